Background: an optimization exercise with open tools, aiming at a short achievable clock period and few clock cycles. Do not read the settings as production practice.
In this exercise RTL edits were held to simulation tests only and were not proved equivalent to the original.
Order is by start time. A run may have started before the one above it ended, and the first run may already hold edits.
The series may have gaps, and a smaller design here may also do less where the tests do not look.
No activity file was given, so power comes from the tool's default toggle rates.

## flow/run.sh

```bash
#!/bin/bash
# synth_recipe.tcl (not shown) runs the flow's synth.tcl, then flattens the netlist and writes it again
# the make line also repeats each setting of config.mk as NAME=value (left out here)
make -C /OpenROAD-flow-scripts/flow DESIGN_CONFIG=/design/flow/config.mk WORK_HOME=/design/flow/orfs CLKGATE_MAP_FILE= SYNTH_SCRIPT=/design/flow/synth_recipe.tcl finish
```

## flow/config.mk

```make
export PLATFORM = sky130hd
export DESIGN_NAME = blocking_sa_cache
export DESIGN_NICKNAME = blocking_sa_cache
export VERILOG_FILES = /design/flow/design.v
export SDC_FILE = /design/flow/constraint.sdc
export NUM_CORES = 4
export LEC_CHECK = 0
export CAP_MARGIN = 20
export CORE_MARGIN = 2
export CORE_UTILIZATION = 40
export SLEW_MARGIN = 20
```

## flow/constraint.sdc

```tcl
create_clock -name core_clock -period 7.0 [get_ports {clk}]
set_input_delay 1.4000 -clock core_clock [delete_from_list [all_inputs] [get_ports {clk}]]
set_output_delay 1.4000 -clock core_clock [all_outputs]
set_load 0.01 [all_outputs]
```

## flow/design.v

```verilog
module blocking_sa_cache #(
  parameter int addr_width_p          = 32,
  parameter int data_width_p          = 32,
  parameter int block_size_in_words_p = 4,
  parameter int sets_p                = 4,
  parameter int ways_p                = 2
) (
  input  logic                                   clk,
  input  logic                                   reset,
  input  logic [2+addr_width_p+data_width_p-1:0] cache_pkt_i,
  input  logic                                   v_i,
  output logic                                   ready_o,
  output logic [data_width_p-1:0]                data_o,
  output logic                                   v_o,
  input  logic                                   yumi_i,
  output logic [addr_width_p:0]                  dma_pkt_o,
  output logic                                   dma_pkt_v_o,
  input  logic                                   dma_pkt_yumi_i,
  input  logic [data_width_p-1:0]                dma_data_i,
  input  logic                                   dma_data_v_i,
  output logic                                   dma_data_ready_o,
  output logic [data_width_p-1:0]                dma_data_o,
  output logic                                   dma_data_v_o,
  input  logic                                   dma_data_yumi_i,
  output logic                                   v_we_o
);
  localparam int off_w       = $clog2(data_width_p / 8);
  localparam int blk_w       = $clog2(block_size_in_words_p);
  localparam int idx_w       = $clog2(sets_p);
  localparam int way_w       = $clog2(ways_p);
  localparam int tag_w       = addr_width_p - idx_w - blk_w - off_w;
  localparam int data_addr_w = idx_w + way_w + blk_w;
  localparam int words_p     = sets_p * ways_p * block_size_in_words_p;
  localparam int pkt_w       = 2 + addr_width_p + data_width_p;
  typedef enum logic [1:0] {OP_LW = 2'b00, OP_SW = 2'b01, OP_TAGST = 2'b10, OP_RSVD = 2'b11} opcode_e;
  typedef enum logic [2:0] {IDLE, LOOKUP, WB_REQ, WB_SEND, FILL_REQ, FILL_RECV} state_e;
  state_e                         state, state_next;
  opcode_e                        req_op;
  logic [addr_width_p-1:0]        req_addr;
  logic [data_width_p-1:0]        req_data;
  logic [tag_w-1:0]               tag_mem [sets_p][ways_p];
  logic [data_width_p-1:0]        data_mem [words_p];
  logic [sets_p-1:0][ways_p-1:0]  valid_bits;
  logic [sets_p-1:0][ways_p-1:0]  dirty_bits;
  logic [sets_p-1:0][way_w-1:0]   victim_cnt;
  logic [way_w-1:0]               victim_way;
  logic [blk_w-1:0]               word_cnt;
  logic [idx_w-1:0]               req_idx;
  logic [tag_w-1:0]               req_tag;
  logic [blk_w-1:0]               req_word;
  logic [way_w-1:0]               tagst_way;
  logic                           hit, inv_found, victim_dirty;
  logic [way_w-1:0]               hit_way, inv_way, miss_way;
  logic [data_addr_w-1:0]         hit_addr, stream_addr;
  logic                           accept, miss_go, sw_write, tagst_write, fill_write, fill_last;
  logic                           last_word;
  logic                           unused_addr_bits;
  assign req_idx     = req_addr[off_w+blk_w +: idx_w];
  assign req_tag     = req_addr[addr_width_p-1 -: tag_w];
  assign req_word    = req_addr[off_w +: blk_w];
  assign tagst_way   = req_data[way_w:1];
  assign hit_addr    = {req_idx, hit_way, req_word};
  assign stream_addr = {req_idx, victim_way, word_cnt};
  assign last_word   = (word_cnt == blk_w'(block_size_in_words_p - 1));
  assign unused_addr_bits = ^req_addr[off_w-1:0];
  always_comb begin
    hit       = 1'b0;
    hit_way   = '0;
    inv_found = 1'b0;
    inv_way   = '0;
    for (int w = ways_p - 1; w >= 0; w--) begin
      if (valid_bits[req_idx][w] && (tag_mem[req_idx][w] == req_tag)) begin
        hit     = 1'b1;
        hit_way = way_w'(w);
      end
      if (!valid_bits[req_idx][w]) begin
        inv_found = 1'b1;
        inv_way   = way_w'(w);
      end
    end
    miss_way     = inv_found ? inv_way : victim_cnt[req_idx];
    victim_dirty = valid_bits[req_idx][miss_way] && dirty_bits[req_idx][miss_way];
  end
  always_comb begin
    state_next       = state;
    ready_o          = 1'b0;
    v_o              = 1'b0;
    data_o           = '0;
    dma_pkt_v_o      = 1'b0;
    dma_pkt_o        = '0;
    dma_data_v_o     = 1'b0;
    dma_data_o       = '0;
    dma_data_ready_o = 1'b0;
    v_we_o           = 1'b0;
    accept           = 1'b0;
    miss_go          = 1'b0;
    sw_write         = 1'b0;
    tagst_write      = 1'b0;
    fill_write       = 1'b0;
    fill_last        = 1'b0;
    if (!reset) begin
      case (state)
        IDLE: begin
          ready_o = 1'b1;
          accept  = v_i;
          if (v_i) state_next = LOOKUP;
        end
        LOOKUP: begin
          case (req_op)
            OP_LW, OP_SW: begin
              if (hit) begin
                v_o = 1'b1;
                if (req_op == OP_LW) data_o = data_mem[hit_addr];
                if (yumi_i) begin
                  state_next = IDLE;
                  if (req_op == OP_SW) begin
                    sw_write = 1'b1;
                    v_we_o   = 1'b1;
                  end
                end
              end else begin
                miss_go    = 1'b1;
                state_next = victim_dirty ? WB_REQ : FILL_REQ;
              end
            end
            OP_TAGST: begin
              v_o = 1'b1;
              if (yumi_i) begin
                tagst_write = 1'b1;
                state_next  = IDLE;
              end
            end
            default: begin
              v_o = 1'b1;
              if (yumi_i) state_next = IDLE;
            end
          endcase
        end
        WB_REQ: begin
          dma_pkt_v_o = 1'b1;
          dma_pkt_o   = {1'b1, tag_mem[req_idx][victim_way], req_idx, {(blk_w+off_w){1'b0}}};
          if (dma_pkt_yumi_i) state_next = WB_SEND;
        end
        WB_SEND: begin
          dma_data_v_o = 1'b1;
          dma_data_o   = data_mem[stream_addr];
          if (dma_data_yumi_i && last_word) state_next = FILL_REQ;
        end
        FILL_REQ: begin
          dma_pkt_v_o = 1'b1;
          dma_pkt_o   = {1'b0, req_addr[addr_width_p-1:blk_w+off_w], {(blk_w+off_w){1'b0}}};
          if (dma_pkt_yumi_i) state_next = FILL_RECV;
        end
        FILL_RECV: begin
          dma_data_ready_o = 1'b1;
          if (dma_data_v_i) begin
            fill_write = 1'b1;
            if (last_word) begin
              fill_last  = 1'b1;
              state_next = LOOKUP;
            end
          end
        end
        default: state_next = IDLE;
      endcase
    end
  end
  always_ff @(posedge clk) begin
    if (reset) begin
      state      <= IDLE;
      req_op     <= OP_LW;
      req_addr   <= '0;
      req_data   <= '0;
      valid_bits <= '0;
      dirty_bits <= '0;
      victim_cnt <= '0;
      victim_way <= '0;
      word_cnt   <= '0;
    end else begin
      state <= state_next;
      if (accept) begin
        req_op   <= opcode_e'(cache_pkt_i[pkt_w-1 -: 2]);
        req_addr <= cache_pkt_i[data_width_p +: addr_width_p];
        req_data <= cache_pkt_i[data_width_p-1:0];
      end
      if (miss_go) victim_way <= miss_way;
      if ((state == WB_SEND && dma_data_yumi_i) || fill_write) word_cnt <= word_cnt + blk_w'(1);
      if (sw_write) dirty_bits[req_idx][hit_way] <= 1'b1;
      if (tagst_write) begin
        valid_bits[req_idx][tagst_way] <= req_data[0];
        dirty_bits[req_idx][tagst_way] <= 1'b0;
      end
      if (fill_last) begin
        valid_bits[req_idx][victim_way] <= 1'b1;
        dirty_bits[req_idx][victim_way] <= 1'b0;
        victim_cnt[req_idx]             <= victim_cnt[req_idx] + way_w'(1);
      end
    end
  end
  always_ff @(posedge clk) begin
    if (sw_write)    data_mem[hit_addr]               <= req_data;
    if (fill_write)  data_mem[stream_addr]            <= dma_data_i;
    if (tagst_write) tag_mem[req_idx][tagst_way]      <= req_tag;
    if (fill_last)   tag_mem[req_idx][victim_way]     <= req_tag;
  end
endmodule
```

==> run_summary.xml, run 1 <==
<?xml version="1.0" encoding="UTF-8"?>
<metrics>
  <group name="grt">
    <metric name="grt_start_max_net_pins" unit="">85</metric>
    <metric name="gr-total-overflow" unit="">0</metric>
    <metric name="wire_length_of_the_first_global_routing_pass" unit="um">266000</metric>
    <metric name="antenna_found_initial" unit="">4</metric>
    <metric name="vias_in_the_first_global_route" unit="">36700</metric>
    <metric name="global_route.usage.total" unit="">0.236</metric>
  </group>
  <group name="sta">
    <metric name="timing.hold.ws" unit="ns">0.474</metric>
    <metric name="setup_tns" unit="ns">0</metric>
    <metric name="max_clock_freq" unit="MHz">146</metric>
    <metric name="final-hold-violation-count" unit="">0</metric>
    <metric name="drv_slew" unit="">0</metric>
    <metric name="timing.max_slew.rel_slack" unit="">0.252</metric>
    <metric name="final-setup-viol-count" unit="">0</metric>
    <metric name="fin_skew" unit="ns">0.0246</metric>
    <metric name="worst_slew_pin_slew" unit="ns">1.12</metric>
    <metric name="grt_setup_unrepaired" unit="">false</metric>
    <metric name="post-route-period-util" unit="">0.978</metric>
    <metric name="min_period" unit="ns">6.84</metric>
  </group>
  <group name="finish">
    <metric name="ff_latch_area" unit="um^2">38900</metric>
    <metric name="multi_input_area" unit="um^2">22100</metric>
    <metric name="layoutNonFillerInstCount" unit="">5903</metric>
    <metric name="postLayoutCellArea" unit="um^2">72100</metric>
    <metric name="area_growth" unit="%">16.4</metric>
    <metric name="nFillCells" unit="">12800</metric>
    <metric name="layout_cell_share_with_drive_strength_beyond_1" unit="">0.301</metric>
    <metric name="layout.nets" unit="">3865</metric>
  </group>
  <group name="clock_tree">
    <metric name="tritoncts.num_buffers" unit="">144</metric>
    <metric name="post_cts_hold_buffer_count" unit="">0</metric>
    <metric name="cts_num_sinks" unit="">1324</metric>
    <metric name="cts.path.max_buffers" unit="">3</metric>
    <metric name="clock-root-buffer" unit="">clkbuf_16</metric>
    <metric name="clk_pin_slew_worst_paths" unit="ns">0.06</metric>
    <metric name="cts-htree-levels" unit="">4</metric>
    <metric name="tritoncts" unit="">built</metric>
    <metric name="worstSkewPairLatency" unit="ns">0.80</metric>
  </group>
  <group name="placed_design">
    <metric name="dp.final_hpwl" unit="um">105000</metric>
    <metric name="numPortBuffers" unit="">201</metric>
    <metric name="globalplace.congestion" unit="">0.824</metric>
    <metric name="dpl_cell_area" unit="um^2">67300</metric>
    <metric name="placed_cells_incl_taps" unit="">5627</metric>
  </group>
  <group name="routing">
    <metric name="routed_via_density" unit="">6.12</metric>
    <metric name="avgRoutedWirePerCell" unit="um">31.5</metric>
    <metric name="routed_wl" unit="um">186000</metric>
    <metric name="postRouteAntennaNets" unit="">0</metric>
    <metric name="dr_total_vias" unit="">36100</metric>
    <metric name="remaining_drc_errors" unit="">0</metric>
    <metric name="detailedRoute.firstPassIterationCount" unit="">5</metric>
    <metric name="detailedRoute.firstIterationViolations" unit="">3754</metric>
  </group>
  <group name="floorplanning">
    <metric name="boundaryPins" unit="">208</metric>
    <metric name="rows" unit="">144</metric>
    <metric name="die_x" unit="um">398</metric>
    <metric name="core" unit="um^2">154000</metric>
    <metric name="die_height" unit="um">398</metric>
    <metric name="design.die.area" unit="um^2">158000</metric>
    <metric name="start_util" unit="">0.402</metric>
  </group>
  <group name="synth">
    <metric name="async_reset_ff_frac" unit="">0</metric>
    <metric name="synth-seq-area-share" unit="">0.627</metric>
    <metric name="yosys_register_bits" unit="">1324</metric>
    <metric name="synth_area" unit="um^2">62000</metric>
    <metric name="yosys_most_used_dff" unit="">edfxtp_1</metric>
    <metric name="synth-edff-count" unit="">1232</metric>
    <metric name="syn-instance-count" unit="">3519</metric>
    <metric name="netlist-cell-type-count" unit="">62</metric>
    <metric name="synth_area_per_cell" unit="um^2">17.6</metric>
    <metric name="yosysWarningCount" unit="">1</metric>
  </group>
  <group name="min_path">
    <metric name="hold_path_class" unit="">flip-flop to flip-flop</metric>
  </group>
  <group name="setup_path">
    <metric name="cp.arrival" unit="ns">5.44</metric>
    <metric name="worst-path-max-fanout" unit="">21</metric>
    <metric name="worstSetupPathType" unit="">flip-flop to primary output</metric>
    <metric name="worstPathRequired" unit="ns">5.60</metric>
    <metric name="crit_path_end_kind" unit="">primary output</metric>
    <metric name="r2r_setup_slack" unit="ns">1.27</metric>
    <metric name="startpoint_type" unit="">flip-flop</metric>
  </group>
  <group name="power">
    <metric name="max-vdd-ir-drop" unit="uV">265</metric>
    <metric name="cellLeakagePower" unit="nW">22.9</metric>
    <metric name="power_density_over_cell_area" unit="nW/um^2">251</metric>
  </group>
  <group name="run_status">
    <metric name="status" unit="">timing/DRC/antenna clean</metric>
  </group>
  <group name="run">
    <metric name="maximum_capacitance_violations" unit="">0</metric>
  </group>
</metrics>
-- Yosys cell counts, drive strengths merged, types with 23 or more instances --
cell type,count,area share
inv,23,0.0014
edfxtp,1232,0.60
nand2,355,0.021
dfxtp,92,0.030
clkbuf,202,0.012
nand3b,54,0.0065
o22ai,92,0.0093
o31ai,35,0.0047
mux2i,74,0.012
buf,76,0.0062
o21ai,47,0.0038
mux2,93,0.019
a211oi,44,0.0076
nor2,150,0.0091
and3,37,0.0037
xnor2,28,0.0040
a21oi,92,0.0074
mux4,616,0.22
-- cells in the final DEF (no fill, tap or decap), types with 56 or more instances in the layout --
| cell | n |
|---|---|
| clkbuf_16 | 148 |
| edfxtp_1 | 1232 |
| mux2i_1 | 74 |
| mux2_2 | 64 |
| buf_4 | 92 |
| dfxtp_1 | 83 |
| o22ai_1 | 92 |
| buf_12 | 56 |
| clkdlybuf4s50_1 | 200 |
| mux4_2 | 616 |
| a21oi_1 | 92 |
| nand2_1 | 345 |
| nor2_1 | 149 |
-- worst max-delay path, stage by stage (launching register included) --
cell and delay, ns:
dfxtp_4 0.45, buf_4 0.20, mux2_2 0.37, a22oi_1 0.24, o2111ai_1 0.17, or4_1 0.51
or4_2 0.74, a41o_4 0.30, buf_12 0.19, buf_12 0.20, mux2_4 0.30, a211oi_2 0.32
clkdlybuf4s50_1 0.63
-- sequential cells by signal, summed over array words and instances, names as in the netlist, named ones only --
| name | cells |
|---|---|
| word_cnt | 2 |
| victim_cnt | 4 |
| req_addr | 30 |
| state | 3 |
| victim_way | 1 |
| dirty_bits | 8 |
| data_mem | 1024 |
| req_data | 32 |
| req_op | 2 |
| valid_bits | 8 |
| tag_mem | 208 |
-- path summary, 6_finish.rpt --
check	startpoint	to	cells after the start
setup / recovery	req_addr[5]	data_o[2]	12
hold / removal	req_data[11]	req_data[11]	2
setup reg to reg	req_addr[5]	data_mem[8][7]	11
hold reg to reg	req_data[11]	req_data[11]	2
-- per-stage QoR --
stage	util	power (mW)	setup WS [ns]
2_1_floorplan	-	10.1	2.07
6_report	0.468	18.1	0.155
5_1_grt	0.468	18.6	0.0156
3_5_place_dp	0.437	10.7	0.564
3_3_place_gp	0.437	10.7	0.566
4_1_cts	0.467	18.2	0.0111
-- metal layers --
metal / share of wire / wire length (um) / track usage / vias up
li1: - / - / - / 15000
met1: 0.41 / 76300 / 0.323 / 19300
met2: 0.48 / 89900 / 0.381 / 1483
met3: 0.076 / 14200 / 0.0488 / 301
met4: 0.031 / 5790 / 0.0749 / 6
met5: 0.00018 / 34 / 0 / -
-- power by group --
group          switching, mW  total, mW  internal, mW
Sequential             0.107       8.92          8.82
Combinational          0.946       1.64         0.697
Clock                   3.18       7.51          4.33
-- cells by family after synthesis --
family,count (synthesis),synth area share
muxes,783,0.254
and+or+nand+nor,685,0.0498
xor gates and xnor gates,41,0.00579
AOI/OAI and AO/OA,365,0.0400
buffers and inverters,303,0.0199
adders and majority gates,17,0.00343
other,1,0.0000605
DFF,1324,0.627
-- final cells by class --
type / instances / area share
diodes: 1 / 0.0000347
clock buffers: 184 / 0.0532
clock inverters: 77 / 0.0105
inverters: 25 / 0.00139
multi-input cells: 1895 / 0.306
flip-flops and latches: 1324 / 0.539
well taps: 2044 / 0.0355
repair buffers: 353 / 0.0544
-- what timing repair did --
action | CTS | global route
setup endpoints to repair | 26 | 20
gates resized for setup | 2 | 3
cloned | 0 | 1
setup buffers | 6 | 5
pin swaps | 0 | 1
Testbench counts, summed over its fixed seeds: cycles 25,199.
==> inputs of run 2 (changes only) <==
==> flow/design.v (replaced) <==
module blocking_sa_cache #(
  parameter int addr_width_p          = 32,
  parameter int data_width_p          = 32,
  parameter int block_size_in_words_p = 4,
  parameter int sets_p                = 4,
  parameter int ways_p                = 2
) (
  input  logic                                   clk,
  input  logic                                   reset,
  input  logic [2+addr_width_p+data_width_p-1:0] cache_pkt_i,
  input  logic                                   v_i,
  output logic                                   ready_o,
  output logic [data_width_p-1:0]                data_o,
  output logic                                   v_o,
  input  logic                                   yumi_i,
  output logic [addr_width_p:0]                  dma_pkt_o,
  output logic                                   dma_pkt_v_o,
  input  logic                                   dma_pkt_yumi_i,
  input  logic [data_width_p-1:0]                dma_data_i,
  input  logic                                   dma_data_v_i,
  output logic                                   dma_data_ready_o,
  output logic [data_width_p-1:0]                dma_data_o,
  output logic                                   dma_data_v_o,
  input  logic                                   dma_data_yumi_i,
  output logic                                   v_we_o
);
  localparam int off_w   = $clog2(data_width_p / 8);
  localparam int blk_w   = $clog2(block_size_in_words_p);
  localparam int idx_w   = $clog2(sets_p);
  localparam int way_w   = $clog2(ways_p);
  localparam int tag_w   = addr_width_p - idx_w - blk_w - off_w;
  localparam int baddr_w = addr_width_p - blk_w - off_w;
  localparam int line_w  = idx_w + way_w;
  localparam int lines_p = sets_p * ways_p;
  localparam int pkt_w   = 2 + addr_width_p + data_width_p;
  localparam int qd_p    = 8;               
  localparam int qc_w    = $clog2(qd_p + 1);
  localparam int qi_w    = $clog2(qd_p);
  localparam int id_w    = 3;               
  localparam int ids_p   = 1 << id_w;
  localparam logic [1:0] OP_LW = 2'b00, OP_SW = 2'b01, OP_TAGST = 2'b10;
  typedef enum logic [2:0] {E_IDLE, E_WB_DATA, E_FILL_PKT, E_FILL_DATA} estate_e;
  logic [tag_w-1:0]              tag_mem  [sets_p][ways_p];
  logic [sets_p-1:0][ways_p-1:0] valid_bits;
  logic [sets_p-1:0][ways_p-1:0] dirty_bits;
  logic [sets_p-1:0]             victim_cnt;
  logic [lines_p-1:0]            line_pend;             
  logic [id_w-1:0]               line_pid [lines_p];    
  logic [id_w-1:0]               id_ctr;
  logic [ids_p-1:0]              fill_done;
  logic [data_width_p-1:0]       data_mem [lines_p * block_size_in_words_p];
  logic [qd_p-1:0]               q_v;
  logic [1:0]                    q_op   [qd_p];
  logic [line_w-1:0]             q_line [qd_p];
  logic [blk_w-1:0]              q_word [qd_p];
  logic [data_width_p-1:0]       q_data [qd_p];
  logic                          q_nf   [qd_p];    
  logic [id_w-1:0]               q_id   [qd_p];
  logic [qc_w-1:0]               q_cnt;
  logic                          ready_r;
  logic [1:0]                    p_v;
  logic                          p_wb   [2];
  logic [tag_w-1:0]              p_otag [2];
  logic [line_w-1:0]             p_line [2];
  logic [baddr_w-1:0]            p_addr [2];
  logic [id_w-1:0]               p_id   [2];
  logic [qi_w-1:0]               p_pos  [2];    
  estate_e                       e_state;
  logic [line_w-1:0]             a_line;
  logic [baddr_w-1:0]            a_addr;
  logic [id_w-1:0]               a_id;
  logic [blk_w-1:0]              a_cnt;
  logic [block_size_in_words_p-1:0] a_arrived;
  logic [1:0]               in_op;
  logic [addr_width_p-1:0]  in_addr;
  logic [data_width_p-1:0]  in_data;
  logic [idx_w-1:0]         in_idx;
  logic [tag_w-1:0]         in_tag;
  logic [blk_w-1:0]         in_word;
  logic                     in_way_tagst;
  logic                     m0, m1, hit, hit_way, vic_way, vic_wb;
  logic [line_w-1:0]        use_line;
  logic                     accept, pop, is_mem, is_miss;
  assign in_op   = cache_pkt_i[pkt_w-1 -: 2];
  assign in_addr = cache_pkt_i[data_width_p +: addr_width_p];
  assign in_data = cache_pkt_i[data_width_p-1:0];
  assign in_idx  = in_addr[off_w+blk_w +: idx_w];
  assign in_tag  = in_addr[addr_width_p-1 -: tag_w];
  assign in_word = in_addr[off_w +: blk_w];
  assign in_way_tagst = in_data[1];
  always_comb begin
    m0      = valid_bits[in_idx][0] && (tag_mem[in_idx][0] == in_tag);
    m1      = valid_bits[in_idx][1] && (tag_mem[in_idx][1] == in_tag);
    hit     = m0 || m1;
    hit_way = !m0;
    vic_way = !valid_bits[in_idx][0] ? 1'b0 :
              !valid_bits[in_idx][1] ? 1'b1 : victim_cnt[in_idx];
    vic_wb  = valid_bits[in_idx][vic_way] && dirty_bits[in_idx][vic_way];
  end
  assign is_mem   = (in_op == OP_LW) || (in_op == OP_SW);
  assign is_miss  = is_mem && !hit;
  assign use_line = {in_idx, hit ? hit_way : vic_way};
  assign ready_o = ready_r;
  assign accept  = v_i && ready_r && !reset;
  logic head_ok;
  always_comb begin
    head_ok = !q_nf[0] || fill_done[q_id[0]] ||
              ((e_state == E_FILL_DATA) && (a_id == q_id[0]) && a_arrived[q_word[0]]);
  end
  assign v_o    = q_v[0] && head_ok;
  assign pop    = v_o && yumi_i;
  assign v_we_o = pop && (q_op[0] == OP_SW);
  assign data_o = data_mem[{q_line[0], q_word[0]}];
  logic hazard, start_ok, start;
  always_comb begin
    hazard = 1'b0;
    for (int i = 0; i < qd_p; i++)
      if (qi_w'(i) < p_pos[0] && q_v[i] && !q_op[i][1] && q_line[i] == p_line[0])
        hazard = 1'b1;
  end
  assign start_ok = (e_state == E_IDLE) && p_v[0] && !hazard;
  assign start    = start_ok && dma_pkt_yumi_i;
  always_comb begin
    dma_pkt_v_o = 1'b0;
    dma_pkt_o   = {1'b0, a_addr, {(blk_w+off_w){1'b0}}};
    if (e_state == E_IDLE) begin
      dma_pkt_v_o = start_ok;
      dma_pkt_o   = p_wb[0] ? {1'b1, p_otag[0], p_line[0][line_w-1 -: idx_w], {(blk_w+off_w){1'b0}}}
                            : {1'b0, p_addr[0], {(blk_w+off_w){1'b0}}};
    end else if (e_state == E_FILL_PKT) begin
      dma_pkt_v_o = 1'b1;
    end
  end
  assign dma_data_v_o     = (e_state == E_WB_DATA);
  assign dma_data_o       = data_mem[{a_line, a_cnt}];
  assign dma_data_ready_o = (e_state == E_FILL_DATA);
  logic fill_wr, fill_last;
  assign fill_wr   = (e_state == E_FILL_DATA) && dma_data_v_i;
  assign fill_last = fill_wr && (a_cnt == blk_w'(block_size_in_words_p - 1));
  logic [qi_w-1:0] ins_pos;
  logic            new_nf;
  logic [id_w-1:0] new_id;
  logic [qc_w-1:0] q_cnt_n;
  logic [1:0]      p_cnt, p_cnt_n;
  assign ins_pos = qi_w'(q_cnt - qc_w'(pop));
  assign q_cnt_n = q_cnt + qc_w'(accept) - qc_w'(pop);
  assign p_cnt   = 2'(p_v[0]) + 2'(p_v[1]);
  assign p_cnt_n = p_cnt + 2'(accept && is_miss) - 2'(start);
  always_comb begin
    if (is_miss) begin
      new_nf = 1'b1;
      new_id = id_ctr;
    end else begin
      new_nf = is_mem && line_pend[use_line];
      new_id = line_pid[use_line];
    end
  end
  always_ff @(posedge clk) begin
    if (reset) begin
      valid_bits <= '0;
      dirty_bits <= '0;
      victim_cnt <= '0;
      line_pend  <= '0;
      id_ctr     <= '0;
      fill_done  <= '0;
      q_v        <= '0;
      q_cnt      <= '0;
      ready_r    <= 1'b1;
      p_v        <= '0;
      e_state    <= E_IDLE;
      a_cnt      <= '0;
      a_arrived  <= '0;
    end else begin
      ready_r <= (q_cnt_n < qc_w'(qd_p)) && (p_cnt_n < 2'd2);
      q_cnt   <= q_cnt_n;
      if (accept) begin
        if (in_op == OP_TAGST) begin
          valid_bits[in_idx][in_way_tagst] <= in_data[0];
          dirty_bits[in_idx][in_way_tagst] <= 1'b0;
        end else if (is_mem && hit) begin
          if (in_op == OP_SW) dirty_bits[in_idx][hit_way] <= 1'b1;
        end else if (is_miss) begin
          valid_bits[in_idx][vic_way] <= 1'b1;
          dirty_bits[in_idx][vic_way] <= (in_op == OP_SW);
          victim_cnt[in_idx]          <= ~victim_cnt[in_idx];
          line_pend[use_line]         <= 1'b1;
          fill_done[id_ctr]           <= 1'b0;
          id_ctr                      <= id_ctr + id_w'(1);
        end
      end
      for (int i = 0; i < qd_p; i++) begin
        if (pop) q_v[i] <= (i < qd_p - 1) ? q_v[i+1] : 1'b0;
        if (accept && qi_w'(i) == ins_pos) q_v[i] <= 1'b1;
      end
      if (start) begin
        p_v[0] <= p_v[1];
        p_v[1] <= 1'b0;
      end
      if (accept && is_miss) begin
        if (start ? !p_v[1] : !p_v[0]) p_v[0] <= 1'b1;
        else                           p_v[1] <= 1'b1;
      end
      case (e_state)
        E_IDLE: if (start) begin
          e_state <= p_wb[0] ? E_WB_DATA : E_FILL_DATA;
          a_cnt   <= '0;
          a_arrived <= '0;
        end
        E_WB_DATA: if (dma_data_yumi_i) begin
          a_cnt <= a_cnt + blk_w'(1);
          if (a_cnt == blk_w'(block_size_in_words_p - 1)) e_state <= E_FILL_PKT;
        end
        E_FILL_PKT: if (dma_pkt_yumi_i) begin
          e_state   <= E_FILL_DATA;
          a_cnt     <= '0;
          a_arrived <= '0;
        end
        E_FILL_DATA: if (dma_data_v_i) begin
          a_cnt <= a_cnt + blk_w'(1);
          a_arrived[a_cnt] <= 1'b1;
          if (fill_last) begin
            e_state        <= E_IDLE;
            fill_done[a_id] <= 1'b1;
            if (line_pid[a_line] == a_id && !(accept && is_miss && use_line == a_line))
              line_pend[a_line] <= 1'b0;
          end
        end
        default: e_state <= E_IDLE;
      endcase
    end
  end
  logic [qi_w-1:0] p_pos_dec [2];
  always_comb begin
    for (int k = 0; k < 2; k++) p_pos_dec[k] = p_pos[k] - qi_w'(pop);
  end
  always_ff @(posedge clk) begin
    if (accept) begin
      if (in_op == OP_TAGST) tag_mem[in_idx][in_way_tagst] <= in_tag;
      else if (is_miss) begin
        tag_mem[in_idx][vic_way] <= in_tag;
        line_pid[use_line]       <= id_ctr;
      end
    end
    for (int i = 0; i < qd_p; i++) begin
      if (pop && i < qd_p - 1) begin
        q_op[i]   <= q_op[i+1];
        q_line[i] <= q_line[i+1];
        q_word[i] <= q_word[i+1];
        q_data[i] <= q_data[i+1];
        q_nf[i]   <= q_nf[i+1];
        q_id[i]   <= q_id[i+1];
      end
      if (accept && qi_w'(i) == ins_pos) begin
        q_op[i]   <= in_op;
        q_line[i] <= use_line;
        q_word[i] <= in_word;
        q_data[i] <= in_data;
        q_nf[i]   <= new_nf;
        q_id[i]   <= new_id;
      end
    end
    p_pos[0] <= p_pos_dec[0];
    p_pos[1] <= p_pos_dec[1];
    if (start) begin
      p_wb[0]   <= p_wb[1];
      p_otag[0] <= p_otag[1];
      p_line[0] <= p_line[1];
      p_addr[0] <= p_addr[1];
      p_id[0]   <= p_id[1];
      p_pos[0]  <= p_pos_dec[1];
    end
    if (accept && is_miss) begin
      if (start ? !p_v[1] : !p_v[0]) begin
        p_wb[0]   <= vic_wb;
        p_otag[0] <= tag_mem[in_idx][vic_way];
        p_line[0] <= use_line;
        p_addr[0] <= in_addr[addr_width_p-1 -: baddr_w];
        p_id[0]   <= id_ctr;
        p_pos[0]  <= ins_pos;
      end else begin
        p_wb[1]   <= vic_wb;
        p_otag[1] <= tag_mem[in_idx][vic_way];
        p_line[1] <= use_line;
        p_addr[1] <= in_addr[addr_width_p-1 -: baddr_w];
        p_id[1]   <= id_ctr;
        p_pos[1]  <= ins_pos;
      end
    end
    if (start) begin
      a_line <= p_line[0];
      a_addr <= p_addr[0];
      a_id   <= p_id[0];
    end
    if (fill_wr) data_mem[{a_line, a_cnt}] <= dma_data_i;
    if (v_o && q_op[0] == OP_SW) data_mem[{q_line[0], q_word[0]}] <= q_data[0];
  end
endmodule
==> run 2 against run 1 <==
  * Highest routed layer unchanged
  * Via count is 62% higher
  * Synthesized cell count grew 73%
  * Cell area grew 50%
  * Sequential cell count is 506 higher
  * Largest cell class unchanged
  * Global-route usage rose by 1.1 points
  * Sequential power increased by 48%
  * Critical path type unchanged
==> run_summary.xml, run 2 <==
<?xml version="1.0" encoding="UTF-8"?>
<metrics>
  <group name="routing">
    <metric name="routed_via_density" unit="">6.24</metric>
    <metric name="detailroute.wirelength.met3" unit="um">26900</metric>
    <metric name="detailroute.wirelength.met2" unit="um">143000</metric>
    <metric name="postRouteAntennaNets" unit="">0</metric>
    <metric name="avgRoutedWirePerCell" unit="um">32.6</metric>
    <metric name="remaining_drc_errors" unit="">0</metric>
    <metric name="highest-signal-layer" unit="">met5</metric>
    <metric name="detailedRoute.firstPassIterationCount" unit="">6</metric>
    <metric name="dr_total_vias" unit="">58700</metric>
    <metric name="detailedRoute.firstIterationViolations" unit="">7097</metric>
    <metric name="routed_wl" unit="um">306000</metric>
    <metric name="m1WireLength" unit="um">125000</metric>
  </group>
  <group name="floorplanning">
    <metric name="die_x" unit="um">493</metric>
    <metric name="rows" unit="">179</metric>
    <metric name="die_height" unit="um">493</metric>
    <metric name="start_util" unit="">0.402</metric>
    <metric name="boundaryPins" unit="">208</metric>
    <metric name="design.die.area" unit="um^2">243000</metric>
    <metric name="core" unit="um^2">238000</metric>
  </group>
  <group name="power">
    <metric name="cellLeakagePower" unit="nW">34.9</metric>
    <metric name="power_frac_seq" unit="">0.437</metric>
    <metric name="power.clock.fraction" unit="">0.356</metric>
    <metric name="max-vdd-ir-drop" unit="uV">242</metric>
    <metric name="power_switching_share" unit="">0.284</metric>
    <metric name="internal_power" unit="mW">21.6</metric>
    <metric name="power_density_over_cell_area" unit="nW/um^2">278</metric>
    <metric name="switching_power" unit="mW">8.57</metric>
    <metric name="combinationalPowerShare" unit="">0.207</metric>
  </group>
  <group name="setup_path">
    <metric name="start_point_of_the_critical_path" unit="">a_line[1]</metric>
    <metric name="worst-path-max-fanout" unit="">18</metric>
    <metric name="setup.worst_path.end" unit="">dma_data_o[10]</metric>
    <metric name="slowest_delay" unit="ns">0.89</metric>
    <metric name="crit_path_end_kind" unit="">primary output</metric>
    <metric name="crit-reg2reg-capture" unit="">q_data[3][23]</metric>
    <metric name="worstSetupPathType" unit="">flip-flop to primary output</metric>
    <metric name="r2r_setup_slack" unit="ns">1.55</metric>
    <metric name="rr_startpoint" unit="">q_word[0][0]</metric>
    <metric name="cp.arrival" unit="ns">4.56</metric>
    <metric name="timing.critical_path.cells" unit="">inv_1, and3_2, buf_4, a22oi_1, nand4_1, clkdlybuf4s50_1</metric>
    <metric name="critPathSlowestCell" unit="">and3_2</metric>
    <metric name="worstPathRequired" unit="ns">5.60</metric>
    <metric name="startpoint_type" unit="">flip-flop</metric>
    <metric name="worst-r2r-cell-count" unit="">17</metric>
  </group>
  <group name="placed_design">
    <metric name="globalplace.congestion" unit="">0.829</metric>
    <metric name="worst_setup_slack_before_clock_tree_synthesis" unit="ns">0.640</metric>
    <metric name="numPortBuffers" unit="">201</metric>
    <metric name="dpl_cell_area" unit="um^2">102000</metric>
    <metric name="placed_cells_incl_taps" unit="">9013</metric>
    <metric name="dp.final_hpwl" unit="um">175000</metric>
  </group>
  <group name="sta">
    <metric name="min_period" unit="ns">5.96</metric>
    <metric name="post-route-worst-setup-slack" unit="ns">1.04</metric>
    <metric name="post-route-period-util" unit="">0.852</metric>
    <metric name="max_clock_freq" unit="MHz">168</metric>
    <metric name="timing.max_slew.rel_slack" unit="">0.175</metric>
    <metric name="setup_tns" unit="ns">0</metric>
    <metric name="fin_skew" unit="ns">0.0762</metric>
    <metric name="worst_slew_pin_slew" unit="ns">1.23</metric>
    <metric name="grt_setup_unrepaired" unit="">false</metric>
    <metric name="final-hold-violation-count" unit="">0</metric>
    <metric name="final-setup-viol-count" unit="">0</metric>
    <metric name="drv_slew" unit="">0</metric>
  </group>
  <group name="finish">
    <metric name="layout_cell_share_with_drive_strength_beyond_1" unit="">0.409</metric>
    <metric name="layout.nets" unit="">6225</metric>
    <metric name="multi_input_area" unit="um^2">40200</metric>
    <metric name="area_growth" unit="%">13.1</metric>
    <metric name="postLayoutCellArea" unit="um^2">108000</metric>
    <metric name="final_cell_mix" unit="">edfxtp_1, mux2_2, mux4_2</metric>
    <metric name="largest_register_ffs" unit="">1024</metric>
    <metric name="layoutNonFillerInstCount" unit="">9406</metric>
    <metric name="ff_latch_area" unit="um^2">53600</metric>
    <metric name="regMostFlops" unit="">data_mem</metric>
    <metric name="nFillCells" unit="">20600</metric>
    <metric name="largestRegisters" unit="">data_mem (1024), q_data (256), tag_mem (208)</metric>
    <metric name="most_common_library_cell_in_the_layout_ignoring_fill_and_taps" unit="">edfxtp_1</metric>
  </group>
  <group name="synth">
    <metric name="syn-instance-count" unit="">6105</metric>
    <metric name="synth_area" unit="um^2">95800</metric>
    <metric name="post-synth-top-area-cell" unit="">edfxtp_1</metric>
    <metric name="yosys_most_used_dff" unit="">edfxtp_1</metric>
    <metric name="post_synth_main_area_contributors" unit="">edfxtp_1, mux4_2, mux2_2, dfxtp_1, nand2_1</metric>
    <metric name="netlist-cell-type-count" unit="">71</metric>
    <metric name="async_reset_ff_frac" unit="">0</metric>
    <metric name="yosysWarningCount" unit="">14</metric>
    <metric name="synth.top_cell.area_share" unit="">0.531</metric>
    <metric name="synth-edff-count" unit="">1693</metric>
    <metric name="ys_top_cells_by_count" unit="">edfxtp_1, mux2_2, mux4_2</metric>
    <metric name="synth_area_per_cell" unit="um^2">15.7</metric>
    <metric name="synth-seq-area-share" unit="">0.559</metric>
    <metric name="post-synth-top-count-cell" unit="">edfxtp_1</metric>
    <metric name="yosys_register_bits" unit="">1830</metric>
  </group>
  <group name="clock_tree">
    <metric name="post_cts_hold_buffer_count" unit="">0</metric>
    <metric name="tritoncts.num_buffers" unit="">203</metric>
    <metric name="post_cts_buffers" unit="">0</metric>
    <metric name="cts-htree-levels" unit="">4</metric>
    <metric name="cts_num_sinks" unit="">1830</metric>
    <metric name="clock-root-buffer" unit="">clkbuf_16</metric>
    <metric name="clk_pin_slew_worst_paths" unit="ns">0.06</metric>
    <metric name="cts.path.max_buffers" unit="">3</metric>
    <metric name="cts.repair.resized" unit="">0</metric>
    <metric name="tritoncts" unit="">built</metric>
    <metric name="worstSkewPairLatency" unit="ns">0.92</metric>
  </group>
  <group name="min_path">
    <metric name="whs_path_depth" unit="">0</metric>
    <metric name="hold_path_class" unit="">flip-flop to flip-flop</metric>
  </group>
  <group name="grt">
    <metric name="global_route.usage.total" unit="">0.248</metric>
    <metric name="wire_length_of_the_first_global_routing_pass" unit="um">435000</metric>
    <metric name="vias_in_the_first_global_route" unit="">58800</metric>
    <metric name="grt_start_max_net_pins" unit="">91</metric>
    <metric name="antenna_found_initial" unit="">22</metric>
    <metric name="gr-total-overflow" unit="">0</metric>
  </group>
  <group name="run">
    <metric name="maximum_capacitance_violations" unit="">0</metric>
  </group>
  <group name="run_status">
    <metric name="status" unit="">timing/DRC/antenna clean</metric>
  </group>
</metrics>
[run 2: cell count changes in the layout (fill, tap and decap cells not counted), moves of 49 or more]
cell and delta:
a22oi_1 +101, buf_4 +55, clkbuf_16 +61, edfxtp_1 +461, mux2_2 +1219, mux2i_1 +72, mux4_2 +64, nand2_1 +166
nand3b_1 -52, nor2_1 -49, o21ai_0 +55, o22ai_1 -86
[run 2: power by group through the flow]
stage	Combinational [mW]	Clock (mW)	Sequential, mW
6_report	6.23	10.7	13.2
5_1_grt	6.60	11.3	13.2
3_3_place_gp	6.14	0	13.4
4_1_cts	6.21	10.9	13.2
3_5_place_dp	6.19	0	13.4
2_1_floorplan	4.17	0	12.8
[run 2: through the flow]
step,power [mW],utilization,hold WS (ns)
final,30.2,0.455,0.431
after global routing,31.1,0.455,0.444
after CTS,30.3,0.455,0.430
after detailed placement,19.6,0.427,0.415
after global placement,19.6,0.426,0.419
after floorplan,17.0,-,0.406
[run 2: layout make-up]
cell class,instances,area share
Antenna cell,9,0.000208
Timing Repair Buffer,376,0.0332
Clock inverter,94,0.00945
Multi-Input combinational cell,3588,0.371
Sequential cell,1830,0.495
Clock buffer,282,0.0523
Inverter,60,0.00210
Tap cell,3167,0.0366
[run 2: cell families (layout without fill, tap and decap cells)]
family          after synthesis  in the layout  synth area share
xor+xnor                     90             90           0.00823
simple gates                860            860            0.0392
other cells                   1             13         0.0000391
compound gates              464            464            0.0318
flops                      1830           1830             0.559
fa+ha+maj                    61             61           0.00804
buf+inv                     690            812            0.0276
mux                        2109           2109             0.326
[run 2: layer usage]
layer | vias to the layer above | track usage
li1 | 24200 | -
met1 | 30900 | 0.343
met2 | 2981 | 0.388
met3 | 625 | 0.0483
met4 | 14 | 0.0909
met5 | - | 0
[run 2: how the worst min path moves through the flow]
stage	end	startpoint	slack [ns]
2_1_floorplan	a_line[0]	p_line[0][0]	0.41
3_5_place_dp	a_id[0]	p_id[0][0]	0.42
3_3_place_gp	a_id[2]	p_id[0][2]	0.42
6_report	a_id[1]	p_id[0][1]	0.43
4_1_cts	a_id[0]	p_id[0][0]	0.43
5_1_grt	a_id[0]	p_id[0][0]	0.44
[run 2: critical path: cells and delay by family, from the launching register on]
family | cells | cell delay (ns)
simple gates | 2 | 1.21
flops | 1 | 0.65
compound gates | 1 | 0.21
buf+inv | 3 | 1.58
Testbench counts for the RTL of run 2, summed over its fixed seeds: cycles 16,324.
==> inputs of run 3 (changes only) <==
--- a/flow/design.v
+++ b/flow/design.v
@@ -35,9 +35,10 @@
   localparam int pkt_w   = 2 + addr_width_p + data_width_p;
-  localparam int qd_p    = 8;               
+  localparam int last_w  = block_size_in_words_p - 1;
+  localparam int qd_p    = 12;              
   localparam int qc_w    = $clog2(qd_p + 1);
   localparam int qi_w    = $clog2(qd_p);
-  localparam int id_w    = 3;               
+  localparam int id_w    = 4;               
   localparam int ids_p   = 1 << id_w;
   localparam logic [1:0] OP_LW = 2'b00, OP_SW = 2'b01, OP_TAGST = 2'b10;
-  typedef enum logic [2:0] {E_IDLE, E_WB_DATA, E_FILL_PKT, E_FILL_DATA} estate_e;
+  typedef enum logic [2:0] {E_IDLE, E_PKT, E_WB_DATA, E_FILL_PKT, E_FILL_DATA} estate_e;
   logic [tag_w-1:0]              tag_mem  [sets_p][ways_p];
@@ -49,3 +50,2 @@
   logic [id_w-1:0]               id_ctr;
-  logic [ids_p-1:0]              fill_done;
   logic [data_width_p-1:0]       data_mem [lines_p * block_size_in_words_p];
@@ -56,3 +56,3 @@
   logic [data_width_p-1:0]       q_data [qd_p];
-  logic                          q_nf   [qd_p];    
+  logic                          q_w    [qd_p];    
   logic [id_w-1:0]               q_id   [qd_p];
@@ -60,2 +60,4 @@
   logic                          ready_r;
+  logic                          o_v, o_vsw;
+  logic [data_width_p-1:0]       o_data;
   logic [1:0]                    p_v;
@@ -68,2 +70,3 @@
   estate_e                       e_state;
+  logic                          a_wb;
   logic [line_w-1:0]             a_line;
@@ -73,2 +76,5 @@
   logic [block_size_in_words_p-1:0] a_arrived;
+  logic                          pkt_v_r, wd_v_r, rd_rdy_r;
+  logic [addr_width_p:0]         pkt_r;
+  logic [data_width_p-1:0]       wd_r;
   logic [1:0]               in_op;
@@ -82,3 +88,4 @@
   logic [line_w-1:0]        use_line;
-  logic                     accept, pop, is_mem, is_miss;
+  logic                     accept, is_mem, is_miss;
+  logic                     fill_wr, fill_last;
   assign in_op   = cache_pkt_i[pkt_w-1 -: 2];
@@ -90,5 +97,12 @@
   assign in_way_tagst = in_data[1];
+  logic [sets_p-1:0][ways_p-1:0] line_eq;
+  logic [ways_p-1:0]             set_wait;
+  logic [id_w-1:0]               set_pid [ways_p];
+  logic [lines_p-1:0][block_size_in_words_p-1:0] line_wait;
   always_comb begin
-    m0      = valid_bits[in_idx][0] && (tag_mem[in_idx][0] == in_tag);
-    m1      = valid_bits[in_idx][1] && (tag_mem[in_idx][1] == in_tag);
+    for (int s = 0; s < sets_p; s++)
+      for (int w = 0; w < ways_p; w++)
+        line_eq[s][w] = valid_bits[s][w] && (tag_mem[s][w] == in_tag);
+    m0      = line_eq[in_idx][0];
+    m1      = line_eq[in_idx][1];
     hit     = m0 || m1;
@@ -98,2 +112,10 @@
     vic_wb  = valid_bits[in_idx][vic_way] && dirty_bits[in_idx][vic_way];
+    for (int l = 0; l < lines_p; l++)
+      for (int k = 0; k < block_size_in_words_p; k++)
+        line_wait[l][k] = line_pend[l] &&
+          !((a_id == line_pid[l]) && (a_arrived[k] || (fill_wr && a_cnt == blk_w'(k))));
+    for (int w = 0; w < ways_p; w++) begin
+      set_wait[w] = line_wait[{in_idx, 1'(w)}][in_word];
+      set_pid[w]  = line_pid[{in_idx, 1'(w)}];
+    end
   end
@@ -102,14 +124,22 @@
   assign use_line = {in_idx, hit ? hit_way : vic_way};
-  assign ready_o = ready_r;
-  assign accept  = v_i && ready_r && !reset;
-  logic head_ok;
+  assign accept   = v_i && ready_r;
+  assign fill_wr   = (e_state == E_FILL_DATA) && dma_data_v_i;
+  assign fill_last = fill_wr && (a_cnt == blk_w'(last_w));
+  logic fill_sw;    
+  assign fill_sw = q_v[0] && q_w[0] && (q_op[0] == OP_SW) && (a_id == q_id[0]) && (a_cnt == q_word[0]);
+  logic head_arriving, head_ok, head_go, move;
+  logic [qd_p-1:0] q_arr;    
   always_comb begin
-    head_ok = !q_nf[0] || fill_done[q_id[0]] ||
-              ((e_state == E_FILL_DATA) && (a_id == q_id[0]) && a_arrived[q_word[0]]);
+    for (int i = 0; i < qd_p; i++)
+      q_arr[i] = fill_wr && q_w[i] && (a_id == q_id[i]) && (a_cnt == q_word[i]);
   end
-  assign v_o    = q_v[0] && head_ok;
-  assign pop    = v_o && yumi_i;
-  assign v_we_o = pop && (q_op[0] == OP_SW);
-  assign data_o = data_mem[{q_line[0], q_word[0]}];
-  logic hazard, start_ok, start;
+  assign head_arriving = q_arr[0];
+  assign head_ok = !q_w[0] || head_arriving;
+  assign head_go = q_v[0] && !q_w[0];                      
+  assign move    = q_v[0] && head_ok && (!o_v || yumi_i);  
+  assign v_o    = o_v;
+  assign data_o = o_data;
+  assign v_we_o = o_vsw && yumi_i;
+  assign ready_o = ready_r;
+  logic hazard, start;
   always_comb begin
@@ -120,21 +150,8 @@
   end
-  assign start_ok = (e_state == E_IDLE) && p_v[0] && !hazard;
-  assign start    = start_ok && dma_pkt_yumi_i;
-  always_comb begin
-    dma_pkt_v_o = 1'b0;
-    dma_pkt_o   = {1'b0, a_addr, {(blk_w+off_w){1'b0}}};
-    if (e_state == E_IDLE) begin
-      dma_pkt_v_o = start_ok;
-      dma_pkt_o   = p_wb[0] ? {1'b1, p_otag[0], p_line[0][line_w-1 -: idx_w], {(blk_w+off_w){1'b0}}}
-                            : {1'b0, p_addr[0], {(blk_w+off_w){1'b0}}};
-    end else if (e_state == E_FILL_PKT) begin
-      dma_pkt_v_o = 1'b1;
-    end
-  end
-  assign dma_data_v_o     = (e_state == E_WB_DATA);
-  assign dma_data_o       = data_mem[{a_line, a_cnt}];
-  assign dma_data_ready_o = (e_state == E_FILL_DATA);
-  logic fill_wr, fill_last;
-  assign fill_wr   = (e_state == E_FILL_DATA) && dma_data_v_i;
-  assign fill_last = fill_wr && (a_cnt == blk_w'(block_size_in_words_p - 1));
+  assign start = p_v[0] && !hazard && ((e_state == E_IDLE) || fill_last);
+  assign dma_pkt_v_o      = pkt_v_r;
+  assign dma_pkt_o        = pkt_r;
+  assign dma_data_v_o     = wd_v_r;
+  assign dma_data_o       = wd_r;
+  assign dma_data_ready_o = rd_rdy_r;
   logic [qi_w-1:0] ins_pos;
@@ -144,14 +161,11 @@
   logic [1:0]      p_cnt, p_cnt_n;
-  assign ins_pos = qi_w'(q_cnt - qc_w'(pop));
-  assign q_cnt_n = q_cnt + qc_w'(accept) - qc_w'(pop);
+  logic            push_p0;
+  assign ins_pos = qi_w'(q_cnt - qc_w'(move));
+  assign q_cnt_n = q_cnt + qc_w'(accept) - qc_w'(move);
   assign p_cnt   = 2'(p_v[0]) + 2'(p_v[1]);
   assign p_cnt_n = p_cnt + 2'(accept && is_miss) - 2'(start);
+  assign push_p0 = start ? !p_v[1] : !p_v[0];
   always_comb begin
-    if (is_miss) begin
-      new_nf = 1'b1;
-      new_id = id_ctr;
-    end else begin
-      new_nf = is_mem && line_pend[use_line];
-      new_id = line_pid[use_line];
-    end
+    new_nf = is_mem && (!hit || (m0 ? set_wait[0] : set_wait[1]));
+    new_id = !hit ? id_ctr : (m0 ? set_pid[0] : set_pid[1]);
   end
@@ -164,3 +178,2 @@
       id_ctr     <= '0;
-      fill_done  <= '0;
       q_v        <= '0;
@@ -168,2 +181,4 @@
       ready_r    <= 1'b1;
+      o_v        <= 1'b0;
+      o_vsw      <= 1'b0;
       p_v        <= '0;
@@ -172,2 +187,5 @@
       a_arrived  <= '0;
+      pkt_v_r    <= 1'b0;
+      wd_v_r     <= 1'b0;
+      rd_rdy_r   <= 1'b0;
     end else begin
@@ -185,4 +203,2 @@
           victim_cnt[in_idx]          <= ~victim_cnt[in_idx];
-          line_pend[use_line]         <= 1'b1;
-          fill_done[id_ctr]           <= 1'b0;
           id_ctr                      <= id_ctr + id_w'(1);
@@ -191,5 +207,12 @@
       for (int i = 0; i < qd_p; i++) begin
-        if (pop) q_v[i] <= (i < qd_p - 1) ? q_v[i+1] : 1'b0;
+        if (move) q_v[i] <= (i < qd_p - 1) ? q_v[i+1] : 1'b0;
         if (accept && qi_w'(i) == ins_pos) q_v[i] <= 1'b1;
       end
+      if (move) begin
+        o_v   <= 1'b1;
+        o_vsw <= (q_op[0] == OP_SW);
+      end else if (yumi_i) begin
+        o_v   <= 1'b0;
+        o_vsw <= 1'b0;
+      end
       if (start) begin
@@ -199,10 +222,18 @@
       if (accept && is_miss) begin
-        if (start ? !p_v[1] : !p_v[0]) p_v[0] <= 1'b1;
-        else                           p_v[1] <= 1'b1;
+        if (push_p0) p_v[0] <= 1'b1;
+        else         p_v[1] <= 1'b1;
       end
       case (e_state)
-        E_IDLE: if (start) begin
-          e_state <= p_wb[0] ? E_WB_DATA : E_FILL_DATA;
+        E_IDLE: ;
+        E_PKT: if (dma_pkt_yumi_i) begin
+          pkt_v_r <= 1'b0;
           a_cnt   <= '0;
-          a_arrived <= '0;
+          if (a_wb) begin
+            e_state <= E_WB_DATA;
+            wd_v_r  <= 1'b1;
+          end else begin
+            e_state   <= E_FILL_DATA;
+            rd_rdy_r  <= 1'b1;
+            a_arrived <= '0;
+          end
         end
@@ -210,3 +241,7 @@
           a_cnt <= a_cnt + blk_w'(1);
-          if (a_cnt == blk_w'(block_size_in_words_p - 1)) e_state <= E_FILL_PKT;
+          if (a_cnt == blk_w'(last_w)) begin
+            e_state <= E_FILL_PKT;
+            wd_v_r  <= 1'b0;
+            pkt_v_r <= 1'b1;
+          end
         end
@@ -214,2 +249,4 @@
           e_state   <= E_FILL_DATA;
+          pkt_v_r   <= 1'b0;
+          rd_rdy_r  <= 1'b1;
           a_cnt     <= '0;
@@ -221,6 +258,4 @@
           if (fill_last) begin
-            e_state        <= E_IDLE;
-            fill_done[a_id] <= 1'b1;
-            if (line_pid[a_line] == a_id && !(accept && is_miss && use_line == a_line))
-              line_pend[a_line] <= 1'b0;
+            e_state         <= E_IDLE;
+            rd_rdy_r        <= 1'b0;
           end
@@ -229,2 +264,9 @@
       endcase
+      if (start) begin
+        e_state   <= E_PKT;
+        pkt_v_r   <= 1'b1;
+        a_arrived <= '0;
+      end
+      if (fill_last && line_pid[a_line] == a_id) line_pend[a_line] <= 1'b0;
+      if (accept && is_miss) line_pend[use_line] <= 1'b1;
     end
@@ -233,3 +275,3 @@
   always_comb begin
-    for (int k = 0; k < 2; k++) p_pos_dec[k] = p_pos[k] - qi_w'(pop);
+    for (int k = 0; k < 2; k++) p_pos_dec[k] = p_pos[k] - qi_w'(move);
   end
@@ -244,3 +286,5 @@
     for (int i = 0; i < qd_p; i++) begin
-      if (pop && i < qd_p - 1) begin
+      if (!move)               q_w[i] <= q_w[i] && !q_arr[i];
+      else if (i < qd_p - 1)   q_w[i] <= q_w[i+1] && !q_arr[i+1];
+      if (move && i < qd_p - 1) begin
         q_op[i]   <= q_op[i+1];
@@ -249,3 +293,2 @@
         q_data[i] <= q_data[i+1];
-        q_nf[i]   <= q_nf[i+1];
         q_id[i]   <= q_id[i+1];
@@ -257,3 +300,3 @@
         q_data[i] <= in_data;
-        q_nf[i]   <= new_nf;
+        q_w[i]    <= new_nf;
         q_id[i]   <= new_id;
@@ -261,2 +304,5 @@
     end
+    if (move) begin
+      o_data <= head_arriving ? dma_data_i : data_mem[{q_line[0], q_word[0]}];
+    end
     p_pos[0] <= p_pos_dec[0];
@@ -272,3 +318,3 @@
     if (accept && is_miss) begin
-      if (start ? !p_v[1] : !p_v[0]) begin
+      if (push_p0) begin
         p_wb[0]   <= vic_wb;
@@ -289,2 +335,3 @@
     if (start) begin
+      a_wb   <= p_wb[0];
       a_line <= p_line[0];
@@ -292,5 +339,12 @@
       a_id   <= p_id[0];
+      pkt_r  <= p_wb[0] ? {1'b1, p_otag[0], p_line[0][line_w-1 -: idx_w], {(blk_w+off_w){1'b0}}}
+                        : {1'b0, p_addr[0], {(blk_w+off_w){1'b0}}};
+    end else if (e_state == E_WB_DATA && dma_data_yumi_i && a_cnt == blk_w'(last_w)) begin
+      pkt_r  <= {1'b0, a_addr, {(blk_w+off_w){1'b0}}};
     end
-    if (fill_wr) data_mem[{a_line, a_cnt}] <= dma_data_i;
-    if (v_o && q_op[0] == OP_SW) data_mem[{q_line[0], q_word[0]}] <= q_data[0];
+    if (e_state == E_PKT && dma_pkt_yumi_i) wd_r <= data_mem[{a_line, blk_w'(0)}];
+    else if (e_state == E_WB_DATA && dma_data_yumi_i)
+      wd_r <= data_mem[{a_line, a_cnt + blk_w'(1)}];
+    if (fill_wr) data_mem[{a_line, a_cnt}] <= fill_sw ? q_data[0] : dma_data_i;
+    if (head_go && q_op[0] == OP_SW) data_mem[{q_line[0], q_word[0]}] <= q_data[0];
   end
--- a/flow/config.mk
+++ b/flow/config.mk
@@ -7,5 +7,8 @@
 export LEC_CHECK = 0
-export CAP_MARGIN = 20
+export ABC_CLOCK_PERIOD_IN_PS = 3200
+export CAP_MARGIN = 40
 export CORE_MARGIN = 2
 export CORE_UTILIZATION = 40
-export SLEW_MARGIN = 20
+export SETUP_SLACK_MARGIN = 3.6
+export SLEW_MARGIN = 40
+export TNS_END_PERCENT = 100
==> run 3 against run 2 <==
  * Cell area rose by 19%
  * Fmax increased by 72%
  * Still clean on timing, DRC and antenna
  * Clock skew grew 0.021 ns
  * Synthesized cell count rose by 49%
==> run_summary.xml, run 3 <==
<?xml version="1.0" encoding="UTF-8"?>
<metrics>
  <group name="clock_tree">
    <metric name="cts_num_sinks" unit="">2124</metric>
    <metric name="cts-htree-levels" unit="">4</metric>
    <metric name="tritoncts.num_buffers" unit="">236</metric>
    <metric name="worstSkewPairLatency" unit="ns">0.94</metric>
    <metric name="post_cts_hold_buffer_count" unit="">0</metric>
    <metric name="cts.path.max_buffers" unit="">4</metric>
    <metric name="clock-root-buffer" unit="">clkbuf_16</metric>
    <metric name="clk_pin_slew_worst_paths" unit="ns">0.06</metric>
    <metric name="tritoncts" unit="">built</metric>
  </group>
  <group name="floorplanning">
    <metric name="die_x" unit="um">528</metric>
    <metric name="design.die.area" unit="um^2">279000</metric>
    <metric name="start_util" unit="">0.402</metric>
    <metric name="core" unit="um^2">274000</metric>
    <metric name="boundaryPins" unit="">208</metric>
    <metric name="rows" unit="">192</metric>
    <metric name="die_height" unit="um">528</metric>
  </group>
  <group name="synth">
    <metric name="yosys_register_bits" unit="">2124</metric>
    <metric name="synth-seq-area-share" unit="">0.566</metric>
    <metric name="post-synth-top-area-cell" unit="">edfxtp_1</metric>
    <metric name="netlist-cell-type-count" unit="">76</metric>
    <metric name="synth_area_per_cell" unit="um^2">12.1</metric>
    <metric name="yosysWarningCount" unit="">15</metric>
    <metric name="post_synth_main_area_contributors" unit="">edfxtp_1, mux4_2, a21oi_1, nand2_1, nor2_1</metric>
    <metric name="syn-instance-count" unit="">9099</metric>
    <metric name="async_reset_ff_frac" unit="">0</metric>
    <metric name="synth_area" unit="um^2">110000</metric>
    <metric name="yosys_most_used_dff" unit="">edfxtp_1</metric>
    <metric name="post-synth-top-count-cell" unit="">edfxtp_1</metric>
    <metric name="ys_top_cells_by_count" unit="">edfxtp_1, nand2_1, a21oi_1</metric>
    <metric name="synth.top_cell.area_share" unit="">0.538</metric>
    <metric name="synth-edff-count" unit="">1970</metric>
  </group>
  <group name="setup_path">
    <metric name="critPathSlowestCell" unit="">edfxtp_1</metric>
    <metric name="critical_path.top_delay_family" unit="">buffers and inverters</metric>
    <metric name="worstSetupPathType" unit="">flip-flop to flip-flop</metric>
    <metric name="worst-path-max-fanout" unit="">8</metric>
    <metric name="timing.critical_path.cells" unit="">buf_12, xnor2_2, nand4_1, buf_4, nor3_4, o211ai_1, bufinv_8, ha_4, ha_4, xor2_4, buf_6, or3_4, buf_16, buf_6, mux2_2</metric>
    <metric name="cp_num_buf_inv" unit="">6</metric>
    <metric name="crit_path_end_kind" unit="">flip-flop</metric>
    <metric name="r2r_setup_slack" unit="ns">3.54</metric>
    <metric name="slowest_delay" unit="ns">0.43</metric>
    <metric name="worstPathRequired" unit="ns">7.62</metric>
    <metric name="cp.arrival" unit="ns">4.08</metric>
    <metric name="startpoint_type" unit="">flip-flop</metric>
  </group>
  <group name="routing">
    <metric name="routed_via_density" unit="">6.12</metric>
    <metric name="routed_wl" unit="um">382000</metric>
    <metric name="remaining_drc_errors" unit="">0</metric>
    <metric name="postRouteAntennaNets" unit="">0</metric>
    <metric name="detailedRoute.firstPassIterationCount" unit="">9</metric>
    <metric name="detailedRoute.firstIterationViolations" unit="">12200</metric>
    <metric name="avgRoutedWirePerCell" unit="um">29.6</metric>
    <metric name="dr_total_vias" unit="">79000</metric>
  </group>
  <group name="sta">
    <metric name="worst_slew_pin_slew" unit="ns">0.951</metric>
    <metric name="final-setup-viol-count" unit="">0</metric>
    <metric name="final-hold-violation-count" unit="">0</metric>
    <metric name="grt_setup_unrepaired" unit="">true</metric>
    <metric name="post-route-period-util" unit="">0.495</metric>
    <metric name="setup_tns" unit="ns">0</metric>
    <metric name="fin_skew" unit="ns">0.0971</metric>
    <metric name="max_clock_freq" unit="MHz">289</metric>
    <metric name="min_period" unit="ns">3.46</metric>
    <metric name="drv_slew" unit="">0</metric>
    <metric name="timing.max_slew.rel_slack" unit="">0.366</metric>
  </group>
  <group name="placed_design">
    <metric name="dp.final_hpwl" unit="um">215000</metric>
    <metric name="globalplace.congestion" unit="">0.870</metric>
    <metric name="numPortBuffers" unit="">201</metric>
  </group>
  <group name="grt">
    <metric name="gr-total-overflow" unit="">0</metric>
    <metric name="global_route.usage.total" unit="">0.263</metric>
    <metric name="vias_in_the_first_global_route" unit="">74900</metric>
    <metric name="grt_start_max_net_pins" unit="">86</metric>
    <metric name="antenna_found_initial" unit="">14</metric>
    <metric name="wire_length_of_the_first_global_routing_pass" unit="um">536000</metric>
  </group>
  <group name="run">
    <metric name="maximum_capacitance_violations" unit="">0</metric>
  </group>
  <group name="finish">
    <metric name="multi_input_area" unit="um^2">47200</metric>
    <metric name="nFillCells" unit="">23700</metric>
    <metric name="layout_cell_share_with_drive_strength_beyond_1" unit="">0.228</metric>
    <metric name="most_common_library_cell_in_the_layout_ignoring_fill_and_taps" unit="">edfxtp_1</metric>
    <metric name="largest_register_ffs" unit="">1024</metric>
    <metric name="post-route-util" unit="">0.472</metric>
    <metric name="regMostFlops" unit="">data_mem</metric>
    <metric name="area_growth" unit="%">17.5</metric>
    <metric name="ff_latch_area" unit="um^2">62300</metric>
    <metric name="final_cell_mix" unit="">edfxtp_1, nand2_1, a21oi_1</metric>
    <metric name="layout.nets" unit="">9269</metric>
    <metric name="largestRegisters" unit="">data_mem (1024), q_data (384), tag_mem (208)</metric>
  </group>
  <group name="power">
    <metric name="max-vdd-ir-drop" unit="uV">268</metric>
    <metric name="total_chip_power" unit="mW">41.7</metric>
    <metric name="cellLeakagePower" unit="nW">44.9</metric>
    <metric name="power_density_over_cell_area" unit="nW/um^2">323</metric>
  </group>
  <group name="run_status">
    <metric name="status" unit="">timing/DRC/antenna clean</metric>
  </group>
  <group name="min_path">
    <metric name="hold_path_class" unit="">flip-flop to flip-flop</metric>
  </group>
</metrics>
run 3: changes by cell type after synthesis, moves of 80 or more:
cell / change
mux2_2: -1168
o21ai_0: +80
a21oi_1: +1046
clkbuf_1: +172
nand2_1: +908
edfxtp_1: +277
nor2_1: +1011
xor2_1: +241
run 3: final cells by class:
cell class | instances | share of cell area
repair inverters | 5 | 0.000416
well taps | 3589 | 0.0347
repair buffers | 670 | 0.0572
inverters | 57 | 0.00278
flip-flops and latches | 2124 | 0.482
multi-input cells | 6026 | 0.365
diodes | 6 | 0.000116
clock buffers | 297 | 0.0483
clock inverters | 130 | 0.00959
run 3: worst paths after layout:
path,startpoint,end,cells after the start
max,a_id[2],q_word[8][0],15
min,p_id[0][0],a_id[0],0
max reg2reg,a_id[2],q_word[8][0],15
min reg2reg,p_id[0][0],a_id[0],0
run 3: cells by family (layout without fill, tap and decap cells):
group	Yosys count	count (layout)	synth area share
simple gates	2913	2965	0.107
other cells	1	10	0.0000341
xor+xnor	366	367	0.0292
flops	2124	2124	0.566
compound gates	1620	1620	0.0806
buf+inv	1006	1159	0.0365
mux	1025	1026	0.176
fa+ha+maj	44	44	0.00508
run 3: report_power, final:
part / switching, mW / internal, mW / total (mW)
combinational: 7.67 / 5.14 / 12.8
sequential: 0.850 / 15.8 / 16.6
clock: 5.24 / 7.08 / 12.3
total: 13.8 / 28.0 / 41.7
run 3: worst reg2reg max path, stage by stage, from the launching register on:
cell and delay (ns):
edfxtp_1 0.43, buf_12 0.17, xnor2_2 0.12, nand4_1 0.13, buf_4 0.14, nor3_4 0.04, o211ai_1 0.25, bufinv_8 0.25
ha_4 0.17, ha_4 0.18, xor2_4 0.17, buf_6 0.16, or3_4 0.42, buf_16 0.20, buf_6 0.14, mux2_2 0.26
run 3: layer usage:
metal	routed length, um	global-route usage	part of all wire	up-vias
met5	152	0	0.00040	-
met4	21300	0.125	0.056	10
met3	48200	0.0638	0.13	1013
met2	173000	0.406	0.45	5605
met1	140000	0.350	0.37	38600
li1	-	-	-	33700
run 3: what timing repair did:
item / in CTS / in global routing
endpoints found under the setup margin: 2342 / 1569
cloned: 64 / 20
setup buffers: 94 / 87
resized for setup: 372 / 191
pin swaps: 65 / 61
run 3: stage by stage:
step | hold slack (ns) | cell area (um^2) | std cells | worst slack (ns)
2_1_floorplan | 0.403 | 112000 | 9102 | 2.82
3_3_place_gp | 0.412 | 116000 | 12200 | 1.24
3_5_place_dp | 0.421 | 117000 | 12200 | 1.17
4_1_cts | 0.417 | 127000 | 12800 | 3.53
5_1_grt | 0.439 | 129000 | 12900 | 3.46
6_report | 0.410 | 129000 | 12900 | 3.54
Testbench counts for the RTL of run 3, summed over its fixed seeds: cycles 16,242.
==> inputs of run 4 (changes only) <==
==> flow/design.v (replaced) <==
module blocking_sa_cache #(
  parameter int addr_width_p          = 32,
  parameter int data_width_p          = 32,
  parameter int block_size_in_words_p = 4,
  parameter int sets_p                = 4,
  parameter int ways_p                = 2
) (
  input  logic                                   clk,
  input  logic                                   reset,
  input  logic [2+addr_width_p+data_width_p-1:0] cache_pkt_i,
  input  logic                                   v_i,
  output logic                                   ready_o,
  output logic [data_width_p-1:0]                data_o,
  output logic                                   v_o,
  input  logic                                   yumi_i,
  output logic [addr_width_p:0]                  dma_pkt_o,
  output logic                                   dma_pkt_v_o,
  input  logic                                   dma_pkt_yumi_i,
  input  logic [data_width_p-1:0]                dma_data_i,
  input  logic                                   dma_data_v_i,
  output logic                                   dma_data_ready_o,
  output logic [data_width_p-1:0]                dma_data_o,
  output logic                                   dma_data_v_o,
  input  logic                                   dma_data_yumi_i,
  output logic                                   v_we_o
);
  localparam int off_w   = $clog2(data_width_p / 8);
  localparam int blk_w   = $clog2(block_size_in_words_p);
  localparam int idx_w   = $clog2(sets_p);
  localparam int way_w   = $clog2(ways_p);
  localparam int tag_w   = addr_width_p - idx_w - blk_w - off_w;
  localparam int baddr_w = addr_width_p - blk_w - off_w;
  localparam int line_w  = idx_w + way_w;
  localparam int lines_p = sets_p * ways_p;
  localparam int words_p = block_size_in_words_p;
  localparam int pkt_w   = 2 + addr_width_p + data_width_p;
  localparam int last_w  = block_size_in_words_p - 1;
  localparam int qd_p    = 12;              
  localparam int qc_w    = $clog2(qd_p + 1);
  localparam int qi_w    = $clog2(qd_p);
  localparam int pd_p    = 2;               
  localparam int pc_w    = $clog2(pd_p + 1);
  localparam int id_w    = 4;               
  localparam logic [1:0] OP_LW = 2'b00, OP_SW = 2'b01, OP_TAGST = 2'b10;
  typedef enum logic [2:0] {E_IDLE, E_PKT, E_WB_DATA, E_FILL_PKT, E_FILL_DATA} estate_e;
  logic [tag_w-1:0]              tag_mem  [sets_p][ways_p];
  logic [sets_p-1:0][ways_p-1:0] valid_bits;
  logic [sets_p-1:0][ways_p-1:0] dirty_bits;
  logic [sets_p-1:0]             victim_cnt;
  logic [lines_p-1:0]            line_pend;             
  logic [id_w-1:0]               line_pid [lines_p];    
  logic [id_w-1:0]               id_ctr;
  logic [data_width_p-1:0]       data_mem [lines_p * words_p];
  logic                          s_v, s_m0, s_m1;
  logic [1:0]                    s_op;
  logic [addr_width_p-1:0]       s_addr;
  logic [data_width_p-1:0]       s_data;
  logic                          ready_r;
  logic [qd_p-1:0]               q_v;
  logic [1:0]                    q_op   [qd_p];
  logic [line_w-1:0]             q_line [qd_p];
  logic [blk_w-1:0]              q_word [qd_p];
  logic [data_width_p-1:0]       q_data [qd_p];
  logic                          q_w    [qd_p];    
  logic [id_w-1:0]               q_id   [qd_p];
  logic [qc_w-1:0]               q_cnt;
  logic                          o_v, o_vsw;
  logic [data_width_p-1:0]       o_data;
  logic [pd_p-1:0]               p_v;
  logic                          p_wb   [pd_p];
  logic [tag_w-1:0]              p_otag [pd_p];
  logic [line_w-1:0]             p_line [pd_p];
  logic [baddr_w-1:0]            p_addr [pd_p];
  logic [id_w-1:0]               p_id   [pd_p];
  logic [qi_w-1:0]               p_pos  [pd_p];    
  logic [pc_w-1:0]               p_cnt;
  estate_e                       e_state;
  logic                          a_wb;
  logic [line_w-1:0]             a_line;
  logic [baddr_w-1:0]            a_addr;
  logic [id_w-1:0]               a_id;
  logic [blk_w-1:0]              a_cnt;
  logic [words_p-1:0]            a_arrived;
  logic                          pkt_v_r, wd_v_r, rd_rdy_r;
  logic [addr_width_p:0]         pkt_r;
  logic [data_width_p-1:0]       wd_r;
  logic accept;
  assign accept = v_i && ready_r;
  logic [idx_w-1:0]              in_idx;
  logic [tag_w-1:0]              in_tag;
  logic [sets_p-1:0][ways_p-1:0] line_eq;
  assign in_idx = cache_pkt_i[data_width_p+off_w+blk_w +: idx_w];
  assign in_tag = cache_pkt_i[data_width_p+addr_width_p-1 -: tag_w];
  always_comb begin
    for (int s = 0; s < sets_p; s++)
      for (int w = 0; w < ways_p; w++)
        line_eq[s][w] = valid_bits[s][w] && (tag_mem[s][w] == in_tag);
  end
  logic [idx_w-1:0]         s_idx;
  logic [tag_w-1:0]         s_tag;
  logic [blk_w-1:0]         s_word;
  logic                     s_way_tagst;
  logic                     m0, m1, hit, hit_way, vic_way, vic_wb;
  logic [line_w-1:0]        use_line;
  logic                     is_mem, is_miss;
  logic                     fill_wr, fill_last;
  assign s_idx       = s_addr[off_w+blk_w +: idx_w];
  assign s_tag       = s_addr[addr_width_p-1 -: tag_w];
  assign s_word      = s_addr[off_w +: blk_w];
  assign s_way_tagst = s_data[1];
  logic [lines_p-1:0][words_p-1:0]   line_wait;
  logic [ways_p-1:0]                 set_wait;
  logic [id_w-1:0]                   set_pid [ways_p];
  always_comb begin
    m0      = s_m0;
    m1      = s_m1;
    hit     = m0 || m1;
    hit_way = !m0;
    vic_way = !valid_bits[s_idx][0] ? 1'b0 :
              !valid_bits[s_idx][1] ? 1'b1 : victim_cnt[s_idx];
    vic_wb  = valid_bits[s_idx][vic_way] && dirty_bits[s_idx][vic_way];
    for (int l = 0; l < lines_p; l++)
      for (int k = 0; k < words_p; k++)
        line_wait[l][k] = line_pend[l] &&
          !((a_id == line_pid[l]) && (a_arrived[k] || (fill_wr && a_cnt == blk_w'(k))));
    for (int w = 0; w < ways_p; w++) begin
      set_wait[w] = line_wait[{s_idx, 1'(w)}][s_word];
      set_pid[w]  = line_pid[{s_idx, 1'(w)}];
    end
  end
  assign is_mem   = (s_op == OP_LW) || (s_op == OP_SW);
  assign is_miss  = s_v && is_mem && !hit;
  assign use_line = {s_idx, hit ? hit_way : vic_way};
  logic            new_w;
  logic [id_w-1:0] new_id;
  always_comb begin
    new_w  = is_mem && (!hit || (m0 ? set_wait[0] : set_wait[1]));
    new_id = !hit ? id_ctr : (m0 ? set_pid[0] : set_pid[1]);
  end
  assign fill_wr   = (e_state == E_FILL_DATA) && dma_data_v_i;
  assign fill_last = fill_wr && (a_cnt == blk_w'(last_w));
  logic fill_sw;    
  assign fill_sw = q_v[0] && q_w[0] && (q_op[0] == OP_SW) && (a_id == q_id[0]) && (a_cnt == q_word[0]);
  logic head_ok, head_go, move;
  logic [qd_p-1:0] q_arr;    
  always_comb begin
    for (int i = 0; i < qd_p; i++)
      q_arr[i] = fill_wr && q_w[i] && (a_id == q_id[i]) && (a_cnt == q_word[i]);
  end
  assign head_ok = !q_w[0] || q_arr[0];
  assign head_go = q_v[0] && !q_w[0];                      
  assign move    = q_v[0] && head_ok && (!o_v || yumi_i);  
  assign v_o     = o_v;
  assign data_o  = o_data;
  assign v_we_o  = o_vsw && yumi_i;
  assign ready_o = ready_r;
  logic [1:0] hazard0, hazard1, hazard_new;    
  logic       start, hz_ok;
  always_comb begin
    hazard0    = '0;
    hazard1    = '0;
    hazard_new = '0;
    for (int i = 0; i < qd_p; i++)
      for (int x = 0; x < 2; x++)
        if (i >= x && q_v[i] && !q_op[i][1]) begin
          if (qi_w'(i) < p_pos[0] && q_line[i] == p_line[0]) hazard0[x]    = 1'b1;
          if (qi_w'(i) < p_pos[1] && q_line[i] == p_line[1]) hazard1[x]    = 1'b1;
          if (q_line[i] == use_line)                         hazard_new[x] = 1'b1;
        end
  end
  assign start = p_v[0] && hz_ok && ((e_state == E_IDLE) || fill_last);
  assign dma_pkt_v_o      = pkt_v_r;
  assign dma_pkt_o        = pkt_r;
  assign dma_data_v_o     = wd_v_r;
  assign dma_data_o       = wd_r;
  assign dma_data_ready_o = rd_rdy_r;
  logic [qc_w-1:0] q_cnt_n;
  logic [pc_w-1:0] p_cnt_n;
  logic            push;
  logic [qd_p:0]   q_at;
  logic [pd_p:0]   p_at;
  logic [qi_w-1:0] pos_new, pos_new_m;    
  assign push = is_miss;
  always_comb begin
    for (int i = 0; i <= qd_p; i++) q_at[i] = (q_cnt == qc_w'(i));
    for (int k = 0; k <= pd_p; k++) p_at[k] = (p_cnt == pc_w'(k));
  end
  assign pos_new   = qi_w'(q_cnt);
  assign pos_new_m = qi_w'(q_cnt - qc_w'(1));
  assign q_cnt_n = move  ? q_cnt + qc_w'(s_v) - qc_w'(1) : q_cnt + qc_w'(s_v);
  assign p_cnt_n = start ? p_cnt + pc_w'(push) - pc_w'(1) : p_cnt + pc_w'(push);
  always_ff @(posedge clk) begin
    if (reset) begin
      s_v        <= 1'b0;
      valid_bits <= '0;
      dirty_bits <= '0;
      victim_cnt <= '0;
      line_pend  <= '0;
      id_ctr     <= '0;
      q_v        <= '0;
      q_cnt      <= '0;
      ready_r    <= 1'b1;
      o_v        <= 1'b0;
      o_vsw      <= 1'b0;
      p_v        <= '0;
      p_cnt      <= '0;
      hz_ok      <= 1'b0;
      e_state    <= E_IDLE;
      a_cnt      <= '0;
      a_arrived  <= '0;
      pkt_v_r    <= 1'b0;
      wd_v_r     <= 1'b0;
      rd_rdy_r   <= 1'b0;
    end else begin
      s_v <= accept;
      ready_r <= !accept && (q_cnt_n < qc_w'(qd_p)) && (p_cnt_n < pc_w'(pd_p));
      q_cnt   <= q_cnt_n;
      p_cnt   <= p_cnt_n;
      if (start) hz_ok <= p_v[1] ? !hazard1[move] : (push && !hazard_new[move]);
      else       hz_ok <= p_v[0] ? !hazard0[move] : (push && !hazard_new[move]);
      if (s_v) begin
        if (s_op == OP_TAGST) begin
          valid_bits[s_idx][s_way_tagst] <= s_data[0];
          dirty_bits[s_idx][s_way_tagst] <= 1'b0;
        end else if (is_mem && hit) begin
          if (s_op == OP_SW) dirty_bits[s_idx][hit_way] <= 1'b1;
        end else if (is_miss) begin
          valid_bits[s_idx][vic_way] <= 1'b1;
          dirty_bits[s_idx][vic_way] <= (s_op == OP_SW);
          victim_cnt[s_idx]          <= ~victim_cnt[s_idx];
          id_ctr                     <= id_ctr + id_w'(1);
        end
      end
      for (int i = 0; i < qd_p; i++)
        q_v[i] <= move ? ((s_v && q_at[i+1]) || ((i < qd_p - 1) && q_v[(i+1) % qd_p]))
                       : ((s_v && q_at[i]) || q_v[i]);
      if (move) begin
        o_v   <= 1'b1;
        o_vsw <= (q_op[0] == OP_SW);
      end else if (yumi_i) begin
        o_v   <= 1'b0;
        o_vsw <= 1'b0;
      end
      for (int k = 0; k < pd_p; k++)
        p_v[k] <= start ? ((push && p_at[k+1]) || ((k < pd_p - 1) && p_v[(k+1) % pd_p]))
                        : ((push && p_at[k]) || p_v[k]);
      case (e_state)
        E_IDLE: ;
        E_PKT: if (dma_pkt_yumi_i) begin
          pkt_v_r <= 1'b0;
          a_cnt   <= '0;
          if (a_wb) begin
            e_state <= E_WB_DATA;
            wd_v_r  <= 1'b1;
          end else begin
            e_state  <= E_FILL_DATA;
            rd_rdy_r <= 1'b1;
          end
        end
        E_WB_DATA: if (dma_data_yumi_i) begin
          a_cnt <= a_cnt + blk_w'(1);
          if (a_cnt == blk_w'(last_w)) begin
            e_state <= E_FILL_PKT;
            wd_v_r  <= 1'b0;
            pkt_v_r <= 1'b1;
          end
        end
        E_FILL_PKT: if (dma_pkt_yumi_i) begin
          e_state  <= E_FILL_DATA;
          pkt_v_r  <= 1'b0;
          rd_rdy_r <= 1'b1;
          a_cnt    <= '0;
        end
        E_FILL_DATA: if (dma_data_v_i) begin
          a_cnt <= a_cnt + blk_w'(1);
          a_arrived[a_cnt] <= 1'b1;
          if (fill_last) begin
            e_state  <= E_IDLE;
            rd_rdy_r <= 1'b0;
          end
        end
        default: e_state <= E_IDLE;
      endcase
      if (start) begin
        e_state   <= E_PKT;
        pkt_v_r   <= 1'b1;
        a_arrived <= '0;
      end
      if (fill_last && line_pid[a_line] == a_id) line_pend[a_line] <= 1'b0;
      if (is_miss) line_pend[use_line] <= 1'b1;
    end
  end
  always_ff @(posedge clk) begin
    if (accept) begin
      s_op   <= cache_pkt_i[pkt_w-1 -: 2];
      s_addr <= cache_pkt_i[data_width_p +: addr_width_p];
      s_data <= cache_pkt_i[data_width_p-1:0];
      s_m0   <= line_eq[in_idx][0];
      s_m1   <= line_eq[in_idx][1];
    end
    if (s_v) begin
      if (s_op == OP_TAGST) tag_mem[s_idx][s_way_tagst] <= s_tag;
      else if (is_miss) begin
        tag_mem[s_idx][vic_way] <= s_tag;
        line_pid[use_line]      <= id_ctr;
      end
    end
    for (int i = 0; i < qd_p; i++) begin
      logic ins_h, ins_s;
      int   j;
      ins_h = s_v && q_at[i];
      ins_s = s_v && q_at[i+1];
      j     = (i < qd_p - 1) ? i + 1 : i;
      if (move) begin
        q_op[i]   <= ins_s ? s_op     : q_op[j];
        q_line[i] <= ins_s ? use_line : q_line[j];
        q_word[i] <= ins_s ? s_word   : q_word[j];
        q_data[i] <= ins_s ? s_data   : q_data[j];
        q_w[i]    <= ins_s ? new_w    : q_w[j] && !q_arr[j];
        q_id[i]   <= ins_s ? new_id   : q_id[j];
      end else begin
        q_op[i]   <= ins_h ? s_op     : q_op[i];
        q_line[i] <= ins_h ? use_line : q_line[i];
        q_word[i] <= ins_h ? s_word   : q_word[i];
        q_data[i] <= ins_h ? s_data   : q_data[i];
        q_w[i]    <= ins_h ? new_w    : q_w[i] && !q_arr[i];
        q_id[i]   <= ins_h ? new_id   : q_id[i];
      end
    end
    if (move) o_data <= q_arr[0] ? dma_data_i : data_mem[{q_line[0], q_word[0]}];
    for (int k = 0; k < pd_p; k++) begin
      logic            ins;
      int              j;
      logic [qi_w-1:0] pos;
      j   = (start && k < pd_p - 1) ? k + 1 : k;
      ins = push && (start ? p_at[k+1] : p_at[k]);
      pos = p_pos[j];
      if (ins) begin
        p_wb[k]   <= vic_wb;
        p_otag[k] <= tag_mem[s_idx][vic_way];
        p_line[k] <= use_line;
        p_addr[k] <= s_addr[addr_width_p-1 -: baddr_w];
        p_id[k]   <= id_ctr;
        p_pos[k]  <= move ? pos_new_m : pos_new;
      end else begin
        p_wb[k]   <= p_wb[j];
        p_otag[k] <= p_otag[j];
        p_line[k] <= p_line[j];
        p_addr[k] <= p_addr[j];
        p_id[k]   <= p_id[j];
        p_pos[k]  <= move ? pos - qi_w'(1) : pos;
      end
    end
    if (start) begin
      a_wb   <= p_wb[0];
      a_line <= p_line[0];
      a_addr <= p_addr[0];
      a_id   <= p_id[0];
      pkt_r  <= p_wb[0] ? {1'b1, p_otag[0], p_line[0][line_w-1 -: idx_w], {(blk_w+off_w){1'b0}}}
                        : {1'b0, p_addr[0], {(blk_w+off_w){1'b0}}};
    end else if (e_state == E_WB_DATA && dma_data_yumi_i && a_cnt == blk_w'(last_w)) begin
      pkt_r  <= {1'b0, a_addr, {(blk_w+off_w){1'b0}}};
    end
    if (e_state == E_PKT && dma_pkt_yumi_i) wd_r <= data_mem[{a_line, blk_w'(0)}];
    else if (e_state == E_WB_DATA && dma_data_yumi_i)
      wd_r <= data_mem[{a_line, a_cnt + blk_w'(1)}];
    if (fill_wr) data_mem[{a_line, a_cnt}] <= fill_sw ? q_data[0] : dma_data_i;
    if (head_go && q_op[0] == OP_SW) data_mem[{q_line[0], q_word[0]}] <= q_data[0];
  end
endmodule
--- a/flow/config.mk
+++ b/flow/config.mk
@@ -7,3 +7,3 @@
 export LEC_CHECK = 0
-export ABC_CLOCK_PERIOD_IN_PS = 3200
+export ABC_CLOCK_PERIOD_IN_PS = 3000
 export CAP_MARGIN = 40
@@ -11,3 +11,3 @@
 export CORE_UTILIZATION = 40
-export SETUP_SLACK_MARGIN = 3.6
+export SETUP_SLACK_MARGIN = 3.9
 export SLEW_MARGIN = 40
==> run 4 against run 3 <==
  * Power shrank 10%
  * Non-clock buffer count fell by 34
  * Register-to-register slack improved by 0.28 ns
  * Clock skew increased by 0.021 ns
  * Sequential power grew 2%
  * Critical path type unchanged
==> run_summary.xml, run 4 <==
<?xml version="1.0" encoding="UTF-8"?>
<metrics>
  <group name="floorplanning">
    <metric name="rows" unit="">193</metric>
    <metric name="core" unit="um^2">277000</metric>
    <metric name="boundaryPins" unit="">208</metric>
    <metric name="die_height" unit="um">532</metric>
    <metric name="die_x" unit="um">532</metric>
    <metric name="design.die.area" unit="um^2">283000</metric>
    <metric name="start_util" unit="">0.402</metric>
  </group>
  <group name="synth">
    <metric name="ys_top_cells_by_count" unit="">nor2_1, edfxtp_1, a21oi_1</metric>
    <metric name="syn-instance-count" unit="">9532</metric>
    <metric name="synth_area_per_cell" unit="um^2">11.7</metric>
    <metric name="post-synth-top-area-cell" unit="">edfxtp_1</metric>
    <metric name="post_synth_main_area_contributors" unit="">edfxtp_1, mux4_2, dfxtp_1, nor2_1, a21oi_1</metric>
    <metric name="yosysWarningCount" unit="">14</metric>
    <metric name="yosys_most_used_dff" unit="">edfxtp_1</metric>
    <metric name="netlist-cell-type-count" unit="">88</metric>
    <metric name="post-synth-top-count-cell" unit="">nor2_1</metric>
    <metric name="synth_area" unit="um^2">111000</metric>
    <metric name="synth-seq-area-share" unit="">0.544</metric>
    <metric name="yosys_register_bits" unit="">2192</metric>
    <metric name="synth.top_cell.area_share" unit="">0.450</metric>
    <metric name="async_reset_ff_frac" unit="">0</metric>
    <metric name="synth-edff-count" unit="">1667</metric>
  </group>
  <group name="grt">
    <metric name="grt_start_max_net_pins" unit="">89</metric>
    <metric name="antenna_found_initial" unit="">26</metric>
    <metric name="gr-total-overflow" unit="">0</metric>
    <metric name="global_route.usage.total" unit="">0.284</metric>
    <metric name="vias_in_the_first_global_route" unit="">81100</metric>
    <metric name="wire_length_of_the_first_global_routing_pass" unit="um">586000</metric>
  </group>
  <group name="sta">
    <metric name="max_clock_freq" unit="MHz">314</metric>
    <metric name="post-route-period-util" unit="">0.454</metric>
    <metric name="final-hold-violation-count" unit="">0</metric>
    <metric name="worst_slew_pin_slew" unit="ns">0.962</metric>
    <metric name="setup_tns" unit="ns">0</metric>
    <metric name="fin_skew" unit="ns">0.118</metric>
    <metric name="drv_slew" unit="">0</metric>
    <metric name="timing.max_slew.rel_slack" unit="">0.358</metric>
    <metric name="timing.hold.ws" unit="ns">0.394</metric>
    <metric name="min_period" unit="ns">3.18</metric>
    <metric name="final-setup-viol-count" unit="">0</metric>
    <metric name="grt_setup_unrepaired" unit="">true</metric>
  </group>
  <group name="run">
    <metric name="maximum_capacitance_violations" unit="">0</metric>
  </group>
  <group name="finish">
    <metric name="post-route-util" unit="">0.464</metric>
    <metric name="layoutNonFillerInstCount" unit="">13300</metric>
    <metric name="regMostFlops" unit="">data_mem</metric>
    <metric name="largest_register_ffs" unit="">1024</metric>
    <metric name="largestRegisters" unit="">data_mem (1024), q_data (384), tag_mem (208)</metric>
    <metric name="layout.nets" unit="">9534</metric>
    <metric name="area_growth" unit="%">15.4</metric>
    <metric name="layout_cell_share_with_drive_strength_beyond_1" unit="">0.197</metric>
    <metric name="most_common_library_cell_in_the_layout_ignoring_fill_and_taps" unit="">nor2_1</metric>
    <metric name="final_cell_mix" unit="">nor2_1, edfxtp_1, a21oi_1</metric>
  </group>
  <group name="power">
    <metric name="power_density_over_cell_area" unit="nW/um^2">292</metric>
    <metric name="max-vdd-ir-drop" unit="uV">220</metric>
    <metric name="cellLeakagePower" unit="nW">44.3</metric>
  </group>
  <group name="placed_design">
    <metric name="placed_cells_incl_taps" unit="">12700</metric>
    <metric name="numPortBuffers" unit="">201</metric>
    <metric name="dp.final_hpwl" unit="um">237000</metric>
    <metric name="globalplace.congestion" unit="">0.900</metric>
  </group>
  <group name="clock_tree">
    <metric name="cts_num_sinks" unit="">2192</metric>
    <metric name="clock-root-buffer" unit="">clkbuf_16</metric>
    <metric name="worstSkewPairLatency" unit="ns">0.95</metric>
    <metric name="cts-htree-levels" unit="">4</metric>
    <metric name="cts.path.max_buffers" unit="">4</metric>
    <metric name="tritoncts.num_buffers" unit="">241</metric>
    <metric name="tritoncts" unit="">built</metric>
    <metric name="post_cts_hold_buffer_count" unit="">0</metric>
    <metric name="clk_pin_slew_worst_paths" unit="ns">0.07</metric>
  </group>
  <group name="setup_path">
    <metric name="worst-r2r-cell-count" unit="">5</metric>
    <metric name="crit-reg2reg-capture" unit="">o_data[20]</metric>
    <metric name="worstPathRequired" unit="ns">7.66</metric>
    <metric name="cp.arrival" unit="ns">3.84</metric>
    <metric name="crit_path_end_kind" unit="">flip-flop</metric>
    <metric name="worst-path-max-fanout" unit="">88</metric>
    <metric name="r2r_setup_slack" unit="ns">3.82</metric>
    <metric name="startpoint_type" unit="">flip-flop</metric>
    <metric name="worstSetupPathType" unit="">flip-flop to flip-flop</metric>
  </group>
  <group name="min_path">
    <metric name="hold_path_class" unit="">flip-flop to flip-flop</metric>
    <metric name="whs_path_depth" unit="">0</metric>
    <metric name="holdPathEnd" unit="">a_addr[27]</metric>
    <metric name="min-delay-start" unit="">p_addr[0][27]</metric>
  </group>
  <group name="run_status">
    <metric name="status" unit="">timing/DRC/antenna clean</metric>
  </group>
  <group name="routing">
    <metric name="routed_wl" unit="um">415000</metric>
    <metric name="detailedRoute.firstIterationViolations" unit="">14000</metric>
    <metric name="dr_total_vias" unit="">84600</metric>
    <metric name="remaining_drc_errors" unit="">0</metric>
    <metric name="routed_via_density" unit="">6.36</metric>
    <metric name="detailedRoute.firstPassIterationCount" unit="">9</metric>
    <metric name="postRouteAntennaNets" unit="">0</metric>
    <metric name="avgRoutedWirePerCell" unit="um">31.2</metric>
  </group>
</metrics>
==> run 4: logic make-up (layout without fill, tap and decap cells) <==
group                      count (synthesis)  in the layout  synth area share
other                                      1             16         0.0000337
AOI/OAI and AO/OA                       2017           2017             0.103
muxes                                   1017           1017             0.173
xor gates and xnor gates                 433            433            0.0341
DFF                                     2192           2192             0.544
and+or+nand+nor                         2736           2740             0.101
buffers and inverters                   1090           1133            0.0399
adders and majority gates                 46             46           0.00517
==> run 4: how the worst max path moves through the flow <==
stage | to | slack (ns) | cells after the start
finish | o_data[20] | 3.82 | 5
detailed placement | p_otag[0][14] | 1.85 | 10
floorplan | p_pos[1][0] | 3.05 | 9
global placement | p_otag[0][25] | 1.92 | 10
CTS | wd_r[13] | 3.86 | 11
global route | v_we_o | 3.86 | 3
==> run 4: worst max-delay path: stages (launching register included) <==
cell	delay, ns
dfxtp_4	0.61
buf_12	0.45
mux4_2	0.42
mux4_2	0.46
mux2i_1	0.59
o21ai_0	0.18
==> run 4: metrics by stage <==
stage	total power [mW]	cell area (um^2)	setup WS [ns]
global route	38.8	128000	3.86
CTS	37.4	128000	3.86
floorplan	22.1	112000	3.05
global placement	24.3	117000	1.92
finish	37.6	128000	3.82
detailed placement	24.5	118000	1.85
==> run 4: area by class of cell <==
cell class              instances  area [um^2]
clock buffers                 317         6630
well taps                    3705         4640
clock inverters               125         1120
repair inverters                3         26.3
inverters                      52          238
multi-input cells            6257        47800
fillers                     24500       148000
repair buffers                636         7320
diodes                         12         30.0
flip-flops and latches       2192        60600
==> run 4: metal layers <==
layer / GRT usage / up-vias / part of all wire
met3: 0.0797 / 1301 / 0.14
met2: 0.437 / 6365 / 0.45
met5: 0 / - / 0.00022
met1: 0.372 / 41700 / 0.36
li1: - / 35200 / -
met4: 0.127 / 14 / 0.053
==> run 4: timing repair <==
item                       in CTS  in global routing
resized for setup             327                 91
setup endpoints to repair    2713               1002
gates cloned                   31                  3
setup buffers                  76                 18
pin swaps                      25                  6
==> run 4: power by group <==
part	switching [mW]	internal (mW)	leakage (nW)
combinational	4.31	3.55	20.9
sequential	1.30	15.7	19.5
clock	5.49	7.24	3.82
Testbench counts for the RTL of run 4, summed over its fixed seeds: cycles 16,391.
==> inputs of run 5 (changes only) <==
--- a/flow/config.mk
+++ b/flow/config.mk
@@ -11,3 +11,3 @@
 export CORE_UTILIZATION = 40
-export SETUP_SLACK_MARGIN = 3.9
+export SETUP_SLACK_MARGIN = 4.3
 export SLEW_MARGIN = 40
==> run 5 against run 4 <==
  * Still clean
  * Fmax is 1.6% higher
  * Register-to-register slack gained 0.25 ns
  * Area after synthesis stayed put
  * Worst hold slack improved by 0.017 ns
  * First-iteration DRC count up 6.7%
  * Setup slack improved by 0.049 ns
  * Die area is the same
  * Sequential cell count is the same
  * Via count is 6.7% higher
  * Critical path depth fell by 2
  * Global-route usage grew 1.7 points
  * Critical path type is now input port to primary output
  * Critical endpoint is now v_we_o
  * Largest cell class unchanged
==> run_summary.xml, run 5 <==
<?xml version="1.0" encoding="UTF-8"?>
<metrics>
  <group name="run_status">
    <metric name="status" unit="">timing/DRC/antenna clean</metric>
  </group>
  <group name="finish">
    <metric name="ff_latch_area" unit="um^2">60600</metric>
    <metric name="regMostFlops" unit="">data_mem</metric>
    <metric name="most_common_library_cell_in_the_layout_ignoring_fill_and_taps" unit="">nor2_1</metric>
    <metric name="layout_cell_share_with_drive_strength_beyond_1" unit="">0.346</metric>
    <metric name="nFillCells" unit="">23000</metric>
    <metric name="area_growth" unit="%">28.1</metric>
    <metric name="largest_register_ffs" unit="">1024</metric>
    <metric name="multi_input_area" unit="um^2">54400</metric>
    <metric name="final_cell_mix" unit="">nor2_1, edfxtp_1, a21oi_1</metric>
    <metric name="layout.nets" unit="">9997</metric>
    <metric name="post-route-util" unit="">0.515</metric>
    <metric name="largestRegisters" unit="">data_mem (1024), q_data (384), tag_mem (208)</metric>
    <metric name="layoutNonFillerInstCount" unit="">13800</metric>
  </group>
  <group name="routing">
    <metric name="avgRoutedWirePerCell" unit="um">34.2</metric>
    <metric name="postRouteAntennaNets" unit="">0</metric>
    <metric name="detailedRoute.firstIterationViolations" unit="">15000</metric>
    <metric name="routed_wl" unit="um">471000</metric>
    <metric name="remaining_drc_errors" unit="">0</metric>
    <metric name="routed_via_density" unit="">6.56</metric>
    <metric name="dr_total_vias" unit="">90200</metric>
    <metric name="detailedRoute.firstPassIterationCount" unit="">11</metric>
  </group>
  <group name="sta">
    <metric name="post-route-period-util" unit="">0.448</metric>
    <metric name="drv_slew" unit="">0</metric>
    <metric name="setup_tns" unit="ns">0</metric>
    <metric name="post-route-worst-setup-slack" unit="ns">3.87</metric>
    <metric name="fin_skew" unit="ns">0.0712</metric>
    <metric name="max_clock_freq" unit="MHz">319</metric>
    <metric name="final-hold-violation-count" unit="">0</metric>
    <metric name="min_period" unit="ns">3.13</metric>
    <metric name="timing.max_slew.rel_slack" unit="">0.236</metric>
    <metric name="timing.hold.ws" unit="ns">0.410</metric>
    <metric name="grt_setup_unrepaired" unit="">true</metric>
    <metric name="worst_slew_pin_slew" unit="ns">1.15</metric>
    <metric name="final-setup-viol-count" unit="">0</metric>
  </group>
  <group name="clock_tree">
    <metric name="cts.path.max_buffers" unit="">4</metric>
    <metric name="cts-htree-levels" unit="">4</metric>
    <metric name="tritoncts" unit="">built</metric>
    <metric name="worstSkewPairLatency" unit="ns">0.97</metric>
    <metric name="tritoncts.num_buffers" unit="">241</metric>
    <metric name="clk_pin_slew_worst_paths" unit="ns">0.06</metric>
    <metric name="cts_num_sinks" unit="">2192</metric>
    <metric name="clock-root-buffer" unit="">clkbuf_16</metric>
  </group>
  <group name="setup_path">
    <metric name="rr_startpoint" unit="">a_cnt[1]</metric>
    <metric name="cp.arrival" unit="ns">1.73</metric>
    <metric name="worstSetupPathType" unit="">input port to primary output</metric>
    <metric name="start_point_of_the_critical_path" unit="">yumi_i</metric>
    <metric name="r2r_setup_slack" unit="ns">4.07</metric>
    <metric name="worst-path-max-fanout" unit="">2</metric>
    <metric name="worstPathRequired" unit="ns">5.60</metric>
    <metric name="crit_path_end_kind" unit="">primary output</metric>
    <metric name="startpoint_type" unit="">input port</metric>
  </group>
  <group name="synth">
    <metric name="ys_top_cells_by_count" unit="">nor2_1, edfxtp_1, a21oi_1</metric>
    <metric name="yosys_most_used_dff" unit="">edfxtp_1</metric>
    <metric name="post-synth-top-area-cell" unit="">edfxtp_1</metric>
    <metric name="synth.top_cell.area_share" unit="">0.450</metric>
    <metric name="synth_area" unit="um^2">111000</metric>
    <metric name="post-synth-top-count-cell" unit="">nor2_1</metric>
    <metric name="netlist-cell-type-count" unit="">88</metric>
    <metric name="syn-instance-count" unit="">9532</metric>
    <metric name="synth_area_per_cell" unit="um^2">11.7</metric>
    <metric name="synth-seq-area-share" unit="">0.544</metric>
    <metric name="yosys_register_bits" unit="">2192</metric>
    <metric name="post_synth_main_area_contributors" unit="">edfxtp_1, mux4_2, dfxtp_1, nor2_1, a21oi_1</metric>
    <metric name="async_reset_ff_frac" unit="">0</metric>
    <metric name="yosysWarningCount" unit="">14</metric>
    <metric name="synth-edff-count" unit="">1667</metric>
  </group>
  <group name="grt">
    <metric name="grt_start_max_net_pins" unit="">66</metric>
    <metric name="global_route.usage.total" unit="">0.301</metric>
    <metric name="antenna_found_initial" unit="">16</metric>
    <metric name="wire_length_of_the_first_global_routing_pass" unit="um">618000</metric>
    <metric name="gr-total-overflow" unit="">0</metric>
    <metric name="vias_in_the_first_global_route" unit="">83500</metric>
  </group>
  <group name="run">
    <metric name="maximum_capacitance_violations" unit="">0</metric>
  </group>
  <group name="floorplanning">
    <metric name="die_height" unit="um">532</metric>
    <metric name="rows" unit="">193</metric>
    <metric name="design.die.area" unit="um^2">283000</metric>
    <metric name="boundaryPins" unit="">208</metric>
    <metric name="core" unit="um^2">277000</metric>
    <metric name="die_x" unit="um">532</metric>
    <metric name="start_util" unit="">0.402</metric>
  </group>
  <group name="placed_design">
    <metric name="worst_setup_slack_before_clock_tree_synthesis" unit="ns">1.70</metric>
    <metric name="dp.final_hpwl" unit="um">247000</metric>
    <metric name="placed_cells_incl_taps" unit="">12700</metric>
    <metric name="numPortBuffers" unit="">201</metric>
    <metric name="globalplace.congestion" unit="">0.907</metric>
  </group>
  <group name="min_path">
    <metric name="hold_path_class" unit="">flip-flop to flip-flop</metric>
    <metric name="min-delay-start" unit="">p_addr[0][2]</metric>
  </group>
  <group name="power">
    <metric name="power_density_over_cell_area" unit="nW/um^2">283</metric>
    <metric name="max-vdd-ir-drop" unit="uV">215</metric>
    <metric name="cellLeakagePower" unit="nW">49.2</metric>
  </group>
</metrics>
-- run 5: cell counts after synthesis --
Identical to the previous run, type by type.
-- run 5: final timing paths --
kind | to | depth (start not counted)
setup / recovery | v_we_o | 3
hold / removal | a_addr[2] | 0
setup reg to reg | wd_r[4] | 12
hold reg to reg | a_addr[2] | 0
-- run 5: stage by stage --
step | power [mW] | instance area [um^2]
2_1_floorplan | 23.6 | 116000
3_3_place_gp | 25.5 | 120000
3_5_place_dp | 25.8 | 121000
4_1_cts | 39.2 | 135000
5_1_grt | 41.4 | 143000
6_report | 40.4 | 143000
-- run 5: kinds of logic (layout without fill, tap and decap cells) --
family	Yosys count	in the layout	share of synthesized area
compound gates	2017	2017	0.103
other cells	1	18	0.0000337
xor+xnor	433	433	0.0341
simple gates	2736	2765	0.101
fa+ha+maj	46	46	0.00517
flops	2192	2192	0.544
mux	1017	1017	0.173
buf+inv	1090	1569	0.0399
-- run 5: critical path: stages --
cell    delay [ns]
buf_12        0.10
and2_4        0.13
buf_6         0.11
-- run 5: where the power goes --
| group | internal (mW) | switching (mW) | total (mW) |
|---|---|---|---|
| registers | 15.7 | 1.60 | 17.3 |
| clock network | 7.19 | 5.58 | 12.8 |
| logic | 5.03 | 5.31 | 10.3 |
| total | 27.9 | 12.5 | 40.4 |
-- run 5: what timing repair did --
| action | 4_1_cts | 5_1_grt |
|---|---|---|
| cloned | 74 | 125 |
| hold buffers | 0 | 0 |
| setup buffers | 263 | 122 |
| pin swaps | 111 | 150 |
| endpoints found under the setup margin | 3494 | 2432 |
| resized for setup | 1059 | 907 |
-- run 5: area by class of cell --
class                      instances  share of cell area
sequential                      2192               0.425
tap                             3705              0.0325
inverter                          52             0.00192
multi-input combinational       6282               0.382
clock inverter                   131             0.00808
timing repair buffer            1070               0.103
antenna                           14            0.000246
timing repair inverter             7            0.000904
clock buffer                     309              0.0459
-- run 5: per-layer routing --
metal  up-vias  share of wire  GRT usage
met5         -        0.00080    0.00405
met4        12          0.071      0.163
li1      36200              -          -
met1     44400           0.35      0.390
met3      1836           0.16     0.0963
met2      7751           0.43      0.447
==> inputs of run 6 (changes only) <==
--- a/flow/design.v
+++ b/flow/design.v
@@ -40,3 +40,3 @@
   localparam int qi_w    = $clog2(qd_p);
-  localparam int pd_p    = 2;               
+  localparam int pd_p    = 3;               
   localparam int pc_w    = $clog2(pd_p + 1);
@@ -64,2 +64,3 @@
   logic                          q_w    [qd_p];    
+  logic                          q_x    [qd_p];    
   logic [id_w-1:0]               q_id   [qd_p];
@@ -93,7 +94,2 @@
   assign in_tag = cache_pkt_i[data_width_p+addr_width_p-1 -: tag_w];
-  always_comb begin
-    for (int s = 0; s < sets_p; s++)
-      for (int w = 0; w < ways_p; w++)
-        line_eq[s][w] = valid_bits[s][w] && (tag_mem[s][w] == in_tag);
-  end
   logic [idx_w-1:0]         s_idx;
@@ -133,7 +129,38 @@
   assign use_line = {s_idx, hit ? hit_way : vic_way};
-  logic            new_w;
-  logic [id_w-1:0] new_id;
   always_comb begin
-    new_w  = is_mem && (!hit || (m0 ? set_wait[0] : set_wait[1]));
-    new_id = !hit ? id_ctr : (m0 ? set_pid[0] : set_pid[1]);
+    for (int s = 0; s < sets_p; s++)
+      for (int w = 0; w < ways_p; w++)
+        line_eq[s][w] = valid_bits[s][w] && (tag_mem[s][w] == in_tag);
+  end
+  logic [1:0] in_op;
+  logic       in_retag;
+  assign in_op    = cache_pkt_i[pkt_w-1 -: 2];
+  assign in_retag = (in_op == OP_TAGST) ||
+                    (!in_op[1] && !line_eq[in_idx][0] && !line_eq[in_idx][1]);
+  logic [lines_p-1:0] line_busy, busy_n;
+  logic [ways_p-1:0]  set_busy;
+  logic               lx;                           
+  logic [data_width_p-1:0] rd_way [ways_p];
+  logic [data_width_p-1:0] s_rd;
+  always_comb begin
+    for (int w = 0; w < ways_p; w++) begin
+      set_busy[w] = line_busy[{s_idx, 1'(w)}];
+      rd_way[w]   = data_mem[{s_idx, 1'(w), s_word}];
+    end
+    lx   = is_mem && hit && !(m0 ? set_busy[0] : set_busy[1]);
+    s_rd = m0 ? rd_way[0] : rd_way[1];
+  end
+  logic                    new_w, new_x;
+  logic [id_w-1:0]         new_id;
+  logic [data_width_p-1:0] new_data;
+  always_comb begin
+    new_w    = is_mem && (!hit || (m0 ? set_wait[0] : set_wait[1]));
+    new_x    = is_mem && !lx;
+    new_id   = !hit ? id_ctr : (m0 ? set_pid[0] : set_pid[1]);
+    new_data = (lx && s_op == OP_LW) ? s_rd : s_data;
+    for (int l = 0; l < lines_p; l++) begin
+      busy_n[l] = line_pend[l] || (s_v && new_x && use_line == line_w'(l));
+      for (int i = 0; i < qd_p; i++)
+        if (q_v[i] && q_x[i] && q_line[i] == line_w'(l)) busy_n[l] = 1'b1;
+    end
   end
@@ -150,3 +177,3 @@
   assign head_ok = !q_w[0] || q_arr[0];
-  assign head_go = q_v[0] && !q_w[0];                      
+  assign head_go = q_v[0] && q_x[0] && !q_w[0];           
   assign move    = q_v[0] && head_ok && (!o_v || yumi_i);  
@@ -164,3 +191,3 @@
       for (int x = 0; x < 2; x++)
-        if (i >= x && q_v[i] && !q_op[i][1]) begin
+        if (i >= x && q_v[i] && q_x[i]) begin
           if (qi_w'(i) < p_pos[0] && q_line[i] == p_line[0]) hazard0[x]    = 1'b1;
@@ -198,2 +225,3 @@
       line_pend  <= '0;
+      line_busy  <= '0;
       id_ctr     <= '0;
@@ -215,4 +243,6 @@
       s_v <= accept;
-      ready_r <= !accept && (q_cnt_n < qc_w'(qd_p)) && (p_cnt_n < pc_w'(pd_p));
+      ready_r <= (q_cnt_n + qc_w'(accept) < qc_w'(qd_p)) &&
+                 (p_cnt_n + pc_w'(accept) < pc_w'(pd_p)) && !(accept && in_retag);
       q_cnt   <= q_cnt_n;
+      line_busy <= busy_n;
       p_cnt   <= p_cnt_n;
@@ -317,3 +347,4 @@
         q_word[i] <= ins_s ? s_word   : q_word[j];
-        q_data[i] <= ins_s ? s_data   : q_data[j];
+        q_data[i] <= ins_s ? new_data : q_data[j];
+        q_x[i]    <= ins_s ? new_x    : q_x[j];
         q_w[i]    <= ins_s ? new_w    : q_w[j] && !q_arr[j];
@@ -324,3 +355,4 @@
         q_word[i] <= ins_h ? s_word   : q_word[i];
-        q_data[i] <= ins_h ? s_data   : q_data[i];
+        q_data[i] <= ins_h ? new_data : q_data[i];
+        q_x[i]    <= ins_h ? new_x    : q_x[i];
         q_w[i]    <= ins_h ? new_w    : q_w[i] && !q_arr[i];
@@ -329,3 +361,4 @@
     end
-    if (move) o_data <= q_arr[0] ? dma_data_i : data_mem[{q_line[0], q_word[0]}];
+    if (move) o_data <= !q_x[0]  ? q_data[0] :
+                        q_arr[0] ? dma_data_i : data_mem[{q_line[0], q_word[0]}];
     for (int k = 0; k < pd_p; k++) begin
@@ -368,2 +401,3 @@
     if (head_go && q_op[0] == OP_SW) data_mem[{q_line[0], q_word[0]}] <= q_data[0];
+    if (s_v && lx && s_op == OP_SW)  data_mem[{s_idx, !s_m0, s_word}]  <= s_data;
   end
==> run 6 against run 5 <==
  * The run now fails in global routing (5_1_grt)
  * Synthesized cell count up 32%
  * Area after synthesis up 28%
==> run_summary.xml, run 6 <==
<?xml version="1.0" encoding="UTF-8"?>
<metrics>
  <group name="placed_design">
    <metric name="globalplace.congestion" unit="">0.960</metric>
    <metric name="dp.final_hpwl" unit="um">364000</metric>
    <metric name="numPortBuffers" unit="">201</metric>
    <metric name="worst_setup_slack_before_clock_tree_synthesis" unit="ns">0.882</metric>
    <metric name="dpl_cell_area" unit="um^2">149000</metric>
  </group>
  <group name="synth">
    <metric name="synth.top_cell.area_share" unit="">0.367</metric>
    <metric name="synth_compound_area_frac" unit="">0.114</metric>
    <metric name="synth_area_per_cell" unit="um^2">11.3</metric>
    <metric name="post-synth-top-area-cell" unit="">edfxtp_1</metric>
    <metric name="yosys_most_used_dff" unit="">edfxtp_1</metric>
    <metric name="yosys_register_bits" unit="">2285</metric>
    <metric name="synth-edff-count" unit="">1735</metric>
    <metric name="synth_comb_area_leader" unit="">multiplexers</metric>
    <metric name="syn-instance-count" unit="">12600</metric>
    <metric name="netlist-cell-type-count" unit="">92</metric>
    <metric name="synth-simple-area-share" unit="">0.0890</metric>
    <metric name="synth_area" unit="um^2">142000</metric>
    <metric name="post_synth_main_area_contributors" unit="">edfxtp_1, mux4_2, mux2i_1, dfxtp_1, a21oi_1</metric>
    <metric name="post-synth-top-count-cell" unit="">edfxtp_1</metric>
    <metric name="synth-seq-area-share" unit="">0.445</metric>
    <metric name="yosysWarningCount" unit="">16</metric>
    <metric name="synth_xor_xnor_area_share" unit="">0.0270</metric>
    <metric name="yosys-mux-area-fraction" unit="">0.274</metric>
    <metric name="async_reset_ff_frac" unit="">0</metric>
    <metric name="synthAdderAreaFrac" unit="">0.00441</metric>
    <metric name="ys_top_cells_by_count" unit="">edfxtp_1, mux2i_1, nand2_1</metric>
  </group>
  <group name="floorplanning">
    <metric name="start_util" unit="">0.402</metric>
    <metric name="rows" unit="">218</metric>
    <metric name="die_height" unit="um">600</metric>
    <metric name="boundaryPins" unit="">208</metric>
    <metric name="die_x" unit="um">600</metric>
  </group>
  <group name="grt">
    <metric name="wire_length_of_the_first_global_routing_pass" unit="um">1470000</metric>
    <metric name="global_route.usage.total" unit="">0.605</metric>
    <metric name="grt_start_max_net_pins" unit="">87</metric>
    <metric name="vias_in_the_first_global_route" unit="">152000</metric>
    <metric name="gr-total-overflow" unit="">787</metric>
  </group>
  <group name="clock_tree">
    <metric name="cts-htree-levels" unit="">5</metric>
    <metric name="cts_num_sinks" unit="">2285</metric>
    <metric name="post_cts_hold_buffer_count" unit="">0</metric>
    <metric name="cts.path.max_buffers" unit="">4</metric>
    <metric name="tritoncts.num_buffers" unit="">272</metric>
    <metric name="clock-root-buffer" unit="">clkbuf_16</metric>
  </group>
  <group name="run_status">
    <metric name="status" unit="">stopped before the end</metric>
    <metric name="outcome.stop_stage" unit="">global routing (5_1_grt)</metric>
    <metric name="error_line" unit="">[ERROR GRT-0116] Global routing finished with congestion. Check the congestion regions in the DRC Viewer.</metric>
  </group>
</metrics>
run 6: cell count changes after synthesis, moves of 214 or more:
cell	change
nor2_1	-1135
o21ai_0	+590
nand2_1	+962
nor3_1	+288
o22ai_1	-278
mux4_2	+351
mux2i_1	+1221
buf_2	+214
o221a_2	+268
run 6: timing repair:
| action | 4_1_cts |
|---|---|
| gates resized for setup | 4564 |
| setup buffers | 1022 |
| pin swaps | 547 |
| endpoints found under the setup margin | 3645 |
| gates cloned | 601 |
run 6: routing by layer:
layer | overflow | GRT usage
met5 | 10 | 0.430
met4 | 257 | 0.487
met3 | 86 | 0.553
met2 | 352 | 0.710
met1 | 82 | 0.609
run 6: through the flow:
stage,utilization,instances
floorplan,-,12600
global placement,0.419,16300
detailed placement,0.422,16400
CTS,0.557,18500
run 6: logic make-up after synthesis:
kind of cell,after synthesis
adders and majority gates,50
muxes,2560
buffers and inverters,1588
other,1
and+or+nand+nor,2969
DFF,2285
xor gates and xnor gates,438
AOI/OAI and AO/OA,2671
run 6: worst min path at each step:
stage,start,to,cells after the start
2_1_floorplan,p_line[0][0],a_line[0],0
3_3_place_gp,p_id[0][3],a_id[3],0
3_5_place_dp,p_id[0][0],a_id[0],0
4_1_cts,p_id[0][0],a_id[0],0
run 6: power groups by stage:
stage                     logic, mW  registers (mW)  clock network [mW]
after floorplan                8.44            17.2                   0
after CTS                      15.0            17.8                14.5
after detailed placement       11.0            18.0                   0
after global placement         10.6            18.1                   0
Testbench counts for the RTL of run 6, summed over its fixed seeds: cycles 15,946.
==> inputs of run 7 (changes only) <==
--- a/flow/config.mk
+++ b/flow/config.mk
@@ -7,3 +7,3 @@
 export LEC_CHECK = 0
-export ABC_CLOCK_PERIOD_IN_PS = 3000
+export ABC_CLOCK_PERIOD_IN_PS = 2800
 export CAP_MARGIN = 40
@@ -11,3 +11,3 @@
 export CORE_UTILIZATION = 40
-export SETUP_SLACK_MARGIN = 4.3
+export SETUP_SLACK_MARGIN = 4.6
 export SLEW_MARGIN = 40
==> run 7 against run 6 <==
  * The flow again stops in global routing (5_1_grt)
  * Synthesized cell count stayed put
  * Area after synthesis stayed put
==> run_summary.xml, run 7 <==
<?xml version="1.0" encoding="UTF-8"?>
<metrics>
  <group name="synth">
    <metric name="post-synth-top-area-cell" unit="">edfxtp_1</metric>
    <metric name="synth.top_cell.area_share" unit="">0.367</metric>
    <metric name="syn-instance-count" unit="">12600</metric>
    <metric name="post_synth_main_area_contributors" unit="">edfxtp_1, mux4_2, mux2i_1, dfxtp_1, a21oi_1</metric>
    <metric name="ys_top_cells_by_count" unit="">edfxtp_1, mux2i_1, nand2_1</metric>
    <metric name="synth_area" unit="um^2">142000</metric>
    <metric name="synth-seq-area-share" unit="">0.445</metric>
    <metric name="yosys_most_used_dff" unit="">edfxtp_1</metric>
    <metric name="netlist-cell-type-count" unit="">92</metric>
    <metric name="async_reset_ff_frac" unit="">0</metric>
    <metric name="yosysWarningCount" unit="">16</metric>
    <metric name="synth-edff-count" unit="">1735</metric>
    <metric name="yosys_register_bits" unit="">2285</metric>
    <metric name="synth_area_per_cell" unit="um^2">11.3</metric>
    <metric name="post-synth-top-count-cell" unit="">edfxtp_1</metric>
  </group>
  <group name="floorplanning">
    <metric name="die_height" unit="um">600</metric>
    <metric name="start_util" unit="">0.402</metric>
    <metric name="die_x" unit="um">600</metric>
    <metric name="boundaryPins" unit="">208</metric>
    <metric name="rows" unit="">218</metric>
  </group>
  <group name="clock_tree">
    <metric name="tritoncts.num_buffers" unit="">272</metric>
    <metric name="cts_num_sinks" unit="">2285</metric>
    <metric name="cts.path.max_buffers" unit="">4</metric>
    <metric name="post_cts_hold_buffer_count" unit="">0</metric>
    <metric name="cts-htree-levels" unit="">5</metric>
    <metric name="clock-root-buffer" unit="">clkbuf_16</metric>
  </group>
  <group name="grt">
    <metric name="gr-total-overflow" unit="">363</metric>
    <metric name="grt_start_max_net_pins" unit="">68</metric>
    <metric name="vias_in_the_first_global_route" unit="">158000</metric>
    <metric name="global_route.usage.total" unit="">0.645</metric>
    <metric name="wire_length_of_the_first_global_routing_pass" unit="um">1570000</metric>
  </group>
  <group name="placed_design">
    <metric name="worst_setup_slack_before_clock_tree_synthesis" unit="ns">1.72</metric>
    <metric name="globalplace.congestion" unit="">0.971</metric>
    <metric name="dp.final_hpwl" unit="um">367000</metric>
    <metric name="numPortBuffers" unit="">201</metric>
  </group>
  <group name="run_status">
    <metric name="error_line" unit="">[ERROR GRT-0116] Global routing finished with congestion. Check the congestion regions in the DRC Viewer.</metric>
    <metric name="status" unit="">stopped before the end</metric>
    <metric name="outcome.stop_stage" unit="">global routing (5_1_grt)</metric>
  </group>
</metrics>
run 7: cell counts after synthesis:
No cell type changed its count.
run 7: power groups by stage:
stage	Combinational, mW	Clock, mW	Sequential, mW
CTS	16.2	14.5	17.8
floorplan	8.49	0	17.2
global placement	10.6	0	18.1
detailed placement	11.1	0	18.1
run 7: how the worst max path moves through the flow:
stage | to | from | cells past startpoint | slack (ns)
2_1_floorplan | data_mem[15][0] | dma_data_v_i | 4 | 3.04
3_3_place_gp | q_data[9][25] | dma_data_v_i | 11 | 1.21
3_5_place_dp | q_data[8][28] | dma_data_v_i | 12 | 1.72
4_1_cts | dirty_bits[3] | s_addr[4] | 12 | 3.69
run 7: cell families after synthesis:
family / synth area share
and+or+nand+nor: 0.0890
AOI/OAI and AO/OA: 0.114
muxes: 0.274
DFF: 0.445
buffers and inverters: 0.0465
xor gates and xnor gates: 0.0270
adders and majority gates: 0.00441
other: 0.0000264
run 7: through the flow:
| step | instances | cell area (um^2) | hold WS, ns |
|---|---|---|---|
| 4_1_cts | 18600 | 201000 | 0.444 |
| 3_5_place_dp | 16400 | 149000 | 0.434 |
| 3_3_place_gp | 16300 | 148000 | 0.440 |
| 2_1_floorplan | 12600 | 146000 | 0.424 |
run 7: routing by layer:
layer,overflow,global-route usage
met1,23,0.660
met2,167,0.754
met3,37,0.588
met4,131,0.504
met5,5,0.459
run 7: repair_timing:
item,CTS
pin swaps,532
setup buffers,1074
gates resized for setup,4398
cloned,672
endpoints found under the setup margin,3680
==> inputs of run 8 (changes only) <==
--- a/flow/design.v
+++ b/flow/design.v
@@ -37,3 +37,3 @@
   localparam int last_w  = block_size_in_words_p - 1;
-  localparam int qd_p    = 12;              
+  localparam int qd_p    = 16;              
   localparam int qc_w    = $clog2(qd_p + 1);
--- a/flow/config.mk
+++ b/flow/config.mk
@@ -7,7 +7,7 @@
 export LEC_CHECK = 0
-export ABC_CLOCK_PERIOD_IN_PS = 2800
+export ABC_CLOCK_PERIOD_IN_PS = 3000
 export CAP_MARGIN = 40
 export CORE_MARGIN = 2
-export CORE_UTILIZATION = 40
-export SETUP_SLACK_MARGIN = 4.6
+export CORE_UTILIZATION = 30
+export SETUP_SLACK_MARGIN = 4.3
 export SLEW_MARGIN = 40
==> run 8 against run 7 <==
  * The run again fails in global routing (5_1_grt)
  * Area after synthesis rose by 4.3%
  * Synthesized cell count rose by 1.9%
==> run_summary.xml, run 8 <==
<?xml version="1.0" encoding="UTF-8"?>
<metrics>
  <group name="grt">
    <metric name="gr-total-overflow" unit="">1</metric>
    <metric name="grt_start_max_net_pins" unit="">86</metric>
    <metric name="global_route.usage.total" unit="">0.435</metric>
  </group>
  <group name="synth">
    <metric name="synth_area_per_cell" unit="um^2">11.6</metric>
    <metric name="synth_area" unit="um^2">148000</metric>
    <metric name="yosys_most_used_dff" unit="">edfxtp_1</metric>
    <metric name="yosys_register_bits" unit="">2470</metric>
    <metric name="synth-seq-area-share" unit="">0.451</metric>
    <metric name="post_synth_main_area_contributors" unit="">edfxtp_1, mux4_2, mux2i_1, dfxtp_1, nand2_1</metric>
    <metric name="netlist-cell-type-count" unit="">89</metric>
    <metric name="yosysWarningCount" unit="">16</metric>
    <metric name="post-synth-top-count-cell" unit="">mux2i_1</metric>
    <metric name="synth.top_cell.area_share" unit="">0.352</metric>
    <metric name="syn-instance-count" unit="">12800</metric>
    <metric name="synth-edff-count" unit="">1735</metric>
    <metric name="post-synth-top-area-cell" unit="">edfxtp_1</metric>
    <metric name="ys_top_cells_by_count" unit="">mux2i_1, nand2_1, edfxtp_1</metric>
    <metric name="async_reset_ff_frac" unit="">0</metric>
  </group>
  <group name="clock_tree">
    <metric name="post_cts_hold_buffer_count" unit="">0</metric>
    <metric name="tritoncts.num_buffers" unit="">274</metric>
    <metric name="cts.path.max_buffers" unit="">4</metric>
    <metric name="clock-root-buffer" unit="">clkbuf_16</metric>
    <metric name="cts_num_sinks" unit="">2470</metric>
    <metric name="cts-htree-levels" unit="">5</metric>
  </group>
  <group name="floorplanning">
    <metric name="start_util" unit="">0.301</metric>
    <metric name="rows" unit="">258</metric>
    <metric name="die_x" unit="um">707</metric>
    <metric name="boundaryPins" unit="">208</metric>
    <metric name="die_height" unit="um">707</metric>
  </group>
  <group name="run_status">
    <metric name="error_line" unit="">[ERROR GRT-0232] Routing congestion too high. Check the congestion heatmap in the GUI.</metric>
    <metric name="outcome.stop_stage" unit="">global routing (5_1_grt)</metric>
    <metric name="status" unit="">stopped before the end</metric>
  </group>
  <group name="placed_design">
    <metric name="placed_cells_incl_taps" unit="">18500</metric>
    <metric name="dp.final_hpwl" unit="um">378000</metric>
    <metric name="globalplace.congestion" unit="">0.944</metric>
    <metric name="numPortBuffers" unit="">201</metric>
  </group>
</metrics>
-- run 8: repair_timing --
item	in CTS
setup buffers	976
gates resized for setup	3953
pin swaps	495
endpoints found under the setup margin	3860
hold endpoints to repair	0
gates cloned	551
-- run 8: cell families after synthesis --
kind of cell / Yosys count / share of synthesized area
adders and majority gates: 49 / 0.00414
xor gates and xnor gates: 488 / 0.0289
AOI/OAI and AO/OA: 2193 / 0.0846
other: 1 / 0.0000253
muxes: 3164 / 0.304
DFF: 2470 / 0.451
buffers and inverters: 1523 / 0.0437
and+or+nand+nor: 2918 / 0.0831
-- run 8: how the worst max path moves through the flow --
stage                       from              to  slack, ns  cells past startpoint
global placement          yumi_i  q_data[15][17]       1.51                      8
detailed placement  dma_data_v_i   p_addr[1][16]       1.43                      9
CTS                         s_m0   q_data[0][17]       3.78                     12
floorplan           dma_data_v_i    p_addr[1][0]       3.28                      8
-- run 8: power groups by stage --
| stage | Combinational (mW) | Clock (mW) | Sequential (mW) |
|---|---|---|---|
| 4_1_cts | 13.2 | 15.0 | 19.2 |
| 3_5_place_dp | 10.2 | 0 | 19.4 |
| 3_3_place_gp | 9.90 | 0 | 19.4 |
| 2_1_floorplan | 7.79 | 0 | 18.5 |
-- run 8: per-layer routing --
| layer | track usage | GRT overflow |
|---|---|---|
| met3 | 0.396 | 0 |
| met4 | 0.370 | 0 |
| met2 | 0.515 | 0 |
| met5 | 0.342 | 1 |
| met1 | 0.424 | 0 |
-- run 8: metrics by stage --
| stage | setup slack [ns] | power [mW] | hold WS (ns) | cell area (um^2) |
|---|---|---|---|---|
| CTS | 3.78 | 47.3 | 0.467 | 202000 |
| detailed placement | 1.43 | 29.6 | 0.451 | 158000 |
| global placement | 1.51 | 29.3 | 0.451 | 157000 |
| floorplan | 3.28 | 26.2 | 0.424 | 150000 |
Testbench counts for the RTL of run 8, summed over its fixed seeds: cycles 15,886.
==> inputs of run 9 (changes only) <==
--- a/flow/config.mk
+++ b/flow/config.mk
@@ -10,3 +10,3 @@
 export CORE_MARGIN = 2
-export CORE_UTILIZATION = 30
+export CORE_UTILIZATION = 22
 export SETUP_SLACK_MARGIN = 4.3
==> run 9 against run 8 <==
  * The run again fails in global routing (5_1_grt)
  * Area after synthesis stayed put
  * Synthesized cell count stayed put
==> run_summary.xml, run 9 <==
<?xml version="1.0" encoding="UTF-8"?>
<metrics>
  <group name="run_status">
    <metric name="status" unit="">stopped before the end</metric>
    <metric name="outcome.stop_stage" unit="">global routing (5_1_grt)</metric>
    <metric name="error_line" unit="">[ERROR RSZ-0074] Failed to build tree from global routes for pin &#x27;rebuffer5319/X&#x27; and net &#x27;net5318&#x27; at grid (286350, 500250): found route to 1 pins, expected 2</metric>
  </group>
  <group name="synth">
    <metric name="netlist-cell-type-count" unit="">89</metric>
    <metric name="post_synth_main_area_contributors" unit="">edfxtp_1, mux4_2, mux2i_1, dfxtp_1, nand2_1</metric>
    <metric name="async_reset_ff_frac" unit="">0</metric>
    <metric name="syn-instance-count" unit="">12800</metric>
    <metric name="ys_top_cells_by_count" unit="">mux2i_1, nand2_1, edfxtp_1</metric>
    <metric name="post-synth-top-area-cell" unit="">edfxtp_1</metric>
    <metric name="yosys_most_used_dff" unit="">edfxtp_1</metric>
    <metric name="post-synth-top-count-cell" unit="">mux2i_1</metric>
    <metric name="synth.top_cell.area_share" unit="">0.352</metric>
    <metric name="synth_area" unit="um^2">148000</metric>
    <metric name="yosys_register_bits" unit="">2470</metric>
    <metric name="synth-seq-area-share" unit="">0.451</metric>
    <metric name="yosysWarningCount" unit="">16</metric>
    <metric name="synth-edff-count" unit="">1735</metric>
    <metric name="synth_area_per_cell" unit="um^2">11.6</metric>
  </group>
  <group name="floorplanning">
    <metric name="die_x" unit="um">825</metric>
    <metric name="die_height" unit="um">825</metric>
    <metric name="rows" unit="">301</metric>
    <metric name="boundaryPins" unit="">208</metric>
    <metric name="start_util" unit="">0.221</metric>
  </group>
  <group name="placed_design">
    <metric name="globalplace.congestion" unit="">0.928</metric>
    <metric name="numPortBuffers" unit="">201</metric>
    <metric name="dpl_cell_area" unit="um^2">161000</metric>
    <metric name="dp.final_hpwl" unit="um">381000</metric>
  </group>
  <group name="clock_tree">
    <metric name="cts.path.max_buffers" unit="">4</metric>
    <metric name="cts-htree-levels" unit="">5</metric>
    <metric name="cts_num_sinks" unit="">2470</metric>
    <metric name="tritoncts.num_buffers" unit="">267</metric>
    <metric name="clock-root-buffer" unit="">clkbuf_16</metric>
    <metric name="post_cts_hold_buffer_count" unit="">0</metric>
  </group>
  <group name="grt">
    <metric name="grt_start_max_net_pins" unit="">79</metric>
  </group>
</metrics>
## run 9: cell counts after synthesis
No cell type changed its count.
## run 9: cells by family after synthesis
family | Yosys count | share of synthesized area
buffers and inverters | 1523 | 0.0437
adder cells (fa/ha/maj) | 49 | 0.00414
AO/OA/AOI/OAI | 2193 | 0.0846
XOR/XNOR | 488 | 0.0289
flip-flops | 2470 | 0.451
multiplexers | 3164 | 0.304
other | 1 | 0.0000253
AND/OR/NAND/NOR | 2918 | 0.0831
## run 9: stage by stage
| step | cells | worst slack (ns) | power, mW |
|---|---|---|---|
| after floorplan | 12800 | 3.28 | 26.2 |
| after global placement | 20900 | 1.71 | 29.3 |
| after detailed placement | 20900 | 1.65 | 29.6 |
| after CTS | 22900 | 3.59 | 47.7 |
## run 9: what timing repair did
item | in CTS
pin swaps | 388
cloned | 560
setup buffers | 974
resized for setup | 4080
endpoints found under the setup margin | 3820
## run 9: how the worst min path moves through the flow
| stage | slack, ns | to |
|---|---|---|
| after global placement | 0.45 | a_id[3] |
| after CTS | 0.47 | a_id[3] |
| after floorplan | 0.42 | a_line[0] |
| after detailed placement | 0.45 | a_id[3] |
## run 9: power by group through the flow
| stage | Sequential, mW | Clock (mW) | Combinational, mW |
|---|---|---|---|
| 2_1_floorplan | 18.5 | 0 | 7.79 |
| 3_3_place_gp | 19.5 | 0 | 9.75 |
| 3_5_place_dp | 19.5 | 0 | 10.1 |
| 4_1_cts | 19.3 | 14.6 | 13.8 |
==> inputs of run 10 (changes only) <==
--- a/flow/design.v
+++ b/flow/design.v
@@ -54,2 +54,5 @@
   logic                          s_v, s_m0, s_m1;
+  logic [ways_p-1:0]             s_busy;           
+  logic                          s_lx;             
+  logic [lines_p*words_p-1:0]    s_we;             
   logic [1:0]                    s_op;
@@ -139,4 +142,3 @@
                     (!in_op[1] && !line_eq[in_idx][0] && !line_eq[in_idx][1]);
-  logic [lines_p-1:0] line_busy, busy_n;
-  logic [ways_p-1:0]  set_busy;
+  logic [lines_p-1:0] busy_n;
   logic               lx;                           
@@ -146,6 +148,5 @@
     for (int w = 0; w < ways_p; w++) begin
-      set_busy[w] = line_busy[{s_idx, 1'(w)}];
       rd_way[w]   = data_mem[{s_idx, 1'(w), s_word}];
     end
-    lx   = is_mem && hit && !(m0 ? set_busy[0] : set_busy[1]);
+    lx   = s_lx;
     s_rd = m0 ? rd_way[0] : rd_way[1];
@@ -166,2 +167,13 @@
   end
+  logic [lines_p*words_p-1:0] in_we;
+  logic [blk_w-1:0]           in_word;
+  logic                       in_m0, in_wx;
+  assign in_word = cache_pkt_i[data_width_p+off_w +: blk_w];
+  always_comb begin
+    in_m0 = line_eq[in_idx][0];
+    in_wx = in_m0 ? !busy_n[{in_idx, 1'b0}]
+                  : line_eq[in_idx][1] && !busy_n[{in_idx, 1'b1}];
+    in_we = '0;
+    if (in_op == OP_SW && in_wx) in_we[{in_idx, !in_m0, in_word}] = 1'b1;
+  end
   assign fill_wr   = (e_state == E_FILL_DATA) && dma_data_v_i;
@@ -225,3 +237,2 @@
       line_pend  <= '0;
-      line_busy  <= '0;
       id_ctr     <= '0;
@@ -246,3 +257,2 @@
       q_cnt   <= q_cnt_n;
-      line_busy <= busy_n;
       p_cnt   <= p_cnt_n;
@@ -329,2 +339,5 @@
       s_m1   <= line_eq[in_idx][1];
+      for (int w = 0; w < ways_p; w++) s_busy[w] <= busy_n[{in_idx, 1'(w)}];
+      s_we   <= in_we;
+      s_lx   <= !in_op[1] && in_wx;
     end
@@ -401,3 +414,4 @@
     if (head_go && q_op[0] == OP_SW) data_mem[{q_line[0], q_word[0]}] <= q_data[0];
-    if (s_v && lx && s_op == OP_SW)  data_mem[{s_idx, !s_m0, s_word}]  <= s_data;
+    for (int k = 0; k < lines_p * words_p; k++)
+      if (s_v && s_we[k]) data_mem[k] <= s_data;
   end
--- a/flow/config.mk
+++ b/flow/config.mk
@@ -10,4 +10,5 @@
 export CORE_MARGIN = 2
-export CORE_UTILIZATION = 22
-export SETUP_SLACK_MARGIN = 4.3
+export CORE_UTILIZATION = 33
+export PLACE_DENSITY_LB_ADDON = 0.1
+export SETUP_SLACK_MARGIN = 4.0
 export SLEW_MARGIN = 40
==> run 10 against run 9 <==
  * Now clean on timing, DRC and antenna
  * Area after synthesis decreased by 0.36%
  * Synthesized cell count rose by 8.0%
==> run_summary.xml, run 10 <==
<?xml version="1.0" encoding="UTF-8"?>
<metrics>
  <group name="floorplanning">
    <metric name="die_x" unit="um">673</metric>
    <metric name="start_util" unit="">0.331</metric>
    <metric name="boundaryPins" unit="">208</metric>
    <metric name="design.die.area" unit="um^2">453000</metric>
    <metric name="die_height" unit="um">673</metric>
    <metric name="rows" unit="">245</metric>
    <metric name="core" unit="um^2">445000</metric>
  </group>
  <group name="finish">
    <metric name="largest_register_ffs" unit="">1024</metric>
    <metric name="nFillCells" unit="">40700</metric>
    <metric name="layoutNonFillerInstCount" unit="">20200</metric>
    <metric name="regMostFlops" unit="">data_mem</metric>
    <metric name="area_growth" unit="%">32.3</metric>
    <metric name="largestRegisters" unit="">data_mem (1024), q_data (512), tag_mem (208)</metric>
    <metric name="final_cell_mix" unit="">edfxtp_1, nor2_1, a21oi_1</metric>
    <metric name="postLayoutCellArea" unit="um^2">195000</metric>
    <metric name="layout.nets" unit="">14200</metric>
    <metric name="layout_cell_share_with_drive_strength_beyond_1" unit="">0.374</metric>
    <metric name="most_common_library_cell_in_the_layout_ignoring_fill_and_taps" unit="">edfxtp_1</metric>
  </group>
  <group name="sta">
    <metric name="final-hold-violation-count" unit="">0</metric>
    <metric name="fin_skew" unit="ns">0.0975</metric>
    <metric name="drv_slew" unit="">0</metric>
    <metric name="final-setup-viol-count" unit="">0</metric>
    <metric name="post-route-worst-setup-slack" unit="ns">3.61</metric>
    <metric name="timing.max_slew.rel_slack" unit="">0.293</metric>
    <metric name="grt_setup_unrepaired" unit="">true</metric>
    <metric name="min_period" unit="ns">3.39</metric>
    <metric name="worst_slew_pin_slew" unit="ns">1.06</metric>
    <metric name="max_clock_freq" unit="MHz">295</metric>
    <metric name="timing.hold.ws" unit="ns">0.467</metric>
    <metric name="setup_tns" unit="ns">0</metric>
    <metric name="post-route-period-util" unit="">0.484</metric>
  </group>
  <group name="placed_design">
    <metric name="placed_cells_incl_taps" unit="">18900</metric>
    <metric name="dp.final_hpwl" unit="um">425000</metric>
    <metric name="globalplace.congestion" unit="">0.930</metric>
    <metric name="worst_setup_slack_before_clock_tree_synthesis" unit="ns">1.34</metric>
    <metric name="numPortBuffers" unit="">201</metric>
    <metric name="dpl_cell_area" unit="um^2">158000</metric>
  </group>
  <group name="synth">
    <metric name="ys_top_cells_by_count" unit="">nand2_1, edfxtp_1, nor2_1</metric>
    <metric name="yosys-mux-area-fraction" unit="">0.236</metric>
    <metric name="synth_area_per_cell" unit="um^2">10.7</metric>
    <metric name="synth_area" unit="um^2">148000</metric>
    <metric name="synth.top_cell.area_share" unit="">0.360</metric>
    <metric name="yosys_register_bits" unit="">2495</metric>
    <metric name="synth_comb_area_leader" unit="">multiplexers</metric>
    <metric name="yosys_most_used_dff" unit="">edfxtp_1</metric>
    <metric name="synth-edff-count" unit="">1768</metric>
    <metric name="async_reset_ff_frac" unit="">0</metric>
    <metric name="synthAdderAreaFrac" unit="">0.00492</metric>
    <metric name="synth_compound_area_frac" unit="">0.118</metric>
    <metric name="syn-instance-count" unit="">13800</metric>
    <metric name="yosysWarningCount" unit="">16</metric>
    <metric name="synth-seq-area-share" unit="">0.458</metric>
    <metric name="synth_xor_xnor_area_share" unit="">0.0290</metric>
    <metric name="post_synth_main_area_contributors" unit="">edfxtp_1, mux4_2, dfxtp_1, mux2i_1, nand2_1</metric>
    <metric name="synth-simple-area-share" unit="">0.108</metric>
    <metric name="post-synth-top-count-cell" unit="">nand2_1</metric>
    <metric name="post-synth-top-area-cell" unit="">edfxtp_1</metric>
    <metric name="netlist-cell-type-count" unit="">84</metric>
  </group>
  <group name="setup_path">
    <metric name="worstPathRequired" unit="ns">7.81</metric>
    <metric name="worst-path-max-fanout" unit="">6</metric>
    <metric name="worst-r2r-cell-count" unit="">16</metric>
    <metric name="startpoint_type" unit="">flip-flop</metric>
    <metric name="worstSetupPathType" unit="">flip-flop to flip-flop</metric>
    <metric name="cp.arrival" unit="ns">4.20</metric>
    <metric name="crit_path_end_kind" unit="">flip-flop</metric>
    <metric name="r2r_setup_slack" unit="ns">3.61</metric>
    <metric name="crit-reg2reg-capture" unit="">q_data[1][31]</metric>
  </group>
  <group name="grt">
    <metric name="antenna_found_initial" unit="">33</metric>
    <metric name="wire_length_of_the_first_global_routing_pass" unit="um">1000000</metric>
    <metric name="grt_start_max_net_pins" unit="">75</metric>
    <metric name="global_route.usage.total" unit="">0.318</metric>
    <metric name="vias_in_the_first_global_route" unit="">118000</metric>
    <metric name="gr-total-overflow" unit="">0</metric>
  </group>
  <group name="run_status">
    <metric name="status" unit="">timing/DRC/antenna clean</metric>
  </group>
  <group name="clock_tree">
    <metric name="cts-htree-levels" unit="">5</metric>
    <metric name="tritoncts.num_buffers" unit="">315</metric>
    <metric name="cts_num_sinks" unit="">2495</metric>
    <metric name="cts.path.max_buffers" unit="">4</metric>
    <metric name="clk_pin_slew_worst_paths" unit="ns">0.06</metric>
    <metric name="clock-root-buffer" unit="">clkbuf_16</metric>
    <metric name="worstSkewPairLatency" unit="ns">1.02</metric>
    <metric name="tritoncts" unit="">built</metric>
  </group>
  <group name="min_path">
    <metric name="whs_path_depth" unit="">2</metric>
    <metric name="hold_path_class" unit="">flip-flop to flip-flop</metric>
    <metric name="holdPathEnd" unit="">victim_cnt[3]</metric>
    <metric name="min-delay-start" unit="">victim_cnt[3]</metric>
  </group>
  <group name="run">
    <metric name="maximum_capacitance_violations" unit="">0</metric>
  </group>
  <group name="routing">
    <metric name="detailedRoute.firstPassIterationCount" unit="">7</metric>
    <metric name="remaining_drc_errors" unit="">0</metric>
    <metric name="detailedRoute.firstIterationViolations" unit="">19000</metric>
    <metric name="dr_total_vias" unit="">130000</metric>
    <metric name="postRouteAntennaNets" unit="">0</metric>
    <metric name="routed_via_density" unit="">6.41</metric>
    <metric name="avgRoutedWirePerCell" unit="um">38.5</metric>
    <metric name="routed_wl" unit="um">779000</metric>
  </group>
  <group name="power">
    <metric name="cellLeakagePower" unit="nW">67.3</metric>
    <metric name="max-vdd-ir-drop" unit="uV">225</metric>
    <metric name="power_density_over_cell_area" unit="nW/um^2">285</metric>
  </group>
</metrics>
[run 10: cell families after synthesis]
logic type | Yosys count
AO/OA/AOI/OAI | 3128
XOR/XNOR | 489
adder cells (fa/ha/maj) | 58
buffers and inverters | 1613
flip-flops | 2495
multiplexers | 2173
other | 1
AND/OR/NAND/NOR | 3870
[run 10: cell type report]
type                       count  area, um^2  share of cell area
antenna                       16        40.0            0.000205
clock buffer                 420        8660              0.0443
clock inverter               150        1450             0.00740
inverter                      87         524             0.00269
multi-input combinational   9732       88100               0.451
sequential                  2495       67700               0.347
tap                         5928        7420              0.0380
timing repair buffer        1403       21000               0.107
timing repair inverter        14         325             0.00167
[run 10: repair_timing]
| action | CTS | global route |
|---|---|---|
| pin swaps | 125 | 806 |
| hold buffers | 0 | 0 |
| resized for setup | 1658 | 3004 |
| setup buffers | 327 | 197 |
| setup endpoints to repair | 3817 | 2725 |
| gates cloned | 115 | 138 |
[run 10: through the flow]
step                      power (mW)  utilization
after CTS                       52.9        0.403
after detailed placement        34.2        0.355
after global routing            57.1        0.438
after global placement          33.8        0.352
after floorplan                 29.4            -
final                           55.6        0.438
[run 10: per-layer routing]
metal / GRT usage / part of all wire / vias to the layer above
met1: 0.425 / 0.38 / 65500
met5: 0 / 0.00080 / -
met3: 0.0934 / 0.13 / 2300
li1: - / - / 52100
met2: 0.462 / 0.42 / 9728
met4: 0.172 / 0.069 / 16
[run 10: report_power, final]
| part | internal, mW | switching [mW] | total [mW] |
|---|---|---|---|
| clock network | 9.42 | 7.16 | 16.6 |
| registers | 18.2 | 2.14 | 20.4 |
| logic | 8.37 | 10.3 | 18.6 |
| total | 36.0 | 19.6 | 55.6 |
[run 10: worst max-delay path, cell delays in order (launching register included)]
cell	delay, ns
dfxtp_4	0.36
buf_12	0.14
buf_6	0.11
buf_6	0.11
buf_12	0.13
buf_6	0.11
buf_8	0.13
buf_12	0.13
clkbuf_16	0.15
mux4_2	0.35
mux4_2	0.49
nand2_2	0.10
a31oi_4	0.17
buf_12	0.22
clkbuf_16	0.17
mux2i_4	0.21
a22oi_1	0.13
[run 10: how the worst max path moves through the flow]
| stage | from | to | slack (ns) | depth (start not counted) |
|---|---|---|---|---|
| final | flip-flop | q_data[1][31] | 3.61 | 16 |
| after CTS | cache_pkt_i[35] | s_we[17] | 3.59 | 9 |
| after detailed placement | cache_pkt_i[59] | s_we[24] | 1.34 | 9 |
| after global placement | cache_pkt_i[59] | s_we[7] | 1.42 | 9 |
| after floorplan | dma_data_v_i | data_mem[0][0] | 2.97 | 5 |
| after global routing | s_addr[4] | s_we[28] | 3.50 | 13 |
Testbench counts for the RTL of run 10, summed over its fixed seeds: cycles 15,886.
==> inputs of run 11 (changes only) <==
--- a/flow/design.v
+++ b/flow/design.v
@@ -54,5 +54,2 @@
   logic                          s_v, s_m0, s_m1;
-  logic [ways_p-1:0]             s_busy;           
-  logic                          s_lx;             
-  logic [lines_p*words_p-1:0]    s_we;             
   logic [1:0]                    s_op;
@@ -67,3 +64,2 @@
   logic                          q_w    [qd_p];    
-  logic                          q_x    [qd_p];    
   logic [id_w-1:0]               q_id   [qd_p];
@@ -97,2 +93,7 @@
   assign in_tag = cache_pkt_i[data_width_p+addr_width_p-1 -: tag_w];
+  always_comb begin
+    for (int s = 0; s < sets_p; s++)
+      for (int w = 0; w < ways_p; w++)
+        line_eq[s][w] = valid_bits[s][w] && (tag_mem[s][w] == in_tag);
+  end
   logic [idx_w-1:0]         s_idx;
@@ -132,47 +133,7 @@
   assign use_line = {s_idx, hit ? hit_way : vic_way};
+  logic            new_w;
+  logic [id_w-1:0] new_id;
   always_comb begin
-    for (int s = 0; s < sets_p; s++)
-      for (int w = 0; w < ways_p; w++)
-        line_eq[s][w] = valid_bits[s][w] && (tag_mem[s][w] == in_tag);
-  end
-  logic [1:0] in_op;
-  logic       in_retag;
-  assign in_op    = cache_pkt_i[pkt_w-1 -: 2];
-  assign in_retag = (in_op == OP_TAGST) ||
-                    (!in_op[1] && !line_eq[in_idx][0] && !line_eq[in_idx][1]);
-  logic [lines_p-1:0] busy_n;
-  logic               lx;                           
-  logic [data_width_p-1:0] rd_way [ways_p];
-  logic [data_width_p-1:0] s_rd;
-  always_comb begin
-    for (int w = 0; w < ways_p; w++) begin
-      rd_way[w]   = data_mem[{s_idx, 1'(w), s_word}];
-    end
-    lx   = s_lx;
-    s_rd = m0 ? rd_way[0] : rd_way[1];
-  end
-  logic                    new_w, new_x;
-  logic [id_w-1:0]         new_id;
-  logic [data_width_p-1:0] new_data;
-  always_comb begin
-    new_w    = is_mem && (!hit || (m0 ? set_wait[0] : set_wait[1]));
-    new_x    = is_mem && !lx;
-    new_id   = !hit ? id_ctr : (m0 ? set_pid[0] : set_pid[1]);
-    new_data = (lx && s_op == OP_LW) ? s_rd : s_data;
-    for (int l = 0; l < lines_p; l++) begin
-      busy_n[l] = line_pend[l] || (s_v && new_x && use_line == line_w'(l));
-      for (int i = 0; i < qd_p; i++)
-        if (q_v[i] && q_x[i] && q_line[i] == line_w'(l)) busy_n[l] = 1'b1;
-    end
-  end
-  logic [lines_p*words_p-1:0] in_we;
-  logic [blk_w-1:0]           in_word;
-  logic                       in_m0, in_wx;
-  assign in_word = cache_pkt_i[data_width_p+off_w +: blk_w];
-  always_comb begin
-    in_m0 = line_eq[in_idx][0];
-    in_wx = in_m0 ? !busy_n[{in_idx, 1'b0}]
-                  : line_eq[in_idx][1] && !busy_n[{in_idx, 1'b1}];
-    in_we = '0;
-    if (in_op == OP_SW && in_wx) in_we[{in_idx, !in_m0, in_word}] = 1'b1;
+    new_w  = is_mem && (!hit || (m0 ? set_wait[0] : set_wait[1]));
+    new_id = !hit ? id_ctr : (m0 ? set_pid[0] : set_pid[1]);
   end
@@ -189,3 +150,3 @@
   assign head_ok = !q_w[0] || q_arr[0];
-  assign head_go = q_v[0] && q_x[0] && !q_w[0];           
+  assign head_go = q_v[0] && !q_w[0];                      
   assign move    = q_v[0] && head_ok && (!o_v || yumi_i);  
@@ -203,3 +164,3 @@
       for (int x = 0; x < 2; x++)
-        if (i >= x && q_v[i] && q_x[i]) begin
+        if (i >= x && q_v[i] && !q_op[i][1]) begin
           if (qi_w'(i) < p_pos[0] && q_line[i] == p_line[0]) hazard0[x]    = 1'b1;
@@ -254,4 +215,3 @@
       s_v <= accept;
-      ready_r <= (q_cnt_n + qc_w'(accept) < qc_w'(qd_p)) &&
-                 (p_cnt_n + pc_w'(accept) < pc_w'(pd_p)) && !(accept && in_retag);
+      ready_r <= !accept && (q_cnt_n < qc_w'(qd_p)) && (p_cnt_n < pc_w'(pd_p));
       q_cnt   <= q_cnt_n;
@@ -339,5 +299,2 @@
       s_m1   <= line_eq[in_idx][1];
-      for (int w = 0; w < ways_p; w++) s_busy[w] <= busy_n[{in_idx, 1'(w)}];
-      s_we   <= in_we;
-      s_lx   <= !in_op[1] && in_wx;
     end
@@ -360,4 +317,3 @@
         q_word[i] <= ins_s ? s_word   : q_word[j];
-        q_data[i] <= ins_s ? new_data : q_data[j];
-        q_x[i]    <= ins_s ? new_x    : q_x[j];
+        q_data[i] <= ins_s ? s_data   : q_data[j];
         q_w[i]    <= ins_s ? new_w    : q_w[j] && !q_arr[j];
@@ -368,4 +324,3 @@
         q_word[i] <= ins_h ? s_word   : q_word[i];
-        q_data[i] <= ins_h ? new_data : q_data[i];
-        q_x[i]    <= ins_h ? new_x    : q_x[i];
+        q_data[i] <= ins_h ? s_data   : q_data[i];
         q_w[i]    <= ins_h ? new_w    : q_w[i] && !q_arr[i];
@@ -374,4 +329,3 @@
     end
-    if (move) o_data <= !q_x[0]  ? q_data[0] :
-                        q_arr[0] ? dma_data_i : data_mem[{q_line[0], q_word[0]}];
+    if (move) o_data <= q_arr[0] ? dma_data_i : data_mem[{q_line[0], q_word[0]}];
     for (int k = 0; k < pd_p; k++) begin
@@ -414,4 +368,2 @@
     if (head_go && q_op[0] == OP_SW) data_mem[{q_line[0], q_word[0]}] <= q_data[0];
-    for (int k = 0; k < lines_p * words_p; k++)
-      if (s_v && s_we[k]) data_mem[k] <= s_data;
   end
--- a/flow/config.mk
+++ b/flow/config.mk
@@ -10,5 +10,4 @@
 export CORE_MARGIN = 2
-export CORE_UTILIZATION = 33
-export PLACE_DENSITY_LB_ADDON = 0.1
-export SETUP_SLACK_MARGIN = 4.0
+export CORE_UTILIZATION = 40
+export SETUP_SLACK_MARGIN = 4.3
 export SLEW_MARGIN = 40
==> run 11 against run 10 <==
  * Now fails the layout checks on capacitance limit, slew limit
  * Core utilization is 13 points higher
  * Power fell by 12%
  * Synthesized cell count shrank 22%
  * Area after synthesis shrank 17%
  * Die area fell by 32%
  * Final cell count shrank 22%
  * Clock power shrank 11%
  * Wire length shrank 23%
  * Worst hold slack worse by 0.0047 ns
  * Sequential share of layout area increased by 3.7 points
  * Via count down 14%
  * Critical endpoint is now q_data[4][10]
  * Largest cell class is now sequential cells
==> run_summary.xml, run 11 <==
<?xml version="1.0" encoding="UTF-8"?>
<metrics>
  <group name="sta">
    <metric name="grt_setup_unrepaired" unit="">true</metric>
    <metric name="drv_slew" unit="">34</metric>
    <metric name="final-hold-violation-count" unit="">0</metric>
    <metric name="setup_tns" unit="ns">0</metric>
    <metric name="max_clock_freq" unit="MHz">269</metric>
    <metric name="fin_skew" unit="ns">0.0806</metric>
    <metric name="post-route-period-util" unit="">0.530</metric>
    <metric name="min_period" unit="ns">3.71</metric>
    <metric name="final-setup-viol-count" unit="">0</metric>
    <metric name="timing.hold.ws" unit="ns">0.463</metric>
    <metric name="worst_slew_pin_slew" unit="ns">1.59</metric>
    <metric name="timing.max_slew.rel_slack" unit="">-0.0577</metric>
  </group>
  <group name="setup_path">
    <metric name="worstPathRequired" unit="ns">7.74</metric>
    <metric name="worst-path-max-fanout" unit="">6</metric>
    <metric name="critical_path.top_delay_family" unit="">buffers and inverters</metric>
    <metric name="cp.arrival" unit="ns">4.46</metric>
    <metric name="r2r_setup_slack" unit="ns">3.29</metric>
    <metric name="crit-reg2reg-capture" unit="">q_data[4][10]</metric>
    <metric name="startpoint_type" unit="">input port</metric>
    <metric name="cp_num_buf_inv" unit="">8</metric>
    <metric name="critPathSlowestCell" unit="">mux2i_4</metric>
    <metric name="slowest_delay" unit="ns">0.61</metric>
    <metric name="start_point_of_the_critical_path" unit="">dma_data_v_i</metric>
    <metric name="rr_startpoint" unit="">a_id[3]</metric>
    <metric name="crit_path_end_kind" unit="">flip-flop</metric>
    <metric name="worst-r2r-cell-count" unit="">14</metric>
    <metric name="worst_path_most_repeated_cell" unit="">buf_6</metric>
    <metric name="worstSetupPathType" unit="">input port to flip-flop</metric>
    <metric name="timing.critical_path.cells" unit="">buf_6, and4bb_4, clkinvlp_4, o31ai_4, buf_12, nand3_4, buf_6, buf_12, buf_16, clkinv_16, mux2i_4, buf_6, nor2_1, nor2_1</metric>
  </group>
  <group name="synth">
    <metric name="synth-edff-count" unit="">1733</metric>
    <metric name="synth_area_per_cell" unit="um^2">11.3</metric>
    <metric name="post-synth-top-area-cell" unit="">edfxtp_1</metric>
    <metric name="netlist-cell-type-count" unit="">82</metric>
    <metric name="yosysWarningCount" unit="">14</metric>
    <metric name="yosys_register_bits" unit="">2444</metric>
    <metric name="syn-instance-count" unit="">10800</metric>
    <metric name="synth.top_cell.area_share" unit="">0.427</metric>
    <metric name="ys_top_cells_by_count" unit="">nor2_1, edfxtp_1, a21oi_1</metric>
    <metric name="post_synth_main_area_contributors" unit="">edfxtp_1, mux4_2, dfxtp_1, nor2_1, a21oi_1</metric>
    <metric name="yosys_most_used_dff" unit="">edfxtp_1</metric>
    <metric name="synth-seq-area-share" unit="">0.543</metric>
    <metric name="async_reset_ff_frac" unit="">0</metric>
    <metric name="synth_area" unit="um^2">122000</metric>
    <metric name="post-synth-top-count-cell" unit="">nor2_1</metric>
  </group>
  <group name="min_path">
    <metric name="holdPathEnd" unit="">a_id[0]</metric>
    <metric name="hold_path_class" unit="">flip-flop to flip-flop</metric>
    <metric name="min-delay-start" unit="">p_id[0][0]</metric>
    <metric name="whs_path_depth" unit="">0</metric>
  </group>
  <group name="finish">
    <metric name="layoutNonFillerInstCount" unit="">15900</metric>
    <metric name="largestRegisters" unit="">data_mem (1024), q_data (512), tag_mem (208)</metric>
    <metric name="nFillCells" unit="">22200</metric>
    <metric name="regMostFlops" unit="">data_mem</metric>
    <metric name="most_common_library_cell_in_the_layout_ignoring_fill_and_taps" unit="">nor2_1</metric>
    <metric name="area_growth" unit="%">41.8</metric>
    <metric name="ff_latch_area" unit="um^2">66300</metric>
    <metric name="layout.nets" unit="">11800</metric>
    <metric name="largest_register_ffs" unit="">1024</metric>
    <metric name="layout_cell_share_with_drive_strength_beyond_1" unit="">0.435</metric>
    <metric name="final_cell_mix" unit="">nor2_1, edfxtp_1, a21oi_2</metric>
    <metric name="multi_input_area" unit="um^2">65900</metric>
  </group>
  <group name="floorplanning">
    <metric name="boundaryPins" unit="">208</metric>
    <metric name="design.die.area" unit="um^2">309000</metric>
    <metric name="core" unit="um^2">303000</metric>
    <metric name="die_height" unit="um">556</metric>
    <metric name="start_util" unit="">0.403</metric>
    <metric name="die_x" unit="um">556</metric>
    <metric name="rows" unit="">202</metric>
  </group>
  <group name="routing">
    <metric name="detailedRoute.firstIterationViolations" unit="">19300</metric>
    <metric name="detailedRoute.firstPassIterationCount" unit="">11</metric>
    <metric name="detailroute.wirelength.met3" unit="um">99200</metric>
    <metric name="routed_wl" unit="um">598000</metric>
    <metric name="avgRoutedWirePerCell" unit="um">37.6</metric>
    <metric name="m1WireLength" unit="um">186000</metric>
    <metric name="highest-signal-layer" unit="">met5</metric>
    <metric name="detailroute.wirelength.met2" unit="um">249000</metric>
    <metric name="remaining_drc_errors" unit="">0</metric>
    <metric name="routed_via_density" unit="">7.05</metric>
    <metric name="postRouteAntennaNets" unit="">0</metric>
    <metric name="dr_total_vias" unit="">112000</metric>
  </group>
  <group name="power">
    <metric name="switching_power" unit="mW">16.2</metric>
    <metric name="cellLeakagePower" unit="nW">59.8</metric>
    <metric name="max-vdd-ir-drop" unit="uV">268</metric>
    <metric name="power_density_over_cell_area" unit="nW/um^2">283</metric>
    <metric name="power.clock.fraction" unit="">0.302</metric>
    <metric name="internal_power" unit="mW">32.8</metric>
    <metric name="power_switching_share" unit="">0.330</metric>
    <metric name="power_frac_seq" unit="">0.407</metric>
    <metric name="combinationalPowerShare" unit="">0.291</metric>
  </group>
  <group name="clock_tree">
    <metric name="clock-root-buffer" unit="">clkbuf_16</metric>
    <metric name="worstSkewPairLatency" unit="ns">0.94</metric>
    <metric name="post_cts_hold_buffer_count" unit="">0</metric>
    <metric name="clk_pin_slew_worst_paths" unit="ns">0.08</metric>
    <metric name="tritoncts" unit="">built</metric>
    <metric name="cts-htree-levels" unit="">5</metric>
    <metric name="tritoncts.num_buffers" unit="">279</metric>
    <metric name="cts.path.max_buffers" unit="">4</metric>
    <metric name="cts_num_sinks" unit="">2444</metric>
  </group>
  <group name="grt">
    <metric name="gr-total-overflow" unit="">0</metric>
    <metric name="global_route.usage.total" unit="">0.313</metric>
    <metric name="wire_length_of_the_first_global_routing_pass" unit="um">703000</metric>
    <metric name="grt_start_max_net_pins" unit="">78</metric>
    <metric name="antenna_found_initial" unit="">44</metric>
    <metric name="vias_in_the_first_global_route" unit="">96500</metric>
  </group>
  <group name="placed_design">
    <metric name="dp.final_hpwl" unit="um">260000</metric>
    <metric name="numPortBuffers" unit="">201</metric>
    <metric name="placed_cells_incl_taps" unit="">14200</metric>
    <metric name="globalplace.congestion" unit="">0.911</metric>
  </group>
  <group name="run_status">
    <metric name="so_faults" unit="">capacitance limit, slew limit</metric>
    <metric name="status" unit="">failed layout checks</metric>
  </group>
  <group name="run">
    <metric name="maximum_capacitance_violations" unit="">2</metric>
  </group>
</metrics>
## run 11: layout make-up
| cell class | instances | area share |
|---|---|---|
| Tap cell | 3978 | 0.0288 |
| Multi-Input combinational cell | 7201 | 0.381 |
| Clock buffer | 373 | 0.0454 |
| Antenna cell | 36 | 0.000521 |
| Timing Repair inverter | 25 | 0.00306 |
| Sequential cell | 2444 | 0.384 |
| Timing Repair Buffer | 1650 | 0.150 |
| Inverter | 71 | 0.00224 |
| Clock inverter | 114 | 0.00582 |
## run 11: per-layer routing
layer  vias up  GRT usage
met5         -    0.00109
met2     11600      0.482
met4        52      0.198
met1     54400      0.385
li1      42000          -
met3      4045     0.0944
## run 11: through the flow
step	util	worst slack, ns	total power, mW	instance area (um^2)
after floorplan	-	3.19	25.0	124000
after global placement	0.422	1.43	27.2	128000
after detailed placement	0.426	1.43	27.5	129000
after CTS	0.510	3.76	44.6	155000
after global routing	0.570	3.27	49.8	173000
final	0.571	3.29	49.0	173000
## run 11: worst max-delay path by stage
stage	end	slack, ns	cells after the start
after floorplan	p_addr[1][0]	3.19	9
after global placement	p_pos[2][3]	1.43	9
after detailed placement	flip-flop	1.43	9
after CTS	v_we_o	3.76	4
after global routing	q_data[4][10]	3.27	14
final	q_data[4][10]	3.29	14
## run 11: logic make-up after synthesis
kind of cell    Yosys count  synth area share
fa+ha+maj                45           0.00462
compound gates         2368             0.110
flops                  2444             0.543
xor+xnor                488            0.0350
other cells               1         0.0000307
buf+inv                1224            0.0396
mux                    1042             0.160
simple gates           3200             0.107
## run 11: worst reg2reg max path, cell delays in order, from the launching register on
cell and delay (ns):
edfxtp_1 0.50, xnor2_1 0.23, nand4_1 0.15, buf_4 0.20, o31ai_4 0.25, buf_12 0.16
nand3_4 0.10, buf_6 0.15, buf_12 0.12, buf_16 0.15, clkinv_16 0.09, mux2i_4 0.63
buf_6 0.25, nor2_1 0.07, nor2_1 0.52
## run 11: what timing repair did
action / CTS / global route
resized for setup: 1954 / 2543
setup endpoints to repair: 3824 / 3138
setup buffers: 507 / 236
cloned: 242 / 201
pin swaps: 411 / 596
## run 11: power groups by stage
stage / Clock [mW] / Combinational [mW] / Sequential (mW)
floorplan: 0 / 6.39 / 18.6
global placement: 0 / 7.67 / 19.5
detailed placement: 0 / 8.02 / 19.5
CTS: 14.6 / 10.8 / 19.2
global route: 15.2 / 14.6 / 20.0
finish: 14.8 / 14.2 / 20.0
Testbench counts for the RTL of run 11, summed over its fixed seeds: cycles 16,287.
==> inputs of run 12 (changes only) <==
--- a/flow/design.v
+++ b/flow/design.v
@@ -54,2 +54,5 @@
   logic                          s_v, s_m0, s_m1;
+  logic                          s_lx;             
+  logic [data_width_p-1:0]       s_rd;             
+  logic [lines_p*words_p-1:0]    s_we;             
   logic [1:0]                    s_op;
@@ -64,2 +67,3 @@
   logic                          q_w    [qd_p];    
+  logic                          q_x    [qd_p];    
   logic [id_w-1:0]               q_id   [qd_p];
@@ -93,7 +97,2 @@
   assign in_tag = cache_pkt_i[data_width_p+addr_width_p-1 -: tag_w];
-  always_comb begin
-    for (int s = 0; s < sets_p; s++)
-      for (int w = 0; w < ways_p; w++)
-        line_eq[s][w] = valid_bits[s][w] && (tag_mem[s][w] == in_tag);
-  end
   logic [idx_w-1:0]         s_idx;
@@ -133,7 +132,53 @@
   assign use_line = {s_idx, hit ? hit_way : vic_way};
-  logic            new_w;
-  logic [id_w-1:0] new_id;
   always_comb begin
-    new_w  = is_mem && (!hit || (m0 ? set_wait[0] : set_wait[1]));
-    new_id = !hit ? id_ctr : (m0 ? set_pid[0] : set_pid[1]);
+    for (int s = 0; s < sets_p; s++)
+      for (int w = 0; w < ways_p; w++)
+        line_eq[s][w] = valid_bits[s][w] && (tag_mem[s][w] == in_tag);
+  end
+  logic [1:0] in_op;
+  logic       in_retag;
+  assign in_op    = cache_pkt_i[pkt_w-1 -: 2];
+  assign in_retag = (in_op == OP_TAGST) ||
+                    (!in_op[1] && !line_eq[in_idx][0] && !line_eq[in_idx][1]);
+  logic [lines_p-1:0] busy_n;
+  logic               lx;                           
+  assign lx = s_lx;
+  logic                    new_w, new_x;
+  logic [id_w-1:0]         new_id;
+  logic [data_width_p-1:0] new_data;
+  always_comb begin
+    new_w    = is_mem && (!hit || (m0 ? set_wait[0] : set_wait[1]));
+    new_x    = is_mem && !lx;
+    new_id   = !hit ? id_ctr : (m0 ? set_pid[0] : set_pid[1]);
+    new_data = (lx && s_op == OP_LW) ? s_rd : s_data;
+    for (int l = 0; l < lines_p; l++) begin
+      busy_n[l] = line_pend[l] || (s_v && new_x && use_line == line_w'(l));
+      for (int i = 0; i < qd_p; i++)
+        if (q_v[i] && q_x[i] && q_line[i] == line_w'(l)) busy_n[l] = 1'b1;
+    end
+  end
+  logic [lines_p*words_p-1:0] in_we;
+  logic [blk_w-1:0]           in_word;
+  logic                       in_m0, in_wx;
+  assign in_word = cache_pkt_i[data_width_p+off_w +: blk_w];
+  always_comb begin
+    in_m0 = line_eq[in_idx][0];
+    in_wx = in_m0 ? !busy_n[{in_idx, 1'b0}]
+                  : line_eq[in_idx][1] && !busy_n[{in_idx, 1'b1}];
+    for (int k = 0; k < lines_p * words_p; k++)
+      in_we[k] = (in_op == OP_SW) && in_wx &&
+                 (in_idx == k[blk_w+way_w +: idx_w]) && (k[blk_w] == !in_m0) &&
+                 (in_word == k[blk_w-1:0]);
+  end
+  logic [data_width_p-1:0] in_rd_way [ways_p];
+  logic [data_width_p-1:0] in_rd;
+  logic                    in_fwd;
+  always_comb begin
+    for (int w = 0; w < ways_p; w++) in_rd_way[w] = data_mem[{in_idx, 1'(w), in_word}];
+    in_fwd = 1'b0;
+    for (int k = 0; k < lines_p * words_p; k++)
+      if (s_we[k] && (in_idx == k[blk_w+way_w +: idx_w]) && (k[blk_w] == !in_m0) &&
+          (in_word == k[blk_w-1:0]))
+        in_fwd = 1'b1;
+    in_rd = (s_v && in_fwd) ? s_data : (in_m0 ? in_rd_way[0] : in_rd_way[1]);
   end
@@ -150,3 +195,3 @@
   assign head_ok = !q_w[0] || q_arr[0];
-  assign head_go = q_v[0] && !q_w[0];                      
+  assign head_go = q_v[0] && q_x[0] && !q_w[0];           
   assign move    = q_v[0] && head_ok && (!o_v || yumi_i);  
@@ -164,3 +209,3 @@
       for (int x = 0; x < 2; x++)
-        if (i >= x && q_v[i] && !q_op[i][1]) begin
+        if (i >= x && q_v[i] && q_x[i]) begin
           if (qi_w'(i) < p_pos[0] && q_line[i] == p_line[0]) hazard0[x]    = 1'b1;
@@ -215,3 +260,4 @@
       s_v <= accept;
-      ready_r <= !accept && (q_cnt_n < qc_w'(qd_p)) && (p_cnt_n < pc_w'(pd_p));
+      ready_r <= (q_cnt_n + qc_w'(accept) < qc_w'(qd_p)) &&
+                 (p_cnt_n + pc_w'(accept) < pc_w'(pd_p)) && !(accept && in_retag);
       q_cnt   <= q_cnt_n;
@@ -299,2 +345,5 @@
       s_m1   <= line_eq[in_idx][1];
+      s_we   <= in_we;
+      s_lx   <= !in_op[1] && in_wx;
+      s_rd   <= in_rd;
     end
@@ -317,3 +366,4 @@
         q_word[i] <= ins_s ? s_word   : q_word[j];
-        q_data[i] <= ins_s ? s_data   : q_data[j];
+        q_data[i] <= ins_s ? new_data : q_data[j];
+        q_x[i]    <= ins_s ? new_x    : q_x[j];
         q_w[i]    <= ins_s ? new_w    : q_w[j] && !q_arr[j];
@@ -324,3 +374,4 @@
         q_word[i] <= ins_h ? s_word   : q_word[i];
-        q_data[i] <= ins_h ? s_data   : q_data[i];
+        q_data[i] <= ins_h ? new_data : q_data[i];
+        q_x[i]    <= ins_h ? new_x    : q_x[i];
         q_w[i]    <= ins_h ? new_w    : q_w[i] && !q_arr[i];
@@ -329,3 +380,4 @@
     end
-    if (move) o_data <= q_arr[0] ? dma_data_i : data_mem[{q_line[0], q_word[0]}];
+    if (move) o_data <= !q_x[0]  ? q_data[0] :
+                        q_arr[0] ? dma_data_i : data_mem[{q_line[0], q_word[0]}];
     for (int k = 0; k < pd_p; k++) begin
@@ -368,2 +420,4 @@
     if (head_go && q_op[0] == OP_SW) data_mem[{q_line[0], q_word[0]}] <= q_data[0];
+    for (int k = 0; k < lines_p * words_p; k++)
+      if (s_v && s_we[k]) data_mem[k] <= s_data;
   end
--- a/flow/config.mk
+++ b/flow/config.mk
@@ -10,4 +10,5 @@
 export CORE_MARGIN = 2
-export CORE_UTILIZATION = 40
-export SETUP_SLACK_MARGIN = 4.3
+export CORE_UTILIZATION = 33
+export PLACE_DENSITY_LB_ADDON = 0.1
+export SETUP_SLACK_MARGIN = 4.1
 export SLEW_MARGIN = 40
==> run 12 against run 11 <==
  * Now clean on timing, DRC and antenna
  * Power rose by 9.8%
  * Wire length rose by 37%
  * Via count rose by 20%
  * Global-route usage rose by 2.6 points
  * Core utilization fell by 13 points
  * Setup slack improved by 0.26 ns
==> run_summary.xml, run 12 <==
<?xml version="1.0" encoding="UTF-8"?>
<metrics>
  <group name="synth">
    <metric name="synth-seq-area-share" unit="">0.464</metric>
    <metric name="yosysWarningCount" unit="">16</metric>
    <metric name="yosys_most_used_dff" unit="">edfxtp_1</metric>
    <metric name="synth.top_cell.area_share" unit="">0.366</metric>
    <metric name="synth_area_per_cell" unit="um^2">10.4</metric>
    <metric name="synth_area" unit="um^2">148000</metric>
    <metric name="post_synth_main_area_contributors" unit="">edfxtp_1, mux4_2, dfxtp_1, a21oi_1, nor2_1</metric>
    <metric name="netlist-cell-type-count" unit="">76</metric>
    <metric name="async_reset_ff_frac" unit="">0</metric>
    <metric name="yosys_register_bits" unit="">2525</metric>
    <metric name="post-synth-top-area-cell" unit="">edfxtp_1</metric>
    <metric name="syn-instance-count" unit="">14200</metric>
    <metric name="ys_top_cells_by_count" unit="">nor2_1, edfxtp_1, a21oi_1</metric>
    <metric name="post-synth-top-count-cell" unit="">nor2_1</metric>
    <metric name="synth-edff-count" unit="">1800</metric>
  </group>
  <group name="sta">
    <metric name="max_clock_freq" unit="MHz">290</metric>
    <metric name="drv_slew" unit="">0</metric>
    <metric name="post-route-worst-setup-slack" unit="ns">3.55</metric>
    <metric name="post-route-period-util" unit="">0.493</metric>
    <metric name="grt_setup_unrepaired" unit="">true</metric>
    <metric name="final-setup-viol-count" unit="">0</metric>
    <metric name="setup_tns" unit="ns">0</metric>
    <metric name="min_period" unit="ns">3.45</metric>
    <metric name="worst_slew_pin_slew" unit="ns">1.17</metric>
    <metric name="final-hold-violation-count" unit="">0</metric>
    <metric name="fin_skew" unit="ns">0.0556</metric>
    <metric name="timing.max_slew.rel_slack" unit="">0.222</metric>
  </group>
  <group name="run_status">
    <metric name="status" unit="">timing/DRC/antenna clean</metric>
  </group>
  <group name="floorplanning">
    <metric name="die_height" unit="um">673</metric>
    <metric name="boundaryPins" unit="">208</metric>
    <metric name="rows" unit="">245</metric>
    <metric name="design.die.area" unit="um^2">453000</metric>
    <metric name="core" unit="um^2">445000</metric>
    <metric name="die_x" unit="um">673</metric>
    <metric name="start_util" unit="">0.331</metric>
  </group>
  <group name="routing">
    <metric name="routed_wl" unit="um">817000</metric>
    <metric name="postRouteAntennaNets" unit="">0</metric>
    <metric name="routed_via_density" unit="">6.51</metric>
    <metric name="detailedRoute.firstIterationViolations" unit="">19800</metric>
    <metric name="dr_total_vias" unit="">134000</metric>
    <metric name="remaining_drc_errors" unit="">0</metric>
    <metric name="detailedRoute.firstPassIterationCount" unit="">7</metric>
    <metric name="avgRoutedWirePerCell" unit="um">39.5</metric>
  </group>
  <group name="clock_tree">
    <metric name="worstSkewPairLatency" unit="ns">1.01</metric>
    <metric name="tritoncts.num_buffers" unit="">320</metric>
    <metric name="cts-htree-levels" unit="">5</metric>
    <metric name="cts_num_sinks" unit="">2525</metric>
    <metric name="cts.path.max_buffers" unit="">4</metric>
    <metric name="clock-root-buffer" unit="">clkbuf_16</metric>
    <metric name="tritoncts" unit="">built</metric>
    <metric name="clk_pin_slew_worst_paths" unit="ns">0.06</metric>
  </group>
  <group name="finish">
    <metric name="layoutNonFillerInstCount" unit="">20700</metric>
    <metric name="postLayoutCellArea" unit="um^2">195000</metric>
    <metric name="layout.nets" unit="">14600</metric>
    <metric name="regMostFlops" unit="">data_mem</metric>
    <metric name="largestRegisters" unit="">data_mem (1024), q_data (512), tag_mem (208)</metric>
    <metric name="largest_register_ffs" unit="">1024</metric>
    <metric name="final_cell_mix" unit="">nor2_1, edfxtp_1, a21oi_1</metric>
    <metric name="most_common_library_cell_in_the_layout_ignoring_fill_and_taps" unit="">nor2_1</metric>
    <metric name="layout_cell_share_with_drive_strength_beyond_1" unit="">0.386</metric>
    <metric name="area_growth" unit="%">32.1</metric>
  </group>
  <group name="setup_path">
    <metric name="worst-r2r-cell-count" unit="">12</metric>
    <metric name="rr_startpoint" unit="">valid_bits[7]</metric>
    <metric name="start_point_of_the_critical_path" unit="">valid_bits[7]</metric>
    <metric name="worst-path-max-fanout" unit="">5</metric>
    <metric name="cp.arrival" unit="ns">4.25</metric>
    <metric name="worstSetupPathType" unit="">flip-flop to flip-flop</metric>
    <metric name="crit_path_end_kind" unit="">flip-flop</metric>
    <metric name="worstPathRequired" unit="ns">7.80</metric>
    <metric name="crit-reg2reg-capture" unit="">s_we[4]</metric>
    <metric name="r2r_setup_slack" unit="ns">3.55</metric>
    <metric name="startpoint_type" unit="">flip-flop</metric>
  </group>
  <group name="grt">
    <metric name="wire_length_of_the_first_global_routing_pass" unit="um">1070000</metric>
    <metric name="gr-total-overflow" unit="">0</metric>
    <metric name="gr-max-usage-layer" unit="">met2</metric>
    <metric name="global_route.usage.met2" unit="">0.493</metric>
    <metric name="use_met3" unit="">0.109</metric>
    <metric name="antenna_found_initial" unit="">40</metric>
    <metric name="vias_in_the_first_global_route" unit="">123000</metric>
    <metric name="global_route.usage.total" unit="">0.340</metric>
    <metric name="grt_start_max_net_pins" unit="">115</metric>
    <metric name="globalRouteMet1Util" unit="">0.431</metric>
  </group>
  <group name="min_path">
    <metric name="holdPathEnd" unit="">a_addr[13]</metric>
    <metric name="hold_path_class" unit="">flip-flop to flip-flop</metric>
    <metric name="min-delay-start" unit="">p_addr[0][13]</metric>
    <metric name="whs_path_depth" unit="">0</metric>
  </group>
  <group name="placed_design">
    <metric name="numPortBuffers" unit="">201</metric>
    <metric name="worst_setup_slack_before_clock_tree_synthesis" unit="ns">1.54</metric>
    <metric name="dp.final_hpwl" unit="um">423000</metric>
    <metric name="dpl_cell_area" unit="um^2">158000</metric>
    <metric name="globalplace.congestion" unit="">0.911</metric>
    <metric name="placed_cells_incl_taps" unit="">19200</metric>
  </group>
  <group name="power">
    <metric name="power_density_over_cell_area" unit="nW/um^2">276</metric>
    <metric name="max-vdd-ir-drop" unit="uV">353</metric>
    <metric name="cellLeakagePower" unit="nW">68.3</metric>
  </group>
  <group name="run">
    <metric name="maximum_capacitance_violations" unit="">0</metric>
  </group>
</metrics>
-- run 12: cell count changes after synthesis, sizes merged, moves of 67 or more --
cell	previous run	this run
nand2	597	1635
o21ai	255	1206
mux2i	261	701
o22ai	556	136
a21oi	1278	1653
clkbuf	862	1207
mux4	716	1031
nor2	2116	1928
o211ai	21	139
mux2	65	149
xor2	256	324
edfxtp	1733	1800
-- run 12: critical path: stages, from the launching register on --
cell,delay (ns)
dfxtp_4,0.41
nor2b_1,0.21
o32ai_2,0.10
mux2_4,0.31
o21a_4,0.24
buf_12,0.13
ha_4,0.18
a2111oi_4,0.35
o2111ai_2,0.16
o21ai_2,0.25
o2111ai_4,0.30
or3_4,0.50
nor2_1,0.10
-- run 12: where the power goes --
group / internal (mW) / switching [mW] / total, mW
sequential: 18.5 / 2.02 / 20.5
combinational: 6.92 / 9.73 / 16.7
clock: 9.44 / 7.20 / 16.6
total: 34.8 / 18.9 / 53.8
-- run 12: cell families (layout without fill, tap and decap cells) --
family | after synthesis | after routing | share of synthesized area
other cells | 1 | 36 | 0.0000254
simple gates | 4139 | 4169 | 0.114
buf+inv | 1638 | 2073 | 0.0428
xor+xnor | 491 | 491 | 0.0291
mux | 1881 | 1882 | 0.216
flops | 2525 | 2525 | 0.464
compound gates | 3501 | 3501 | 0.129
fa+ha+maj | 54 | 54 | 0.00458
-- run 12: metal layers --
metal  part of all wire  vias to the layer above
li1                   -                    53200
met1               0.37                    67300
met2               0.42                    10700
met3               0.13                     3102
met4              0.087                       30
met5            0.00063                        -
-- run 12: worst max-delay path by stage --
stage                     slack (ns)  endpoint  depth (start not counted)
after floorplan                 2.72   ready_r                          7
after global placement          1.55  s_rd[26]                          9
after detailed placement        1.54   ready_r                         10
after global routing            3.49   s_we[4]                         12
after CTS                       3.63   s_we[7]                         13
final                           3.55   s_we[4]                         12
-- run 12: timing repair --
| item | CTS | global route |
|---|---|---|
| resized for setup | 3220 | 2012 |
| hold buffers | 0 | 0 |
| pin swaps | 898 | 581 |
| setup buffers | 405 | 149 |
| hold endpoints to repair | 0 | 0 |
| cloned | 221 | 45 |
| setup endpoints to repair | 3867 | 2122 |
-- run 12: per-stage QoR --
step	hold slack (ns)	power, mW	util
finish	0.446	53.8	0.438
global route	0.467	55.2	0.438
CTS	0.465	52.5	0.415
detailed placement	0.443	33.6	0.354
global placement	0.440	33.4	0.352
floorplan	0.424	29.0	-
-- run 12: final cells by class --
type	count	area (um^2)
Antenna cell	32	80.1
Inverter	78	444
Timing Repair Buffer	1413	21000
Multi-Input combinational cell	10100	87300
Clock buffer	448	8840
Tap cell	5928	7420
Timing Repair inverter	6	120
Fill cell	40600	250000
Sequential cell	2525	68600
Clock inverter	128	1220
Testbench counts for the RTL of run 12, summed over its fixed seeds: cycles 15,886.
==> inputs of run 13 (changes only) <==
--- a/flow/design.v
+++ b/flow/design.v
@@ -52,2 +52,3 @@
   logic [id_w-1:0]               id_ctr;
+  logic [lines_p-1:0]            line_act;              
   logic [data_width_p-1:0]       data_mem [lines_p * words_p];
@@ -56,2 +57,3 @@
   logic [data_width_p-1:0]       s_rd;             
+  logic                          s_vic;            
   logic [lines_p*words_p-1:0]    s_we;             
@@ -117,4 +119,3 @@
     hit_way = !m0;
-    vic_way = !valid_bits[s_idx][0] ? 1'b0 :
-              !valid_bits[s_idx][1] ? 1'b1 : victim_cnt[s_idx];
+    vic_way = s_vic;
     vic_wb  = valid_bits[s_idx][vic_way] && dirty_bits[s_idx][vic_way];
@@ -123,3 +124,3 @@
         line_wait[l][k] = line_pend[l] &&
-          !((a_id == line_pid[l]) && (a_arrived[k] || (fill_wr && a_cnt == blk_w'(k))));
+          !(line_act[l] && (a_arrived[k] || (fill_wr && a_cnt == blk_w'(k))));
     for (int w = 0; w < ways_p; w++) begin
@@ -266,15 +267,21 @@
       else       hz_ok <= p_v[0] ? !hazard0[move] : (push && !hazard_new[move]);
-      if (s_v) begin
-        if (s_op == OP_TAGST) begin
-          valid_bits[s_idx][s_way_tagst] <= s_data[0];
-          dirty_bits[s_idx][s_way_tagst] <= 1'b0;
-        end else if (is_mem && hit) begin
-          if (s_op == OP_SW) dirty_bits[s_idx][hit_way] <= 1'b1;
-        end else if (is_miss) begin
-          valid_bits[s_idx][vic_way] <= 1'b1;
-          dirty_bits[s_idx][vic_way] <= (s_op == OP_SW);
-          victim_cnt[s_idx]          <= ~victim_cnt[s_idx];
-          id_ctr                     <= id_ctr + id_w'(1);
+      for (int st = 0; st < sets_p; st++) begin
+        if (s_v && s_idx == idx_w'(st)) begin
+          for (int w = 0; w < ways_p; w++) begin
+            if (s_op == OP_TAGST) begin
+              if (s_way_tagst == 1'(w)) begin
+                valid_bits[st][w] <= s_data[0];
+                dirty_bits[st][w] <= 1'b0;
+              end
+            end else if (is_mem && hit) begin
+              if (s_op == OP_SW && hit_way == 1'(w)) dirty_bits[st][w] <= 1'b1;
+            end else if (is_mem && vic_way == 1'(w)) begin
+              valid_bits[st][w] <= 1'b1;
+              dirty_bits[st][w] <= (s_op == OP_SW);
+            end
+          end
+          if (is_miss) victim_cnt[st] <= ~victim_cnt[st];
         end
       end
+      if (is_miss) id_ctr <= id_ctr + id_w'(1);
       for (int i = 0; i < qd_p; i++)
@@ -334,3 +341,3 @@
       end
-      if (fill_last && line_pid[a_line] == a_id) line_pend[a_line] <= 1'b0;
+      if (fill_last && line_act[a_line]) line_pend[a_line] <= 1'b0;
       if (is_miss) line_pend[use_line] <= 1'b1;
@@ -348,3 +355,8 @@
       s_rd   <= in_rd;
+      s_vic  <= !valid_bits[in_idx][0] ? 1'b0 :
+                !valid_bits[in_idx][1] ? 1'b1 : victim_cnt[in_idx];
     end
+    for (int l = 0; l < lines_p; l++)
+      line_act[l] <= ((is_miss && use_line == line_w'(l)) ? id_ctr : line_pid[l]) ==
+                     (start ? p_id[0] : a_id);
     if (s_v) begin
--- a/flow/config.mk
+++ b/flow/config.mk
@@ -10,5 +10,5 @@
 export CORE_MARGIN = 2
-export CORE_UTILIZATION = 33
+export CORE_UTILIZATION = 30
 export PLACE_DENSITY_LB_ADDON = 0.1
-export SETUP_SLACK_MARGIN = 4.1
+export SETUP_SLACK_MARGIN = 4.0
 export SLEW_MARGIN = 40
==> run 13 against run 12 <==
  * Largest power group unchanged
  * Area after synthesis about the same
  * Still clean on timing, DRC and antenna
  * Register-to-register slack got worse by 0.15 ns
  * Die area increased by 10%
  * Critical path type is now input port to flip-flop
==> run_summary.xml, run 13 <==
<?xml version="1.0" encoding="UTF-8"?>
<metrics>
  <group name="synth">
    <metric name="post-synth-top-count-cell" unit="">nor2_1</metric>
    <metric name="synth_area" unit="um^2">148000</metric>
    <metric name="synth-edff-count" unit="">1797</metric>
    <metric name="synth_area_per_cell" unit="um^2">10.3</metric>
    <metric name="synth.top_cell.area_share" unit="">0.365</metric>
    <metric name="synth-seq-area-share" unit="">0.465</metric>
    <metric name="post_synth_main_area_contributors" unit="">edfxtp_1, mux4_2, dfxtp_1, a21oi_1, nor2_1</metric>
    <metric name="yosysWarningCount" unit="">16</metric>
    <metric name="yosys_register_bits" unit="">2534</metric>
    <metric name="ys_top_cells_by_count" unit="">nor2_1, nand2_1, edfxtp_1</metric>
    <metric name="post-synth-top-area-cell" unit="">edfxtp_1</metric>
    <metric name="syn-instance-count" unit="">14300</metric>
    <metric name="async_reset_ff_frac" unit="">0</metric>
    <metric name="netlist-cell-type-count" unit="">87</metric>
    <metric name="yosys_most_used_dff" unit="">edfxtp_1</metric>
  </group>
  <group name="floorplanning">
    <metric name="design.die.area" unit="um^2">498000</metric>
    <metric name="die_height" unit="um">706</metric>
    <metric name="start_util" unit="">0.301</metric>
    <metric name="boundaryPins" unit="">208</metric>
    <metric name="core" unit="um^2">490000</metric>
    <metric name="rows" unit="">257</metric>
    <metric name="die_x" unit="um">706</metric>
  </group>
  <group name="sta">
    <metric name="worst_slew_pin_slew" unit="ns">0.988</metric>
    <metric name="fin_skew" unit="ns">0.119</metric>
    <metric name="final-hold-violation-count" unit="">0</metric>
    <metric name="setup_tns" unit="ns">0</metric>
    <metric name="timing.max_slew.rel_slack" unit="">0.340</metric>
    <metric name="max_clock_freq" unit="MHz">270</metric>
    <metric name="drv_slew" unit="">0</metric>
    <metric name="post-route-period-util" unit="">0.528</metric>
    <metric name="min_period" unit="ns">3.70</metric>
    <metric name="final-setup-viol-count" unit="">0</metric>
    <metric name="post-route-worst-setup-slack" unit="ns">3.30</metric>
    <metric name="grt_setup_unrepaired" unit="">true</metric>
  </group>
  <group name="clock_tree">
    <metric name="cts.path.max_buffers" unit="">4</metric>
    <metric name="worstSkewPairLatency" unit="ns">1.06</metric>
    <metric name="cts-htree-levels" unit="">5</metric>
    <metric name="tritoncts.num_buffers" unit="">328</metric>
    <metric name="tritoncts" unit="">built</metric>
    <metric name="cts_num_sinks" unit="">2534</metric>
    <metric name="clock-root-buffer" unit="">clkbuf_16</metric>
    <metric name="clk_pin_slew_worst_paths" unit="ns">0.06</metric>
  </group>
  <group name="routing">
    <metric name="routed_via_density" unit="">5.91</metric>
    <metric name="postRouteAntennaNets" unit="">0</metric>
    <metric name="detailedRoute.firstIterationViolations" unit="">17700</metric>
    <metric name="remaining_drc_errors" unit="">0</metric>
    <metric name="avgRoutedWirePerCell" unit="um">35.7</metric>
    <metric name="routed_wl" unit="um">745000</metric>
    <metric name="dr_total_vias" unit="">123000</metric>
    <metric name="detailedRoute.firstPassIterationCount" unit="">6</metric>
  </group>
  <group name="finish">
    <metric name="layout.nets" unit="">14300</metric>
    <metric name="largest_register_ffs" unit="">1024</metric>
    <metric name="layout_cell_share_with_drive_strength_beyond_1" unit="">0.212</metric>
    <metric name="regMostFlops" unit="">data_mem</metric>
    <metric name="largestRegisters" unit="">data_mem (1024), q_data (512), tag_mem (208)</metric>
    <metric name="final_cell_mix" unit="">nor2_1, edfxtp_1, nand2_1</metric>
    <metric name="area_growth" unit="%">19.4</metric>
    <metric name="most_common_library_cell_in_the_layout_ignoring_fill_and_taps" unit="">nor2_1</metric>
    <metric name="post-route-util" unit="">0.360</metric>
  </group>
  <group name="setup_path">
    <metric name="cp.arrival" unit="ns">4.41</metric>
    <metric name="critPathSlowestCell" unit="">nor4_2</metric>
    <metric name="timing.critical_path.cells" unit="">dlygate4sd2_1, buf_6, xor2_1, nor4_2, nand4_1, o22ai_4, buf_12, mux2i_4, buf_6, o211ai_4, o311ai_4, buf_12, buf_16, mux2_4</metric>
    <metric name="crit_path_end_kind" unit="">flip-flop</metric>
    <metric name="startpoint_type" unit="">input port</metric>
    <metric name="worstPathRequired" unit="ns">7.72</metric>
    <metric name="slowest_delay" unit="ns">0.54</metric>
    <metric name="worst-path-max-fanout" unit="">6</metric>
    <metric name="worstSetupPathType" unit="">input port to flip-flop</metric>
  </group>
  <group name="power">
    <metric name="switching_power" unit="mW">18.0</metric>
    <metric name="combinationalPowerShare" unit="">0.290</metric>
    <metric name="power_density_over_cell_area" unit="nW/um^2">297</metric>
    <metric name="internal_power" unit="mW">34.3</metric>
    <metric name="power.clock.fraction" unit="">0.323</metric>
    <metric name="power_switching_share" unit="">0.344</metric>
    <metric name="power_frac_seq" unit="">0.387</metric>
    <metric name="cellLeakagePower" unit="nW">62.7</metric>
    <metric name="max-vdd-ir-drop" unit="uV">230</metric>
  </group>
  <group name="grt">
    <metric name="gr-total-overflow" unit="">0</metric>
    <metric name="global_route.usage.total" unit="">0.284</metric>
    <metric name="wire_length_of_the_first_global_routing_pass" unit="um">996000</metric>
    <metric name="antenna_found_initial" unit="">51</metric>
    <metric name="vias_in_the_first_global_route" unit="">113000</metric>
    <metric name="grt_start_max_net_pins" unit="">89</metric>
  </group>
  <group name="run">
    <metric name="maximum_capacitance_violations" unit="">0</metric>
  </group>
  <group name="placed_design">
    <metric name="globalplace.congestion" unit="">0.929</metric>
    <metric name="worst_setup_slack_before_clock_tree_synthesis" unit="ns">1.08</metric>
    <metric name="numPortBuffers" unit="">201</metric>
    <metric name="dp.final_hpwl" unit="um">435000</metric>
  </group>
  <group name="min_path">
    <metric name="hold_path_class" unit="">flip-flop to flip-flop</metric>
  </group>
  <group name="run_status">
    <metric name="status" unit="">timing/DRC/antenna clean</metric>
  </group>
</metrics>
## run 13: final timing paths
| kind | cells past startpoint | slack (ns) | to | start |
|---|---|---|---|---|
| hold / removal | 2 | 0.45 | q_data[5][31] | q_data[6][31] |
| setup reg to reg | 12 | 3.40 | s_rd[12] | tag_mem[4][13] |
| setup / recovery | 14 | 3.30 | s_rd[12] | cache_pkt_i[53] |
| hold reg to reg | 2 | 0.45 | q_data[5][31] | q_data[6][31] |
## run 13: critical path, delay by kind of cell
family	cells	cell delay, ns
AOI/OAI and AO/OA	3	0.45
and+or+nand+nor	2	0.78
muxes	2	0.45
buffers and inverters	6	1.12
xor gates and xnor gates	1	0.14
## run 13: routing by layer
| layer | share of wire | global-route usage | vias to the layer above |
|---|---|---|---|
| li1 | - | - | 52400 |
| met5 | 0.00019 | 0 | - |
| met2 | 0.43 | 0.430 | 7467 |
| met1 | 0.41 | 0.387 | 61900 |
| met4 | 0.057 | 0.127 | 22 |
| met3 | 0.10 | 0.0660 | 1666 |
## run 13: cell type report
cell class | count | area, um^2
antenna | 22 | 55.1
clock buffer | 466 | 9190
clock inverter | 127 | 1140
fill | 47900 | 314000
inverter | 49 | 246
multi-input combinational | 10200 | 76200
sequential | 2534 | 68800
tap | 6475 | 8100
timing repair buffer | 1033 | 12600
timing repair inverter | 4 | 36.3
## run 13: power by group through the flow
stage | Sequential (mW) | Combinational, mW | Clock [mW]
2_1_floorplan | 19.6 | 9.01 | 0
6_report | 20.2 | 15.2 | 16.9
3_3_place_gp | 20.6 | 12.8 | 0
4_1_cts | 20.2 | 14.5 | 17.2
5_1_grt | 20.4 | 15.9 | 17.7
3_5_place_dp | 20.6 | 13.0 | 0
## run 13: kinds of logic (layout without fill, tap and decap cells)
logic type	count (synthesis)	count (layout)	synth area share
AO/OA/AOI/OAI	3464	3464	0.128
XOR/XNOR	490	490	0.0290
adder cells (fa/ha/maj)	30	30	0.00254
buffers and inverters	1630	1679	0.0445
flip-flops	2534	2534	0.465
multiplexers	1831	1831	0.213
other	1	26	0.0000254
AND/OR/NAND/NOR	4342	4353	0.118
## run 13: what timing repair did
action                     in CTS  in global routing
resized for setup            1006                287
gates cloned                   51                 34
pin swaps                      47                 40
setup endpoints to repair    3815               1997
setup buffers                 170                108
hold buffers                    0                  0
## run 13: per-stage QoR
step,instances,hold WS [ns],total power [mW],cell area (um^2)
after global routing,20900,0.486,54.1,176000
after floorplan,14300,0.424,28.6,149000
after global placement,19900,0.448,33.5,157000
after detailed placement,19900,0.456,33.6,158000
final,20900,0.453,52.4,176000
after CTS,20700,0.469,51.8,173000
Testbench counts for the RTL of run 13, summed over its fixed seeds: cycles 15,886.
==> inputs of run 14 (changes only) <==
--- a/flow/design.v
+++ b/flow/design.v
@@ -56,3 +56,3 @@
   logic                          s_lx;             
-  logic [data_width_p-1:0]       s_rd;             
+  logic [data_width_p-1:0]       s_rd [ways_p];    
   logic                          s_vic;            
@@ -153,3 +153,3 @@
     new_id   = !hit ? id_ctr : (m0 ? set_pid[0] : set_pid[1]);
-    new_data = (lx && s_op == OP_LW) ? s_rd : s_data;
+    new_data = (lx && s_op == OP_LW) ? (m0 ? s_rd[0] : s_rd[1]) : s_data;
     for (int l = 0; l < lines_p; l++) begin
@@ -173,13 +173,11 @@
   end
-  logic [data_width_p-1:0] in_rd_way [ways_p];
-  logic [data_width_p-1:0] in_rd;
-  logic                    in_fwd;
+  logic [data_width_p-1:0] in_rd [ways_p];
   always_comb begin
-    for (int w = 0; w < ways_p; w++) in_rd_way[w] = data_mem[{in_idx, 1'(w), in_word}];
-    in_fwd = 1'b0;
-    for (int k = 0; k < lines_p * words_p; k++)
-      if (s_we[k] && (in_idx == k[blk_w+way_w +: idx_w]) && (k[blk_w] == !in_m0) &&
-          (in_word == k[blk_w-1:0]))
-        in_fwd = 1'b1;
-    in_rd = (s_v && in_fwd) ? s_data : (in_m0 ? in_rd_way[0] : in_rd_way[1]);
+    for (int w = 0; w < ways_p; w++) begin
+      in_rd[w] = data_mem[{in_idx, 1'(w), in_word}];
+      for (int k = 0; k < lines_p * words_p; k++)
+        if (s_v && s_we[k] && (in_idx == k[blk_w+way_w +: idx_w]) && (k[blk_w] == 1'(w)) &&
+            (in_word == k[blk_w-1:0]))
+          in_rd[w] = s_data;
+    end
   end
@@ -187,4 +185,2 @@
   assign fill_last = fill_wr && (a_cnt == blk_w'(last_w));
-  logic fill_sw;    
-  assign fill_sw = q_v[0] && q_w[0] && (q_op[0] == OP_SW) && (a_id == q_id[0]) && (a_cnt == q_word[0]);
   logic head_ok, head_go, move;
@@ -195,3 +191,3 @@
   end
-  assign head_ok = !q_w[0] || q_arr[0];
+  assign head_ok = !q_w[0] || (q_arr[0] && q_op[0] != OP_SW);
   assign head_go = q_v[0] && q_x[0] && !q_w[0];           
@@ -354,3 +350,3 @@
       s_lx   <= !in_op[1] && in_wx;
-      s_rd   <= in_rd;
+      for (int w = 0; w < ways_p; w++) s_rd[w] <= in_rd[w];
       s_vic  <= !valid_bits[in_idx][0] ? 1'b0 :
@@ -430,3 +426,3 @@
       wd_r <= data_mem[{a_line, a_cnt + blk_w'(1)}];
-    if (fill_wr) data_mem[{a_line, a_cnt}] <= fill_sw ? q_data[0] : dma_data_i;
+    if (fill_wr) data_mem[{a_line, a_cnt}] <= dma_data_i;
     if (head_go && q_op[0] == OP_SW) data_mem[{q_line[0], q_word[0]}] <= q_data[0];
==> run 14 against run 13 <==
  * Core utilization grew 0.34 points
  * Largest power group unchanged
  * Highest routed layer unchanged
  * Clock-buffer cell count decreased by 4
  * Global-route usage grew 2.1 points
  * Power down 0.23%
==> run_summary.xml, run 14 <==
<?xml version="1.0" encoding="UTF-8"?>
<metrics>
  <group name="setup_path">
    <metric name="worstPathRequired" unit="ns">5.60</metric>
    <metric name="rr_startpoint" unit="">a_line[0]</metric>
    <metric name="slowest_delay" unit="ns">0.69</metric>
    <metric name="critPathSlowestCell" unit="">edfxtp_1</metric>
    <metric name="cp.arrival" unit="ns">1.98</metric>
    <metric name="critical_path.top_delay_family" unit="">flip-flops</metric>
    <metric name="timing.critical_path.cells" unit="">buf_2</metric>
    <metric name="startpoint_type" unit="">flip-flop</metric>
    <metric name="cp_num_buf_inv" unit="">1</metric>
    <metric name="worst-path-max-fanout" unit="">3</metric>
    <metric name="crit-reg2reg-capture" unit="">wd_r[2]</metric>
    <metric name="worstSetupPathType" unit="">flip-flop to primary output</metric>
    <metric name="worst-r2r-cell-count" unit="">7</metric>
    <metric name="crit_path_end_kind" unit="">primary output</metric>
    <metric name="r2r_setup_slack" unit="ns">3.85</metric>
  </group>
  <group name="power">
    <metric name="switching_power" unit="mW">17.9</metric>
    <metric name="power.clock.fraction" unit="">0.333</metric>
    <metric name="combinationalPowerShare" unit="">0.271</metric>
    <metric name="power_switching_share" unit="">0.343</metric>
    <metric name="power_density_over_cell_area" unit="nW/um^2">291</metric>
    <metric name="max-vdd-ir-drop" unit="uV">203</metric>
    <metric name="total_chip_power" unit="mW">52.2</metric>
    <metric name="internal_power" unit="mW">34.3</metric>
    <metric name="power_frac_seq" unit="">0.397</metric>
    <metric name="cellLeakagePower" unit="nW">60.5</metric>
  </group>
  <group name="synth">
    <metric name="synth-seq-area-share" unit="">0.468</metric>
    <metric name="post_synth_main_area_contributors" unit="">edfxtp_1, mux4_2, dfxtp_1, mux2i_1, a21oi_1</metric>
    <metric name="synth-edff-count" unit="">1829</metric>
    <metric name="ys_top_cells_by_count" unit="">edfxtp_1, nor2_1, nand2_1</metric>
    <metric name="yosys_register_bits" unit="">2566</metric>
    <metric name="yosysWarningCount" unit="">17</metric>
    <metric name="syn-instance-count" unit="">14300</metric>
    <metric name="synth_area" unit="um^2">149000</metric>
    <metric name="synth_area_per_cell" unit="um^2">10.5</metric>
    <metric name="yosys_most_used_dff" unit="">edfxtp_1</metric>
    <metric name="synth.top_cell.area_share" unit="">0.369</metric>
    <metric name="post-synth-top-count-cell" unit="">edfxtp_1</metric>
    <metric name="async_reset_ff_frac" unit="">0</metric>
    <metric name="post-synth-top-area-cell" unit="">edfxtp_1</metric>
    <metric name="netlist-cell-type-count" unit="">89</metric>
  </group>
  <group name="routing">
    <metric name="m1WireLength" unit="um">318000</metric>
    <metric name="avgRoutedWirePerCell" unit="um">39.5</metric>
    <metric name="routed_via_density" unit="">6.12</metric>
    <metric name="detailroute.wirelength.met3" unit="um">103000</metric>
    <metric name="detailedRoute.firstIterationViolations" unit="">20300</metric>
    <metric name="remaining_drc_errors" unit="">0</metric>
    <metric name="postRouteAntennaNets" unit="">0</metric>
    <metric name="highest-signal-layer" unit="">met5</metric>
    <metric name="routed_wl" unit="um">836000</metric>
    <metric name="dr_total_vias" unit="">129000</metric>
    <metric name="detailroute.wirelength.met2" unit="um">351000</metric>
    <metric name="detailedRoute.firstPassIterationCount" unit="">7</metric>
  </group>
  <group name="finish">
    <metric name="layoutNonFillerInstCount" unit="">21200</metric>
    <metric name="area_growth" unit="%">20.4</metric>
    <metric name="post-route-util" unit="">0.363</metric>
    <metric name="ff_latch_area" unit="um^2">69800</metric>
    <metric name="most_common_library_cell_in_the_layout_ignoring_fill_and_taps" unit="">edfxtp_1</metric>
    <metric name="layout.nets" unit="">14300</metric>
    <metric name="multi_input_area" unit="um^2">76300</metric>
    <metric name="largest_register_ffs" unit="">1024</metric>
    <metric name="largestRegisters" unit="">data_mem (1024), q_data (512), tag_mem (208)</metric>
    <metric name="layout_cell_share_with_drive_strength_beyond_1" unit="">0.221</metric>
    <metric name="regMostFlops" unit="">data_mem</metric>
    <metric name="nFillCells" unit="">48200</metric>
    <metric name="final_cell_mix" unit="">edfxtp_1, nor2_1, nand2_1</metric>
    <metric name="postLayoutCellArea" unit="um^2">179000</metric>
  </group>
  <group name="sta">
    <metric name="final-setup-viol-count" unit="">0</metric>
    <metric name="fin_skew" unit="ns">0.129</metric>
    <metric name="post-route-worst-setup-slack" unit="ns">3.62</metric>
    <metric name="worst_slew_pin_slew" unit="ns">1.05</metric>
    <metric name="max_clock_freq" unit="MHz">296</metric>
    <metric name="drv_slew" unit="">0</metric>
    <metric name="final-hold-violation-count" unit="">0</metric>
    <metric name="setup_tns" unit="ns">0</metric>
    <metric name="timing.max_slew.rel_slack" unit="">0.298</metric>
    <metric name="post-route-period-util" unit="">0.483</metric>
    <metric name="min_period" unit="ns">3.38</metric>
    <metric name="grt_setup_unrepaired" unit="">true</metric>
    <metric name="timing.hold.ws" unit="ns">0.440</metric>
  </group>
  <group name="clock_tree">
    <metric name="tritoncts.num_buffers" unit="">332</metric>
    <metric name="clock-root-buffer" unit="">clkbuf_16</metric>
    <metric name="worstSkewPairLatency" unit="ns">1.11</metric>
    <metric name="cts_num_sinks" unit="">2566</metric>
    <metric name="tritoncts" unit="">built</metric>
    <metric name="cts.path.max_buffers" unit="">4</metric>
    <metric name="cts-htree-levels" unit="">5</metric>
    <metric name="post_cts_hold_buffer_count" unit="">0</metric>
    <metric name="clk_pin_slew_worst_paths" unit="ns">0.06</metric>
  </group>
  <group name="floorplanning">
    <metric name="die_height" unit="um">709</metric>
    <metric name="boundaryPins" unit="">208</metric>
    <metric name="start_util" unit="">0.301</metric>
    <metric name="die_x" unit="um">709</metric>
    <metric name="rows" unit="">258</metric>
    <metric name="core" unit="um^2">494000</metric>
    <metric name="design.die.area" unit="um^2">502000</metric>
  </group>
  <group name="placed_design">
    <metric name="globalplace.congestion" unit="">0.899</metric>
    <metric name="dp.final_hpwl" unit="um">432000</metric>
    <metric name="worst_setup_slack_before_clock_tree_synthesis" unit="ns">1.12</metric>
    <metric name="dpl_cell_area" unit="um^2">158000</metric>
    <metric name="placed_cells_incl_taps" unit="">19900</metric>
    <metric name="numPortBuffers" unit="">201</metric>
  </group>
  <group name="grt">
    <metric name="vias_in_the_first_global_route" unit="">115000</metric>
    <metric name="antenna_found_initial" unit="">80</metric>
    <metric name="gr-total-overflow" unit="">0</metric>
    <metric name="global_route.usage.total" unit="">0.306</metric>
    <metric name="wire_length_of_the_first_global_routing_pass" unit="um">1060000</metric>
    <metric name="grt_start_max_net_pins" unit="">108</metric>
  </group>
  <group name="run_status">
    <metric name="status" unit="">timing/DRC/antenna clean</metric>
  </group>
  <group name="min_path">
    <metric name="hold_path_class" unit="">flip-flop to flip-flop</metric>
    <metric name="whs_path_depth" unit="">2</metric>
    <metric name="min-delay-start" unit="">q_data[9][3]</metric>
    <metric name="holdPathEnd" unit="">q_data[8][3]</metric>
  </group>
  <group name="run">
    <metric name="maximum_capacitance_violations" unit="">0</metric>
  </group>
</metrics>
-- run 14: changes by cell type in the layout (fill, tap and decap cells not counted), sizes merged, moves of 49 or more --
| cell | previous run | this run |
|---|---|---|
| o211ai | 128 | 46 |
| a32oi | 60 | 7 |
| a211oi | 17 | 75 |
| mux2i | 695 | 846 |
| a21oi | 1597 | 1512 |
| nor2 | 1955 | 1822 |
| and2 | 21 | 70 |
-- run 14: repair_timing --
item                                     CTS  global route
pin swaps                                 90            69
endpoints found under the hold margin      0             0
endpoints found under the setup margin  3746          1757
setup buffers                            235           126
gates cloned                             111            78
gates resized for setup                  995           311
-- run 14: worst max-delay path by stage --
stage / startpoint / cells past startpoint / endpoint
2_1_floorplan: dma_data_v_i / 6 / data_mem[24][0]
4_1_cts: wd_r[31] / 1 / dma_data_o[31]
3_3_place_gp: dma_data_v_i / 11 / q_data[15][20]
6_report: o_data[2] / 1 / data_o[2]
5_1_grt: wd_r[31] / 1 / dma_data_o[31]
3_5_place_dp: dma_data_v_i / 11 / q_data[15][0]
-- run 14: power groups by stage --
stage | clock, mW | combinational, mW | sequential [mW]
final | 17.4 | 14.2 | 20.7
after global routing | 18.1 | 14.8 | 20.9
after CTS | 17.5 | 13.3 | 20.6
after global placement | 0 | 11.9 | 21.1
after detailed placement | 0 | 12.1 | 21.0
after floorplan | 0 | 8.64 | 19.8
-- run 14: cell families after synthesis --
group	Yosys count	synth area share
buffers and inverters	1642	0.0442
xor gates and xnor gates	490	0.0288
and+or+nand+nor	4237	0.116
DFF	2566	0.468
AOI/OAI and AO/OA	3295	0.119
other	1	0.0000252
muxes	1991	0.221
adders and majority gates	31	0.00260
-- run 14: cell type report --
class | instances | share of cell area
repair inverters | 6 | 0.000377
inverters | 77 | 0.00202
flip-flops and latches | 2566 | 0.389
multi-input cells | 10100 | 0.425
repair buffers | 1096 | 0.0774
diodes | 63 | 0.000879
well taps | 6630 | 0.0462
clock buffers | 462 | 0.0522
clock inverters | 141 | 0.00672
-- run 14: layer usage --
| layer | vias up | GRT usage |
|---|---|---|
| met2 | 9560 | 0.451 |
| met3 | 2580 | 0.0918 |
| li1 | 52400 | - |
| met1 | 64900 | 0.396 |
| met5 | - | 0 |
| met4 | 46 | 0.176 |
Testbench counts for the RTL of run 14, summed over its fixed seeds: cycles 15,912.
==> inputs of run 15 (changes only) <==
--- a/flow/config.mk
+++ b/flow/config.mk
@@ -12,3 +12,3 @@
 export PLACE_DENSITY_LB_ADDON = 0.1
-export SETUP_SLACK_MARGIN = 4.0
+export SETUP_SLACK_MARGIN = 4.2
 export SLEW_MARGIN = 40
==> run 15 against run 14 <==
  * Worst hold slack better by 0.015 ns
  * Highest routed layer unchanged
  * Wire length up 8.6%
  * First-iteration DRC count is 13% higher
  * Die area unchanged
  * Area after synthesis stayed put
  * Core utilization is 2.7 points higher
  * Power rose by 5.3%
  * Fmax grew 2.0%
  * Critical path type unchanged
  * Clock-buffer cell count up 6
  * Critical endpoint is now dma_data_o[31]
  * Final cell count increased by 2.6%
  * Non-clock buffer count up 507
  * Sequential cell count did not move
==> run_summary.xml, run 15 <==
<?xml version="1.0" encoding="UTF-8"?>
<metrics>
  <group name="run_status">
    <metric name="status" unit="">timing/DRC/antenna clean</metric>
  </group>
  <group name="sta">
    <metric name="timing.hold.ws" unit="ns">0.455</metric>
    <metric name="post-route-worst-setup-slack" unit="ns">3.69</metric>
    <metric name="max_clock_freq" unit="MHz">302</metric>
    <metric name="drv_slew" unit="">0</metric>
    <metric name="timing.max_slew.rel_slack" unit="">0.291</metric>
    <metric name="grt_setup_unrepaired" unit="">true</metric>
    <metric name="worst_slew_pin_slew" unit="ns">1.06</metric>
    <metric name="fin_skew" unit="ns">0.0886</metric>
    <metric name="post-route-period-util" unit="">0.473</metric>
    <metric name="min_period" unit="ns">3.31</metric>
    <metric name="final-setup-viol-count" unit="">0</metric>
    <metric name="final-hold-violation-count" unit="">0</metric>
    <metric name="setup_tns" unit="ns">0</metric>
  </group>
  <group name="routing">
    <metric name="avgRoutedWirePerCell" unit="um">41.8</metric>
    <metric name="highest-signal-layer" unit="">met5</metric>
    <metric name="routed_wl" unit="um">908000</metric>
    <metric name="dr_total_vias" unit="">137000</metric>
    <metric name="detailedRoute.firstIterationViolations" unit="">23000</metric>
    <metric name="remaining_drc_errors" unit="">0</metric>
    <metric name="detailroute.wirelength.met2" unit="um">361000</metric>
    <metric name="m1WireLength" unit="um">340000</metric>
    <metric name="detailroute.wirelength.met3" unit="um">126000</metric>
    <metric name="postRouteAntennaNets" unit="">0</metric>
    <metric name="routed_via_density" unit="">6.30</metric>
    <metric name="detailedRoute.firstPassIterationCount" unit="">10</metric>
  </group>
  <group name="finish">
    <metric name="nFillCells" unit="">47100</metric>
    <metric name="largest_register_ffs" unit="">1024</metric>
    <metric name="layoutNonFillerInstCount" unit="">21700</metric>
    <metric name="post-route-util" unit="">0.390</metric>
    <metric name="multi_input_area" unit="um^2">79500</metric>
    <metric name="ff_latch_area" unit="um^2">69800</metric>
    <metric name="layout_cell_share_with_drive_strength_beyond_1" unit="">0.279</metric>
    <metric name="final_cell_mix" unit="">edfxtp_1, nor2_1, nand2_1</metric>
    <metric name="area_growth" unit="%">29.4</metric>
    <metric name="regMostFlops" unit="">data_mem</metric>
    <metric name="largestRegisters" unit="">data_mem (1024), q_data (512), tag_mem (208)</metric>
    <metric name="postLayoutCellArea" unit="um^2">193000</metric>
    <metric name="most_common_library_cell_in_the_layout_ignoring_fill_and_taps" unit="">edfxtp_1</metric>
    <metric name="layout.nets" unit="">14900</metric>
  </group>
  <group name="setup_path">
    <metric name="startpoint_type" unit="">flip-flop</metric>
    <metric name="worstPathRequired" unit="ns">5.60</metric>
    <metric name="cp_num_buf_inv" unit="">1</metric>
    <metric name="cp.arrival" unit="ns">1.91</metric>
    <metric name="slowest_delay" unit="ns">0.66</metric>
    <metric name="timing.critical_path.cells" unit="">buf_2</metric>
    <metric name="critPathSlowestCell" unit="">edfxtp_1</metric>
    <metric name="critical_path.top_delay_family" unit="">flip-flops</metric>
    <metric name="worst-path-max-fanout" unit="">1</metric>
    <metric name="worstSetupPathType" unit="">flip-flop to primary output</metric>
    <metric name="crit_path_end_kind" unit="">primary output</metric>
  </group>
  <group name="power">
    <metric name="total_chip_power" unit="mW">55.0</metric>
    <metric name="max-vdd-ir-drop" unit="uV">198</metric>
    <metric name="power_density_over_cell_area" unit="nW/um^2">285</metric>
    <metric name="cellLeakagePower" unit="nW">66.1</metric>
    <metric name="internal_power" unit="mW">35.8</metric>
    <metric name="switching_power" unit="mW">19.2</metric>
    <metric name="power_switching_share" unit="">0.349</metric>
    <metric name="power_frac_seq" unit="">0.380</metric>
    <metric name="combinationalPowerShare" unit="">0.303</metric>
    <metric name="power.clock.fraction" unit="">0.318</metric>
  </group>
  <group name="synth">
    <metric name="post-synth-top-count-cell" unit="">edfxtp_1</metric>
    <metric name="ys_top_cells_by_count" unit="">edfxtp_1, nor2_1, nand2_1</metric>
    <metric name="netlist-cell-type-count" unit="">89</metric>
    <metric name="syn-instance-count" unit="">14300</metric>
    <metric name="post-synth-top-area-cell" unit="">edfxtp_1</metric>
    <metric name="yosys_register_bits" unit="">2566</metric>
    <metric name="synth_area_per_cell" unit="um^2">10.5</metric>
    <metric name="yosys_most_used_dff" unit="">edfxtp_1</metric>
    <metric name="yosysWarningCount" unit="">17</metric>
    <metric name="synth-seq-area-share" unit="">0.468</metric>
    <metric name="async_reset_ff_frac" unit="">0</metric>
    <metric name="synth_area" unit="um^2">149000</metric>
    <metric name="synth-edff-count" unit="">1829</metric>
    <metric name="synth.top_cell.area_share" unit="">0.369</metric>
    <metric name="post_synth_main_area_contributors" unit="">edfxtp_1, mux4_2, dfxtp_1, mux2i_1, a21oi_1</metric>
  </group>
  <group name="placed_design">
    <metric name="worst_setup_slack_before_clock_tree_synthesis" unit="ns">1.33</metric>
    <metric name="globalplace.congestion" unit="">0.904</metric>
    <metric name="numPortBuffers" unit="">201</metric>
    <metric name="placed_cells_incl_taps" unit="">19900</metric>
    <metric name="dp.final_hpwl" unit="um">425000</metric>
    <metric name="dpl_cell_area" unit="um^2">158000</metric>
  </group>
  <group name="min_path">
    <metric name="hold_path_class" unit="">flip-flop to flip-flop</metric>
  </group>
  <group name="floorplanning">
    <metric name="die_height" unit="um">709</metric>
    <metric name="start_util" unit="">0.301</metric>
    <metric name="design.die.area" unit="um^2">502000</metric>
    <metric name="die_x" unit="um">709</metric>
    <metric name="rows" unit="">258</metric>
    <metric name="core" unit="um^2">494000</metric>
    <metric name="boundaryPins" unit="">208</metric>
  </group>
  <group name="grt">
    <metric name="grt_start_max_net_pins" unit="">94</metric>
    <metric name="antenna_found_initial" unit="">92</metric>
    <metric name="wire_length_of_the_first_global_routing_pass" unit="um">1120000</metric>
    <metric name="gr-total-overflow" unit="">0</metric>
    <metric name="global_route.usage.total" unit="">0.327</metric>
    <metric name="vias_in_the_first_global_route" unit="">118000</metric>
  </group>
  <group name="clock_tree">
    <metric name="worstSkewPairLatency" unit="ns">1.05</metric>
    <metric name="cts-htree-levels" unit="">5</metric>
    <metric name="clock-root-buffer" unit="">clkbuf_16</metric>
    <metric name="clk_pin_slew_worst_paths" unit="ns">0.06</metric>
    <metric name="cts_num_sinks" unit="">2566</metric>
    <metric name="cts.path.max_buffers" unit="">4</metric>
    <metric name="tritoncts.num_buffers" unit="">331</metric>
    <metric name="post_cts_hold_buffer_count" unit="">0</metric>
    <metric name="tritoncts" unit="">built</metric>
  </group>
  <group name="run">
    <metric name="maximum_capacitance_violations" unit="">0</metric>
  </group>
</metrics>
run 15: worst reg2reg max path, stage by stage, from the launching register on:
cell      delay [ns]
dfxtp_2         0.56
nand2b_1        0.25
nor3_1          0.07
or4_1           0.54
nor4_1          0.60
a311o_1         0.35
o211a_4         0.31
nand3_4         0.14
nor2_2          0.12
run 15: power by group through the flow:
stage	Combinational, mW	Clock, mW	Sequential, mW
6_report	16.6	17.5	20.9
5_1_grt	17.2	18.2	21.0
4_1_cts	14.7	17.6	20.7
3_5_place_dp	12.1	0	21.0
3_3_place_gp	11.9	0	21.0
2_1_floorplan	8.65	0	19.8
run 15: path summary, 6_finish.rpt:
kind,startpoint,endpoint,slack (ns),depth (start not counted)
max,wd_r[31],dma_data_o[31],3.69,1
min,p_v[2],p_v[1],0.46,2
max reg2reg,q_line[14][0],s_we[11],3.90,8
min reg2reg,p_v[2],p_v[1],0.46,2
run 15: logic make-up (layout without fill, tap and decap cells):
group | after synthesis | after routing | synth area share
compound gates | 3295 | 3298 | 0.119
buf+inv | 1642 | 2294 | 0.0442
flops | 2566 | 2566 | 0.468
xor+xnor | 490 | 490 | 0.0288
other cells | 1 | 88 | 0.0000252
mux | 1991 | 1991 | 0.221
simple gates | 4237 | 4318 | 0.116
fa+ha+maj | 31 | 31 | 0.00260
run 15: timing repair:
action                     4_1_cts  5_1_grt
setup endpoints to repair     3912     2661
pin swaps                      174      232
setup buffers                  444      241
gates resized for setup       1643     1158
cloned                         239      172
run 15: final cells by class:
type                       count  area share
antenna                       84     0.00109
clock buffer                 468      0.0483
clock inverter               136     0.00652
inverter                      77     0.00195
multi-input combinational  10100       0.412
sequential                  2566       0.362
tap                         6630      0.0430
timing repair buffer        1603       0.124
timing repair inverter        10    0.000876
run 15: metal layers:
layer,global-route usage,vias to the layer above
met3,0.121,3236
met5,0.00942,-
met1,0.426,68600
met2,0.455,11200
li1,-,53700
met4,0.206,62

==> static timing again, ports no longer ideal <==
Ports are ideal in the flow. The routed layouts listed here were re-timed in OpenROAD. Step 1 sets driving cells, clkbuf_16 on the clock port and buf_2 on the other inputs (assumed; they add their load-dependent delay and slew). Step 2 adds t to the input delays and takes it off the output delays; t is the mean of the earliest and latest rising clock arrival at the registers after step 1. Input paths then give back, and output paths get back, about the clock's delay inside the block. a / b / c = ideal / step 1 / step 2; a / b = the first two.
| run | t (ns) | setup slack, ns | latest minus earliest clock arrival (ns) | worst slew at a driven data input, ns |
|---|---|---|---|---|
| run 1 | 0.863 | 0.155 / 0.075 / 0.938 | 0.024 / 0.025 | 0.22 |
| run 2 | 0.961 | 1.039 / 0.950 / 0.554 | 0.087 / 0.086 | 0.23 |
| run 3 | 0.990 | 3.538 / 3.422 / 2.432 | 0.097 / 0.097 | 0.27 |
| run 4 | 0.992 | 3.819 / 3.819 / 2.848 | 0.125 / 0.125 | 0.14 |
| run 5 | 1.034 | 3.867 / 3.780 / 3.156 | 0.071 / 0.071 | 0.13 |
| run 10 | 1.082 | 3.609 / 3.609 / 2.608 | 0.100 / 0.100 | 0.25 |
| run 11 | 1.010 | 3.288 / 3.263 / 2.253 | 0.089 / 0.090 | 0.13 |
| run 12 | 1.089 | 3.550 / 3.317 / 2.229 | 0.056 / 0.057 | 0.54 |
| run 13 | 1.121 | 3.301 / 3.278 / 2.157 | 0.120 / 0.120 | 0.29 |
| run 14 | 1.138 | 3.621 / 3.532 / 2.540 | 0.135 / 0.136 | 0.47 |
| run 15 | 1.124 | 3.687 / 3.568 / 2.555 | 0.099 / 0.100 | 0.66 |
The setup slack of run 12, which loses most, moves by -0.233 ns with the drivers and by -1.321 ns with both steps.
